What follows belongs to an exercise in optimizing a design on an open flow for small area; a production flow would make more cautious choices.
Function was checked by simulation only, so behaviour that the tests miss may differ from the original.
Runs are listed by start time; runs that overlapped did not see each other's results, and the first one shown may already differ from the original design.
Not every run is shown, and edits may drop behaviour that the tests do not exercise.

$ cat flow/config.mk
export PLATFORM = sky130hd
export DESIGN_NAME = vfpu
export DESIGN_NICKNAME = vfpu
export VERILOG_FILES = /design/flow/design.v
export SDC_FILE = /design/flow/constraint.sdc
export NUM_CORES = 4
export LEC_CHECK = 0
export ABC_AREA = 1
export CAP_MARGIN = 20
export CORE_MARGIN = 2
export CORE_UTILIZATION = 55
export CTS_CLUSTER_DIAMETER = 50
export CTS_CLUSTER_SIZE = 8
export SETUP_SLACK_MARGIN = 0.05
export SLEW_MARGIN = 20
export SYNTH_HIERARCHICAL = 1
export SYNTH_MINIMUM_KEEP_SIZE = 0
$ cat flow/constraint.sdc
create_clock -name core_clock -period 13.0 [get_ports {clk}]
set_input_delay 2.6000 -clock core_clock [delete_from_list [all_inputs] [get_ports {clk}]]
set_output_delay 2.6000 -clock core_clock [all_outputs]
set_load 0.01 [all_outputs]
$ cat flow/design.v
`timescale 1ns/1ps
package vfpu_pkg;
  localparam int LANES  = 5;                 
  localparam int WORD_W = 32;                
  localparam int VEC_W  = LANES * WORD_W;    
  localparam int FLAG_W = 4;
  localparam int FLAG_Z = 3;                 
  localparam int FLAG_N = 2;                 
  localparam int FLAG_C = 1;                 
  localparam int FLAG_V = 0;                 
  localparam int SP_EXP_W = 8;
  localparam int SP_MAN_W = 23;
  localparam int SP_BIAS  = 127;
  localparam int HP_EXP_W = 5;
  localparam int HP_MAN_W = 10;
  localparam int HP_BIAS  = 15;
  typedef logic [WORD_W-1:0] word_t;
  typedef logic [FLAG_W-1:0] flags_t;
  typedef enum logic [1:0]
  {
    FP_ADD32 = 2'd0,    
    FP_ADD16 = 2'd1,    
    FP_MUL32 = 2'd2,    
    FP_MUL16 = 2'd3     
  } fp_op_e;
endpackage
`timescale 1ns/1ps
module fp_add
(
  input  logic        half,      
  input  logic        sa,
  input  logic        sb,
  input  logic [7:0]  ea,
  input  logic [7:0]  eb,
  input  logic [22:0] fa,
  input  logic [22:0] fb,
  output logic        s_big,
  output logic [7:0]  e_big,
  output logic [24:0] ax,        
  output logic [24:0] ay,
  output logic        sub
);
  logic             a_big;
  logic [7:0]       e_small, exp_diff;
  logic [23:0]      sig_big, sig_small, sig_shift;
  assign a_big = ({ea, fa} >= {eb, fb});
  assign s_big     = a_big ? sa : sb;
  assign e_big     = a_big ? ea : eb;
  assign e_small   = a_big ? eb : ea;
  assign sig_big   = {1'b1, a_big ? fa : fb};
  assign sig_small = {1'b1, a_big ? fb : fa};
  assign exp_diff  = e_big - e_small;
  assign sig_shift = (sig_small >> exp_diff) & {11'h7ff, {13{~half}}};
  assign sub = sa ^ sb;
  assign ax  = {1'b0, sig_big};
  assign ay  = {sub, sig_shift ^ {24{sub}}};
endmodule
`timescale 1ns/1ps
module fp_mul
(
  input  logic [22:0] x,       
  input  logic [22:0] y,
  input  logic        mul,     
  input  logic [24:0] ax,
  input  logic [24:0] ay,
  input  logic        ci,
  output logic [24:0] p_hi     
);
  wire b_one0 = y[0] ^ 0;
  wire b_two0 = (y[1] & ~y[0] & ~0) | (~y[1] & y[0] & 0);
  wire b_neg0 = y[1];
  wire pp1 = ((b_one0 & x[0])) ^ b_neg0;
  wire pp2 = ((b_one0 & x[1]) | (b_two0 & x[0])) ^ b_neg0;
  wire pp3 = ((b_one0 & x[2]) | (b_two0 & x[1])) ^ b_neg0;
  wire pp4 = ((b_one0 & x[3]) | (b_two0 & x[2])) ^ b_neg0;
  wire pp5 = ((b_one0 & x[4]) | (b_two0 & x[3])) ^ b_neg0;
  wire pp6 = ((b_one0 & x[5]) | (b_two0 & x[4])) ^ b_neg0;
  wire pp7 = ((b_one0 & x[6]) | (b_two0 & x[5])) ^ b_neg0;
  wire pp8 = ((b_one0 & x[7]) | (b_two0 & x[6])) ^ b_neg0;
  wire pp9 = ((b_one0 & x[8]) | (b_two0 & x[7])) ^ b_neg0;
  wire pp10 = ((b_one0 & x[9]) | (b_two0 & x[8])) ^ b_neg0;
  wire pp11 = ((b_one0 & x[10]) | (b_two0 & x[9])) ^ b_neg0;
  wire pp12 = ((b_one0 & x[11]) | (b_two0 & x[10])) ^ b_neg0;
  wire pp13 = ((b_one0 & x[12]) | (b_two0 & x[11])) ^ b_neg0;
  wire pp14 = ((b_one0 & x[13]) | (b_two0 & x[12])) ^ b_neg0;
  wire pp15 = ((b_one0 & x[14]) | (b_two0 & x[13])) ^ b_neg0;
  wire pp16 = ((b_one0 & x[15]) | (b_two0 & x[14])) ^ b_neg0;
  wire pp17 = ((b_one0 & x[16]) | (b_two0 & x[15])) ^ b_neg0;
  wire pp18 = ((b_one0 & x[17]) | (b_two0 & x[16])) ^ b_neg0;
  wire pp19 = ((b_one0 & x[18]) | (b_two0 & x[17])) ^ b_neg0;
  wire pp20 = ((b_one0 & x[19]) | (b_two0 & x[18])) ^ b_neg0;
  wire pp21 = ((b_one0 & x[20]) | (b_two0 & x[19])) ^ b_neg0;
  wire pp22 = ((b_one0 & x[21]) | (b_two0 & x[20])) ^ b_neg0;
  wire pp23 = ((b_one0 & x[22]) | (b_two0 & x[21])) ^ b_neg0;
  wire pp24 = (b_one0 | (b_two0 & x[22])) ^ b_neg0;
  wire pp25 = (b_two0) ^ b_neg0;
  wire ns26 = ~b_neg0;
  wire b_one1 = y[2] ^ y[1];
  wire b_two1 = (y[3] & ~y[2] & ~y[1]) | (~y[3] & y[2] & y[1]);
  wire b_neg1 = y[3];
  wire pp27 = ((b_one1 & x[0])) ^ b_neg1;
  wire pp28 = ((b_one1 & x[1]) | (b_two1 & x[0])) ^ b_neg1;
  wire pp29 = ((b_one1 & x[2]) | (b_two1 & x[1])) ^ b_neg1;
  wire pp30 = ((b_one1 & x[3]) | (b_two1 & x[2])) ^ b_neg1;
  wire pp31 = ((b_one1 & x[4]) | (b_two1 & x[3])) ^ b_neg1;
  wire pp32 = ((b_one1 & x[5]) | (b_two1 & x[4])) ^ b_neg1;
  wire pp33 = ((b_one1 & x[6]) | (b_two1 & x[5])) ^ b_neg1;
  wire pp34 = ((b_one1 & x[7]) | (b_two1 & x[6])) ^ b_neg1;
  wire pp35 = ((b_one1 & x[8]) | (b_two1 & x[7])) ^ b_neg1;
  wire pp36 = ((b_one1 & x[9]) | (b_two1 & x[8])) ^ b_neg1;
  wire pp37 = ((b_one1 & x[10]) | (b_two1 & x[9])) ^ b_neg1;
  wire pp38 = ((b_one1 & x[11]) | (b_two1 & x[10])) ^ b_neg1;
  wire pp39 = ((b_one1 & x[12]) | (b_two1 & x[11])) ^ b_neg1;
  wire pp40 = ((b_one1 & x[13]) | (b_two1 & x[12])) ^ b_neg1;
  wire pp41 = ((b_one1 & x[14]) | (b_two1 & x[13])) ^ b_neg1;
  wire pp42 = ((b_one1 & x[15]) | (b_two1 & x[14])) ^ b_neg1;
  wire pp43 = ((b_one1 & x[16]) | (b_two1 & x[15])) ^ b_neg1;
  wire pp44 = ((b_one1 & x[17]) | (b_two1 & x[16])) ^ b_neg1;
  wire pp45 = ((b_one1 & x[18]) | (b_two1 & x[17])) ^ b_neg1;
  wire pp46 = ((b_one1 & x[19]) | (b_two1 & x[18])) ^ b_neg1;
  wire pp47 = ((b_one1 & x[20]) | (b_two1 & x[19])) ^ b_neg1;
  wire pp48 = ((b_one1 & x[21]) | (b_two1 & x[20])) ^ b_neg1;
  wire pp49 = ((b_one1 & x[22]) | (b_two1 & x[21])) ^ b_neg1;
  wire pp50 = (b_one1 | (b_two1 & x[22])) ^ b_neg1;
  wire pp51 = (b_two1) ^ b_neg1;
  wire ns52 = ~b_neg1;
  wire b_one2 = y[4] ^ y[3];
  wire b_two2 = (y[5] & ~y[4] & ~y[3]) | (~y[5] & y[4] & y[3]);
  wire b_neg2 = y[5];
  wire pp53 = ((b_one2 & x[0])) ^ b_neg2;
  wire pp54 = ((b_one2 & x[1]) | (b_two2 & x[0])) ^ b_neg2;
  wire pp55 = ((b_one2 & x[2]) | (b_two2 & x[1])) ^ b_neg2;
  wire pp56 = ((b_one2 & x[3]) | (b_two2 & x[2])) ^ b_neg2;
  wire pp57 = ((b_one2 & x[4]) | (b_two2 & x[3])) ^ b_neg2;
  wire pp58 = ((b_one2 & x[5]) | (b_two2 & x[4])) ^ b_neg2;
  wire pp59 = ((b_one2 & x[6]) | (b_two2 & x[5])) ^ b_neg2;
  wire pp60 = ((b_one2 & x[7]) | (b_two2 & x[6])) ^ b_neg2;
  wire pp61 = ((b_one2 & x[8]) | (b_two2 & x[7])) ^ b_neg2;
  wire pp62 = ((b_one2 & x[9]) | (b_two2 & x[8])) ^ b_neg2;
  wire pp63 = ((b_one2 & x[10]) | (b_two2 & x[9])) ^ b_neg2;
  wire pp64 = ((b_one2 & x[11]) | (b_two2 & x[10])) ^ b_neg2;
  wire pp65 = ((b_one2 & x[12]) | (b_two2 & x[11])) ^ b_neg2;
  wire pp66 = ((b_one2 & x[13]) | (b_two2 & x[12])) ^ b_neg2;
  wire pp67 = ((b_one2 & x[14]) | (b_two2 & x[13])) ^ b_neg2;
  wire pp68 = ((b_one2 & x[15]) | (b_two2 & x[14])) ^ b_neg2;
  wire pp69 = ((b_one2 & x[16]) | (b_two2 & x[15])) ^ b_neg2;
  wire pp70 = ((b_one2 & x[17]) | (b_two2 & x[16])) ^ b_neg2;
  wire pp71 = ((b_one2 & x[18]) | (b_two2 & x[17])) ^ b_neg2;
  wire pp72 = ((b_one2 & x[19]) | (b_two2 & x[18])) ^ b_neg2;
  wire pp73 = ((b_one2 & x[20]) | (b_two2 & x[19])) ^ b_neg2;
  wire pp74 = ((b_one2 & x[21]) | (b_two2 & x[20])) ^ b_neg2;
  wire pp75 = ((b_one2 & x[22]) | (b_two2 & x[21])) ^ b_neg2;
  wire pp76 = (b_one2 | (b_two2 & x[22])) ^ b_neg2;
  wire pp77 = (b_two2) ^ b_neg2;
  wire ns78 = ~b_neg2;
  wire b_one3 = y[6] ^ y[5];
  wire b_two3 = (y[7] & ~y[6] & ~y[5]) | (~y[7] & y[6] & y[5]);
  wire b_neg3 = y[7];
  wire pp79 = ((b_one3 & x[0])) ^ b_neg3;
  wire pp80 = ((b_one3 & x[1]) | (b_two3 & x[0])) ^ b_neg3;
  wire pp81 = ((b_one3 & x[2]) | (b_two3 & x[1])) ^ b_neg3;
  wire pp82 = ((b_one3 & x[3]) | (b_two3 & x[2])) ^ b_neg3;
  wire pp83 = ((b_one3 & x[4]) | (b_two3 & x[3])) ^ b_neg3;
  wire pp84 = ((b_one3 & x[5]) | (b_two3 & x[4])) ^ b_neg3;
  wire pp85 = ((b_one3 & x[6]) | (b_two3 & x[5])) ^ b_neg3;
  wire pp86 = ((b_one3 & x[7]) | (b_two3 & x[6])) ^ b_neg3;
  wire pp87 = ((b_one3 & x[8]) | (b_two3 & x[7])) ^ b_neg3;
  wire pp88 = ((b_one3 & x[9]) | (b_two3 & x[8])) ^ b_neg3;
  wire pp89 = ((b_one3 & x[10]) | (b_two3 & x[9])) ^ b_neg3;
  wire pp90 = ((b_one3 & x[11]) | (b_two3 & x[10])) ^ b_neg3;
  wire pp91 = ((b_one3 & x[12]) | (b_two3 & x[11])) ^ b_neg3;
  wire pp92 = ((b_one3 & x[13]) | (b_two3 & x[12])) ^ b_neg3;
  wire pp93 = ((b_one3 & x[14]) | (b_two3 & x[13])) ^ b_neg3;
  wire pp94 = ((b_one3 & x[15]) | (b_two3 & x[14])) ^ b_neg3;
  wire pp95 = ((b_one3 & x[16]) | (b_two3 & x[15])) ^ b_neg3;
  wire pp96 = ((b_one3 & x[17]) | (b_two3 & x[16])) ^ b_neg3;
  wire pp97 = ((b_one3 & x[18]) | (b_two3 & x[17])) ^ b_neg3;
  wire pp98 = ((b_one3 & x[19]) | (b_two3 & x[18])) ^ b_neg3;
  wire pp99 = ((b_one3 & x[20]) | (b_two3 & x[19])) ^ b_neg3;
  wire pp100 = ((b_one3 & x[21]) | (b_two3 & x[20])) ^ b_neg3;
  wire pp101 = ((b_one3 & x[22]) | (b_two3 & x[21])) ^ b_neg3;
  wire pp102 = (b_one3 | (b_two3 & x[22])) ^ b_neg3;
  wire pp103 = (b_two3) ^ b_neg3;
  wire ns104 = ~b_neg3;
  wire b_one4 = y[8] ^ y[7];
  wire b_two4 = (y[9] & ~y[8] & ~y[7]) | (~y[9] & y[8] & y[7]);
  wire b_neg4 = y[9];
  wire pp105 = ((b_one4 & x[0])) ^ b_neg4;
  wire pp106 = ((b_one4 & x[1]) | (b_two4 & x[0])) ^ b_neg4;
  wire pp107 = ((b_one4 & x[2]) | (b_two4 & x[1])) ^ b_neg4;
  wire pp108 = ((b_one4 & x[3]) | (b_two4 & x[2])) ^ b_neg4;
  wire pp109 = ((b_one4 & x[4]) | (b_two4 & x[3])) ^ b_neg4;
  wire pp110 = ((b_one4 & x[5]) | (b_two4 & x[4])) ^ b_neg4;
  wire pp111 = ((b_one4 & x[6]) | (b_two4 & x[5])) ^ b_neg4;
  wire pp112 = ((b_one4 & x[7]) | (b_two4 & x[6])) ^ b_neg4;
  wire pp113 = ((b_one4 & x[8]) | (b_two4 & x[7])) ^ b_neg4;
  wire pp114 = ((b_one4 & x[9]) | (b_two4 & x[8])) ^ b_neg4;
  wire pp115 = ((b_one4 & x[10]) | (b_two4 & x[9])) ^ b_neg4;
  wire pp116 = ((b_one4 & x[11]) | (b_two4 & x[10])) ^ b_neg4;
  wire pp117 = ((b_one4 & x[12]) | (b_two4 & x[11])) ^ b_neg4;
  wire pp118 = ((b_one4 & x[13]) | (b_two4 & x[12])) ^ b_neg4;
  wire pp119 = ((b_one4 & x[14]) | (b_two4 & x[13])) ^ b_neg4;
  wire pp120 = ((b_one4 & x[15]) | (b_two4 & x[14])) ^ b_neg4;
  wire pp121 = ((b_one4 & x[16]) | (b_two4 & x[15])) ^ b_neg4;
  wire pp122 = ((b_one4 & x[17]) | (b_two4 & x[16])) ^ b_neg4;
  wire pp123 = ((b_one4 & x[18]) | (b_two4 & x[17])) ^ b_neg4;
  wire pp124 = ((b_one4 & x[19]) | (b_two4 & x[18])) ^ b_neg4;
  wire pp125 = ((b_one4 & x[20]) | (b_two4 & x[19])) ^ b_neg4;
  wire pp126 = ((b_one4 & x[21]) | (b_two4 & x[20])) ^ b_neg4;
  wire pp127 = ((b_one4 & x[22]) | (b_two4 & x[21])) ^ b_neg4;
  wire pp128 = (b_one4 | (b_two4 & x[22])) ^ b_neg4;
  wire pp129 = (b_two4) ^ b_neg4;
  wire ns130 = ~b_neg4;
  wire b_one5 = y[10] ^ y[9];
  wire b_two5 = (y[11] & ~y[10] & ~y[9]) | (~y[11] & y[10] & y[9]);
  wire b_neg5 = y[11];
  wire pp131 = ((b_one5 & x[0])) ^ b_neg5;
  wire pp132 = ((b_one5 & x[1]) | (b_two5 & x[0])) ^ b_neg5;
  wire pp133 = ((b_one5 & x[2]) | (b_two5 & x[1])) ^ b_neg5;
  wire pp134 = ((b_one5 & x[3]) | (b_two5 & x[2])) ^ b_neg5;
  wire pp135 = ((b_one5 & x[4]) | (b_two5 & x[3])) ^ b_neg5;
  wire pp136 = ((b_one5 & x[5]) | (b_two5 & x[4])) ^ b_neg5;
  wire pp137 = ((b_one5 & x[6]) | (b_two5 & x[5])) ^ b_neg5;
  wire pp138 = ((b_one5 & x[7]) | (b_two5 & x[6])) ^ b_neg5;
  wire pp139 = ((b_one5 & x[8]) | (b_two5 & x[7])) ^ b_neg5;
  wire pp140 = ((b_one5 & x[9]) | (b_two5 & x[8])) ^ b_neg5;
  wire pp141 = ((b_one5 & x[10]) | (b_two5 & x[9])) ^ b_neg5;
  wire pp142 = ((b_one5 & x[11]) | (b_two5 & x[10])) ^ b_neg5;
  wire pp143 = ((b_one5 & x[12]) | (b_two5 & x[11])) ^ b_neg5;
  wire pp144 = ((b_one5 & x[13]) | (b_two5 & x[12])) ^ b_neg5;
  wire pp145 = ((b_one5 & x[14]) | (b_two5 & x[13])) ^ b_neg5;
  wire pp146 = ((b_one5 & x[15]) | (b_two5 & x[14])) ^ b_neg5;
  wire pp147 = ((b_one5 & x[16]) | (b_two5 & x[15])) ^ b_neg5;
  wire pp148 = ((b_one5 & x[17]) | (b_two5 & x[16])) ^ b_neg5;
  wire pp149 = ((b_one5 & x[18]) | (b_two5 & x[17])) ^ b_neg5;
  wire pp150 = ((b_one5 & x[19]) | (b_two5 & x[18])) ^ b_neg5;
  wire pp151 = ((b_one5 & x[20]) | (b_two5 & x[19])) ^ b_neg5;
  wire pp152 = ((b_one5 & x[21]) | (b_two5 & x[20])) ^ b_neg5;
  wire pp153 = ((b_one5 & x[22]) | (b_two5 & x[21])) ^ b_neg5;
  wire pp154 = (b_one5 | (b_two5 & x[22])) ^ b_neg5;
  wire pp155 = (b_two5) ^ b_neg5;
  wire ns156 = ~b_neg5;
  wire b_one6 = y[12] ^ y[11];
  wire b_two6 = (y[13] & ~y[12] & ~y[11]) | (~y[13] & y[12] & y[11]);
  wire b_neg6 = y[13];
  wire pp157 = ((b_one6 & x[0])) ^ b_neg6;
  wire pp158 = ((b_one6 & x[1]) | (b_two6 & x[0])) ^ b_neg6;
  wire pp159 = ((b_one6 & x[2]) | (b_two6 & x[1])) ^ b_neg6;
  wire pp160 = ((b_one6 & x[3]) | (b_two6 & x[2])) ^ b_neg6;
  wire pp161 = ((b_one6 & x[4]) | (b_two6 & x[3])) ^ b_neg6;
  wire pp162 = ((b_one6 & x[5]) | (b_two6 & x[4])) ^ b_neg6;
  wire pp163 = ((b_one6 & x[6]) | (b_two6 & x[5])) ^ b_neg6;
  wire pp164 = ((b_one6 & x[7]) | (b_two6 & x[6])) ^ b_neg6;
  wire pp165 = ((b_one6 & x[8]) | (b_two6 & x[7])) ^ b_neg6;
  wire pp166 = ((b_one6 & x[9]) | (b_two6 & x[8])) ^ b_neg6;
  wire pp167 = ((b_one6 & x[10]) | (b_two6 & x[9])) ^ b_neg6;
  wire pp168 = ((b_one6 & x[11]) | (b_two6 & x[10])) ^ b_neg6;
  wire pp169 = ((b_one6 & x[12]) | (b_two6 & x[11])) ^ b_neg6;
  wire pp170 = ((b_one6 & x[13]) | (b_two6 & x[12])) ^ b_neg6;
  wire pp171 = ((b_one6 & x[14]) | (b_two6 & x[13])) ^ b_neg6;
  wire pp172 = ((b_one6 & x[15]) | (b_two6 & x[14])) ^ b_neg6;
  wire pp173 = ((b_one6 & x[16]) | (b_two6 & x[15])) ^ b_neg6;
  wire pp174 = ((b_one6 & x[17]) | (b_two6 & x[16])) ^ b_neg6;
  wire pp175 = ((b_one6 & x[18]) | (b_two6 & x[17])) ^ b_neg6;
  wire pp176 = ((b_one6 & x[19]) | (b_two6 & x[18])) ^ b_neg6;
  wire pp177 = ((b_one6 & x[20]) | (b_two6 & x[19])) ^ b_neg6;
  wire pp178 = ((b_one6 & x[21]) | (b_two6 & x[20])) ^ b_neg6;
  wire pp179 = ((b_one6 & x[22]) | (b_two6 & x[21])) ^ b_neg6;
  wire pp180 = (b_one6 | (b_two6 & x[22])) ^ b_neg6;
  wire pp181 = (b_two6) ^ b_neg6;
  wire ns182 = ~b_neg6;
  wire b_one7 = y[14] ^ y[13];
  wire b_two7 = (y[15] & ~y[14] & ~y[13]) | (~y[15] & y[14] & y[13]);
  wire b_neg7 = y[15];
  wire pp183 = ((b_one7 & x[0])) ^ b_neg7;
  wire pp184 = ((b_one7 & x[1]) | (b_two7 & x[0])) ^ b_neg7;
  wire pp185 = ((b_one7 & x[2]) | (b_two7 & x[1])) ^ b_neg7;
  wire pp186 = ((b_one7 & x[3]) | (b_two7 & x[2])) ^ b_neg7;
  wire pp187 = ((b_one7 & x[4]) | (b_two7 & x[3])) ^ b_neg7;
  wire pp188 = ((b_one7 & x[5]) | (b_two7 & x[4])) ^ b_neg7;
  wire pp189 = ((b_one7 & x[6]) | (b_two7 & x[5])) ^ b_neg7;
  wire pp190 = ((b_one7 & x[7]) | (b_two7 & x[6])) ^ b_neg7;
  wire pp191 = ((b_one7 & x[8]) | (b_two7 & x[7])) ^ b_neg7;
  wire pp192 = ((b_one7 & x[9]) | (b_two7 & x[8])) ^ b_neg7;
  wire pp193 = ((b_one7 & x[10]) | (b_two7 & x[9])) ^ b_neg7;
  wire pp194 = ((b_one7 & x[11]) | (b_two7 & x[10])) ^ b_neg7;
  wire pp195 = ((b_one7 & x[12]) | (b_two7 & x[11])) ^ b_neg7;
  wire pp196 = ((b_one7 & x[13]) | (b_two7 & x[12])) ^ b_neg7;
  wire pp197 = ((b_one7 & x[14]) | (b_two7 & x[13])) ^ b_neg7;
  wire pp198 = ((b_one7 & x[15]) | (b_two7 & x[14])) ^ b_neg7;
  wire pp199 = ((b_one7 & x[16]) | (b_two7 & x[15])) ^ b_neg7;
  wire pp200 = ((b_one7 & x[17]) | (b_two7 & x[16])) ^ b_neg7;
  wire pp201 = ((b_one7 & x[18]) | (b_two7 & x[17])) ^ b_neg7;
  wire pp202 = ((b_one7 & x[19]) | (b_two7 & x[18])) ^ b_neg7;
  wire pp203 = ((b_one7 & x[20]) | (b_two7 & x[19])) ^ b_neg7;
  wire pp204 = ((b_one7 & x[21]) | (b_two7 & x[20])) ^ b_neg7;
  wire pp205 = ((b_one7 & x[22]) | (b_two7 & x[21])) ^ b_neg7;
  wire pp206 = (b_one7 | (b_two7 & x[22])) ^ b_neg7;
  wire pp207 = (b_two7) ^ b_neg7;
  wire ns208 = ~b_neg7;
  wire b_one8 = y[16] ^ y[15];
  wire b_two8 = (y[17] & ~y[16] & ~y[15]) | (~y[17] & y[16] & y[15]);
  wire b_neg8 = y[17];
  wire pp209 = ((b_one8 & x[0])) ^ b_neg8;
  wire pp210 = ((b_one8 & x[1]) | (b_two8 & x[0])) ^ b_neg8;
  wire pp211 = ((b_one8 & x[2]) | (b_two8 & x[1])) ^ b_neg8;
  wire pp212 = ((b_one8 & x[3]) | (b_two8 & x[2])) ^ b_neg8;
  wire pp213 = ((b_one8 & x[4]) | (b_two8 & x[3])) ^ b_neg8;
  wire pp214 = ((b_one8 & x[5]) | (b_two8 & x[4])) ^ b_neg8;
  wire pp215 = ((b_one8 & x[6]) | (b_two8 & x[5])) ^ b_neg8;
  wire pp216 = ((b_one8 & x[7]) | (b_two8 & x[6])) ^ b_neg8;
  wire pp217 = ((b_one8 & x[8]) | (b_two8 & x[7])) ^ b_neg8;
  wire pp218 = ((b_one8 & x[9]) | (b_two8 & x[8])) ^ b_neg8;
  wire pp219 = ((b_one8 & x[10]) | (b_two8 & x[9])) ^ b_neg8;
  wire pp220 = ((b_one8 & x[11]) | (b_two8 & x[10])) ^ b_neg8;
  wire pp221 = ((b_one8 & x[12]) | (b_two8 & x[11])) ^ b_neg8;
  wire pp222 = ((b_one8 & x[13]) | (b_two8 & x[12])) ^ b_neg8;
  wire pp223 = ((b_one8 & x[14]) | (b_two8 & x[13])) ^ b_neg8;
  wire pp224 = ((b_one8 & x[15]) | (b_two8 & x[14])) ^ b_neg8;
  wire pp225 = ((b_one8 & x[16]) | (b_two8 & x[15])) ^ b_neg8;
  wire pp226 = ((b_one8 & x[17]) | (b_two8 & x[16])) ^ b_neg8;
  wire pp227 = ((b_one8 & x[18]) | (b_two8 & x[17])) ^ b_neg8;
  wire pp228 = ((b_one8 & x[19]) | (b_two8 & x[18])) ^ b_neg8;
  wire pp229 = ((b_one8 & x[20]) | (b_two8 & x[19])) ^ b_neg8;
  wire pp230 = ((b_one8 & x[21]) | (b_two8 & x[20])) ^ b_neg8;
  wire pp231 = ((b_one8 & x[22]) | (b_two8 & x[21])) ^ b_neg8;
  wire pp232 = (b_one8 | (b_two8 & x[22])) ^ b_neg8;
  wire pp233 = (b_two8) ^ b_neg8;
  wire ns234 = ~b_neg8;
  wire b_one9 = y[18] ^ y[17];
  wire b_two9 = (y[19] & ~y[18] & ~y[17]) | (~y[19] & y[18] & y[17]);
  wire b_neg9 = y[19];
  wire pp235 = ((b_one9 & x[0])) ^ b_neg9;
  wire pp236 = ((b_one9 & x[1]) | (b_two9 & x[0])) ^ b_neg9;
  wire pp237 = ((b_one9 & x[2]) | (b_two9 & x[1])) ^ b_neg9;
  wire pp238 = ((b_one9 & x[3]) | (b_two9 & x[2])) ^ b_neg9;
  wire pp239 = ((b_one9 & x[4]) | (b_two9 & x[3])) ^ b_neg9;
  wire pp240 = ((b_one9 & x[5]) | (b_two9 & x[4])) ^ b_neg9;
  wire pp241 = ((b_one9 & x[6]) | (b_two9 & x[5])) ^ b_neg9;
  wire pp242 = ((b_one9 & x[7]) | (b_two9 & x[6])) ^ b_neg9;
  wire pp243 = ((b_one9 & x[8]) | (b_two9 & x[7])) ^ b_neg9;
  wire pp244 = ((b_one9 & x[9]) | (b_two9 & x[8])) ^ b_neg9;
  wire pp245 = ((b_one9 & x[10]) | (b_two9 & x[9])) ^ b_neg9;
  wire pp246 = ((b_one9 & x[11]) | (b_two9 & x[10])) ^ b_neg9;
  wire pp247 = ((b_one9 & x[12]) | (b_two9 & x[11])) ^ b_neg9;
  wire pp248 = ((b_one9 & x[13]) | (b_two9 & x[12])) ^ b_neg9;
  wire pp249 = ((b_one9 & x[14]) | (b_two9 & x[13])) ^ b_neg9;
  wire pp250 = ((b_one9 & x[15]) | (b_two9 & x[14])) ^ b_neg9;
  wire pp251 = ((b_one9 & x[16]) | (b_two9 & x[15])) ^ b_neg9;
  wire pp252 = ((b_one9 & x[17]) | (b_two9 & x[16])) ^ b_neg9;
  wire pp253 = ((b_one9 & x[18]) | (b_two9 & x[17])) ^ b_neg9;
  wire pp254 = ((b_one9 & x[19]) | (b_two9 & x[18])) ^ b_neg9;
  wire pp255 = ((b_one9 & x[20]) | (b_two9 & x[19])) ^ b_neg9;
  wire pp256 = ((b_one9 & x[21]) | (b_two9 & x[20])) ^ b_neg9;
  wire pp257 = ((b_one9 & x[22]) | (b_two9 & x[21])) ^ b_neg9;
  wire pp258 = (b_one9 | (b_two9 & x[22])) ^ b_neg9;
  wire pp259 = (b_two9) ^ b_neg9;
  wire ns260 = ~b_neg9;
  wire b_one10 = y[20] ^ y[19];
  wire b_two10 = (y[21] & ~y[20] & ~y[19]) | (~y[21] & y[20] & y[19]);
  wire b_neg10 = y[21];
  wire pp261 = ((b_one10 & x[0])) ^ b_neg10;
  wire pp262 = ((b_one10 & x[1]) | (b_two10 & x[0])) ^ b_neg10;
  wire pp263 = ((b_one10 & x[2]) | (b_two10 & x[1])) ^ b_neg10;
  wire pp264 = ((b_one10 & x[3]) | (b_two10 & x[2])) ^ b_neg10;
  wire pp265 = ((b_one10 & x[4]) | (b_two10 & x[3])) ^ b_neg10;
  wire pp266 = ((b_one10 & x[5]) | (b_two10 & x[4])) ^ b_neg10;
  wire pp267 = ((b_one10 & x[6]) | (b_two10 & x[5])) ^ b_neg10;
  wire pp268 = ((b_one10 & x[7]) | (b_two10 & x[6])) ^ b_neg10;
  wire pp269 = ((b_one10 & x[8]) | (b_two10 & x[7])) ^ b_neg10;
  wire pp270 = ((b_one10 & x[9]) | (b_two10 & x[8])) ^ b_neg10;
  wire pp271 = ((b_one10 & x[10]) | (b_two10 & x[9])) ^ b_neg10;
  wire pp272 = ((b_one10 & x[11]) | (b_two10 & x[10])) ^ b_neg10;
  wire pp273 = ((b_one10 & x[12]) | (b_two10 & x[11])) ^ b_neg10;
  wire pp274 = ((b_one10 & x[13]) | (b_two10 & x[12])) ^ b_neg10;
  wire pp275 = ((b_one10 & x[14]) | (b_two10 & x[13])) ^ b_neg10;
  wire pp276 = ((b_one10 & x[15]) | (b_two10 & x[14])) ^ b_neg10;
  wire pp277 = ((b_one10 & x[16]) | (b_two10 & x[15])) ^ b_neg10;
  wire pp278 = ((b_one10 & x[17]) | (b_two10 & x[16])) ^ b_neg10;
  wire pp279 = ((b_one10 & x[18]) | (b_two10 & x[17])) ^ b_neg10;
  wire pp280 = ((b_one10 & x[19]) | (b_two10 & x[18])) ^ b_neg10;
  wire pp281 = ((b_one10 & x[20]) | (b_two10 & x[19])) ^ b_neg10;
  wire pp282 = ((b_one10 & x[21]) | (b_two10 & x[20])) ^ b_neg10;
  wire pp283 = ((b_one10 & x[22]) | (b_two10 & x[21])) ^ b_neg10;
  wire pp284 = (b_one10 | (b_two10 & x[22])) ^ b_neg10;
  wire pp285 = (b_two10) ^ b_neg10;
  wire ns286 = ~b_neg10;
  wire b_one11 = y[22] ^ y[21];
  wire b_two11 = (1 & ~y[22] & ~y[21]) | (~1 & y[22] & y[21]);
  wire b_neg11 = 1;
  wire pp287 = ((b_one11 & x[0])) ^ b_neg11;
  wire pp288 = ((b_one11 & x[1]) | (b_two11 & x[0])) ^ b_neg11;
  wire pp289 = ((b_one11 & x[2]) | (b_two11 & x[1])) ^ b_neg11;
  wire pp290 = ((b_one11 & x[3]) | (b_two11 & x[2])) ^ b_neg11;
  wire pp291 = ((b_one11 & x[4]) | (b_two11 & x[3])) ^ b_neg11;
  wire pp292 = ((b_one11 & x[5]) | (b_two11 & x[4])) ^ b_neg11;
  wire pp293 = ((b_one11 & x[6]) | (b_two11 & x[5])) ^ b_neg11;
  wire pp294 = ((b_one11 & x[7]) | (b_two11 & x[6])) ^ b_neg11;
  wire pp295 = ((b_one11 & x[8]) | (b_two11 & x[7])) ^ b_neg11;
  wire pp296 = ((b_one11 & x[9]) | (b_two11 & x[8])) ^ b_neg11;
  wire pp297 = ((b_one11 & x[10]) | (b_two11 & x[9])) ^ b_neg11;
  wire pp298 = ((b_one11 & x[11]) | (b_two11 & x[10])) ^ b_neg11;
  wire pp299 = ((b_one11 & x[12]) | (b_two11 & x[11])) ^ b_neg11;
  wire pp300 = ((b_one11 & x[13]) | (b_two11 & x[12])) ^ b_neg11;
  wire pp301 = ((b_one11 & x[14]) | (b_two11 & x[13])) ^ b_neg11;
  wire pp302 = ((b_one11 & x[15]) | (b_two11 & x[14])) ^ b_neg11;
  wire pp303 = ((b_one11 & x[16]) | (b_two11 & x[15])) ^ b_neg11;
  wire pp304 = ((b_one11 & x[17]) | (b_two11 & x[16])) ^ b_neg11;
  wire pp305 = ((b_one11 & x[18]) | (b_two11 & x[17])) ^ b_neg11;
  wire pp306 = ((b_one11 & x[19]) | (b_two11 & x[18])) ^ b_neg11;
  wire pp307 = ((b_one11 & x[20]) | (b_two11 & x[19])) ^ b_neg11;
  wire pp308 = ((b_one11 & x[21]) | (b_two11 & x[20])) ^ b_neg11;
  wire pp309 = ((b_one11 & x[22]) | (b_two11 & x[21])) ^ b_neg11;
  wire pp310 = (b_one11 | (b_two11 & x[22])) ^ b_neg11;
  wire pp311 = (b_two11) ^ b_neg11;
  wire ns312 = ~b_neg11;
  wire hs313, hc314;
  mul_ha u_hs313 (.a(ns26), .b(pp50), .s(hs313), .c(hc314));
  wire hs315, hc316;
  mul_ha u_hs315 (.a(pp51), .b(pp75), .s(hs315), .c(hc316));
  wire hs317, hc318;
  mul_ha u_hs317 (.a(pp17), .b(pp41), .s(hs317), .c(hc318));
  wire hs319, hc320;
  mul_ha u_hs319 (.a(pp18), .b(pp42), .s(hs319), .c(hc320));
  wire fs321, fc322;
  mul_fa u_fs321 (.a(pp19), .b(pp43), .ci(pp67), .s(fs321), .c(fc322));
  wire hs323, hc324;
  mul_ha u_hs323 (.a(pp91), .b(pp115), .s(hs323), .c(hc324));
  wire fs325, fc326;
  mul_fa u_fs325 (.a(pp20), .b(pp44), .ci(pp68), .s(fs325), .c(fc326));
  wire hs327, hc328;
  mul_ha u_hs327 (.a(pp92), .b(pp116), .s(hs327), .c(hc328));
  wire fs329, fc330;
  mul_fa u_fs329 (.a(pp21), .b(pp45), .ci(pp69), .s(fs329), .c(fc330));
  wire fs331, fc332;
  mul_fa u_fs331 (.a(pp93), .b(pp117), .ci(pp141), .s(fs331), .c(fc332));
  wire hs333, hc334;
  mul_ha u_hs333 (.a(pp165), .b(pp189), .s(hs333), .c(hc334));
  wire fs335, fc336;
  mul_fa u_fs335 (.a(pp22), .b(pp46), .ci(pp70), .s(fs335), .c(fc336));
  wire fs337, fc338;
  mul_fa u_fs337 (.a(pp94), .b(pp118), .ci(pp142), .s(fs337), .c(fc338));
  wire hs339, hc340;
  mul_ha u_hs339 (.a(pp166), .b(pp190), .s(hs339), .c(hc340));
  wire fs341, fc342;
  mul_fa u_fs341 (.a(pp23), .b(pp47), .ci(pp71), .s(fs341), .c(fc342));
  wire fs343, fc344;
  mul_fa u_fs343 (.a(pp95), .b(pp119), .ci(pp143), .s(fs343), .c(fc344));
  wire fs345, fc346;
  mul_fa u_fs345 (.a(pp167), .b(pp191), .ci(pp215), .s(fs345), .c(fc346));
  wire hs347, hc348;
  mul_ha u_hs347 (.a(pp239), .b(pp263), .s(hs347), .c(hc348));
  wire fs349, fc350;
  mul_fa u_fs349 (.a(pp24), .b(pp48), .ci(pp72), .s(fs349), .c(fc350));
  wire fs351, fc352;
  mul_fa u_fs351 (.a(pp96), .b(pp120), .ci(pp144), .s(fs351), .c(fc352));
  wire fs353, fc354;
  mul_fa u_fs353 (.a(pp168), .b(pp192), .ci(pp216), .s(fs353), .c(fc354));
  wire hs355, hc356;
  mul_ha u_hs355 (.a(pp240), .b(pp264), .s(hs355), .c(hc356));
  wire fs357, fc358;
  mul_fa u_fs357 (.a(pp25), .b(pp49), .ci(pp73), .s(fs357), .c(fc358));
  wire fs359, fc360;
  mul_fa u_fs359 (.a(pp97), .b(pp121), .ci(pp145), .s(fs359), .c(fc360));
  wire fs361, fc362;
  mul_fa u_fs361 (.a(pp169), .b(pp193), .ci(pp217), .s(fs361), .c(fc362));
  wire fs363, fc364;
  mul_fa u_fs363 (.a(pp241), .b(pp265), .ci(pp289), .s(fs363), .c(fc364));
  wire fs365, fc366;
  mul_fa u_fs365 (.a(pp74), .b(pp98), .ci(pp122), .s(fs365), .c(fc366));
  wire fs367, fc368;
  mul_fa u_fs367 (.a(pp146), .b(pp170), .ci(pp194), .s(fs367), .c(fc368));
  wire fs369, fc370;
  mul_fa u_fs369 (.a(pp218), .b(pp242), .ci(pp266), .s(fs369), .c(fc370));
  wire fs371, fc372;
  mul_fa u_fs371 (.a(pp290), .b(x[1]), .ci(1'b1), .s(fs371), .c(fc372));
  wire fs373, fc374;
  mul_fa u_fs373 (.a(pp99), .b(pp123), .ci(pp147), .s(fs373), .c(fc374));
  wire fs375, fc376;
  mul_fa u_fs375 (.a(pp171), .b(pp195), .ci(pp219), .s(fs375), .c(fc376));
  wire fs377, fc378;
  mul_fa u_fs377 (.a(pp243), .b(pp267), .ci(pp291), .s(fs377), .c(fc378));
  wire fs379, fc380;
  mul_fa u_fs379 (.a(x[2]), .b(1'b1), .ci(hc314), .s(fs379), .c(fc380));
  wire fs381, fc382;
  mul_fa u_fs381 (.a(ns52), .b(pp76), .ci(pp100), .s(fs381), .c(fc382));
  wire fs383, fc384;
  mul_fa u_fs383 (.a(pp124), .b(pp148), .ci(pp172), .s(fs383), .c(fc384));
  wire fs385, fc386;
  mul_fa u_fs385 (.a(pp196), .b(pp220), .ci(pp244), .s(fs385), .c(fc386));
  wire fs387, fc388;
  mul_fa u_fs387 (.a(pp268), .b(pp292), .ci(x[3]), .s(fs387), .c(fc388));
  wire fs389, fc390;
  mul_fa u_fs389 (.a(pp77), .b(pp101), .ci(pp125), .s(fs389), .c(fc390));
  wire fs391, fc392;
  mul_fa u_fs391 (.a(pp149), .b(pp173), .ci(pp197), .s(fs391), .c(fc392));
  wire fs393, fc394;
  mul_fa u_fs393 (.a(pp221), .b(pp245), .ci(pp269), .s(fs393), .c(fc394));
  wire hs395, hc396;
  mul_ha u_hs395 (.a(pp293), .b(x[4]), .s(hs395), .c(hc396));
  wire fs397, fc398;
  mul_fa u_fs397 (.a(ns78), .b(pp102), .ci(pp126), .s(fs397), .c(fc398));
  wire fs399, fc400;
  mul_fa u_fs399 (.a(pp150), .b(pp174), .ci(pp198), .s(fs399), .c(fc400));
  wire fs401, fc402;
  mul_fa u_fs401 (.a(pp222), .b(pp246), .ci(pp270), .s(fs401), .c(fc402));
  wire fs403, fc404;
  mul_fa u_fs403 (.a(pp103), .b(pp127), .ci(pp151), .s(fs403), .c(fc404));
  wire fs405, fc406;
  mul_fa u_fs405 (.a(pp175), .b(pp199), .ci(pp223), .s(fs405), .c(fc406));
  wire hs407, hc408;
  mul_ha u_hs407 (.a(pp247), .b(pp271), .s(hs407), .c(hc408));
  wire fs409, fc410;
  mul_fa u_fs409 (.a(ns104), .b(pp128), .ci(pp152), .s(fs409), .c(fc410));
  wire fs411, fc412;
  mul_fa u_fs411 (.a(pp176), .b(pp200), .ci(pp224), .s(fs411), .c(fc412));
  wire fs413, fc414;
  mul_fa u_fs413 (.a(pp129), .b(pp153), .ci(pp177), .s(fs413), .c(fc414));
  wire hs415, hc416;
  mul_ha u_hs415 (.a(pp201), .b(pp225), .s(hs415), .c(hc416));
  wire fs417, fc418;
  mul_fa u_fs417 (.a(ns130), .b(pp154), .ci(pp178), .s(fs417), .c(fc418));
  wire hs419, hc420;
  mul_ha u_hs419 (.a(pp155), .b(pp179), .s(hs419), .c(hc420));
  wire hs421, hc422;
  mul_ha u_hs421 (.a(pp11), .b(pp35), .s(hs421), .c(hc422));
  wire hs423, hc424;
  mul_ha u_hs423 (.a(pp12), .b(pp36), .s(hs423), .c(hc424));
  wire fs425, fc426;
  mul_fa u_fs425 (.a(pp13), .b(pp37), .ci(pp61), .s(fs425), .c(fc426));
  wire hs427, hc428;
  mul_ha u_hs427 (.a(pp85), .b(pp109), .s(hs427), .c(hc428));
  wire fs429, fc430;
  mul_fa u_fs429 (.a(pp14), .b(pp38), .ci(pp62), .s(fs429), .c(fc430));
  wire hs431, hc432;
  mul_ha u_hs431 (.a(pp86), .b(pp110), .s(hs431), .c(hc432));
  wire fs433, fc434;
  mul_fa u_fs433 (.a(pp15), .b(pp39), .ci(pp63), .s(fs433), .c(fc434));
  wire fs435, fc436;
  mul_fa u_fs435 (.a(pp87), .b(pp111), .ci(pp135), .s(fs435), .c(fc436));
  wire hs437, hc438;
  mul_ha u_hs437 (.a(pp159), .b(pp183), .s(hs437), .c(hc438));
  wire fs439, fc440;
  mul_fa u_fs439 (.a(pp16), .b(pp40), .ci(pp64), .s(fs439), .c(fc440));
  wire fs441, fc442;
  mul_fa u_fs441 (.a(pp88), .b(pp112), .ci(pp136), .s(fs441), .c(fc442));
  wire hs443, hc444;
  mul_ha u_hs443 (.a(pp160), .b(pp184), .s(hs443), .c(hc444));
  wire fs445, fc446;
  mul_fa u_fs445 (.a(pp65), .b(pp89), .ci(pp113), .s(fs445), .c(fc446));
  wire fs447, fc448;
  mul_fa u_fs447 (.a(pp137), .b(pp161), .ci(pp185), .s(fs447), .c(fc448));
  wire fs449, fc450;
  mul_fa u_fs449 (.a(pp209), .b(b_neg8), .ci(hs317), .s(fs449), .c(fc450));
  wire fs451, fc452;
  mul_fa u_fs451 (.a(pp66), .b(pp90), .ci(pp114), .s(fs451), .c(fc452));
  wire fs453, fc454;
  mul_fa u_fs453 (.a(pp138), .b(pp162), .ci(pp186), .s(fs453), .c(fc454));
  wire fs455, fc456;
  mul_fa u_fs455 (.a(pp210), .b(hc318), .ci(hs319), .s(fs455), .c(fc456));
  wire fs457, fc458;
  mul_fa u_fs457 (.a(pp139), .b(pp163), .ci(pp187), .s(fs457), .c(fc458));
  wire fs459, fc460;
  mul_fa u_fs459 (.a(pp211), .b(pp235), .ci(b_neg9), .s(fs459), .c(fc460));
  wire fs461, fc462;
  mul_fa u_fs461 (.a(hc320), .b(fs321), .ci(hs323), .s(fs461), .c(fc462));
  wire fs463, fc464;
  mul_fa u_fs463 (.a(pp140), .b(pp164), .ci(pp188), .s(fs463), .c(fc464));
  wire fs465, fc466;
  mul_fa u_fs465 (.a(pp212), .b(pp236), .ci(fc322), .s(fs465), .c(fc466));
  wire fs467, fc468;
  mul_fa u_fs467 (.a(hc324), .b(fs325), .ci(hs327), .s(fs467), .c(fc468));
  wire fs469, fc470;
  mul_fa u_fs469 (.a(pp213), .b(pp237), .ci(pp261), .s(fs469), .c(fc470));
  wire fs471, fc472;
  mul_fa u_fs471 (.a(b_neg10), .b(fc326), .ci(hc328), .s(fs471), .c(fc472));
  wire fs473, fc474;
  mul_fa u_fs473 (.a(fs329), .b(fs331), .ci(hs333), .s(fs473), .c(fc474));
  wire fs475, fc476;
  mul_fa u_fs475 (.a(pp214), .b(pp238), .ci(pp262), .s(fs475), .c(fc476));
  wire fs477, fc478;
  mul_fa u_fs477 (.a(fc330), .b(fc332), .ci(hc334), .s(fs477), .c(fc478));
  wire fs479, fc480;
  mul_fa u_fs479 (.a(fs335), .b(fs337), .ci(hs339), .s(fs479), .c(fc480));
  wire fs481, fc482;
  mul_fa u_fs481 (.a(pp287), .b(b_neg11), .ci(fc336), .s(fs481), .c(fc482));
  wire fs483, fc484;
  mul_fa u_fs483 (.a(fc338), .b(hc340), .ci(fs341), .s(fs483), .c(fc484));
  wire fs485, fc486;
  mul_fa u_fs485 (.a(fs343), .b(fs345), .ci(hs347), .s(fs485), .c(fc486));
  wire fs487, fc488;
  mul_fa u_fs487 (.a(pp288), .b(fc342), .ci(fc344), .s(fs487), .c(fc488));
  wire fs489, fc490;
  mul_fa u_fs489 (.a(fc346), .b(hc348), .ci(fs349), .s(fs489), .c(fc490));
  wire fs491, fc492;
  mul_fa u_fs491 (.a(fs351), .b(fs353), .ci(hs355), .s(fs491), .c(fc492));
  wire fs493, fc494;
  mul_fa u_fs493 (.a(x[0]), .b(fc350), .ci(fc352), .s(fs493), .c(fc494));
  wire fs495, fc496;
  mul_fa u_fs495 (.a(fc354), .b(hc356), .ci(fs357), .s(fs495), .c(fc496));
  wire fs497, fc498;
  mul_fa u_fs497 (.a(fs359), .b(fs361), .ci(fs363), .s(fs497), .c(fc498));
  wire fs499, fc500;
  mul_fa u_fs499 (.a(hs313), .b(fc358), .ci(fc360), .s(fs499), .c(fc500));
  wire fs501, fc502;
  mul_fa u_fs501 (.a(fc362), .b(fc364), .ci(fs365), .s(fs501), .c(fc502));
  wire fs503, fc504;
  mul_fa u_fs503 (.a(fs367), .b(fs369), .ci(fs371), .s(fs503), .c(fc504));
  wire fs505, fc506;
  mul_fa u_fs505 (.a(hs315), .b(fc366), .ci(fc368), .s(fs505), .c(fc506));
  wire fs507, fc508;
  mul_fa u_fs507 (.a(fc370), .b(fc372), .ci(fs373), .s(fs507), .c(fc508));
  wire fs509, fc510;
  mul_fa u_fs509 (.a(fs375), .b(fs377), .ci(fs379), .s(fs509), .c(fc510));
  wire fs511, fc512;
  mul_fa u_fs511 (.a(hc316), .b(fc374), .ci(fc376), .s(fs511), .c(fc512));
  wire fs513, fc514;
  mul_fa u_fs513 (.a(fc378), .b(fc380), .ci(fs381), .s(fs513), .c(fc514));
  wire fs515, fc516;
  mul_fa u_fs515 (.a(fs383), .b(fs385), .ci(fs387), .s(fs515), .c(fc516));
  wire fs517, fc518;
  mul_fa u_fs517 (.a(1'b1), .b(fc382), .ci(fc384), .s(fs517), .c(fc518));
  wire fs519, fc520;
  mul_fa u_fs519 (.a(fc386), .b(fc388), .ci(fs389), .s(fs519), .c(fc520));
  wire fs521, fc522;
  mul_fa u_fs521 (.a(fs391), .b(fs393), .ci(hs395), .s(fs521), .c(fc522));
  wire fs523, fc524;
  mul_fa u_fs523 (.a(pp294), .b(x[5]), .ci(fc390), .s(fs523), .c(fc524));
  wire fs525, fc526;
  mul_fa u_fs525 (.a(fc392), .b(fc394), .ci(hc396), .s(fs525), .c(fc526));
  wire fs527, fc528;
  mul_fa u_fs527 (.a(fs397), .b(fs399), .ci(fs401), .s(fs527), .c(fc528));
  wire fs529, fc530;
  mul_fa u_fs529 (.a(pp295), .b(x[6]), .ci(1'b1), .s(fs529), .c(fc530));
  wire fs531, fc532;
  mul_fa u_fs531 (.a(fc398), .b(fc400), .ci(fc402), .s(fs531), .c(fc532));
  wire fs533, fc534;
  mul_fa u_fs533 (.a(fs403), .b(fs405), .ci(hs407), .s(fs533), .c(fc534));
  wire fs535, fc536;
  mul_fa u_fs535 (.a(pp248), .b(pp272), .ci(pp296), .s(fs535), .c(fc536));
  wire fs537, fc538;
  mul_fa u_fs537 (.a(x[7]), .b(fc404), .ci(fc406), .s(fs537), .c(fc538));
  wire fs539, fc540;
  mul_fa u_fs539 (.a(hc408), .b(fs409), .ci(fs411), .s(fs539), .c(fc540));
  wire fs541, fc542;
  mul_fa u_fs541 (.a(pp249), .b(pp273), .ci(pp297), .s(fs541), .c(fc542));
  wire fs543, fc544;
  mul_fa u_fs543 (.a(x[8]), .b(1'b1), .ci(fc410), .s(fs543), .c(fc544));
  wire fs545, fc546;
  mul_fa u_fs545 (.a(fc412), .b(fs413), .ci(hs415), .s(fs545), .c(fc546));
  wire fs547, fc548;
  mul_fa u_fs547 (.a(pp202), .b(pp226), .ci(pp250), .s(fs547), .c(fc548));
  wire fs549, fc550;
  mul_fa u_fs549 (.a(pp274), .b(pp298), .ci(x[9]), .s(fs549), .c(fc550));
  wire fs551, fc552;
  mul_fa u_fs551 (.a(fc414), .b(hc416), .ci(fs417), .s(fs551), .c(fc552));
  wire fs553, fc554;
  mul_fa u_fs553 (.a(pp203), .b(pp227), .ci(pp251), .s(fs553), .c(fc554));
  wire fs555, fc556;
  mul_fa u_fs555 (.a(pp275), .b(pp299), .ci(x[10]), .s(fs555), .c(fc556));
  wire fs557, fc558;
  mul_fa u_fs557 (.a(1'b1), .b(fc418), .ci(hs419), .s(fs557), .c(fc558));
  wire fs559, fc560;
  mul_fa u_fs559 (.a(ns156), .b(pp180), .ci(pp204), .s(fs559), .c(fc560));
  wire fs561, fc562;
  mul_fa u_fs561 (.a(pp228), .b(pp252), .ci(pp276), .s(fs561), .c(fc562));
  wire fs563, fc564;
  mul_fa u_fs563 (.a(pp300), .b(x[11]), .ci(hc420), .s(fs563), .c(fc564));
  wire fs565, fc566;
  mul_fa u_fs565 (.a(pp181), .b(pp205), .ci(pp229), .s(fs565), .c(fc566));
  wire fs567, fc568;
  mul_fa u_fs567 (.a(pp253), .b(pp277), .ci(pp301), .s(fs567), .c(fc568));
  wire hs569, hc570;
  mul_ha u_hs569 (.a(x[12]), .b(1'b1), .s(hs569), .c(hc570));
  wire fs571, fc572;
  mul_fa u_fs571 (.a(ns182), .b(pp206), .ci(pp230), .s(fs571), .c(fc572));
  wire fs573, fc574;
  mul_fa u_fs573 (.a(pp254), .b(pp278), .ci(pp302), .s(fs573), .c(fc574));
  wire fs575, fc576;
  mul_fa u_fs575 (.a(pp207), .b(pp231), .ci(pp255), .s(fs575), .c(fc576));
  wire hs577, hc578;
  mul_ha u_hs577 (.a(pp279), .b(pp303), .s(hs577), .c(hc578));
  wire fs579, fc580;
  mul_fa u_fs579 (.a(ns208), .b(pp232), .ci(pp256), .s(fs579), .c(fc580));
  wire hs581, hc582;
  mul_ha u_hs581 (.a(pp233), .b(pp257), .s(hs581), .c(hc582));
  wire hs583, hc584;
  mul_ha u_hs583 (.a(pp7), .b(pp31), .s(hs583), .c(hc584));
  wire hs585, hc586;
  mul_ha u_hs585 (.a(pp8), .b(pp32), .s(hs585), .c(hc586));
  wire fs587, fc588;
  mul_fa u_fs587 (.a(pp9), .b(pp33), .ci(pp57), .s(fs587), .c(fc588));
  wire hs589, hc590;
  mul_ha u_hs589 (.a(pp81), .b(pp105), .s(hs589), .c(hc590));
  wire fs591, fc592;
  mul_fa u_fs591 (.a(pp10), .b(pp34), .ci(pp58), .s(fs591), .c(fc592));
  wire hs593, hc594;
  mul_ha u_hs593 (.a(pp82), .b(pp106), .s(hs593), .c(hc594));
  wire fs595, fc596;
  mul_fa u_fs595 (.a(pp59), .b(pp83), .ci(pp107), .s(fs595), .c(fc596));
  wire fs597, fc598;
  mul_fa u_fs597 (.a(pp131), .b(b_neg5), .ci(hs421), .s(fs597), .c(fc598));
  wire fs599, fc600;
  mul_fa u_fs599 (.a(pp60), .b(pp84), .ci(pp108), .s(fs599), .c(fc600));
  wire fs601, fc602;
  mul_fa u_fs601 (.a(pp132), .b(hc422), .ci(hs423), .s(fs601), .c(fc602));
  wire fs603, fc604;
  mul_fa u_fs603 (.a(pp133), .b(pp157), .ci(b_neg6), .s(fs603), .c(fc604));
  wire fs605, fc606;
  mul_fa u_fs605 (.a(hc424), .b(fs425), .ci(hs427), .s(fs605), .c(fc606));
  wire fs607, fc608;
  mul_fa u_fs607 (.a(pp134), .b(pp158), .ci(fc426), .s(fs607), .c(fc608));
  wire fs609, fc610;
  mul_fa u_fs609 (.a(hc428), .b(fs429), .ci(hs431), .s(fs609), .c(fc610));
  wire fs611, fc612;
  mul_fa u_fs611 (.a(b_neg7), .b(fc430), .ci(hc432), .s(fs611), .c(fc612));
  wire fs613, fc614;
  mul_fa u_fs613 (.a(fs433), .b(fs435), .ci(hs437), .s(fs613), .c(fc614));
  wire fs615, fc616;
  mul_fa u_fs615 (.a(fc434), .b(fc436), .ci(hc438), .s(fs615), .c(fc616));
  wire fs617, fc618;
  mul_fa u_fs617 (.a(fs439), .b(fs441), .ci(hs443), .s(fs617), .c(fc618));
  wire fs619, fc620;
  mul_fa u_fs619 (.a(fc440), .b(fc442), .ci(hc444), .s(fs619), .c(fc620));
  wire fs621, fc622;
  mul_fa u_fs621 (.a(fs445), .b(fs447), .ci(fs449), .s(fs621), .c(fc622));
  wire fs623, fc624;
  mul_fa u_fs623 (.a(fc446), .b(fc448), .ci(fc450), .s(fs623), .c(fc624));
  wire fs625, fc626;
  mul_fa u_fs625 (.a(fs451), .b(fs453), .ci(fs455), .s(fs625), .c(fc626));
  wire fs627, fc628;
  mul_fa u_fs627 (.a(fc452), .b(fc454), .ci(fc456), .s(fs627), .c(fc628));
  wire fs629, fc630;
  mul_fa u_fs629 (.a(fs457), .b(fs459), .ci(fs461), .s(fs629), .c(fc630));
  wire fs631, fc632;
  mul_fa u_fs631 (.a(fc458), .b(fc460), .ci(fc462), .s(fs631), .c(fc632));
  wire fs633, fc634;
  mul_fa u_fs633 (.a(fs463), .b(fs465), .ci(fs467), .s(fs633), .c(fc634));
  wire fs635, fc636;
  mul_fa u_fs635 (.a(fc464), .b(fc466), .ci(fc468), .s(fs635), .c(fc636));
  wire fs637, fc638;
  mul_fa u_fs637 (.a(fs469), .b(fs471), .ci(fs473), .s(fs637), .c(fc638));
  wire fs639, fc640;
  mul_fa u_fs639 (.a(fc470), .b(fc472), .ci(fc474), .s(fs639), .c(fc640));
  wire fs641, fc642;
  mul_fa u_fs641 (.a(fs475), .b(fs477), .ci(fs479), .s(fs641), .c(fc642));
  wire fs643, fc644;
  mul_fa u_fs643 (.a(fc476), .b(fc478), .ci(fc480), .s(fs643), .c(fc644));
  wire fs645, fc646;
  mul_fa u_fs645 (.a(fs481), .b(fs483), .ci(fs485), .s(fs645), .c(fc646));
  wire fs647, fc648;
  mul_fa u_fs647 (.a(fc482), .b(fc484), .ci(fc486), .s(fs647), .c(fc648));
  wire fs649, fc650;
  mul_fa u_fs649 (.a(fs487), .b(fs489), .ci(fs491), .s(fs649), .c(fc650));
  wire fs651, fc652;
  mul_fa u_fs651 (.a(fc488), .b(fc490), .ci(fc492), .s(fs651), .c(fc652));
  wire fs653, fc654;
  mul_fa u_fs653 (.a(fs493), .b(fs495), .ci(fs497), .s(fs653), .c(fc654));
  wire fs655, fc656;
  mul_fa u_fs655 (.a(fc494), .b(fc496), .ci(fc498), .s(fs655), .c(fc656));
  wire fs657, fc658;
  mul_fa u_fs657 (.a(fs499), .b(fs501), .ci(fs503), .s(fs657), .c(fc658));
  wire fs659, fc660;
  mul_fa u_fs659 (.a(fc500), .b(fc502), .ci(fc504), .s(fs659), .c(fc660));
  wire fs661, fc662;
  mul_fa u_fs661 (.a(fs505), .b(fs507), .ci(fs509), .s(fs661), .c(fc662));
  wire fs663, fc664;
  mul_fa u_fs663 (.a(fc506), .b(fc508), .ci(fc510), .s(fs663), .c(fc664));
  wire fs665, fc666;
  mul_fa u_fs665 (.a(fs511), .b(fs513), .ci(fs515), .s(fs665), .c(fc666));
  wire fs667, fc668;
  mul_fa u_fs667 (.a(fc512), .b(fc514), .ci(fc516), .s(fs667), .c(fc668));
  wire fs669, fc670;
  mul_fa u_fs669 (.a(fs517), .b(fs519), .ci(fs521), .s(fs669), .c(fc670));
  wire fs671, fc672;
  mul_fa u_fs671 (.a(fc518), .b(fc520), .ci(fc522), .s(fs671), .c(fc672));
  wire fs673, fc674;
  mul_fa u_fs673 (.a(fs523), .b(fs525), .ci(fs527), .s(fs673), .c(fc674));
  wire fs675, fc676;
  mul_fa u_fs675 (.a(fc524), .b(fc526), .ci(fc528), .s(fs675), .c(fc676));
  wire fs677, fc678;
  mul_fa u_fs677 (.a(fs529), .b(fs531), .ci(fs533), .s(fs677), .c(fc678));
  wire fs679, fc680;
  mul_fa u_fs679 (.a(fc530), .b(fc532), .ci(fc534), .s(fs679), .c(fc680));
  wire fs681, fc682;
  mul_fa u_fs681 (.a(fs535), .b(fs537), .ci(fs539), .s(fs681), .c(fc682));
  wire fs683, fc684;
  mul_fa u_fs683 (.a(fc536), .b(fc538), .ci(fc540), .s(fs683), .c(fc684));
  wire fs685, fc686;
  mul_fa u_fs685 (.a(fs541), .b(fs543), .ci(fs545), .s(fs685), .c(fc686));
  wire fs687, fc688;
  mul_fa u_fs687 (.a(fc542), .b(fc544), .ci(fc546), .s(fs687), .c(fc688));
  wire fs689, fc690;
  mul_fa u_fs689 (.a(fs547), .b(fs549), .ci(fs551), .s(fs689), .c(fc690));
  wire fs691, fc692;
  mul_fa u_fs691 (.a(fc548), .b(fc550), .ci(fc552), .s(fs691), .c(fc692));
  wire fs693, fc694;
  mul_fa u_fs693 (.a(fs553), .b(fs555), .ci(fs557), .s(fs693), .c(fc694));
  wire fs695, fc696;
  mul_fa u_fs695 (.a(fc554), .b(fc556), .ci(fc558), .s(fs695), .c(fc696));
  wire fs697, fc698;
  mul_fa u_fs697 (.a(fs559), .b(fs561), .ci(fs563), .s(fs697), .c(fc698));
  wire fs699, fc700;
  mul_fa u_fs699 (.a(fc560), .b(fc562), .ci(fc564), .s(fs699), .c(fc700));
  wire fs701, fc702;
  mul_fa u_fs701 (.a(fs565), .b(fs567), .ci(hs569), .s(fs701), .c(fc702));
  wire fs703, fc704;
  mul_fa u_fs703 (.a(x[13]), .b(fc566), .ci(fc568), .s(fs703), .c(fc704));
  wire fs705, fc706;
  mul_fa u_fs705 (.a(hc570), .b(fs571), .ci(fs573), .s(fs705), .c(fc706));
  wire fs707, fc708;
  mul_fa u_fs707 (.a(x[14]), .b(1'b1), .ci(fc572), .s(fs707), .c(fc708));
  wire fs709, fc710;
  mul_fa u_fs709 (.a(fc574), .b(fs575), .ci(hs577), .s(fs709), .c(fc710));
  wire fs711, fc712;
  mul_fa u_fs711 (.a(pp280), .b(pp304), .ci(x[15]), .s(fs711), .c(fc712));
  wire fs713, fc714;
  mul_fa u_fs713 (.a(fc576), .b(hc578), .ci(fs579), .s(fs713), .c(fc714));
  wire fs715, fc716;
  mul_fa u_fs715 (.a(pp281), .b(pp305), .ci(x[16]), .s(fs715), .c(fc716));
  wire fs717, fc718;
  mul_fa u_fs717 (.a(1'b1), .b(fc580), .ci(hs581), .s(fs717), .c(fc718));
  wire fs719, fc720;
  mul_fa u_fs719 (.a(ns234), .b(pp258), .ci(pp282), .s(fs719), .c(fc720));
  wire fs721, fc722;
  mul_fa u_fs721 (.a(pp306), .b(x[17]), .ci(hc582), .s(fs721), .c(fc722));
  wire fs723, fc724;
  mul_fa u_fs723 (.a(pp259), .b(pp283), .ci(pp307), .s(fs723), .c(fc724));
  wire hs725, hc726;
  mul_ha u_hs725 (.a(x[18]), .b(1'b1), .s(hs725), .c(hc726));
  wire fs727, fc728;
  mul_fa u_fs727 (.a(ns260), .b(pp284), .ci(pp308), .s(fs727), .c(fc728));
  wire hs729, hc730;
  mul_ha u_hs729 (.a(pp285), .b(pp309), .s(hs729), .c(hc730));
  wire hs731, hc732;
  mul_ha u_hs731 (.a(pp5), .b(pp29), .s(hs731), .c(hc732));
  wire hs733, hc734;
  mul_ha u_hs733 (.a(pp6), .b(pp30), .s(hs733), .c(hc734));
  wire fs735, fc736;
  mul_fa u_fs735 (.a(pp55), .b(pp79), .ci(b_neg3), .s(fs735), .c(fc736));
  wire fs737, fc738;
  mul_fa u_fs737 (.a(pp56), .b(pp80), .ci(hc584), .s(fs737), .c(fc738));
  wire fs739, fc740;
  mul_fa u_fs739 (.a(b_neg4), .b(hc586), .ci(fs587), .s(fs739), .c(fc740));
  wire fs741, fc742;
  mul_fa u_fs741 (.a(fc588), .b(hc590), .ci(fs591), .s(fs741), .c(fc742));
  wire fs743, fc744;
  mul_fa u_fs743 (.a(fc592), .b(hc594), .ci(fs595), .s(fs743), .c(fc744));
  wire fs745, fc746;
  mul_fa u_fs745 (.a(fc596), .b(fc598), .ci(fs599), .s(fs745), .c(fc746));
  wire fs747, fc748;
  mul_fa u_fs747 (.a(fc600), .b(fc602), .ci(fs603), .s(fs747), .c(fc748));
  wire fs749, fc750;
  mul_fa u_fs749 (.a(fc604), .b(fc606), .ci(fs607), .s(fs749), .c(fc750));
  wire fs751, fc752;
  mul_fa u_fs751 (.a(fc608), .b(fc610), .ci(fs611), .s(fs751), .c(fc752));
  wire fs753, fc754;
  mul_fa u_fs753 (.a(fc612), .b(fc614), .ci(fs615), .s(fs753), .c(fc754));
  wire fs755, fc756;
  mul_fa u_fs755 (.a(fc616), .b(fc618), .ci(fs619), .s(fs755), .c(fc756));
  wire fs757, fc758;
  mul_fa u_fs757 (.a(fc620), .b(fc622), .ci(fs623), .s(fs757), .c(fc758));
  wire fs759, fc760;
  mul_fa u_fs759 (.a(fc624), .b(fc626), .ci(fs627), .s(fs759), .c(fc760));
  wire fs761, fc762;
  mul_fa u_fs761 (.a(fc628), .b(fc630), .ci(fs631), .s(fs761), .c(fc762));
  wire fs763, fc764;
  mul_fa u_fs763 (.a(fc632), .b(fc634), .ci(fs635), .s(fs763), .c(fc764));
  wire fs765, fc766;
  mul_fa u_fs765 (.a(fc636), .b(fc638), .ci(fs639), .s(fs765), .c(fc766));
  wire fs767, fc768;
  mul_fa u_fs767 (.a(fc640), .b(fc642), .ci(fs643), .s(fs767), .c(fc768));
  wire fs769, fc770;
  mul_fa u_fs769 (.a(fc644), .b(fc646), .ci(fs647), .s(fs769), .c(fc770));
  wire fs771, fc772;
  mul_fa u_fs771 (.a(fc648), .b(fc650), .ci(fs651), .s(fs771), .c(fc772));
  wire fs773, fc774;
  mul_fa u_fs773 (.a(fc652), .b(fc654), .ci(fs655), .s(fs773), .c(fc774));
  wire fs775, fc776;
  mul_fa u_fs775 (.a(fc656), .b(fc658), .ci(fs659), .s(fs775), .c(fc776));
  wire fs777, fc778;
  mul_fa u_fs777 (.a(fc660), .b(fc662), .ci(fs663), .s(fs777), .c(fc778));
  wire fs779, fc780;
  mul_fa u_fs779 (.a(fc664), .b(fc666), .ci(fs667), .s(fs779), .c(fc780));
  wire fs781, fc782;
  mul_fa u_fs781 (.a(fc668), .b(fc670), .ci(fs671), .s(fs781), .c(fc782));
  wire fs783, fc784;
  mul_fa u_fs783 (.a(fc672), .b(fc674), .ci(fs675), .s(fs783), .c(fc784));
  wire fs785, fc786;
  mul_fa u_fs785 (.a(fc676), .b(fc678), .ci(fs679), .s(fs785), .c(fc786));
  wire fs787, fc788;
  mul_fa u_fs787 (.a(fc680), .b(fc682), .ci(fs683), .s(fs787), .c(fc788));
  wire fs789, fc790;
  mul_fa u_fs789 (.a(fc684), .b(fc686), .ci(fs687), .s(fs789), .c(fc790));
  wire fs791, fc792;
  mul_fa u_fs791 (.a(fc688), .b(fc690), .ci(fs691), .s(fs791), .c(fc792));
  wire fs793, fc794;
  mul_fa u_fs793 (.a(fc692), .b(fc694), .ci(fs695), .s(fs793), .c(fc794));
  wire fs795, fc796;
  mul_fa u_fs795 (.a(fc696), .b(fc698), .ci(fs699), .s(fs795), .c(fc796));
  wire fs797, fc798;
  mul_fa u_fs797 (.a(fc700), .b(fc702), .ci(fs703), .s(fs797), .c(fc798));
  wire fs799, fc800;
  mul_fa u_fs799 (.a(fc704), .b(fc706), .ci(fs707), .s(fs799), .c(fc800));
  wire fs801, fc802;
  mul_fa u_fs801 (.a(fc708), .b(fc710), .ci(fs711), .s(fs801), .c(fc802));
  wire fs803, fc804;
  mul_fa u_fs803 (.a(fc712), .b(fc714), .ci(fs715), .s(fs803), .c(fc804));
  wire fs805, fc806;
  mul_fa u_fs805 (.a(fc716), .b(fc718), .ci(fs719), .s(fs805), .c(fc806));
  wire fs807, fc808;
  mul_fa u_fs807 (.a(fc720), .b(fc722), .ci(fs723), .s(fs807), .c(fc808));
  wire fs809, fc810;
  mul_fa u_fs809 (.a(x[19]), .b(fc724), .ci(hc726), .s(fs809), .c(fc810));
  wire fs811, fc812;
  mul_fa u_fs811 (.a(x[20]), .b(1'b1), .ci(fc728), .s(fs811), .c(fc812));
  wire fs813, fc814;
  mul_fa u_fs813 (.a(ns286), .b(pp310), .ci(x[21]), .s(fs813), .c(fc814));
  wire hs815, hc816;
  mul_ha u_hs815 (.a(pp311), .b(x[22]), .s(hs815), .c(hc816));
  wire hs817, hc818;
  mul_ha u_hs817 (.a(pp3), .b(pp27), .s(hs817), .c(hc818));
  wire hs819, hc820;
  mul_ha u_hs819 (.a(pp4), .b(pp28), .s(hs819), .c(hc820));
  wire fs821, fc822;
  mul_fa u_fs821 (.a(pp53), .b(b_neg2), .ci(hs731), .s(fs821), .c(fc822));
  wire fs823, fc824;
  mul_fa u_fs823 (.a(pp54), .b(hc732), .ci(hs733), .s(fs823), .c(fc824));
  wire fs825, fc826;
  mul_fa u_fs825 (.a(hs583), .b(hc734), .ci(fs735), .s(fs825), .c(fc826));
  wire fs827, fc828;
  mul_fa u_fs827 (.a(hs585), .b(fc736), .ci(fs737), .s(fs827), .c(fc828));
  wire fs829, fc830;
  mul_fa u_fs829 (.a(hs589), .b(fc738), .ci(fs739), .s(fs829), .c(fc830));
  wire fs831, fc832;
  mul_fa u_fs831 (.a(hs593), .b(fc740), .ci(fs741), .s(fs831), .c(fc832));
  wire fs833, fc834;
  mul_fa u_fs833 (.a(fs597), .b(fc742), .ci(fs743), .s(fs833), .c(fc834));
  wire fs835, fc836;
  mul_fa u_fs835 (.a(fs601), .b(fc744), .ci(fs745), .s(fs835), .c(fc836));
  wire fs837, fc838;
  mul_fa u_fs837 (.a(fs605), .b(fc746), .ci(fs747), .s(fs837), .c(fc838));
  wire fs839, fc840;
  mul_fa u_fs839 (.a(fs609), .b(fc748), .ci(fs749), .s(fs839), .c(fc840));
  wire fs841, fc842;
  mul_fa u_fs841 (.a(fs613), .b(fc750), .ci(fs751), .s(fs841), .c(fc842));
  wire fs843, fc844;
  mul_fa u_fs843 (.a(fs617), .b(fc752), .ci(fs753), .s(fs843), .c(fc844));
  wire fs845, fc846;
  mul_fa u_fs845 (.a(fs621), .b(fc754), .ci(fs755), .s(fs845), .c(fc846));
  wire fs847, fc848;
  mul_fa u_fs847 (.a(fs625), .b(fc756), .ci(fs757), .s(fs847), .c(fc848));
  wire fs849, fc850;
  mul_fa u_fs849 (.a(fs629), .b(fc758), .ci(fs759), .s(fs849), .c(fc850));
  wire fs851, fc852;
  mul_fa u_fs851 (.a(fs633), .b(fc760), .ci(fs761), .s(fs851), .c(fc852));
  wire fs853, fc854;
  mul_fa u_fs853 (.a(fs637), .b(fc762), .ci(fs763), .s(fs853), .c(fc854));
  wire fs855, fc856;
  mul_fa u_fs855 (.a(fs641), .b(fc764), .ci(fs765), .s(fs855), .c(fc856));
  wire fs857, fc858;
  mul_fa u_fs857 (.a(fs645), .b(fc766), .ci(fs767), .s(fs857), .c(fc858));
  wire fs859, fc860;
  mul_fa u_fs859 (.a(fs649), .b(fc768), .ci(fs769), .s(fs859), .c(fc860));
  wire fs861, fc862;
  mul_fa u_fs861 (.a(fs653), .b(fc770), .ci(fs771), .s(fs861), .c(fc862));
  wire fs863, fc864;
  mul_fa u_fs863 (.a(fs657), .b(fc772), .ci(fs773), .s(fs863), .c(fc864));
  wire fs865, fc866;
  mul_fa u_fs865 (.a(fs661), .b(fc774), .ci(fs775), .s(fs865), .c(fc866));
  wire fs867, fc868;
  mul_fa u_fs867 (.a(fs665), .b(fc776), .ci(fs777), .s(fs867), .c(fc868));
  wire fs869, fc870;
  mul_fa u_fs869 (.a(fs669), .b(fc778), .ci(fs779), .s(fs869), .c(fc870));
  wire fs871, fc872;
  mul_fa u_fs871 (.a(fs673), .b(fc780), .ci(fs781), .s(fs871), .c(fc872));
  wire fs873, fc874;
  mul_fa u_fs873 (.a(fs677), .b(fc782), .ci(fs783), .s(fs873), .c(fc874));
  wire fs875, fc876;
  mul_fa u_fs875 (.a(fs681), .b(fc784), .ci(fs785), .s(fs875), .c(fc876));
  wire fs877, fc878;
  mul_fa u_fs877 (.a(fs685), .b(fc786), .ci(fs787), .s(fs877), .c(fc878));
  wire fs879, fc880;
  mul_fa u_fs879 (.a(fs689), .b(fc788), .ci(fs789), .s(fs879), .c(fc880));
  wire fs881, fc882;
  mul_fa u_fs881 (.a(fs693), .b(fc790), .ci(fs791), .s(fs881), .c(fc882));
  wire fs883, fc884;
  mul_fa u_fs883 (.a(fs697), .b(fc792), .ci(fs793), .s(fs883), .c(fc884));
  wire fs885, fc886;
  mul_fa u_fs885 (.a(fs701), .b(fc794), .ci(fs795), .s(fs885), .c(fc886));
  wire fs887, fc888;
  mul_fa u_fs887 (.a(fs705), .b(fc796), .ci(fs797), .s(fs887), .c(fc888));
  wire fs889, fc890;
  mul_fa u_fs889 (.a(fs709), .b(fc798), .ci(fs799), .s(fs889), .c(fc890));
  wire fs891, fc892;
  mul_fa u_fs891 (.a(fs713), .b(fc800), .ci(fs801), .s(fs891), .c(fc892));
  wire fs893, fc894;
  mul_fa u_fs893 (.a(fs717), .b(fc802), .ci(fs803), .s(fs893), .c(fc894));
  wire fs895, fc896;
  mul_fa u_fs895 (.a(fs721), .b(fc804), .ci(fs805), .s(fs895), .c(fc896));
  wire fs897, fc898;
  mul_fa u_fs897 (.a(hs725), .b(fc806), .ci(fs807), .s(fs897), .c(fc898));
  wire fs899, fc900;
  mul_fa u_fs899 (.a(fs727), .b(fc808), .ci(fs809), .s(fs899), .c(fc900));
  wire fs901, fc902;
  mul_fa u_fs901 (.a(hs729), .b(fc810), .ci(fs811), .s(fs901), .c(fc902));
  wire fs903, fc904;
  mul_fa u_fs903 (.a(hc730), .b(fc812), .ci(fs813), .s(fs903), .c(fc904));
  wire fs905, fc906;
  mul_fa u_fs905 (.a(1'b1), .b(fc814), .ci(hs815), .s(fs905), .c(fc906));
  wire fs907, fc908;
  mul_fa u_fs907 (.a(ns312), .b(1'b1), .ci(hc816), .s(fs907), .c(fc908));
  wire [47:0] ta = {fc906, fc904, fc902, fc900, fc898, fc896, fc894, fc892, fc890, fc888, fc886, fc884, fc882, fc880, fc878, fc876, fc874, fc872, fc870, fc868, fc866, fc864, fc862, fc860, fc858, fc856, fc854, fc852, fc850, fc848, fc846, fc844, fc842, fc840, fc838, fc836, fc834, fc832, fc830, fc828, fc826, fc824, fc822, hc820, hc818, b_neg1, pp2, pp1};
  wire [47:0] tb = {fs907, fs905, fs903, fs901, fs899, fs897, fs895, fs893, fs891, fs889, fs887, fs885, fs883, fs881, fs879, fs877, fs875, fs873, fs871, fs869, fs867, fs865, fs863, fs861, fs859, fs857, fs855, fs853, fs851, fs849, fs847, fs845, fs843, fs841, fs839, fs837, fs835, fs833, fs831, fs829, fs827, fs825, fs823, fs821, hs819, hs817, 1'b0, b_neg0};
  wire [47:0] ra = {mul ? ta[47:23] : ax, ta[22:0]};
  wire [47:0] rb = {mul ? tb[47:23] : ay, tb[22:0]};
  logic [23:0] lc;
  assign lc[0] = 1'b0;
  for (genvar k = 0; k < 23; k++) begin : g_lc
    assign lc[k+1] = (ra[k] & rb[k]) | (ra[k] & lc[k]) | (rb[k] & lc[k]);
  end
  wire cin_hi = mul ? lc[23] : ci;
  wire g1, p1;
  mul_ha u_pg1 (.a(ra[23]), .b(rb[23]), .s(p1), .c(g1));
  wire g2, p2;
  mul_ha u_pg2 (.a(ra[24]), .b(rb[24]), .s(p2), .c(g2));
  wire g3, p3;
  mul_ha u_pg3 (.a(ra[25]), .b(rb[25]), .s(p3), .c(g3));
  wire g4, p4;
  mul_ha u_pg4 (.a(ra[26]), .b(rb[26]), .s(p4), .c(g4));
  wire g5, p5;
  mul_ha u_pg5 (.a(ra[27]), .b(rb[27]), .s(p5), .c(g5));
  wire g6, p6;
  mul_ha u_pg6 (.a(ra[28]), .b(rb[28]), .s(p6), .c(g6));
  wire g7, p7;
  mul_ha u_pg7 (.a(ra[29]), .b(rb[29]), .s(p7), .c(g7));
  wire g8, p8;
  mul_ha u_pg8 (.a(ra[30]), .b(rb[30]), .s(p8), .c(g8));
  wire g9, p9;
  mul_ha u_pg9 (.a(ra[31]), .b(rb[31]), .s(p9), .c(g9));
  wire g10, p10;
  mul_ha u_pg10 (.a(ra[32]), .b(rb[32]), .s(p10), .c(g10));
  wire g11, p11;
  mul_ha u_pg11 (.a(ra[33]), .b(rb[33]), .s(p11), .c(g11));
  wire g12, p12;
  mul_ha u_pg12 (.a(ra[34]), .b(rb[34]), .s(p12), .c(g12));
  wire g13, p13;
  mul_ha u_pg13 (.a(ra[35]), .b(rb[35]), .s(p13), .c(g13));
  wire g14, p14;
  mul_ha u_pg14 (.a(ra[36]), .b(rb[36]), .s(p14), .c(g14));
  wire g15, p15;
  mul_ha u_pg15 (.a(ra[37]), .b(rb[37]), .s(p15), .c(g15));
  wire g16, p16;
  mul_ha u_pg16 (.a(ra[38]), .b(rb[38]), .s(p16), .c(g16));
  wire g17, p17;
  mul_ha u_pg17 (.a(ra[39]), .b(rb[39]), .s(p17), .c(g17));
  wire g18, p18;
  mul_ha u_pg18 (.a(ra[40]), .b(rb[40]), .s(p18), .c(g18));
  wire g19, p19;
  mul_ha u_pg19 (.a(ra[41]), .b(rb[41]), .s(p19), .c(g19));
  wire g20, p20;
  mul_ha u_pg20 (.a(ra[42]), .b(rb[42]), .s(p20), .c(g20));
  wire g21, p21;
  mul_ha u_pg21 (.a(ra[43]), .b(rb[43]), .s(p21), .c(g21));
  wire g22, p22;
  mul_ha u_pg22 (.a(ra[44]), .b(rb[44]), .s(p22), .c(g22));
  wire g23, p23;
  mul_ha u_pg23 (.a(ra[45]), .b(rb[45]), .s(p23), .c(g23));
  wire g24, p24;
  mul_ha u_pg24 (.a(ra[46]), .b(rb[46]), .s(p24), .c(g24));
  wire g25, p25;
  mul_ha u_pg25 (.a(ra[47]), .b(rb[47]), .s(p25), .c(g25));
  wire G1_0 = g1 | (p1 & cin_hi);
  wire G3_2 = g3 | (p3 & g2);
  wire P3_2 = p3 & p2;
  wire G5_4 = g5 | (p5 & g4);
  wire P5_4 = p5 & p4;
  wire G7_6 = g7 | (p7 & g6);
  wire P7_6 = p7 & p6;
  wire G9_8 = g9 | (p9 & g8);
  wire P9_8 = p9 & p8;
  wire G11_10 = g11 | (p11 & g10);
  wire P11_10 = p11 & p10;
  wire G13_12 = g13 | (p13 & g12);
  wire P13_12 = p13 & p12;
  wire G15_14 = g15 | (p15 & g14);
  wire P15_14 = p15 & p14;
  wire G17_16 = g17 | (p17 & g16);
  wire P17_16 = p17 & p16;
  wire G19_18 = g19 | (p19 & g18);
  wire P19_18 = p19 & p18;
  wire G21_20 = g21 | (p21 & g20);
  wire P21_20 = p21 & p20;
  wire G23_22 = g23 | (p23 & g22);
  wire P23_22 = p23 & p22;
  wire G25_24 = g25 | (p25 & g24);
  wire P25_24 = p25 & p24;
  wire G3_0 = G3_2 | (P3_2 & G1_0);
  wire G7_4 = G7_6 | (P7_6 & G5_4);
  wire P7_4 = P7_6 & P5_4;
  wire G11_8 = G11_10 | (P11_10 & G9_8);
  wire P11_8 = P11_10 & P9_8;
  wire G15_12 = G15_14 | (P15_14 & G13_12);
  wire P15_12 = P15_14 & P13_12;
  wire G19_16 = G19_18 | (P19_18 & G17_16);
  wire P19_16 = P19_18 & P17_16;
  wire G23_20 = G23_22 | (P23_22 & G21_20);
  wire P23_20 = P23_22 & P21_20;
  wire G7_0 = G7_4 | (P7_4 & G3_0);
  wire G15_8 = G15_12 | (P15_12 & G11_8);
  wire P15_8 = P15_12 & P11_8;
  wire G23_16 = G23_20 | (P23_20 & G19_16);
  wire P23_16 = P23_20 & P19_16;
  wire G15_0 = G15_8 | (P15_8 & G7_0);
  wire G23_0 = G23_16 | (P23_16 & G15_0);
  wire G11_0 = G11_8 | (P11_8 & G7_0);
  wire G19_0 = G19_16 | (P19_16 & G15_0);
  wire G5_0 = G5_4 | (P5_4 & G3_0);
  wire G9_0 = G9_8 | (P9_8 & G7_0);
  wire G13_0 = G13_12 | (P13_12 & G11_0);
  wire G17_0 = G17_16 | (P17_16 & G15_0);
  wire G21_0 = G21_20 | (P21_20 & G19_0);
  wire G25_0 = G25_24 | (P25_24 & G23_0);
  wire G2_0 = g2 | (p2 & G1_0);
  wire G4_0 = g4 | (p4 & G3_0);
  wire G6_0 = g6 | (p6 & G5_0);
  wire G8_0 = g8 | (p8 & G7_0);
  wire G10_0 = g10 | (p10 & G9_0);
  wire G12_0 = g12 | (p12 & G11_0);
  wire G14_0 = g14 | (p14 & G13_0);
  wire G16_0 = g16 | (p16 & G15_0);
  wire G18_0 = g18 | (p18 & G17_0);
  wire G20_0 = g20 | (p20 & G19_0);
  wire G22_0 = g22 | (p22 & G21_0);
  wire G24_0 = g24 | (p24 & G23_0);
  assign p_hi = {p25 ^ G24_0, p24 ^ G23_0, p23 ^ G22_0, p22 ^ G21_0, p21 ^ G20_0, p20 ^ G19_0, p19 ^ G18_0, p18 ^ G17_0, p17 ^ G16_0, p16 ^ G15_0, p15 ^ G14_0, p14 ^ G13_0, p13 ^ G12_0, p12 ^ G11_0, p11 ^ G10_0, p10 ^ G9_0, p9 ^ G8_0, p8 ^ G7_0, p7 ^ G6_0, p6 ^ G5_0, p5 ^ G4_0, p4 ^ G3_0, p3 ^ G2_0, p2 ^ G1_0, p1 ^ cin_hi};
endmodule
module mul_fa
(
  input  logic a,
  input  logic b,
  input  logic ci,
  output logic s,
  output logic c
);
  assign s = a ^ b ^ ci;
  assign c = (a & b) | (a & ci) | (b & ci);
endmodule
module mul_ha
(
  input  logic a,
  input  logic b,
  output logic s,
  output logic c
);
  assign s = a ^ b;
  assign c = a & b;
endmodule
`timescale 1ns/1ps
module fpu_lane
(
  input  logic             clk,
  input  logic             rst_n,
  input  vfpu_pkg::fp_op_e op,
  input  vfpu_pkg::word_t  a,
  input  vfpu_pkg::word_t  b,
  output vfpu_pkg::word_t  result,
  output vfpu_pkg::flags_t flags
);
  logic        half, mul;
  logic        sa, sb;
  logic [7:0]  ea, eb;
  logic [22:0] fa, fb;
  assign half = op[0];
  assign mul  = op[1];
  assign sa = half ? a[15] : a[31];
  assign sb = half ? b[15] : b[31];
  assign ea = half ? {3'b000, a[14:10]} : a[30:23];
  assign eb = half ? {3'b000, b[14:10]} : b[30:23];
  assign fa = half ? {a[9:0], 13'd0} : a[22:0];
  assign fb = half ? {b[9:0], 13'd0} : b[22:0];
  logic        s_add, sub;
  logic [7:0]  e_big;
  logic [24:0] ax, ay;
  fp_add u_align
  (
    .half  (half),
    .sa    (sa),
    .sb    (sb),
    .ea    (ea),
    .eb    (eb),
    .fa    (fa),
    .fb    (fb),
    .s_big (s_add),
    .e_big (e_big),
    .ax    (ax),
    .ay    (ay),
    .sub   (sub)
  );
  logic [24:0] r;
  fp_mul u_mul
  (
    .x    (fa),
    .y    (fb),
    .mul  (mul),
    .ax   (ax),
    .ay   (ay),
    .ci   (sub),
    .p_hi (r)
  );
  logic [4:0] lzc_r;
  always_comb
  begin
    lzc_r = '0;
    for (int i = 0; i < 25; i++)
    begin
      if (r[i])
        lzc_r = 5'(24 - i);
    end
  end
  logic [4:0]  lzc;
  logic [24:0] norm;
  logic        zero;
  assign lzc  = mul ? {4'd0, ~r[24]} : lzc_r;
  assign norm = r << lzc;
  assign zero = ~mul & (r == '0);    
  logic signed [9:0] exp_x;
  logic        [9:0] base;
  assign base  = mul ? (10'(ea) + 10'(eb) + (half ? -10'sd14 : -10'sd126))
                     : (10'(e_big) + 10'd1);
  assign exp_x = zero ? '0 : (base - 10'(lzc));
  logic        sign_r;
  logic [22:0] man_r;
  assign sign_r = zero ? 1'b0 : (mul ? (sa ^ sb) : s_add);
  assign man_r  = zero ? '0 : norm[23:1];
  vfpu_pkg::word_t  res_d;
  vfpu_pkg::flags_t flags_d;
  always_comb
  begin
    if (half)
    begin
      res_d = {16'd0, sign_r, exp_x[4:0], man_r[22:13]};
      flags_d[vfpu_pkg::FLAG_V] = |exp_x[9:5];
    end
    else
    begin
      res_d = {sign_r, exp_x[7:0], man_r};
      flags_d[vfpu_pkg::FLAG_V] = |exp_x[9:8];
    end
    flags_d[vfpu_pkg::FLAG_Z] = (res_d == '0);
    flags_d[vfpu_pkg::FLAG_N] = sign_r;
    flags_d[vfpu_pkg::FLAG_C] = 1'b0;
  end
  always_ff @(posedge clk)
  begin
    if (!rst_n)
    begin
      result <= '0;
      flags  <= '0;
    end
    else
    begin
      result <= res_d;
      flags  <= flags_d;
    end
  end
endmodule
`timescale 1ns/1ps
module vfpu
(
  input  logic                    clk,
  input  logic                    rst_n,
  input  vfpu_pkg::fp_op_e                  op,        
  input  logic [vfpu_pkg::VEC_W-1:0]        va,
  input  logic [vfpu_pkg::VEC_W-1:0]        vb,
  output logic [vfpu_pkg::VEC_W-1:0]        vresult,
  output logic [vfpu_pkg::LANES*vfpu_pkg::FLAG_W-1:0] vflags
);
  for (genvar k = 0; k < vfpu_pkg::LANES; k++)
  begin : g_lane
    fpu_lane u_lane
    (
      .clk    (clk),
      .rst_n  (rst_n),
      .op     (op),
      .a      (va[k*vfpu_pkg::WORD_W +: vfpu_pkg::WORD_W]),
      .b      (vb[k*vfpu_pkg::WORD_W +: vfpu_pkg::WORD_W]),
      .result (vresult[k*vfpu_pkg::WORD_W +: vfpu_pkg::WORD_W]),
      .flags  (vflags[k*vfpu_pkg::FLAG_W +: vfpu_pkg::FLAG_W])
    );
  end
endmodule
$ cat flow/flow/run.sh
#!/bin/bash
# Standard layout, with the smallest buffer on every input and output port
set -e
export BUFFER_PORTS_ARGS="-buffer_cell sky130_fd_sc_hd__buf_1"
bash standard.sh > standard.log 2>&1
$ cat flow/standard.sh
#!/bin/bash
# synth_recipe.tcl (not shown) runs the flow's synth.tcl, then flattens the netlist and writes it again
# the make line also repeats each setting of config.mk as NAME=value (left out here)
make -C /OpenROAD-flow-scripts/flow DESIGN_CONFIG=/design/flow/config.mk WORK_HOME=/design/flow/orfs CLKGATE_MAP_FILE= SYNTH_SCRIPT=/design/flow/synth_recipe.tcl "${@:-finish}"
==> run notes, run 1 <==
hold crit path type=in2reg; Hold Path Depth=4; Synth Warn #=7; vias in the first global route=approximately 110k; Crit. End Element=register; gp weighted congestion=about 1.1; Cell Count, Final, Fillers Out=around 18000; max-slew violations=0; First DRT Iteration DRCs=between 10000 and 15000; core area=approximately 0.19 mm²; Reg area=approximately 0.0035 mm²; Post-Syn Instances=approximately 15000; GRT Total Usage=0.425; post-DR wirelength/cell=around 23 µm; Critical Path AT=approximately 13 ns; largest net degree at the start of global routing=66; DPL Wire Length=roughly 330 mm; multi-input logic area=just over 0.09 mm²; Fillers=around 18000; post-synth top area share=0.254; Max Root-Sink Buffers=2; DRT Pass-1 Iters=8; share of the yosys chip area belonging to registers=0.0335; CP max stage cell=fa_1; status=finished clean; Hold Slack=between 2 and 3 ns; final-report setup violation count=0; library cells used by synthesis=50; CP startpoint kind=input pin; die height=around 440 µm; Final Cycle Share=0.952; first-pass GRT wire length=about 650 mm; Area contributors post-synth=fa_1 (25%), nand2_1 (14%), xor2_1 (12%); initial antenna violation count=7; Fin. Hold Viols=0; initial core utilization=0.555; MaxCap Viol Count=0; Setup TNS Final=0 ns; critical path peak fanout=25; die footprint=0.193 mm²; row count=159; Die X=between 400 and 500 µm; cell area after synthesis=around 0.10 mm²; relative slew slack=0.289; clock sinks=roughly 180; min cycle time layout=~12 ns; Synth Flop Type=dfxtp_1; post-synthesis average cell area=6.78 µm²; final net count=between 15000 and 20000; top cells by count, synth=nand2_1 (3845), nand3_1 (1555), xor2_1 (1400), o22ai_1 (1365), fa_1 (1325); Post-CTS Hold Buffers=0; IO buf count=around 500; DR vias=around 110k; Yosys reg bits=175; utilization after layout=0.610; CTS clk-pin slew, worst paths=0.10 ns; total CTS buffers=17; CTS tree=built; fraction of final layout cells sized beyond drive strength 1=0.108; Yosys top cell by area=fa_1; Residual DRC=0; EDFF count, synth=0; Post-synth ARST share=0; final antenna-violating net count=0; area grow syn2layout=9.96%; global route overflow=0; I/O pin cnt=around 500; type of the worst setup path=in2reg; CTS H-tree depth=4; unrepaired setup endpoints after global routing=false; WP data required=13.52 ns; CP peak stage delay=about 0.51 ns; Slew @ Worst Pin=about 1.1 ns; root buffer cell=clkbuf_16; Vias/cell=between 6 and 7; most frequent cell after synthesis=nand2_1; fmax=between 80 and 90 MHz; final wirelength=422 mm; total placed cells including tap cells=between 15000 and 20000
[routing by layer]
layer,GRT usage,vias to the layer above,part of all wire
met5,0,-,0.000085
met4,0.229,6,0.066
met3,0.0817,1523,0.10
met2,0.679,7087,0.45
met1,0.542,54300,0.38
li1,-,51300,-
[layout by cell type, fill, tap and decap left out, types with 26 or more instances in the layout]
| master | instances |
|---|---|
| buf_1 | 495 |
| nand3_2 | 51 |
| nand2_2 | 88 |
| ha_1 | 628 |
| fa_1 | 1325 |
| inv_2 | 283 |
| a21oi_2 | 26 |
| nand2_1 | 3836 |
| nor2_4 | 45 |
| buf_12 | 37 |
| o21ai_1 | 85 |
| o22ai_1 | 1365 |
| nand3_1 | 1554 |
| nor2_1 | 803 |
| o21ai_0 | 489 |
| a21oi_1 | 249 |
| buf_4 | 993 |
| nor3_1 | 49 |
| clkinv_1 | 40 |
| inv_1 | 1280 |
| xnor2_1 | 85 |
| a22oi_1 | 35 |
| xor2_1 | 1395 |
| dfxtp_1 | 175 |
| nand4_1 | 140 |
| conb_1 | 90 |
[sequential cells by signal, indices dropped and copies added, names as in the netlist]
register and flops:
g_lane.u_lane.result 160, g_lane.u_lane.flags 15
[layout make-up]
type / count / share of cell area
sequential: 175 / 0.0305
antenna: 2 / 0.0000436
multi-input combinational: 12600 / 0.795
clock inverter: 15 / 0.00188
timing repair buffer: 1533 / 0.0889
inverter: 1605 / 0.0525
tap: 2495 / 0.0272
clock buffer: 17 / 0.00370
[modules after synthesis (local to each module, per instance), excerpt]
module	area, µm²	flip-flops and latches
fp_mul	6680	0
fpu_lane	4460	35
fp_add	3730	0
mul_fa	20.0	0
mul_ha	12.5	0
[worst max-delay path: cells and delay by family]
family | cells | cell delay (ns)
AO/OA/AOI/OAI | 8 | 1.47
XOR/XNOR | 2 | 0.41
adder cells (fa/ha/maj) | 8 | 3.15
buffers and inverters | 10 | 1.69
AND/OR/NAND/NOR | 35 | 3.44
[per-stage QoR]
stage | instance area (µm²) | worst slack (ns)
after floorplan | 105000 | 0.542
after detailed placement | 114000 | -0.402
final | 115000 | 0.626
after global placement | 114000 | -0.318
after CTS | 115000 | 0.197
after global routing | 115000 | 0.0309
[kinds of logic after synthesis]
kind of cell / after synthesis / synth area share
flops: 175 / 0.0335
simple gates: 6695 / 0.274
buf+inv: 2690 / 0.101
compound gates: 2380 / 0.135
xor+xnor: 1495 / 0.126
fa+ha+maj: 1955 / 0.329
other cells: 25 / 0.000898
[what timing repair did]
action                                  4_1_cts  5_1_grt
setup buffers                                 0       12
gates resized for setup                       0       69
endpoints found under the hold margin         0        0
endpoints found under the setup margin        0       23
[final timing paths]
kind / to / start / slack (ns)
max: g_lane[4].u_lane.flags[3] / op[0] / 0.63
min: g_lane[3].u_lane.result[13] / op[0] / 2.57
Power of run 1 is left out: the tool's default activity adds up to more than one toggle a clock period on the data nets, which glitch-free logic cannot reach.
==> inputs of run 2 (changes only) <==
--- a/flow/design.v
+++ b/flow/design.v
@@ -472,16 +472,16 @@
   mul_fa u_fs367 (.a(pp146), .b(pp170), .ci(pp194), .s(fs367), .c(fc368));
   wire fs369, fc370;
   mul_fa u_fs369 (.a(pp218), .b(pp242), .ci(pp266), .s(fs369), .c(fc370));
-  wire fs371, fc372;
-  mul_fa u_fs371 (.a(pp290), .b(x[1]), .ci(1'b1), .s(fs371), .c(fc372));
+  wire fs371 = ~(pp290 ^ x[1]);
+  wire fc372 = pp290 | x[1];
   wire fs373, fc374;
   mul_fa u_fs373 (.a(pp99), .b(pp123), .ci(pp147), .s(fs373), .c(fc374));
   wire fs375, fc376;
   mul_fa u_fs375 (.a(pp171), .b(pp195), .ci(pp219), .s(fs375), .c(fc376));
   wire fs377, fc378;
   mul_fa u_fs377 (.a(pp243), .b(pp267), .ci(pp291), .s(fs377), .c(fc378));
-  wire fs379, fc380;
-  mul_fa u_fs379 (.a(x[2]), .b(1'b1), .ci(hc314), .s(fs379), .c(fc380));
+  wire fs379 = ~(x[2] ^ hc314);
+  wire fc380 = x[2] | hc314;
   wire fs381, fc382;
   mul_fa u_fs381 (.a(ns52), .b(pp76), .ci(pp100), .s(fs381), .c(fc382));
   wire fs383, fc384;
@@ -618,8 +618,8 @@
   mul_fa u_fs513 (.a(fc378), .b(fc380), .ci(fs381), .s(fs513), .c(fc514));
   wire fs515, fc516;
   mul_fa u_fs515 (.a(fs383), .b(fs385), .ci(fs387), .s(fs515), .c(fc516));
-  wire fs517, fc518;
-  mul_fa u_fs517 (.a(1'b1), .b(fc382), .ci(fc384), .s(fs517), .c(fc518));
+  wire fs517 = ~(fc382 ^ fc384);
+  wire fc518 = fc382 | fc384;
   wire fs519, fc520;
   mul_fa u_fs519 (.a(fc386), .b(fc388), .ci(fs389), .s(fs519), .c(fc520));
   wire fs521, fc522;
@@ -630,8 +630,8 @@
   mul_fa u_fs525 (.a(fc392), .b(fc394), .ci(hc396), .s(fs525), .c(fc526));
   wire fs527, fc528;
   mul_fa u_fs527 (.a(fs397), .b(fs399), .ci(fs401), .s(fs527), .c(fc528));
-  wire fs529, fc530;
-  mul_fa u_fs529 (.a(pp295), .b(x[6]), .ci(1'b1), .s(fs529), .c(fc530));
+  wire fs529 = ~(pp295 ^ x[6]);
+  wire fc530 = pp295 | x[6];
   wire fs531, fc532;
   mul_fa u_fs531 (.a(fc398), .b(fc400), .ci(fc402), .s(fs531), .c(fc532));
   wire fs533, fc534;
@@ -644,8 +644,8 @@
   mul_fa u_fs539 (.a(hc408), .b(fs409), .ci(fs411), .s(fs539), .c(fc540));
   wire fs541, fc542;
   mul_fa u_fs541 (.a(pp249), .b(pp273), .ci(pp297), .s(fs541), .c(fc542));
-  wire fs543, fc544;
-  mul_fa u_fs543 (.a(x[8]), .b(1'b1), .ci(fc410), .s(fs543), .c(fc544));
+  wire fs543 = ~(x[8] ^ fc410);
+  wire fc544 = x[8] | fc410;
   wire fs545, fc546;
   mul_fa u_fs545 (.a(fc412), .b(fs413), .ci(hs415), .s(fs545), .c(fc546));
   wire fs547, fc548;
@@ -658,8 +658,8 @@
   mul_fa u_fs553 (.a(pp203), .b(pp227), .ci(pp251), .s(fs553), .c(fc554));
   wire fs555, fc556;
   mul_fa u_fs555 (.a(pp275), .b(pp299), .ci(x[10]), .s(fs555), .c(fc556));
-  wire fs557, fc558;
-  mul_fa u_fs557 (.a(1'b1), .b(fc418), .ci(hs419), .s(fs557), .c(fc558));
+  wire fs557 = ~(fc418 ^ hs419);
+  wire fc558 = fc418 | hs419;
   wire fs559, fc560;
   mul_fa u_fs559 (.a(ns156), .b(pp180), .ci(pp204), .s(fs559), .c(fc560));
   wire fs561, fc562;
@@ -670,8 +670,8 @@
   mul_fa u_fs565 (.a(pp181), .b(pp205), .ci(pp229), .s(fs565), .c(fc566));
   wire fs567, fc568;
   mul_fa u_fs567 (.a(pp253), .b(pp277), .ci(pp301), .s(fs567), .c(fc568));
-  wire hs569, hc570;
-  mul_ha u_hs569 (.a(x[12]), .b(1'b1), .s(hs569), .c(hc570));
+  wire hs569 = ~x[12];
+  wire hc570 = x[12];
   wire fs571, fc572;
   mul_fa u_fs571 (.a(ns182), .b(pp206), .ci(pp230), .s(fs571), .c(fc572));
   wire fs573, fc574;
@@ -808,8 +808,8 @@
   mul_fa u_fs703 (.a(x[13]), .b(fc566), .ci(fc568), .s(fs703), .c(fc704));
   wire fs705, fc706;
   mul_fa u_fs705 (.a(hc570), .b(fs571), .ci(fs573), .s(fs705), .c(fc706));
-  wire fs707, fc708;
-  mul_fa u_fs707 (.a(x[14]), .b(1'b1), .ci(fc572), .s(fs707), .c(fc708));
+  wire fs707 = ~(x[14] ^ fc572);
+  wire fc708 = x[14] | fc572;
   wire fs709, fc710;
   mul_fa u_fs709 (.a(fc574), .b(fs575), .ci(hs577), .s(fs709), .c(fc710));
   wire fs711, fc712;
@@ -818,16 +818,16 @@
   mul_fa u_fs713 (.a(fc576), .b(hc578), .ci(fs579), .s(fs713), .c(fc714));
   wire fs715, fc716;
   mul_fa u_fs715 (.a(pp281), .b(pp305), .ci(x[16]), .s(fs715), .c(fc716));
-  wire fs717, fc718;
-  mul_fa u_fs717 (.a(1'b1), .b(fc580), .ci(hs581), .s(fs717), .c(fc718));
+  wire fs717 = ~(fc580 ^ hs581);
+  wire fc718 = fc580 | hs581;
   wire fs719, fc720;
   mul_fa u_fs719 (.a(ns234), .b(pp258), .ci(pp282), .s(fs719), .c(fc720));
   wire fs721, fc722;
   mul_fa u_fs721 (.a(pp306), .b(x[17]), .ci(hc582), .s(fs721), .c(fc722));
   wire fs723, fc724;
   mul_fa u_fs723 (.a(pp259), .b(pp283), .ci(pp307), .s(fs723), .c(fc724));
-  wire hs725, hc726;
-  mul_ha u_hs725 (.a(x[18]), .b(1'b1), .s(hs725), .c(hc726));
+  wire hs725 = ~x[18];
+  wire hc726 = x[18];
   wire fs727, fc728;
   mul_fa u_fs727 (.a(ns260), .b(pp284), .ci(pp308), .s(fs727), .c(fc728));
   wire hs729, hc730;
@@ -912,8 +912,8 @@
   mul_fa u_fs807 (.a(fc720), .b(fc722), .ci(fs723), .s(fs807), .c(fc808));
   wire fs809, fc810;
   mul_fa u_fs809 (.a(x[19]), .b(fc724), .ci(hc726), .s(fs809), .c(fc810));
-  wire fs811, fc812;
-  mul_fa u_fs811 (.a(x[20]), .b(1'b1), .ci(fc728), .s(fs811), .c(fc812));
+  wire fs811 = ~(x[20] ^ fc728);
+  wire fc812 = x[20] | fc728;
   wire fs813, fc814;
   mul_fa u_fs813 (.a(ns286), .b(pp310), .ci(x[21]), .s(fs813), .c(fc814));
   wire hs815, hc816;
@@ -1006,10 +1006,10 @@
   mul_fa u_fs901 (.a(hs729), .b(fc810), .ci(fs811), .s(fs901), .c(fc902));
   wire fs903, fc904;
   mul_fa u_fs903 (.a(hc730), .b(fc812), .ci(fs813), .s(fs903), .c(fc904));
-  wire fs905, fc906;
-  mul_fa u_fs905 (.a(1'b1), .b(fc814), .ci(hs815), .s(fs905), .c(fc906));
-  wire fs907, fc908;
-  mul_fa u_fs907 (.a(ns312), .b(1'b1), .ci(hc816), .s(fs907), .c(fc908));
+  wire fs905 = ~(fc814 ^ hs815);
+  wire fc906 = fc814 | hs815;
+  wire fs907 = ~(ns312 ^ hc816);
+  wire fc908 = ns312 | hc816;
   wire [47:0] ta = {fc906, fc904, fc902, fc900, fc898, fc896, fc894, fc892, fc890, fc888, fc886, fc884, fc882, fc880, fc878, fc876, fc874, fc872, fc870, fc868, fc866, fc864, fc862, fc860, fc858, fc856, fc854, fc852, fc850, fc848, fc846, fc844, fc842, fc840, fc838, fc836, fc834, fc832, fc830, fc828, fc826, fc824, fc822, hc820, hc818, b_neg1, pp2, pp1};
   wire [47:0] tb = {fs907, fs905, fs903, fs901, fs899, fs897, fs895, fs893, fs891, fs889, fs887, fs885, fs883, fs881, fs879, fs877, fs875, fs873, fs871, fs869, fs867, fs865, fs863, fs861, fs859, fs857, fs855, fs853, fs851, fs849, fs847, fs845, fs843, fs841, fs839, fs837, fs835, fs833, fs831, fs829, fs827, fs825, fs823, fs821, hs819, hs817, 1'b0, b_neg0};
   wire [47:0] ra = {mul ? ta[47:23] : ax, ta[22:0]};
@@ -1221,7 +1221,7 @@
   logic [4:0]  lzc;
   logic [24:0] norm;
   logic        zero;
-  assign lzc  = mul ? {4'd0, ~r[24]} : lzc_r;
+  assign lzc  = lzc_r;
   assign norm = r << lzc;
   assign zero = ~mul & (r == '0);    
   logic signed [9:0] exp_x;
@@ -1231,8 +1231,11 @@
   assign exp_x = zero ? '0 : (base - 10'(lzc));
   logic        sign_r;
   logic [22:0] man_r;
-  assign sign_r = zero ? 1'b0 : (mul ? (sa ^ sb) : s_add);
-  assign man_r  = zero ? '0 : norm[23:1];
+  assign sign_r = ~zero & (mul ? (sa ^ sb) : s_add);
+  assign man_r  = norm[23:1];
+  logic exp32_zero, exp16_zero;
+  assign exp32_zero = (base[7:0] == {3'd0, lzc});
+  assign exp16_zero = (base[4:0] == lzc);
   vfpu_pkg::word_t  res_d;
   vfpu_pkg::flags_t flags_d;
   always_comb
@@ -1241,13 +1244,14 @@
     begin
       res_d = {16'd0, sign_r, exp_x[4:0], man_r[22:13]};
       flags_d[vfpu_pkg::FLAG_V] = |exp_x[9:5];
+      flags_d[vfpu_pkg::FLAG_Z] = zero | (~sign_r & exp16_zero & (man_r[22:13] == '0));
     end
     else
     begin
       res_d = {sign_r, exp_x[7:0], man_r};
       flags_d[vfpu_pkg::FLAG_V] = |exp_x[9:8];
+      flags_d[vfpu_pkg::FLAG_Z] = zero | (~sign_r & exp32_zero & (man_r == '0));
     end
-    flags_d[vfpu_pkg::FLAG_Z] = (res_d == '0);
     flags_d[vfpu_pkg::FLAG_N] = sign_r;
     flags_d[vfpu_pkg::FLAG_C] = 1'b0;
   end
==> run notes, run 2 <==
Max Root-Sink Buffers=2 (unchanged); final net count=17500 (was 18200); status=finished clean (unchanged); First DRT Iteration DRCs=13400 (was 14300); Area contributors post-synth=fa_1 (25%), nand2_1 (13%), xor2_1 (12%) (was fa_1 (25%), nand2_1 (14%), xor2_1 (12%)); final-report setup violation count=0 (unchanged); largest net degree at the start of global routing=127 (was 66); row count=158 (was 159); Die X=437 µm (was 440 µm); final antenna-violating net count=0 (unchanged); EDFF count, synth=0 (unchanged); core area=0.186 mm² (was 0.188 mm²); CTS H-tree depth=4 (unchanged); Critical Path AT=12.72 ns (was 12.89 ns); hold crit path type=in2reg (unchanged); clock sinks=175 (unchanged); Fillers=17600 (was 17900); min cycle time layout=12.30 ns (was 12.37 ns); post-DR wirelength/cell=23.5 µm (was 22.8 µm); post-synth top area share=0.248 (was 0.254); DR vias=112000 (was 114000); Synth Warn #=7 (unchanged); Residual DRC=0 (unchanged); die height=437 µm (was 440 µm); commonest cells after routing, fill and taps aside=nand2_1 (3640), nand3_1 (1484), inv_1 (1418) (was nand2_1 (3836), nand3_1 (1554), xor2_1 (1395)); critical path peak fanout=46 (was 25); utilization after layout=0.590 (was 0.610); type of the worst setup path=in2reg (unchanged); CTS clk-pin slew, worst paths=0.08 ns (was 0.10 ns); relative slew slack=0.0732 (was 0.289); library cells used by synthesis=49 (was 50); max reg flops=160 (unchanged); Crit. End Element=register (unchanged); MaxCap Viol Count=0 (unchanged); Slew @ Worst Pin=1.38 ns (was 1.06 ns); Yosys top cell by area=fa_1 (unchanged); DRT Pass-1 Iters=13 (was 8); Fin. Hold Viols=0 (unchanged); fmax=81.3 MHz (was 80.8 MHz); Setup TNS Final=0 ns (unchanged); cell area after synthesis=0.103 mm² (was 0.104 mm²); Yosys reg bits=175 (unchanged); root buffer cell=clkbuf_16 (unchanged); CP startpoint kind=input pin (unchanged); Vias/cell=6.29 (was 6.19); global route overflow=0 (unchanged); die footprint=0.191 mm² (was 0.193 mm²); CP max stage cell=nor2_1 (was fa_1); unrepaired setup endpoints after global routing=false (unchanged); DPL Wire Length=328 mm (was 334 mm); vias in the first global route=110000 (was 112000); Hold Path Depth=4 (unchanged); post-synthesis average cell area=6.78 µm² (about the same); max-slew violations=0 (unchanged); share of the yosys chip area belonging to registers=0.0340 (was 0.0335); WP data required=13.42 ns (was 13.52 ns); CP peak stage delay=0.85 ns (was 0.51 ns); CTS tree=built (unchanged); total CTS buffers=17 (unchanged); Hold Path Origin=rst_n (was op[0]); IO buf count=498 (unchanged); first-pass GRT wire length=641 mm (was 646 mm); Hold Slack=2.56 ns (was 2.57 ns); Largest regs=g_lane.u_lane.result (160), g_lane.u_lane.flags (15) (unchanged); Top reg by flops=g_lane.u_lane.result (unchanged); Post-Syn Instances=15200 (was 15400); fraction of final layout cells sized beyond drive strength 1=0.0794 (was 0.108); Post-synth ARST share=0 (unchanged); commonest non-fill, non-tap cell in the layout=nand2_1 (unchanged); I/O pin cnt=504 (unchanged); GRT Total Usage=0.426 (was 0.425); Final Cycle Share=0.946 (was 0.952); final wirelength=418 mm (was 422 mm); Reg area=0.00350 mm² (unchanged); gp weighted congestion=1.06 (about the same); Synth Flop Type=dfxtp_1 (unchanged); initial antenna violation count=9 (was 7); Hold Path End=g_lane[0].u_lane.flags[0] (was g_lane[3].u_lane.result[13]); CP dominant cell by count=nand2_1; initial core utilization=0.554 (was 0.555); area grow syn2layout=6.43% (was 9.96%); multi-input logic area=0.0894 mm² (was 0.0914 mm²); top cells by count, synth=nand2_1 (3655), nand3_1 (1485), inv_1 (1425), o22ai_1 (1405), xor2_1 (1400) (was nand2_1 (3845), nand3_1 (1555), xor2_1 (1400), o22ai_1 (1365), fa_1 (1325)); most frequent cell after synthesis=nand2_1 (unchanged)
run 2: cell count changes in the layout (fill, tap and decap cells not counted), sizes merged, moves of 50 or more:
cell / previous run / this run
inv: 1574 / 1670
conb: 90 / 20
buf: 1528 / 1102
nand2: 3950 / 3750
fa: 1325 / 1275
nand3: 1610 / 1535
run 2: what timing repair did:
action	4_1_cts	5_1_grt
setup buffers	0	10
resized for setup	0	66
endpoints found under the setup margin	0	53
hold buffers	0	0
run 2: modules after synthesis (local to each module, per instance), excerpt:
module	flip-flops and latches	cell area, µm²
fp_add	0	3730
mul_ha	0	12.5
mul_fa	0	20.0
fpu_lane	35	4200
fp_mul	0	6900
run 2: worst max-delay path by stage:
stage / startpoint / end / slack [ns] / cells after the start
after detailed placement: op[0] / g_lane[1].u_lane.flags[0] / -0.21 / 58
after CTS: op[0] / g_lane[1].u_lane.flags[0] / 0.31 / 58
final: op[0] / g_lane[0].u_lane.flags[0] / 0.70 / 60
after global routing: op[0] / g_lane[3].u_lane.flags[0] / 0.008 / 69
after floorplan: op[0] / g_lane[0].u_lane.flags[0] / 1.41 / 59
after global placement: op[0] / g_lane[1].u_lane.flags[0] / -0.1 / 60
run 2: area by class of cell:
cell class              instances  share of cell area
repair inverters                1           0.0000457
clock buffers                  17             0.00388
diodes                         11            0.000251
well taps                    2480              0.0283
multi-input cells           12300               0.815
repair buffers               1105              0.0604
flip-flops and latches        175              0.0320
clock inverters                15             0.00169
inverters                    1695              0.0582
run 2: cell families (layout without fill, tap and decap cells):
kind of cell / after synthesis / after routing / synth area share
adder cells (fa/ha/maj): 1945 / 1945 / 0.329
other: 20 / 31 / 0.000729
buffers and inverters: 2760 / 2833 / 0.105
AO/OA/AOI/OAI: 2435 / 2435 / 0.140
flip-flops: 175 / 175 / 0.0340
AND/OR/NAND/NOR: 6370 / 6372 / 0.264
XOR/XNOR: 1485 / 1485 / 0.127
run 2: worst max-delay path, delay by kind of cell:
| kind | cells | cell delay, ns |
|---|---|---|
| AOI/OAI and AO/OA | 10 | 1.63 |
| xor gates and xnor gates | 2 | 0.42 |
| adders and majority gates | 8 | 2.89 |
| buffers and inverters | 10 | 1.80 |
| and+or+nand+nor | 30 | 3.30 |
run 2: routing by layer:
| layer | global-route usage | wire length, µm | up-vias | part of all wire |
|---|---|---|---|---|
| li1 | - | - | 49700 | - |
| met1 | 0.523 | 154000 | 52800 | 0.37 |
| met2 | 0.674 | 187000 | 7498 | 0.45 |
| met3 | 0.0958 | 44400 | 1643 | 0.11 |
| met4 | 0.271 | 32700 | 6 | 0.078 |
| met5 | 0 | 46 | - | 0.00011 |
run 2: per-stage QoR:
stage	std cells	setup WS, ns	instance area (µm²)
final	17800	0.696	110000
after global routing	17700	0.00807	110000
after CTS	17700	0.312	109000
after detailed placement	17700	-0.215	109000
after global placement	17700	-0.0969	109000
after floorplan	15200	1.41	103000
Power of run 2 is left out for the same reason.
==> inputs of run 3 (changes only) <==
--- a/flow/config.mk
+++ b/flow/config.mk
@@ -8,7 +8,7 @@
 export ABC_AREA = 1
 export CAP_MARGIN = 20
 export CORE_MARGIN = 2
-export CORE_UTILIZATION = 55
+export CORE_UTILIZATION = 65
 export CTS_CLUSTER_DIAMETER = 50
 export CTS_CLUSTER_SIZE = 8
 export SETUP_SLACK_MARGIN = 0.05
==> run notes, run 3 <==
status=finished clean (unchanged); CP peak stage delay=0.52 ns (was 0.85 ns); Vias/cell=6.58 (was 6.29); post-synthesis xor/xnor area fraction=0.127 (unchanged); fmax=80.7 MHz (was 81.3 MHz); Final Cycle Share=0.953 (was 0.946); Yosys reg bits=175 (unchanged); post-synth top area share=0.248 (unchanged); global route overflow=0 (unchanged); CTS H-tree depth=4 (unchanged); vias in the first global route=112000 (was 110000); CP startpoint kind=input pin (unchanged); WP data required=13.39 ns (was 13.42 ns); Slew @ Worst Pin=1.11 ns (was 1.38 ns); First DRT Iteration DRCs=16300 (was 13400); max-slew violations=0 (unchanged); Crit. End Element=register (unchanged); Die X=402 µm (was 437 µm); critical path peak fanout=35 (was 46); die footprint=0.162 mm² (was 0.191 mm²); final antenna-violating net count=0 (unchanged); post-synthesis average cell area=6.78 µm² (unchanged); min cycle time layout=12.39 ns (was 12.30 ns); gp weighted congestion=1.11 (was 1.06); post-synthesis adder-cell area fraction=0.329 (unchanged); Fillers=13700 (was 17600); DR vias=114000 (was 112000); Synth Warn #=7 (unchanged); fraction of final layout cells sized beyond drive strength 1=0.0785 (was 0.0794); CTS clk-pin slew, worst paths=0.08 ns (about the same); max reg flops=160 (unchanged); final net count=17500 (about the same); MaxCap Viol Count=0 (unchanged); Area contributors post-synth=fa_1 (25%), nand2_1 (13%), xor2_1 (12%) (unchanged); Largest regs=g_lane.u_lane.result (160), g_lane.u_lane.flags (15) (unchanged); Post-CTS Hold Buffers=0 (unchanged); largest net degree at the start of global routing=120 (was 127); final-report setup violation count=0 (unchanged); commonest non-fill, non-tap cell in the layout=nand2_1 (unchanged); CTS tree=built (unchanged); Max Root-Sink Buffers=2 (unchanged); GRT Total Usage=0.491 (was 0.426); top cells by count, synth=nand2_1 (3655), nand3_1 (1485), inv_1 (1425), o22ai_1 (1405), xor2_1 (1400) (unchanged); Post-Syn Instances=15200 (unchanged); Reg area=0.00350 mm² (unchanged); Residual DRC=0 (unchanged); Hold Slack=2.78 ns (was 2.56 ns); relative slew slack=0.257 (was 0.0732); final wirelength=409 mm (was 418 mm); cell area after synthesis=0.103 mm² (unchanged); Critical Path Source=op[0] (unchanged); share of the yosys chip area belonging to registers=0.0340 (unchanged); initial core utilization=0.653 (was 0.554); Hold Path Origin=op[0] (was rst_n); commonest cells after routing, fill and taps aside=nand2_1 (3650), nand3_1 (1484), inv_1 (1419) (was nand2_1 (3640), nand3_1 (1484), inv_1 (1418)); clock sinks=175 (unchanged); most frequent cell after synthesis=nand2_1 (unchanged); type of the worst setup path=in2reg (unchanged); Yosys top cell by area=fa_1 (unchanged); compound-cell area share of the yosys netlist=0.140 (unchanged); CP max stage cell=fa_1 (was nor2_1); first-pass GRT wire length=629 mm (was 641 mm); IO buf count=498 (unchanged); multi-input logic area=0.0894 mm² (about the same); largest family of logic cells by synthesized area=adder cells (unchanged); post-DR wirelength/cell=23.6 µm (was 23.5 µm); die height=402 µm (was 437 µm); initial antenna violation count=29 (was 9); row count=146 (was 158); CP dominant cell by count=nand2_2 (was nand2_1); Post-synth ARST share=0 (unchanged); post-synthesis mux area share=0 (unchanged); core area=0.158 mm² (was 0.186 mm²); fraction of the mapped netlist area in simple logic gates=0.264 (unchanged); library cells used by synthesis=49 (unchanged); EDFF count, synth=0 (unchanged); Critical Path AT=12.78 ns (was 12.72 ns); DPL Wire Length=319 mm (was 328 mm); unrepaired setup endpoints after global routing=false (unchanged); Fin. Hold Viols=0 (unchanged); DRT Pass-1 Iters=12 (was 13); area grow syn2layout=5.93% (was 6.43%); I/O pin cnt=504 (unchanged); Top reg by flops=g_lane.u_lane.result (unchanged); total CTS buffers=17 (unchanged); Synth Flop Type=dfxtp_1 (unchanged); hold crit path type=in2reg (unchanged); root buffer cell=clkbuf_16 (unchanged)
run 3: final timing paths:
path	end	slack [ns]	depth (start not counted)
hold / removal	g_lane[4].u_lane.flags[0]	2.78	6
setup / recovery	g_lane[3].u_lane.result[30]	0.61	58
run 3: kinds of logic (layout without fill, tap and decap cells):
logic type / Yosys count / after routing
flops: 175 / 175
compound gates: 2435 / 2435
fa+ha+maj: 1945 / 1945
simple gates: 6370 / 6371
buf+inv: 2760 / 2818
other cells: 20 / 40
xor+xnor: 1485 / 1485
run 3: stage by stage:
stage               TNS, ns  utilization  instance area, µm²  setup WS [ns]  instances
floorplan                 0            -              103000           1.41      15200
global placement     -0.355        0.685              108000         -0.279      17300
detailed placement    -4.99        0.685              108000         -0.611      17300
CTS                       0        0.689              109000          0.130      17300
global route              0        0.691              109000         0.0833      17300
finish                    0        0.691              109000          0.606      17300
run 3: layer usage:
layer	GRT usage	vias up	part of all wire
met3	0.141	2479	0.14
met1	0.603	52700	0.35
met4	0.336	24	0.087
met5	0	-	0.00042
met2	0.744	9218	0.43
li1	-	49700	-
run 3: final cells by class:
| type | count | area share |
|---|---|---|
| Multi-Input combinational cell | 12300 | 0.819 |
| Clock buffer | 17 | 0.00390 |
| Sequential cell | 175 | 0.0321 |
| Timing Repair Buffer | 1091 | 0.0599 |
| Tap cell | 2072 | 0.0238 |
| Inverter | 1695 | 0.0584 |
| Clock inverter | 15 | 0.00200 |
| Antenna cell | 20 | 0.000459 |
run 3: Yosys stat by module (local to each module, per instance), a selection:
module / cells inside / flip-flops and latches
fp_add: 751 / 0
fp_mul: 1189 / 0
fpu_lane: 788 / 35
mul_fa: 1 / 0
mul_ha: 1 / 0
run 3: worst max-delay path: cells and delay by family:
family,cells,cell delay [ns]
buffers and inverters,9,1.49
XOR/XNOR,2,0.71
AO/OA/AOI/OAI,11,1.94
AND/OR/NAND/NOR,29,3.35
adder cells (fa/ha/maj),7,2.57
run 3: repair_timing:
item / 4_1_cts / 5_1_grt
pin swaps: 0 / 4
endpoints found under the setup margin: 2 / 112
setup buffers: 0 / 12
cloned: 0 / 1
gates resized for setup: 1 / 85
Power of run 3 is left out for the same reason.
==> inputs of run 4 (changes only) <==
--- a/flow/design.v
+++ b/flow/design.v
@@ -415,27 +415,27 @@
   wire pp311 = (b_two11) ^ b_neg11;
   wire ns312 = ~b_neg11;
   wire hs313, hc314;
-  mul_ha u_hs313 (.a(ns26), .b(pp50), .s(hs313), .c(hc314));
-  wire hs315, hc316;
-  mul_ha u_hs315 (.a(pp51), .b(pp75), .s(hs315), .c(hc316));
+  mul_ha u_hs313 (.a(ns26), .b(x[1]), .s(hs313), .c(hc314));
+  wire hs315 = ~x[2];
+  wire hc316 = x[2];
   wire hs317, hc318;
-  mul_ha u_hs317 (.a(pp17), .b(pp41), .s(hs317), .c(hc318));
+  mul_ha u_hs317 (.a(b_neg8), .b(pp17), .s(hs317), .c(hc318));
   wire hs319, hc320;
   mul_ha u_hs319 (.a(pp18), .b(pp42), .s(hs319), .c(hc320));
   wire fs321, fc322;
-  mul_fa u_fs321 (.a(pp19), .b(pp43), .ci(pp67), .s(fs321), .c(fc322));
+  mul_fa u_fs321 (.a(b_neg9), .b(pp19), .ci(pp43), .s(fs321), .c(fc322));
   wire hs323, hc324;
-  mul_ha u_hs323 (.a(pp91), .b(pp115), .s(hs323), .c(hc324));
+  mul_ha u_hs323 (.a(pp67), .b(pp91), .s(hs323), .c(hc324));
   wire fs325, fc326;
   mul_fa u_fs325 (.a(pp20), .b(pp44), .ci(pp68), .s(fs325), .c(fc326));
   wire hs327, hc328;
   mul_ha u_hs327 (.a(pp92), .b(pp116), .s(hs327), .c(hc328));
   wire fs329, fc330;
-  mul_fa u_fs329 (.a(pp21), .b(pp45), .ci(pp69), .s(fs329), .c(fc330));
+  mul_fa u_fs329 (.a(b_neg10), .b(pp21), .ci(pp45), .s(fs329), .c(fc330));
   wire fs331, fc332;
-  mul_fa u_fs331 (.a(pp93), .b(pp117), .ci(pp141), .s(fs331), .c(fc332));
+  mul_fa u_fs331 (.a(pp69), .b(pp93), .ci(pp117), .s(fs331), .c(fc332));
   wire hs333, hc334;
-  mul_ha u_hs333 (.a(pp165), .b(pp189), .s(hs333), .c(hc334));
+  mul_ha u_hs333 (.a(pp141), .b(pp165), .s(hs333), .c(hc334));
   wire fs335, fc336;
   mul_fa u_fs335 (.a(pp22), .b(pp46), .ci(pp70), .s(fs335), .c(fc336));
   wire fs337, fc338;
@@ -443,13 +443,13 @@
   wire hs339, hc340;
   mul_ha u_hs339 (.a(pp166), .b(pp190), .s(hs339), .c(hc340));
   wire fs341, fc342;
-  mul_fa u_fs341 (.a(pp23), .b(pp47), .ci(pp71), .s(fs341), .c(fc342));
+  mul_fa u_fs341 (.a(b_neg11), .b(pp23), .ci(pp47), .s(fs341), .c(fc342));
   wire fs343, fc344;
-  mul_fa u_fs343 (.a(pp95), .b(pp119), .ci(pp143), .s(fs343), .c(fc344));
+  mul_fa u_fs343 (.a(pp71), .b(pp95), .ci(pp119), .s(fs343), .c(fc344));
   wire fs345, fc346;
-  mul_fa u_fs345 (.a(pp167), .b(pp191), .ci(pp215), .s(fs345), .c(fc346));
+  mul_fa u_fs345 (.a(pp143), .b(pp167), .ci(pp191), .s(fs345), .c(fc346));
   wire hs347, hc348;
-  mul_ha u_hs347 (.a(pp239), .b(pp263), .s(hs347), .c(hc348));
+  mul_ha u_hs347 (.a(pp215), .b(pp239), .s(hs347), .c(hc348));
   wire fs349, fc350;
   mul_fa u_fs349 (.a(pp24), .b(pp48), .ci(pp72), .s(fs349), .c(fc350));
   wire fs351, fc352;
@@ -459,87 +459,87 @@
   wire hs355, hc356;
   mul_ha u_hs355 (.a(pp240), .b(pp264), .s(hs355), .c(hc356));
   wire fs357, fc358;
-  mul_fa u_fs357 (.a(pp25), .b(pp49), .ci(pp73), .s(fs357), .c(fc358));
+  mul_fa u_fs357 (.a(x[0]), .b(pp25), .ci(pp49), .s(fs357), .c(fc358));
   wire fs359, fc360;
-  mul_fa u_fs359 (.a(pp97), .b(pp121), .ci(pp145), .s(fs359), .c(fc360));
+  mul_fa u_fs359 (.a(pp73), .b(pp97), .ci(pp121), .s(fs359), .c(fc360));
   wire fs361, fc362;
-  mul_fa u_fs361 (.a(pp169), .b(pp193), .ci(pp217), .s(fs361), .c(fc362));
+  mul_fa u_fs361 (.a(pp145), .b(pp169), .ci(pp193), .s(fs361), .c(fc362));
   wire fs363, fc364;
-  mul_fa u_fs363 (.a(pp241), .b(pp265), .ci(pp289), .s(fs363), .c(fc364));
-  wire fs365, fc366;
-  mul_fa u_fs365 (.a(pp74), .b(pp98), .ci(pp122), .s(fs365), .c(fc366));
+  mul_fa u_fs363 (.a(pp217), .b(pp241), .ci(pp265), .s(fs363), .c(fc364));
+  wire fs365 = ~(hs313 ^ pp50);
+  wire fc366 = hs313 | pp50;
   wire fs367, fc368;
-  mul_fa u_fs367 (.a(pp146), .b(pp170), .ci(pp194), .s(fs367), .c(fc368));
+  mul_fa u_fs367 (.a(pp74), .b(pp98), .ci(pp122), .s(fs367), .c(fc368));
   wire fs369, fc370;
-  mul_fa u_fs369 (.a(pp218), .b(pp242), .ci(pp266), .s(fs369), .c(fc370));
-  wire fs371 = ~(pp290 ^ x[1]);
-  wire fc372 = pp290 | x[1];
+  mul_fa u_fs369 (.a(pp146), .b(pp170), .ci(pp194), .s(fs369), .c(fc370));
+  wire fs371, fc372;
+  mul_fa u_fs371 (.a(pp218), .b(pp242), .ci(pp266), .s(fs371), .c(fc372));
   wire fs373, fc374;
-  mul_fa u_fs373 (.a(pp99), .b(pp123), .ci(pp147), .s(fs373), .c(fc374));
+  mul_fa u_fs373 (.a(hc314), .b(hs315), .ci(pp51), .s(fs373), .c(fc374));
   wire fs375, fc376;
-  mul_fa u_fs375 (.a(pp171), .b(pp195), .ci(pp219), .s(fs375), .c(fc376));
+  mul_fa u_fs375 (.a(pp75), .b(pp99), .ci(pp123), .s(fs375), .c(fc376));
   wire fs377, fc378;
-  mul_fa u_fs377 (.a(pp243), .b(pp267), .ci(pp291), .s(fs377), .c(fc378));
-  wire fs379 = ~(x[2] ^ hc314);
-  wire fc380 = x[2] | hc314;
+  mul_fa u_fs377 (.a(pp147), .b(pp171), .ci(pp195), .s(fs377), .c(fc378));
+  wire fs379, fc380;
+  mul_fa u_fs379 (.a(pp219), .b(pp243), .ci(pp267), .s(fs379), .c(fc380));
   wire fs381, fc382;
-  mul_fa u_fs381 (.a(ns52), .b(pp76), .ci(pp100), .s(fs381), .c(fc382));
+  mul_fa u_fs381 (.a(ns52), .b(x[3]), .ci(hc316), .s(fs381), .c(fc382));
   wire fs383, fc384;
-  mul_fa u_fs383 (.a(pp124), .b(pp148), .ci(pp172), .s(fs383), .c(fc384));
+  mul_fa u_fs383 (.a(pp76), .b(pp100), .ci(pp124), .s(fs383), .c(fc384));
   wire fs385, fc386;
-  mul_fa u_fs385 (.a(pp196), .b(pp220), .ci(pp244), .s(fs385), .c(fc386));
+  mul_fa u_fs385 (.a(pp148), .b(pp172), .ci(pp196), .s(fs385), .c(fc386));
   wire fs387, fc388;
-  mul_fa u_fs387 (.a(pp268), .b(pp292), .ci(x[3]), .s(fs387), .c(fc388));
-  wire fs389, fc390;
-  mul_fa u_fs389 (.a(pp77), .b(pp101), .ci(pp125), .s(fs389), .c(fc390));
+  mul_fa u_fs387 (.a(pp220), .b(pp244), .ci(pp268), .s(fs387), .c(fc388));
+  wire fs389 = ~(x[4] ^ pp77);
+  wire fc390 = x[4] | pp77;
   wire fs391, fc392;
-  mul_fa u_fs391 (.a(pp149), .b(pp173), .ci(pp197), .s(fs391), .c(fc392));
+  mul_fa u_fs391 (.a(pp101), .b(pp125), .ci(pp149), .s(fs391), .c(fc392));
   wire fs393, fc394;
-  mul_fa u_fs393 (.a(pp221), .b(pp245), .ci(pp269), .s(fs393), .c(fc394));
+  mul_fa u_fs393 (.a(pp173), .b(pp197), .ci(pp221), .s(fs393), .c(fc394));
   wire hs395, hc396;
-  mul_ha u_hs395 (.a(pp293), .b(x[4]), .s(hs395), .c(hc396));
+  mul_ha u_hs395 (.a(pp245), .b(pp269), .s(hs395), .c(hc396));
   wire fs397, fc398;
-  mul_fa u_fs397 (.a(ns78), .b(pp102), .ci(pp126), .s(fs397), .c(fc398));
+  mul_fa u_fs397 (.a(ns78), .b(x[5]), .ci(pp102), .s(fs397), .c(fc398));
   wire fs399, fc400;
-  mul_fa u_fs399 (.a(pp150), .b(pp174), .ci(pp198), .s(fs399), .c(fc400));
+  mul_fa u_fs399 (.a(pp126), .b(pp150), .ci(pp174), .s(fs399), .c(fc400));
   wire fs401, fc402;
-  mul_fa u_fs401 (.a(pp222), .b(pp246), .ci(pp270), .s(fs401), .c(fc402));
-  wire fs403, fc404;
-  mul_fa u_fs403 (.a(pp103), .b(pp127), .ci(pp151), .s(fs403), .c(fc404));
+  mul_fa u_fs401 (.a(pp198), .b(pp222), .ci(pp246), .s(fs401), .c(fc402));
+  wire fs403 = ~(x[6] ^ pp103);
+  wire fc404 = x[6] | pp103;
   wire fs405, fc406;
-  mul_fa u_fs405 (.a(pp175), .b(pp199), .ci(pp223), .s(fs405), .c(fc406));
+  mul_fa u_fs405 (.a(pp127), .b(pp151), .ci(pp175), .s(fs405), .c(fc406));
   wire hs407, hc408;
-  mul_ha u_hs407 (.a(pp247), .b(pp271), .s(hs407), .c(hc408));
+  mul_ha u_hs407 (.a(pp199), .b(pp223), .s(hs407), .c(hc408));
   wire fs409, fc410;
-  mul_fa u_fs409 (.a(ns104), .b(pp128), .ci(pp152), .s(fs409), .c(fc410));
+  mul_fa u_fs409 (.a(ns104), .b(x[7]), .ci(pp128), .s(fs409), .c(fc410));
   wire fs411, fc412;
-  mul_fa u_fs411 (.a(pp176), .b(pp200), .ci(pp224), .s(fs411), .c(fc412));
-  wire fs413, fc414;
-  mul_fa u_fs413 (.a(pp129), .b(pp153), .ci(pp177), .s(fs413), .c(fc414));
+  mul_fa u_fs411 (.a(pp152), .b(pp176), .ci(pp200), .s(fs411), .c(fc412));
+  wire fs413 = ~(x[8] ^ pp129);
+  wire fc414 = x[8] | pp129;
   wire hs415, hc416;
-  mul_ha u_hs415 (.a(pp201), .b(pp225), .s(hs415), .c(hc416));
+  mul_ha u_hs415 (.a(pp153), .b(pp177), .s(hs415), .c(hc416));
   wire fs417, fc418;
-  mul_fa u_fs417 (.a(ns130), .b(pp154), .ci(pp178), .s(fs417), .c(fc418));
-  wire hs419, hc420;
-  mul_ha u_hs419 (.a(pp155), .b(pp179), .s(hs419), .c(hc420));
+  mul_fa u_fs417 (.a(ns130), .b(x[9]), .ci(pp154), .s(fs417), .c(fc418));
+  wire hs419 = ~x[10];
+  wire hc420 = x[10];
   wire hs421, hc422;
-  mul_ha u_hs421 (.a(pp11), .b(pp35), .s(hs421), .c(hc422));
+  mul_ha u_hs421 (.a(b_neg5), .b(pp11), .s(hs421), .c(hc422));
   wire hs423, hc424;
   mul_ha u_hs423 (.a(pp12), .b(pp36), .s(hs423), .c(hc424));
   wire fs425, fc426;
-  mul_fa u_fs425 (.a(pp13), .b(pp37), .ci(pp61), .s(fs425), .c(fc426));
+  mul_fa u_fs425 (.a(b_neg6), .b(pp13), .ci(pp37), .s(fs425), .c(fc426));
   wire hs427, hc428;
-  mul_ha u_hs427 (.a(pp85), .b(pp109), .s(hs427), .c(hc428));
+  mul_ha u_hs427 (.a(pp61), .b(pp85), .s(hs427), .c(hc428));
   wire fs429, fc430;
   mul_fa u_fs429 (.a(pp14), .b(pp38), .ci(pp62), .s(fs429), .c(fc430));
   wire hs431, hc432;
   mul_ha u_hs431 (.a(pp86), .b(pp110), .s(hs431), .c(hc432));
   wire fs433, fc434;
-  mul_fa u_fs433 (.a(pp15), .b(pp39), .ci(pp63), .s(fs433), .c(fc434));
+  mul_fa u_fs433 (.a(b_neg7), .b(pp15), .ci(pp39), .s(fs433), .c(fc434));
   wire fs435, fc436;
-  mul_fa u_fs435 (.a(pp87), .b(pp111), .ci(pp135), .s(fs435), .c(fc436));
+  mul_fa u_fs435 (.a(pp63), .b(pp87), .ci(pp111), .s(fs435), .c(fc436));
   wire hs437, hc438;
-  mul_ha u_hs437 (.a(pp159), .b(pp183), .s(hs437), .c(hc438));
+  mul_ha u_hs437 (.a(pp135), .b(pp159), .s(hs437), .c(hc438));
   wire fs439, fc440;
   mul_fa u_fs439 (.a(pp16), .b(pp40), .ci(pp64), .s(fs439), .c(fc440));
   wire fs441, fc442;
@@ -547,11 +547,11 @@
   wire hs443, hc444;
   mul_ha u_hs443 (.a(pp160), .b(pp184), .s(hs443), .c(hc444));
   wire fs445, fc446;
-  mul_fa u_fs445 (.a(pp65), .b(pp89), .ci(pp113), .s(fs445), .c(fc446));
+  mul_fa u_fs445 (.a(pp41), .b(pp65), .ci(pp89), .s(fs445), .c(fc446));
   wire fs447, fc448;
-  mul_fa u_fs447 (.a(pp137), .b(pp161), .ci(pp185), .s(fs447), .c(fc448));
+  mul_fa u_fs447 (.a(pp113), .b(pp137), .ci(pp161), .s(fs447), .c(fc448));
   wire fs449, fc450;
-  mul_fa u_fs449 (.a(pp209), .b(b_neg8), .ci(hs317), .s(fs449), .c(fc450));
+  mul_fa u_fs449 (.a(pp185), .b(pp209), .ci(hs317), .s(fs449), .c(fc450));
   wire fs451, fc452;
   mul_fa u_fs451 (.a(pp66), .b(pp90), .ci(pp114), .s(fs451), .c(fc452));
   wire fs453, fc454;
@@ -559,381 +559,381 @@
   wire fs455, fc456;
   mul_fa u_fs455 (.a(pp210), .b(hc318), .ci(hs319), .s(fs455), .c(fc456));
   wire fs457, fc458;
-  mul_fa u_fs457 (.a(pp139), .b(pp163), .ci(pp187), .s(fs457), .c(fc458));
+  mul_fa u_fs457 (.a(pp115), .b(pp139), .ci(pp163), .s(fs457), .c(fc458));
   wire fs459, fc460;
-  mul_fa u_fs459 (.a(pp211), .b(pp235), .ci(b_neg9), .s(fs459), .c(fc460));
+  mul_fa u_fs459 (.a(pp187), .b(pp211), .ci(pp235), .s(fs459), .c(fc460));
   wire fs461, fc462;
-  mul_fa u_fs461 (.a(hc320), .b(fs321), .ci(hs323), .s(fs461), .c(fc462));
+  mul_fa u_fs461 (.a(hc320), .b(hs323), .ci(fs321), .s(fs461), .c(fc462));
   wire fs463, fc464;
   mul_fa u_fs463 (.a(pp140), .b(pp164), .ci(pp188), .s(fs463), .c(fc464));
   wire fs465, fc466;
-  mul_fa u_fs465 (.a(pp212), .b(pp236), .ci(fc322), .s(fs465), .c(fc466));
+  mul_fa u_fs465 (.a(pp212), .b(pp236), .ci(hc324), .s(fs465), .c(fc466));
   wire fs467, fc468;
-  mul_fa u_fs467 (.a(hc324), .b(fs325), .ci(hs327), .s(fs467), .c(fc468));
+  mul_fa u_fs467 (.a(hs327), .b(fc322), .ci(fs325), .s(fs467), .c(fc468));
   wire fs469, fc470;
-  mul_fa u_fs469 (.a(pp213), .b(pp237), .ci(pp261), .s(fs469), .c(fc470));
+  mul_fa u_fs469 (.a(pp189), .b(pp213), .ci(pp237), .s(fs469), .c(fc470));
   wire fs471, fc472;
-  mul_fa u_fs471 (.a(b_neg10), .b(fc326), .ci(hc328), .s(fs471), .c(fc472));
+  mul_fa u_fs471 (.a(pp261), .b(hc328), .ci(hs333), .s(fs471), .c(fc472));
   wire fs473, fc474;
-  mul_fa u_fs473 (.a(fs329), .b(fs331), .ci(hs333), .s(fs473), .c(fc474));
+  mul_fa u_fs473 (.a(fc326), .b(fs329), .ci(fs331), .s(fs473), .c(fc474));
   wire fs475, fc476;
   mul_fa u_fs475 (.a(pp214), .b(pp238), .ci(pp262), .s(fs475), .c(fc476));
   wire fs477, fc478;
-  mul_fa u_fs477 (.a(fc330), .b(fc332), .ci(hc334), .s(fs477), .c(fc478));
+  mul_fa u_fs477 (.a(hc334), .b(hs339), .ci(fc330), .s(fs477), .c(fc478));
   wire fs479, fc480;
-  mul_fa u_fs479 (.a(fs335), .b(fs337), .ci(hs339), .s(fs479), .c(fc480));
+  mul_fa u_fs479 (.a(fc332), .b(fs335), .ci(fs337), .s(fs479), .c(fc480));
   wire fs481, fc482;
-  mul_fa u_fs481 (.a(pp287), .b(b_neg11), .ci(fc336), .s(fs481), .c(fc482));
+  mul_fa u_fs481 (.a(pp263), .b(pp287), .ci(hc340), .s(fs481), .c(fc482));
   wire fs483, fc484;
-  mul_fa u_fs483 (.a(fc338), .b(hc340), .ci(fs341), .s(fs483), .c(fc484));
+  mul_fa u_fs483 (.a(hs347), .b(fc336), .ci(fc338), .s(fs483), .c(fc484));
   wire fs485, fc486;
-  mul_fa u_fs485 (.a(fs343), .b(fs345), .ci(hs347), .s(fs485), .c(fc486));
+  mul_fa u_fs485 (.a(fs341), .b(fs343), .ci(fs345), .s(fs485), .c(fc486));
   wire fs487, fc488;
-  mul_fa u_fs487 (.a(pp288), .b(fc342), .ci(fc344), .s(fs487), .c(fc488));
+  mul_fa u_fs487 (.a(pp288), .b(hc348), .ci(hs355), .s(fs487), .c(fc488));
   wire fs489, fc490;
-  mul_fa u_fs489 (.a(fc346), .b(hc348), .ci(fs349), .s(fs489), .c(fc490));
+  mul_fa u_fs489 (.a(fc342), .b(fc344), .ci(fc346), .s(fs489), .c(fc490));
   wire fs491, fc492;
-  mul_fa u_fs491 (.a(fs351), .b(fs353), .ci(hs355), .s(fs491), .c(fc492));
+  mul_fa u_fs491 (.a(fs349), .b(fs351), .ci(fs353), .s(fs491), .c(fc492));
   wire fs493, fc494;
-  mul_fa u_fs493 (.a(x[0]), .b(fc350), .ci(fc352), .s(fs493), .c(fc494));
+  mul_fa u_fs493 (.a(pp289), .b(hc356), .ci(fc350), .s(fs493), .c(fc494));
   wire fs495, fc496;
-  mul_fa u_fs495 (.a(fc354), .b(hc356), .ci(fs357), .s(fs495), .c(fc496));
+  mul_fa u_fs495 (.a(fc352), .b(fc354), .ci(fs357), .s(fs495), .c(fc496));
   wire fs497, fc498;
   mul_fa u_fs497 (.a(fs359), .b(fs361), .ci(fs363), .s(fs497), .c(fc498));
   wire fs499, fc500;
-  mul_fa u_fs499 (.a(hs313), .b(fc358), .ci(fc360), .s(fs499), .c(fc500));
+  mul_fa u_fs499 (.a(pp290), .b(fs365), .ci(fc358), .s(fs499), .c(fc500));
   wire fs501, fc502;
-  mul_fa u_fs501 (.a(fc362), .b(fc364), .ci(fs365), .s(fs501), .c(fc502));
+  mul_fa u_fs501 (.a(fc360), .b(fc362), .ci(fc364), .s(fs501), .c(fc502));
   wire fs503, fc504;
   mul_fa u_fs503 (.a(fs367), .b(fs369), .ci(fs371), .s(fs503), .c(fc504));
   wire fs505, fc506;
-  mul_fa u_fs505 (.a(hs315), .b(fc366), .ci(fc368), .s(fs505), .c(fc506));
+  mul_fa u_fs505 (.a(pp291), .b(fc366), .ci(fs373), .s(fs505), .c(fc506));
   wire fs507, fc508;
-  mul_fa u_fs507 (.a(fc370), .b(fc372), .ci(fs373), .s(fs507), .c(fc508));
+  mul_fa u_fs507 (.a(fc368), .b(fc370), .ci(fc372), .s(fs507), .c(fc508));
   wire fs509, fc510;
   mul_fa u_fs509 (.a(fs375), .b(fs377), .ci(fs379), .s(fs509), .c(fc510));
   wire fs511, fc512;
-  mul_fa u_fs511 (.a(hc316), .b(fc374), .ci(fc376), .s(fs511), .c(fc512));
+  mul_fa u_fs511 (.a(pp292), .b(fs381), .ci(fc374), .s(fs511), .c(fc512));
   wire fs513, fc514;
-  mul_fa u_fs513 (.a(fc378), .b(fc380), .ci(fs381), .s(fs513), .c(fc514));
+  mul_fa u_fs513 (.a(fc376), .b(fc378), .ci(fc380), .s(fs513), .c(fc514));
   wire fs515, fc516;
   mul_fa u_fs515 (.a(fs383), .b(fs385), .ci(fs387), .s(fs515), .c(fc516));
-  wire fs517 = ~(fc382 ^ fc384);
-  wire fc518 = fc382 | fc384;
+  wire fs517, fc518;
+  mul_fa u_fs517 (.a(fc382), .b(pp293), .ci(hs395), .s(fs517), .c(fc518));
   wire fs519, fc520;
-  mul_fa u_fs519 (.a(fc386), .b(fc388), .ci(fs389), .s(fs519), .c(fc520));
+  mul_fa u_fs519 (.a(fs389), .b(fc384), .ci(fc386), .s(fs519), .c(fc520));
   wire fs521, fc522;
-  mul_fa u_fs521 (.a(fs391), .b(fs393), .ci(hs395), .s(fs521), .c(fc522));
+  mul_fa u_fs521 (.a(fc388), .b(fs391), .ci(fs393), .s(fs521), .c(fc522));
   wire fs523, fc524;
-  mul_fa u_fs523 (.a(pp294), .b(x[5]), .ci(fc390), .s(fs523), .c(fc524));
+  mul_fa u_fs523 (.a(pp270), .b(pp294), .ci(hc396), .s(fs523), .c(fc524));
   wire fs525, fc526;
-  mul_fa u_fs525 (.a(fc392), .b(fc394), .ci(hc396), .s(fs525), .c(fc526));
+  mul_fa u_fs525 (.a(fc390), .b(fs397), .ci(fc392), .s(fs525), .c(fc526));
   wire fs527, fc528;
-  mul_fa u_fs527 (.a(fs397), .b(fs399), .ci(fs401), .s(fs527), .c(fc528));
-  wire fs529 = ~(pp295 ^ x[6]);
-  wire fc530 = pp295 | x[6];
+  mul_fa u_fs527 (.a(fc394), .b(fs399), .ci(fs401), .s(fs527), .c(fc528));
+  wire fs529, fc530;
+  mul_fa u_fs529 (.a(pp247), .b(pp271), .ci(pp295), .s(fs529), .c(fc530));
   wire fs531, fc532;
-  mul_fa u_fs531 (.a(fc398), .b(fc400), .ci(fc402), .s(fs531), .c(fc532));
+  mul_fa u_fs531 (.a(fc398), .b(hs407), .ci(fs403), .s(fs531), .c(fc532));
   wire fs533, fc534;
-  mul_fa u_fs533 (.a(fs403), .b(fs405), .ci(hs407), .s(fs533), .c(fc534));
+  mul_fa u_fs533 (.a(fc400), .b(fc402), .ci(fs405), .s(fs533), .c(fc534));
   wire fs535, fc536;
-  mul_fa u_fs535 (.a(pp248), .b(pp272), .ci(pp296), .s(fs535), .c(fc536));
+  mul_fa u_fs535 (.a(pp224), .b(pp248), .ci(pp272), .s(fs535), .c(fc536));
   wire fs537, fc538;
-  mul_fa u_fs537 (.a(x[7]), .b(fc404), .ci(fc406), .s(fs537), .c(fc538));
+  mul_fa u_fs537 (.a(pp296), .b(hc408), .ci(fc404), .s(fs537), .c(fc538));
   wire fs539, fc540;
-  mul_fa u_fs539 (.a(hc408), .b(fs409), .ci(fs411), .s(fs539), .c(fc540));
+  mul_fa u_fs539 (.a(fs409), .b(fc406), .ci(fs411), .s(fs539), .c(fc540));
   wire fs541, fc542;
-  mul_fa u_fs541 (.a(pp249), .b(pp273), .ci(pp297), .s(fs541), .c(fc542));
-  wire fs543 = ~(x[8] ^ fc410);
-  wire fc544 = x[8] | fc410;
+  mul_fa u_fs541 (.a(pp201), .b(pp225), .ci(pp249), .s(fs541), .c(fc542));
+  wire fs543, fc544;
+  mul_fa u_fs543 (.a(pp273), .b(pp297), .ci(fc410), .s(fs543), .c(fc544));
   wire fs545, fc546;
-  mul_fa u_fs545 (.a(fc412), .b(fs413), .ci(hs415), .s(fs545), .c(fc546));
+  mul_fa u_fs545 (.a(hs415), .b(fs413), .ci(fc412), .s(fs545), .c(fc546));
   wire fs547, fc548;
-  mul_fa u_fs547 (.a(pp202), .b(pp226), .ci(pp250), .s(fs547), .c(fc548));
+  mul_fa u_fs547 (.a(pp178), .b(pp202), .ci(pp226), .s(fs547), .c(fc548));
   wire fs549, fc550;
-  mul_fa u_fs549 (.a(pp274), .b(pp298), .ci(x[9]), .s(fs549), .c(fc550));
+  mul_fa u_fs549 (.a(pp250), .b(pp274), .ci(pp298), .s(fs549), .c(fc550));
   wire fs551, fc552;
-  mul_fa u_fs551 (.a(fc414), .b(hc416), .ci(fs417), .s(fs551), .c(fc552));
+  mul_fa u_fs551 (.a(hc416), .b(fc414), .ci(fs417), .s(fs551), .c(fc552));
   wire fs553, fc554;
-  mul_fa u_fs553 (.a(pp203), .b(pp227), .ci(pp251), .s(fs553), .c(fc554));
+  mul_fa u_fs553 (.a(hs419), .b(pp155), .ci(pp179), .s(fs553), .c(fc554));
   wire fs555, fc556;
-  mul_fa u_fs555 (.a(pp275), .b(pp299), .ci(x[10]), .s(fs555), .c(fc556));
-  wire fs557 = ~(fc418 ^ hs419);
-  wire fc558 = fc418 | hs419;
+  mul_fa u_fs555 (.a(pp203), .b(pp227), .ci(pp251), .s(fs555), .c(fc556));
+  wire fs557, fc558;
+  mul_fa u_fs557 (.a(pp275), .b(pp299), .ci(fc418), .s(fs557), .c(fc558));
   wire fs559, fc560;
-  mul_fa u_fs559 (.a(ns156), .b(pp180), .ci(pp204), .s(fs559), .c(fc560));
+  mul_fa u_fs559 (.a(ns156), .b(x[11]), .ci(hc420), .s(fs559), .c(fc560));
   wire fs561, fc562;
-  mul_fa u_fs561 (.a(pp228), .b(pp252), .ci(pp276), .s(fs561), .c(fc562));
+  mul_fa u_fs561 (.a(pp180), .b(pp204), .ci(pp228), .s(fs561), .c(fc562));
   wire fs563, fc564;
-  mul_fa u_fs563 (.a(pp300), .b(x[11]), .ci(hc420), .s(fs563), .c(fc564));
-  wire fs565, fc566;
-  mul_fa u_fs565 (.a(pp181), .b(pp205), .ci(pp229), .s(fs565), .c(fc566));
+  mul_fa u_fs563 (.a(pp252), .b(pp276), .ci(pp300), .s(fs563), .c(fc564));
+  wire fs565 = ~(x[12] ^ pp181);
+  wire fc566 = x[12] | pp181;
   wire fs567, fc568;
-  mul_fa u_fs567 (.a(pp253), .b(pp277), .ci(pp301), .s(fs567), .c(fc568));
-  wire hs569 = ~x[12];
-  wire hc570 = x[12];
+  mul_fa u_fs567 (.a(pp205), .b(pp229), .ci(pp253), .s(fs567), .c(fc568));
+  wire hs569, hc570;
+  mul_ha u_hs569 (.a(pp277), .b(pp301), .s(hs569), .c(hc570));
   wire fs571, fc572;
-  mul_fa u_fs571 (.a(ns182), .b(pp206), .ci(pp230), .s(fs571), .c(fc572));
+  mul_fa u_fs571 (.a(ns182), .b(x[13]), .ci(pp206), .s(fs571), .c(fc572));
   wire fs573, fc574;
-  mul_fa u_fs573 (.a(pp254), .b(pp278), .ci(pp302), .s(fs573), .c(fc574));
-  wire fs575, fc576;
-  mul_fa u_fs575 (.a(pp207), .b(pp231), .ci(pp255), .s(fs575), .c(fc576));
+  mul_fa u_fs573 (.a(pp230), .b(pp254), .ci(pp278), .s(fs573), .c(fc574));
+  wire fs575 = ~(x[14] ^ pp207);
+  wire fc576 = x[14] | pp207;
   wire hs577, hc578;
-  mul_ha u_hs577 (.a(pp279), .b(pp303), .s(hs577), .c(hc578));
+  mul_ha u_hs577 (.a(pp231), .b(pp255), .s(hs577), .c(hc578));
   wire fs579, fc580;
-  mul_fa u_fs579 (.a(ns208), .b(pp232), .ci(pp256), .s(fs579), .c(fc580));
-  wire hs581, hc582;
-  mul_ha u_hs581 (.a(pp233), .b(pp257), .s(hs581), .c(hc582));
+  mul_fa u_fs579 (.a(ns208), .b(x[15]), .ci(pp232), .s(fs579), .c(fc580));
+  wire hs581 = ~x[16];
+  wire hc582 = x[16];
   wire hs583, hc584;
-  mul_ha u_hs583 (.a(pp7), .b(pp31), .s(hs583), .c(hc584));
+  mul_ha u_hs583 (.a(b_neg3), .b(pp7), .s(hs583), .c(hc584));
   wire hs585, hc586;
   mul_ha u_hs585 (.a(pp8), .b(pp32), .s(hs585), .c(hc586));
   wire fs587, fc588;
-  mul_fa u_fs587 (.a(pp9), .b(pp33), .ci(pp57), .s(fs587), .c(fc588));
+  mul_fa u_fs587 (.a(b_neg4), .b(pp9), .ci(pp33), .s(fs587), .c(fc588));
   wire hs589, hc590;
-  mul_ha u_hs589 (.a(pp81), .b(pp105), .s(hs589), .c(hc590));
+  mul_ha u_hs589 (.a(pp57), .b(pp81), .s(hs589), .c(hc590));
   wire fs591, fc592;
   mul_fa u_fs591 (.a(pp10), .b(pp34), .ci(pp58), .s(fs591), .c(fc592));
   wire hs593, hc594;
   mul_ha u_hs593 (.a(pp82), .b(pp106), .s(hs593), .c(hc594));
   wire fs595, fc596;
-  mul_fa u_fs595 (.a(pp59), .b(pp83), .ci(pp107), .s(fs595), .c(fc596));
+  mul_fa u_fs595 (.a(pp35), .b(pp59), .ci(pp83), .s(fs595), .c(fc596));
   wire fs597, fc598;
-  mul_fa u_fs597 (.a(pp131), .b(b_neg5), .ci(hs421), .s(fs597), .c(fc598));
+  mul_fa u_fs597 (.a(pp107), .b(pp131), .ci(hs421), .s(fs597), .c(fc598));
   wire fs599, fc600;
   mul_fa u_fs599 (.a(pp60), .b(pp84), .ci(pp108), .s(fs599), .c(fc600));
   wire fs601, fc602;
   mul_fa u_fs601 (.a(pp132), .b(hc422), .ci(hs423), .s(fs601), .c(fc602));
   wire fs603, fc604;
-  mul_fa u_fs603 (.a(pp133), .b(pp157), .ci(b_neg6), .s(fs603), .c(fc604));
+  mul_fa u_fs603 (.a(pp109), .b(pp133), .ci(pp157), .s(fs603), .c(fc604));
   wire fs605, fc606;
-  mul_fa u_fs605 (.a(hc424), .b(fs425), .ci(hs427), .s(fs605), .c(fc606));
+  mul_fa u_fs605 (.a(hc424), .b(hs427), .ci(fs425), .s(fs605), .c(fc606));
   wire fs607, fc608;
-  mul_fa u_fs607 (.a(pp134), .b(pp158), .ci(fc426), .s(fs607), .c(fc608));
+  mul_fa u_fs607 (.a(pp134), .b(pp158), .ci(hc428), .s(fs607), .c(fc608));
   wire fs609, fc610;
-  mul_fa u_fs609 (.a(hc428), .b(fs429), .ci(hs431), .s(fs609), .c(fc610));
+  mul_fa u_fs609 (.a(hs431), .b(fc426), .ci(fs429), .s(fs609), .c(fc610));
   wire fs611, fc612;
-  mul_fa u_fs611 (.a(b_neg7), .b(fc430), .ci(hc432), .s(fs611), .c(fc612));
+  mul_fa u_fs611 (.a(pp183), .b(hc432), .ci(hs437), .s(fs611), .c(fc612));
   wire fs613, fc614;
-  mul_fa u_fs613 (.a(fs433), .b(fs435), .ci(hs437), .s(fs613), .c(fc614));
+  mul_fa u_fs613 (.a(fc430), .b(fs433), .ci(fs435), .s(fs613), .c(fc614));
   wire fs615, fc616;
-  mul_fa u_fs615 (.a(fc434), .b(fc436), .ci(hc438), .s(fs615), .c(fc616));
+  mul_fa u_fs615 (.a(hc438), .b(hs443), .ci(fc434), .s(fs615), .c(fc616));
   wire fs617, fc618;
-  mul_fa u_fs617 (.a(fs439), .b(fs441), .ci(hs443), .s(fs617), .c(fc618));
+  mul_fa u_fs617 (.a(fc436), .b(fs439), .ci(fs441), .s(fs617), .c(fc618));
   wire fs619, fc620;
-  mul_fa u_fs619 (.a(fc440), .b(fc442), .ci(hc444), .s(fs619), .c(fc620));
+  mul_fa u_fs619 (.a(hc444), .b(fc440), .ci(fc442), .s(fs619), .c(fc620));
   wire fs621, fc622;
   mul_fa u_fs621 (.a(fs445), .b(fs447), .ci(fs449), .s(fs621), .c(fc622));
   wire fs623, fc624;
-  mul_fa u_fs623 (.a(fc446), .b(fc448), .ci(fc450), .s(fs623), .c(fc624));
+  mul_fa u_fs623 (.a(fc446), .b(fc448), .ci(fs451), .s(fs623), .c(fc624));
   wire fs625, fc626;
-  mul_fa u_fs625 (.a(fs451), .b(fs453), .ci(fs455), .s(fs625), .c(fc626));
+  mul_fa u_fs625 (.a(fs453), .b(fc450), .ci(fs455), .s(fs625), .c(fc626));
   wire fs627, fc628;
-  mul_fa u_fs627 (.a(fc452), .b(fc454), .ci(fc456), .s(fs627), .c(fc628));
+  mul_fa u_fs627 (.a(fc452), .b(fc454), .ci(fs457), .s(fs627), .c(fc628));
   wire fs629, fc630;
-  mul_fa u_fs629 (.a(fs457), .b(fs459), .ci(fs461), .s(fs629), .c(fc630));
+  mul_fa u_fs629 (.a(fs459), .b(fc456), .ci(fs461), .s(fs629), .c(fc630));
   wire fs631, fc632;
-  mul_fa u_fs631 (.a(fc458), .b(fc460), .ci(fc462), .s(fs631), .c(fc632));
+  mul_fa u_fs631 (.a(fc458), .b(fc460), .ci(fs463), .s(fs631), .c(fc632));
   wire fs633, fc634;
-  mul_fa u_fs633 (.a(fs463), .b(fs465), .ci(fs467), .s(fs633), .c(fc634));
+  mul_fa u_fs633 (.a(fs465), .b(fc462), .ci(fs467), .s(fs633), .c(fc634));
   wire fs635, fc636;
-  mul_fa u_fs635 (.a(fc464), .b(fc466), .ci(fc468), .s(fs635), .c(fc636));
+  mul_fa u_fs635 (.a(fc464), .b(fs469), .ci(fc466), .s(fs635), .c(fc636));
   wire fs637, fc638;
-  mul_fa u_fs637 (.a(fs469), .b(fs471), .ci(fs473), .s(fs637), .c(fc638));
+  mul_fa u_fs637 (.a(fs471), .b(fc468), .ci(fs473), .s(fs637), .c(fc638));
   wire fs639, fc640;
-  mul_fa u_fs639 (.a(fc470), .b(fc472), .ci(fc474), .s(fs639), .c(fc640));
+  mul_fa u_fs639 (.a(fc470), .b(fs475), .ci(fc472), .s(fs639), .c(fc640));
   wire fs641, fc642;
-  mul_fa u_fs641 (.a(fs475), .b(fs477), .ci(fs479), .s(fs641), .c(fc642));
+  mul_fa u_fs641 (.a(fs477), .b(fc474), .ci(fs479), .s(fs641), .c(fc642));
   wire fs643, fc644;
-  mul_fa u_fs643 (.a(fc476), .b(fc478), .ci(fc480), .s(fs643), .c(fc644));
+  mul_fa u_fs643 (.a(fc476), .b(fs481), .ci(fc478), .s(fs643), .c(fc644));
   wire fs645, fc646;
-  mul_fa u_fs645 (.a(fs481), .b(fs483), .ci(fs485), .s(fs645), .c(fc646));
+  mul_fa u_fs645 (.a(fs483), .b(fc480), .ci(fs485), .s(fs645), .c(fc646));
   wire fs647, fc648;
-  mul_fa u_fs647 (.a(fc482), .b(fc484), .ci(fc486), .s(fs647), .c(fc648));
+  mul_fa u_fs647 (.a(fc482), .b(fs487), .ci(fc484), .s(fs647), .c(fc648));
   wire fs649, fc650;
-  mul_fa u_fs649 (.a(fs487), .b(fs489), .ci(fs491), .s(fs649), .c(fc650));
+  mul_fa u_fs649 (.a(fs489), .b(fc486), .ci(fs491), .s(fs649), .c(fc650));
   wire fs651, fc652;
-  mul_fa u_fs651 (.a(fc488), .b(fc490), .ci(fc492), .s(fs651), .c(fc652));
+  mul_fa u_fs651 (.a(fc488), .b(fs493), .ci(fc490), .s(fs651), .c(fc652));
   wire fs653, fc654;
-  mul_fa u_fs653 (.a(fs493), .b(fs495), .ci(fs497), .s(fs653), .c(fc654));
+  mul_fa u_fs653 (.a(fs495), .b(fc492), .ci(fs497), .s(fs653), .c(fc654));
   wire fs655, fc656;
-  mul_fa u_fs655 (.a(fc494), .b(fc496), .ci(fc498), .s(fs655), .c(fc656));
+  mul_fa u_fs655 (.a(fc494), .b(fc496), .ci(fs499), .s(fs655), .c(fc656));
   wire fs657, fc658;
-  mul_fa u_fs657 (.a(fs499), .b(fs501), .ci(fs503), .s(fs657), .c(fc658));
+  mul_fa u_fs657 (.a(fs501), .b(fc498), .ci(fs503), .s(fs657), .c(fc658));
   wire fs659, fc660;
-  mul_fa u_fs659 (.a(fc500), .b(fc502), .ci(fc504), .s(fs659), .c(fc660));
+  mul_fa u_fs659 (.a(fs505), .b(fc500), .ci(fc502), .s(fs659), .c(fc660));
   wire fs661, fc662;
-  mul_fa u_fs661 (.a(fs505), .b(fs507), .ci(fs509), .s(fs661), .c(fc662));
+  mul_fa u_fs661 (.a(fs507), .b(fc504), .ci(fs509), .s(fs661), .c(fc662));
   wire fs663, fc664;
-  mul_fa u_fs663 (.a(fc506), .b(fc508), .ci(fc510), .s(fs663), .c(fc664));
+  mul_fa u_fs663 (.a(fs511), .b(fc506), .ci(fc508), .s(fs663), .c(fc664));
   wire fs665, fc666;
-  mul_fa u_fs665 (.a(fs511), .b(fs513), .ci(fs515), .s(fs665), .c(fc666));
+  mul_fa u_fs665 (.a(fs513), .b(fc510), .ci(fs515), .s(fs665), .c(fc666));
   wire fs667, fc668;
-  mul_fa u_fs667 (.a(fc512), .b(fc514), .ci(fc516), .s(fs667), .c(fc668));
+  mul_fa u_fs667 (.a(fc512), .b(fs517), .ci(fc514), .s(fs667), .c(fc668));
   wire fs669, fc670;
-  mul_fa u_fs669 (.a(fs517), .b(fs519), .ci(fs521), .s(fs669), .c(fc670));
+  mul_fa u_fs669 (.a(fs519), .b(fc516), .ci(fs521), .s(fs669), .c(fc670));
   wire fs671, fc672;
-  mul_fa u_fs671 (.a(fc518), .b(fc520), .ci(fc522), .s(fs671), .c(fc672));
+  mul_fa u_fs671 (.a(fc518), .b(fs523), .ci(fc520), .s(fs671), .c(fc672));
   wire fs673, fc674;
-  mul_fa u_fs673 (.a(fs523), .b(fs525), .ci(fs527), .s(fs673), .c(fc674));
+  mul_fa u_fs673 (.a(fs525), .b(fc522), .ci(fs527), .s(fs673), .c(fc674));
   wire fs675, fc676;
-  mul_fa u_fs675 (.a(fc524), .b(fc526), .ci(fc528), .s(fs675), .c(fc676));
+  mul_fa u_fs675 (.a(fs529), .b(fc524), .ci(fs531), .s(fs675), .c(fc676));
   wire fs677, fc678;
-  mul_fa u_fs677 (.a(fs529), .b(fs531), .ci(fs533), .s(fs677), .c(fc678));
+  mul_fa u_fs677 (.a(fc526), .b(fs533), .ci(fc528), .s(fs677), .c(fc678));
   wire fs679, fc680;
-  mul_fa u_fs679 (.a(fc530), .b(fc532), .ci(fc534), .s(fs679), .c(fc680));
+  mul_fa u_fs679 (.a(fc530), .b(fs535), .ci(fc532), .s(fs679), .c(fc680));
   wire fs681, fc682;
-  mul_fa u_fs681 (.a(fs535), .b(fs537), .ci(fs539), .s(fs681), .c(fc682));
+  mul_fa u_fs681 (.a(fs537), .b(fc534), .ci(fs539), .s(fs681), .c(fc682));
   wire fs683, fc684;
-  mul_fa u_fs683 (.a(fc536), .b(fc538), .ci(fc540), .s(fs683), .c(fc684));
+  mul_fa u_fs683 (.a(fc536), .b(fs541), .ci(fc538), .s(fs683), .c(fc684));
   wire fs685, fc686;
-  mul_fa u_fs685 (.a(fs541), .b(fs543), .ci(fs545), .s(fs685), .c(fc686));
+  mul_fa u_fs685 (.a(fs543), .b(fc540), .ci(fs545), .s(fs685), .c(fc686));
   wire fs687, fc688;
-  mul_fa u_fs687 (.a(fc542), .b(fc544), .ci(fc546), .s(fs687), .c(fc688));
+  mul_fa u_fs687 (.a(fc542), .b(fs547), .ci(fs549), .s(fs687), .c(fc688));
   wire fs689, fc690;
-  mul_fa u_fs689 (.a(fs547), .b(fs549), .ci(fs551), .s(fs689), .c(fc690));
+  mul_fa u_fs689 (.a(fc544), .b(fs551), .ci(fc546), .s(fs689), .c(fc690));
   wire fs691, fc692;
-  mul_fa u_fs691 (.a(fc548), .b(fc550), .ci(fc552), .s(fs691), .c(fc692));
+  mul_fa u_fs691 (.a(fc548), .b(fc550), .ci(fs553), .s(fs691), .c(fc692));
   wire fs693, fc694;
-  mul_fa u_fs693 (.a(fs553), .b(fs555), .ci(fs557), .s(fs693), .c(fc694));
+  mul_fa u_fs693 (.a(fs555), .b(fs557), .ci(fc552), .s(fs693), .c(fc694));
   wire fs695, fc696;
-  mul_fa u_fs695 (.a(fc554), .b(fc556), .ci(fc558), .s(fs695), .c(fc696));
+  mul_fa u_fs695 (.a(fs559), .b(fc554), .ci(fc556), .s(fs695), .c(fc696));
   wire fs697, fc698;
-  mul_fa u_fs697 (.a(fs559), .b(fs561), .ci(fs563), .s(fs697), .c(fc698));
+  mul_fa u_fs697 (.a(fs561), .b(fs563), .ci(fc558), .s(fs697), .c(fc698));
   wire fs699, fc700;
-  mul_fa u_fs699 (.a(fc560), .b(fc562), .ci(fc564), .s(fs699), .c(fc700));
+  mul_fa u_fs699 (.a(fc560), .b(hs569), .ci(fs565), .s(fs699), .c(fc700));
   wire fs701, fc702;
-  mul_fa u_fs701 (.a(fs565), .b(fs567), .ci(hs569), .s(fs701), .c(fc702));
+  mul_fa u_fs701 (.a(fc562), .b(fc564), .ci(fs567), .s(fs701), .c(fc702));
   wire fs703, fc704;
-  mul_fa u_fs703 (.a(x[13]), .b(fc566), .ci(fc568), .s(fs703), .c(fc704));
+  mul_fa u_fs703 (.a(pp302), .b(hc570), .ci(fc566), .s(fs703), .c(fc704));
   wire fs705, fc706;
-  mul_fa u_fs705 (.a(hc570), .b(fs571), .ci(fs573), .s(fs705), .c(fc706));
-  wire fs707 = ~(x[14] ^ fc572);
-  wire fc708 = x[14] | fc572;
+  mul_fa u_fs705 (.a(fs571), .b(fc568), .ci(fs573), .s(fs705), .c(fc706));
+  wire fs707, fc708;
+  mul_fa u_fs707 (.a(pp279), .b(pp303), .ci(fc572), .s(fs707), .c(fc708));
   wire fs709, fc710;
-  mul_fa u_fs709 (.a(fc574), .b(fs575), .ci(hs577), .s(fs709), .c(fc710));
+  mul_fa u_fs709 (.a(hs577), .b(fs575), .ci(fc574), .s(fs709), .c(fc710));
   wire fs711, fc712;
-  mul_fa u_fs711 (.a(pp280), .b(pp304), .ci(x[15]), .s(fs711), .c(fc712));
+  mul_fa u_fs711 (.a(pp256), .b(pp280), .ci(pp304), .s(fs711), .c(fc712));
   wire fs713, fc714;
-  mul_fa u_fs713 (.a(fc576), .b(hc578), .ci(fs579), .s(fs713), .c(fc714));
+  mul_fa u_fs713 (.a(hc578), .b(fc576), .ci(fs579), .s(fs713), .c(fc714));
   wire fs715, fc716;
-  mul_fa u_fs715 (.a(pp281), .b(pp305), .ci(x[16]), .s(fs715), .c(fc716));
-  wire fs717 = ~(fc580 ^ hs581);
-  wire fc718 = fc580 | hs581;
+  mul_fa u_fs715 (.a(hs581), .b(pp233), .ci(pp257), .s(fs715), .c(fc716));
+  wire fs717, fc718;
+  mul_fa u_fs717 (.a(pp281), .b(pp305), .ci(fc580), .s(fs717), .c(fc718));
   wire fs719, fc720;
-  mul_fa u_fs719 (.a(ns234), .b(pp258), .ci(pp282), .s(fs719), .c(fc720));
+  mul_fa u_fs719 (.a(ns234), .b(x[17]), .ci(hc582), .s(fs719), .c(fc720));
   wire fs721, fc722;
-  mul_fa u_fs721 (.a(pp306), .b(x[17]), .ci(hc582), .s(fs721), .c(fc722));
-  wire fs723, fc724;
-  mul_fa u_fs723 (.a(pp259), .b(pp283), .ci(pp307), .s(fs723), .c(fc724));
-  wire hs725 = ~x[18];
-  wire hc726 = x[18];
+  mul_fa u_fs721 (.a(pp258), .b(pp282), .ci(pp306), .s(fs721), .c(fc722));
+  wire fs723 = ~(x[18] ^ pp259);
+  wire fc724 = x[18] | pp259;
+  wire hs725, hc726;
+  mul_ha u_hs725 (.a(pp283), .b(pp307), .s(hs725), .c(hc726));
   wire fs727, fc728;
-  mul_fa u_fs727 (.a(ns260), .b(pp284), .ci(pp308), .s(fs727), .c(fc728));
-  wire hs729, hc730;
-  mul_ha u_hs729 (.a(pp285), .b(pp309), .s(hs729), .c(hc730));
+  mul_fa u_fs727 (.a(ns260), .b(x[19]), .ci(pp284), .s(fs727), .c(fc728));
+  wire hs729 = ~x[20];
+  wire hc730 = x[20];
   wire hs731, hc732;
-  mul_ha u_hs731 (.a(pp5), .b(pp29), .s(hs731), .c(hc732));
+  mul_ha u_hs731 (.a(b_neg2), .b(pp5), .s(hs731), .c(hc732));
   wire hs733, hc734;
   mul_ha u_hs733 (.a(pp6), .b(pp30), .s(hs733), .c(hc734));
   wire fs735, fc736;
-  mul_fa u_fs735 (.a(pp55), .b(pp79), .ci(b_neg3), .s(fs735), .c(fc736));
+  mul_fa u_fs735 (.a(pp31), .b(pp55), .ci(pp79), .s(fs735), .c(fc736));
   wire fs737, fc738;
   mul_fa u_fs737 (.a(pp56), .b(pp80), .ci(hc584), .s(fs737), .c(fc738));
   wire fs739, fc740;
-  mul_fa u_fs739 (.a(b_neg4), .b(hc586), .ci(fs587), .s(fs739), .c(fc740));
+  mul_fa u_fs739 (.a(pp105), .b(hc586), .ci(hs589), .s(fs739), .c(fc740));
   wire fs741, fc742;
-  mul_fa u_fs741 (.a(fc588), .b(hc590), .ci(fs591), .s(fs741), .c(fc742));
+  mul_fa u_fs741 (.a(hc590), .b(hs593), .ci(fc588), .s(fs741), .c(fc742));
   wire fs743, fc744;
-  mul_fa u_fs743 (.a(fc592), .b(hc594), .ci(fs595), .s(fs743), .c(fc744));
+  mul_fa u_fs743 (.a(hc594), .b(fc592), .ci(fs595), .s(fs743), .c(fc744));
   wire fs745, fc746;
-  mul_fa u_fs745 (.a(fc596), .b(fc598), .ci(fs599), .s(fs745), .c(fc746));
+  mul_fa u_fs745 (.a(fc596), .b(fs599), .ci(fc598), .s(fs745), .c(fc746));
   wire fs747, fc748;
-  mul_fa u_fs747 (.a(fc600), .b(fc602), .ci(fs603), .s(fs747), .c(fc748));
+  mul_fa u_fs747 (.a(fc600), .b(fs603), .ci(fc602), .s(fs747), .c(fc748));
   wire fs749, fc750;
-  mul_fa u_fs749 (.a(fc604), .b(fc606), .ci(fs607), .s(fs749), .c(fc750));
+  mul_fa u_fs749 (.a(fc604), .b(fs607), .ci(fc606), .s(fs749), .c(fc750));
   wire fs751, fc752;
-  mul_fa u_fs751 (.a(fc608), .b(fc610), .ci(fs611), .s(fs751), .c(fc752));
+  mul_fa u_fs751 (.a(fc608), .b(fs611), .ci(fc610), .s(fs751), .c(fc752));
   wire fs753, fc754;
-  mul_fa u_fs753 (.a(fc612), .b(fc614), .ci(fs615), .s(fs753), .c(fc754));
+  mul_fa u_fs753 (.a(fc612), .b(fs615), .ci(fc614), .s(fs753), .c(fc754));
   wire fs755, fc756;
-  mul_fa u_fs755 (.a(fc616), .b(fc618), .ci(fs619), .s(fs755), .c(fc756));
+  mul_fa u_fs755 (.a(fc616), .b(fs619), .ci(fc618), .s(fs755), .c(fc756));
   wire fs757, fc758;
-  mul_fa u_fs757 (.a(fc620), .b(fc622), .ci(fs623), .s(fs757), .c(fc758));
+  mul_fa u_fs757 (.a(fc620), .b(fs623), .ci(fc622), .s(fs757), .c(fc758));
   wire fs759, fc760;
-  mul_fa u_fs759 (.a(fc624), .b(fc626), .ci(fs627), .s(fs759), .c(fc760));
+  mul_fa u_fs759 (.a(fc624), .b(fs627), .ci(fc626), .s(fs759), .c(fc760));
   wire fs761, fc762;
-  mul_fa u_fs761 (.a(fc628), .b(fc630), .ci(fs631), .s(fs761), .c(fc762));
+  mul_fa u_fs761 (.a(fc628), .b(fs631), .ci(fc630), .s(fs761), .c(fc762));
   wire fs763, fc764;
-  mul_fa u_fs763 (.a(fc632), .b(fc634), .ci(fs635), .s(fs763), .c(fc764));
+  mul_fa u_fs763 (.a(fc632), .b(fs635), .ci(fc634), .s(fs763), .c(fc764));
   wire fs765, fc766;
-  mul_fa u_fs765 (.a(fc636), .b(fc638), .ci(fs639), .s(fs765), .c(fc766));
+  mul_fa u_fs765 (.a(fc636), .b(fs639), .ci(fc638), .s(fs765), .c(fc766));
   wire fs767, fc768;
-  mul_fa u_fs767 (.a(fc640), .b(fc642), .ci(fs643), .s(fs767), .c(fc768));
+  mul_fa u_fs767 (.a(fc640), .b(fs643), .ci(fc642), .s(fs767), .c(fc768));
   wire fs769, fc770;
-  mul_fa u_fs769 (.a(fc644), .b(fc646), .ci(fs647), .s(fs769), .c(fc770));
+  mul_fa u_fs769 (.a(fc644), .b(fs647), .ci(fc646), .s(fs769), .c(fc770));
   wire fs771, fc772;
-  mul_fa u_fs771 (.a(fc648), .b(fc650), .ci(fs651), .s(fs771), .c(fc772));
+  mul_fa u_fs771 (.a(fc648), .b(fs651), .ci(fc650), .s(fs771), .c(fc772));
   wire fs773, fc774;
-  mul_fa u_fs773 (.a(fc652), .b(fc654), .ci(fs655), .s(fs773), .c(fc774));
+  mul_fa u_fs773 (.a(fc652), .b(fs655), .ci(fc654), .s(fs773), .c(fc774));
   wire fs775, fc776;
-  mul_fa u_fs775 (.a(fc656), .b(fc658), .ci(fs659), .s(fs775), .c(fc776));
+  mul_fa u_fs775 (.a(fc656), .b(fs659), .ci(fc658), .s(fs775), .c(fc776));
   wire fs777, fc778;
-  mul_fa u_fs777 (.a(fc660), .b(fc662), .ci(fs663), .s(fs777), .c(fc778));
+  mul_fa u_fs777 (.a(fc660), .b(fs663), .ci(fc662), .s(fs777), .c(fc778));
   wire fs779, fc780;
-  mul_fa u_fs779 (.a(fc664), .b(fc666), .ci(fs667), .s(fs779), .c(fc780));
+  mul_fa u_fs779 (.a(fc664), .b(fs667), .ci(fc666), .s(fs779), .c(fc780));
   wire fs781, fc782;
-  mul_fa u_fs781 (.a(fc668), .b(fc670), .ci(fs671), .s(fs781), .c(fc782));
+  mul_fa u_fs781 (.a(fc668), .b(fs671), .ci(fc670), .s(fs781), .c(fc782));
   wire fs783, fc784;
-  mul_fa u_fs783 (.a(fc672), .b(fc674), .ci(fs675), .s(fs783), .c(fc784));
+  mul_fa u_fs783 (.a(fs675), .b(fc672), .ci(fc674), .s(fs783), .c(fc784));
   wire fs785, fc786;
-  mul_fa u_fs785 (.a(fc676), .b(fc678), .ci(fs679), .s(fs785), .c(fc786));
+  mul_fa u_fs785 (.a(fc676), .b(fs679), .ci(fs681), .s(fs785), .c(fc786));
   wire fs787, fc788;
-  mul_fa u_fs787 (.a(fc680), .b(fc682), .ci(fs683), .s(fs787), .c(fc788));
+  mul_fa u_fs787 (.a(fc680), .b(fs683), .ci(fc682), .s(fs787), .c(fc788));
   wire fs789, fc790;
-  mul_fa u_fs789 (.a(fc684), .b(fc686), .ci(fs687), .s(fs789), .c(fc790));
+  mul_fa u_fs789 (.a(fs687), .b(fc684), .ci(fc686), .s(fs789), .c(fc790));
   wire fs791, fc792;
-  mul_fa u_fs791 (.a(fc688), .b(fc690), .ci(fs691), .s(fs791), .c(fc792));
+  mul_fa u_fs791 (.a(fs691), .b(fc688), .ci(fs693), .s(fs791), .c(fc792));
   wire fs793, fc794;
-  mul_fa u_fs793 (.a(fc692), .b(fc694), .ci(fs695), .s(fs793), .c(fc794));
+  mul_fa u_fs793 (.a(fc692), .b(fs695), .ci(fs697), .s(fs793), .c(fc794));
   wire fs795, fc796;
-  mul_fa u_fs795 (.a(fc696), .b(fc698), .ci(fs699), .s(fs795), .c(fc796));
+  mul_fa u_fs795 (.a(fs699), .b(fc696), .ci(fs701), .s(fs795), .c(fc796));
   wire fs797, fc798;
-  mul_fa u_fs797 (.a(fc700), .b(fc702), .ci(fs703), .s(fs797), .c(fc798));
+  mul_fa u_fs797 (.a(fc700), .b(fs703), .ci(fc702), .s(fs797), .c(fc798));
   wire fs799, fc800;
-  mul_fa u_fs799 (.a(fc704), .b(fc706), .ci(fs707), .s(fs799), .c(fc800));
+  mul_fa u_fs799 (.a(fc704), .b(fs707), .ci(fc706), .s(fs799), .c(fc800));
   wire fs801, fc802;
-  mul_fa u_fs801 (.a(fc708), .b(fc710), .ci(fs711), .s(fs801), .c(fc802));
+  mul_fa u_fs801 (.a(fs711), .b(fc708), .ci(fs713), .s(fs801), .c(fc802));
   wire fs803, fc804;
-  mul_fa u_fs803 (.a(fc712), .b(fc714), .ci(fs715), .s(fs803), .c(fc804));
+  mul_fa u_fs803 (.a(fc712), .b(fs715), .ci(fs717), .s(fs803), .c(fc804));
   wire fs805, fc806;
-  mul_fa u_fs805 (.a(fc716), .b(fc718), .ci(fs719), .s(fs805), .c(fc806));
+  mul_fa u_fs805 (.a(fs719), .b(fc716), .ci(fs721), .s(fs805), .c(fc806));
   wire fs807, fc808;
-  mul_fa u_fs807 (.a(fc720), .b(fc722), .ci(fs723), .s(fs807), .c(fc808));
+  mul_fa u_fs807 (.a(fc720), .b(hs725), .ci(fs723), .s(fs807), .c(fc808));
   wire fs809, fc810;
-  mul_fa u_fs809 (.a(x[19]), .b(fc724), .ci(hc726), .s(fs809), .c(fc810));
-  wire fs811 = ~(x[20] ^ fc728);
-  wire fc812 = x[20] | fc728;
+  mul_fa u_fs809 (.a(pp308), .b(hc726), .ci(fc724), .s(fs809), .c(fc810));
+  wire fs811, fc812;
+  mul_fa u_fs811 (.a(hs729), .b(pp285), .ci(pp309), .s(fs811), .c(fc812));
   wire fs813, fc814;
-  mul_fa u_fs813 (.a(ns286), .b(pp310), .ci(x[21]), .s(fs813), .c(fc814));
-  wire hs815, hc816;
-  mul_ha u_hs815 (.a(pp311), .b(x[22]), .s(hs815), .c(hc816));
+  mul_fa u_fs813 (.a(ns286), .b(x[21]), .ci(hc730), .s(fs813), .c(fc814));
+  wire hs815 = ~x[22];
+  wire hc816 = x[22];
   wire hs817, hc818;
-  mul_ha u_hs817 (.a(pp3), .b(pp27), .s(hs817), .c(hc818));
+  mul_ha u_hs817 (.a(b_neg1), .b(pp3), .s(hs817), .c(hc818));
   wire hs819, hc820;
   mul_ha u_hs819 (.a(pp4), .b(pp28), .s(hs819), .c(hc820));
   wire fs821, fc822;
-  mul_fa u_fs821 (.a(pp53), .b(b_neg2), .ci(hs731), .s(fs821), .c(fc822));
+  mul_fa u_fs821 (.a(pp29), .b(pp53), .ci(hs731), .s(fs821), .c(fc822));
   wire fs823, fc824;
   mul_fa u_fs823 (.a(pp54), .b(hc732), .ci(hs733), .s(fs823), .c(fc824));
   wire fs825, fc826;
-  mul_fa u_fs825 (.a(hs583), .b(hc734), .ci(fs735), .s(fs825), .c(fc826));
+  mul_fa u_fs825 (.a(hc734), .b(hs583), .ci(fs735), .s(fs825), .c(fc826));
   wire fs827, fc828;
   mul_fa u_fs827 (.a(hs585), .b(fc736), .ci(fs737), .s(fs827), .c(fc828));
   wire fs829, fc830;
-  mul_fa u_fs829 (.a(hs589), .b(fc738), .ci(fs739), .s(fs829), .c(fc830));
+  mul_fa u_fs829 (.a(fs587), .b(fc738), .ci(fs739), .s(fs829), .c(fc830));
   wire fs831, fc832;
-  mul_fa u_fs831 (.a(hs593), .b(fc740), .ci(fs741), .s(fs831), .c(fc832));
+  mul_fa u_fs831 (.a(fs591), .b(fc740), .ci(fs741), .s(fs831), .c(fc832));
   wire fs833, fc834;
   mul_fa u_fs833 (.a(fs597), .b(fc742), .ci(fs743), .s(fs833), .c(fc834));
   wire fs835, fc836;
@@ -977,41 +977,41 @@
   wire fs873, fc874;
   mul_fa u_fs873 (.a(fs677), .b(fc782), .ci(fs783), .s(fs873), .c(fc874));
   wire fs875, fc876;
-  mul_fa u_fs875 (.a(fs681), .b(fc784), .ci(fs785), .s(fs875), .c(fc876));
+  mul_fa u_fs875 (.a(fc678), .b(fc784), .ci(fs785), .s(fs875), .c(fc876));
   wire fs877, fc878;
   mul_fa u_fs877 (.a(fs685), .b(fc786), .ci(fs787), .s(fs877), .c(fc878));
   wire fs879, fc880;
   mul_fa u_fs879 (.a(fs689), .b(fc788), .ci(fs789), .s(fs879), .c(fc880));
   wire fs881, fc882;
-  mul_fa u_fs881 (.a(fs693), .b(fc790), .ci(fs791), .s(fs881), .c(fc882));
+  mul_fa u_fs881 (.a(fc690), .b(fs791), .ci(fc790), .s(fs881), .c(fc882));
   wire fs883, fc884;
-  mul_fa u_fs883 (.a(fs697), .b(fc792), .ci(fs793), .s(fs883), .c(fc884));
+  mul_fa u_fs883 (.a(fc694), .b(fs793), .ci(fc792), .s(fs883), .c(fc884));
   wire fs885, fc886;
-  mul_fa u_fs885 (.a(fs701), .b(fc794), .ci(fs795), .s(fs885), .c(fc886));
+  mul_fa u_fs885 (.a(fc698), .b(fs795), .ci(fc794), .s(fs885), .c(fc886));
   wire fs887, fc888;
-  mul_fa u_fs887 (.a(fs705), .b(fc796), .ci(fs797), .s(fs887), .c(fc888));
+  mul_fa u_fs887 (.a(fs705), .b(fs797), .ci(fc796), .s(fs887), .c(fc888));
   wire fs889, fc890;
   mul_fa u_fs889 (.a(fs709), .b(fc798), .ci(fs799), .s(fs889), .c(fc890));
   wire fs891, fc892;
-  mul_fa u_fs891 (.a(fs713), .b(fc800), .ci(fs801), .s(fs891), .c(fc892));
+  mul_fa u_fs891 (.a(fc710), .b(fs801), .ci(fc800), .s(fs891), .c(fc892));
   wire fs893, fc894;
-  mul_fa u_fs893 (.a(fs717), .b(fc802), .ci(fs803), .s(fs893), .c(fc894));
+  mul_fa u_fs893 (.a(fc714), .b(fs803), .ci(fc802), .s(fs893), .c(fc894));
   wire fs895, fc896;
-  mul_fa u_fs895 (.a(fs721), .b(fc804), .ci(fs805), .s(fs895), .c(fc896));
+  mul_fa u_fs895 (.a(fc718), .b(fs805), .ci(fc804), .s(fs895), .c(fc896));
   wire fs897, fc898;
-  mul_fa u_fs897 (.a(hs725), .b(fc806), .ci(fs807), .s(fs897), .c(fc898));
+  mul_fa u_fs897 (.a(fc722), .b(fs807), .ci(fc806), .s(fs897), .c(fc898));
   wire fs899, fc900;
   mul_fa u_fs899 (.a(fs727), .b(fc808), .ci(fs809), .s(fs899), .c(fc900));
   wire fs901, fc902;
-  mul_fa u_fs901 (.a(hs729), .b(fc810), .ci(fs811), .s(fs901), .c(fc902));
+  mul_fa u_fs901 (.a(fc728), .b(fs811), .ci(fc810), .s(fs901), .c(fc902));
   wire fs903, fc904;
-  mul_fa u_fs903 (.a(hc730), .b(fc812), .ci(fs813), .s(fs903), .c(fc904));
-  wire fs905 = ~(fc814 ^ hs815);
-  wire fc906 = fc814 | hs815;
+  mul_fa u_fs903 (.a(pp310), .b(fs813), .ci(fc812), .s(fs903), .c(fc904));
+  wire fs905, fc906;
+  mul_fa u_fs905 (.a(hs815), .b(fc814), .ci(pp311), .s(fs905), .c(fc906));
   wire fs907 = ~(ns312 ^ hc816);
   wire fc908 = ns312 | hc816;
-  wire [47:0] ta = {fc906, fc904, fc902, fc900, fc898, fc896, fc894, fc892, fc890, fc888, fc886, fc884, fc882, fc880, fc878, fc876, fc874, fc872, fc870, fc868, fc866, fc864, fc862, fc860, fc858, fc856, fc854, fc852, fc850, fc848, fc846, fc844, fc842, fc840, fc838, fc836, fc834, fc832, fc830, fc828, fc826, fc824, fc822, hc820, hc818, b_neg1, pp2, pp1};
-  wire [47:0] tb = {fs907, fs905, fs903, fs901, fs899, fs897, fs895, fs893, fs891, fs889, fs887, fs885, fs883, fs881, fs879, fs877, fs875, fs873, fs871, fs869, fs867, fs865, fs863, fs861, fs859, fs857, fs855, fs853, fs851, fs849, fs847, fs845, fs843, fs841, fs839, fs837, fs835, fs833, fs831, fs829, fs827, fs825, fs823, fs821, hs819, hs817, 1'b0, b_neg0};
+  wire [47:0] ta = {fc906, fc904, fc902, fc900, fc898, fc896, fc894, fc892, fc890, fc888, fc886, fc884, fc882, fc880, fc878, fc876, fc874, fc872, fc870, fc868, fc866, fc864, fc862, fc860, fc858, fc856, fc854, fc852, fc850, fc848, fc846, fc844, fc842, fc840, fc838, fc836, fc834, fc832, fc830, fc828, fc826, fc824, fc822, hc820, hc818, pp27, pp2, b_neg0};
+  wire [47:0] tb = {fs907, fs905, fs903, fs901, fs899, fs897, fs895, fs893, fs891, fs889, fs887, fs885, fs883, fs881, fs879, fs877, fs875, fs873, fs871, fs869, fs867, fs865, fs863, fs861, fs859, fs857, fs855, fs853, fs851, fs849, fs847, fs845, fs843, fs841, fs839, fs837, fs835, fs833, fs831, fs829, fs827, fs825, fs823, fs821, hs819, hs817, 1'b0, pp1};
   wire [47:0] ra = {mul ? ta[47:23] : ax, ta[22:0]};
   wire [47:0] rb = {mul ? tb[47:23] : ay, tb[22:0]};
   logic [23:0] lc;
@@ -1146,6 +1146,23 @@
   assign s = a ^ b ^ ci;
   assign c = (a & b) | (a & ci) | (b & ci);
 endmodule
+module mul_gp
+(
+  input  logic gh,
+  input  logic ph,
+  input  logic gl,
+  output logic g
+);
+  assign g = gh | (ph & gl);
+endmodule
+module mul_pp
+(
+  input  logic ph,
+  input  logic pl,
+  output logic p
+);
+  assign p = ph & pl;
+endmodule
 module mul_ha
 (
   input  logic a,
--- a/flow/config.mk
+++ b/flow/config.mk
@@ -8,7 +8,7 @@
 export ABC_AREA = 1
 export CAP_MARGIN = 20
 export CORE_MARGIN = 2
-export CORE_UTILIZATION = 65
+export CORE_UTILIZATION = 70
 export CTS_CLUSTER_DIAMETER = 50
 export CTS_CLUSTER_SIZE = 8
 export SETUP_SLACK_MARGIN = 0.05
==> run notes, run 4 <==
status=finished clean (unchanged); MaxCap Viol Count=0 (unchanged); max reg flops=160 (unchanged); largest net degree at the start of global routing=77 (was 120); Synth Warn #=7 (unchanged); Post-Syn Instances=15200 (about the same); Yosys top cell by area=fa_1 (unchanged); min cycle time layout=12.65 ns (was 12.39 ns); Fillers=11800 (was 13700); fraction of final layout cells sized beyond drive strength 1=0.0681 (was 0.0785); fmax=79.1 MHz (was 80.7 MHz); Hold Path Depth=4 (was 6); post-DR wirelength/cell=24.2 µm (was 23.6 µm); die height=388 µm (was 402 µm); gr busiest metal=met2 (unchanged); Area contributors post-synth=fa_1 (25%), nand2_1 (13%), xor2_1 (12%) (unchanged); DR vias=116000 (was 114000); CP max stage cell=fa_1 (unchanged); cell area after synthesis=0.103 mm² (about the same); multi-input logic area=0.0897 mm² (was 0.0894 mm²); hold crit path type=in2reg (unchanged); post-synthesis average cell area=6.79 µm² (was 6.78 µm²); Max Root-Sink Buffers=2 (unchanged); Setup WS post-layout=0.351 ns (was 0.606 ns); Setup TNS Final=0 ns (unchanged); placed instance area=0.107 mm² (was 0.108 mm²); GR Util met3=0.207 (was 0.141); First DRT Iteration DRCs=19500 (was 16300); relative slew slack=0.136 (was 0.257); Cell Count, Final, Fillers Out=17100 (was 17300); global route overflow=0 (unchanged); Hold Path End=g_lane[1].u_lane.flags[0] (was g_lane[4].u_lane.flags[0]); WP data required=13.44 ns (was 13.39 ns); Final Cycle Share=0.973 (was 0.953); CP delay by family, top=simple AND/OR/NAND/NOR gates (unchanged); top cells by count, synth=nand2_1 (3625), nand3_1 (1495), inv_1 (1485), o22ai_1 (1405), xor2_1 (1395) (was nand2_1 (3655), nand3_1 (1485), inv_1 (1425), o22ai_1 (1405), xor2_1 (1400)); Yosys reg bits=175 (unchanged); initial core utilization=0.707 (was 0.653); commonest non-fill, non-tap cell in the layout=nand2_1 (unchanged); Slew @ Worst Pin=1.29 ns (was 1.11 ns); Largest regs=g_lane.u_lane.result (160), g_lane.u_lane.flags (15) (unchanged); total placed cells including tap cells=17000 (was 17300); Reg area=0.00350 mm² (unchanged); total CTS buffers=17 (unchanged); Crit. End Element=register (unchanged); vias in the first global route=112000 (about the same); library cells used by synthesis=51 (was 49); clock sinks=175 (unchanged); CP bufs+invs=6 (was 9); Top reg by flops=g_lane.u_lane.result (unchanged); max-slew violations=0 (unchanged); final-report setup violation count=0 (unchanged); CTS H-tree depth=4 (unchanged); area grow syn2layout=4.88% (was 5.93%); gp weighted congestion=1.14 (was 1.11); DPL Wire Length=314 mm (was 319 mm); GRT Total Usage=0.531 (was 0.491); first-pass GRT wire length=632 mm (was 629 mm); root buffer cell=clkbuf_16 (unchanged); Die X=388 µm (was 402 µm); CP peak stage delay=0.53 ns (was 0.52 ns); final net count=17400 (was 17500); most frequent cell after synthesis=nand2_1 (unchanged); initial antenna violation count=19 (was 29); CTS clk-pin slew, worst paths=0.10 ns (was 0.08 ns); IO buf count=498 (unchanged); M1 GR Usage=0.636 (was 0.603); Post-synth ARST share=0 (unchanged); core area=0.146 mm² (was 0.158 mm²); unrepaired setup endpoints after global routing=true (was false); post-route cell area=0.108 mm² (was 0.109 mm²); CP startpoint kind=input pin (unchanged); share of the yosys chip area belonging to registers=0.0339 (was 0.0340); DRT Pass-1 Iters=17 (was 12); CTS tree=built (unchanged); critical path peak fanout=46 (was 35); type of the worst setup path=in2reg (unchanged); Place WS=-0.393 ns (was -0.611 ns); EDFF count, synth=0 (unchanged); Vias/cell=6.80 (was 6.58); Critical Path AT=13.09 ns (was 12.78 ns); GR Util met2=0.780 (was 0.744); final antenna-violating net count=0 (unchanged); Hold Path Origin=rst_n (was op[0]); final wirelength=413 mm (was 409 mm); Synth Flop Type=dfxtp_1 (unchanged); row count=140 (was 146); Fin. Hold Viols=0 (unchanged); I/O pin cnt=504 (unchanged); Residual DRC=0 (unchanged); die footprint=0.151 mm² (was 0.162 mm²); post-synth top area share=0.250 (was 0.248); commonest cells after routing, fill and taps aside=nand2_1 (3612), nand3_1 (1493), inv_1 (1472) (was nand2_1 (3650), nand3_1 (1484), inv_1 (1419))
## run 4: worst max-delay path by stage
stage | depth (start not counted) | endpoint | from
global route | 75 | g_lane[4].u_lane.flags[0] | op[0]
detailed placement | 62 | g_lane[4].u_lane.flags[0] | op[0]
finish | 54 | g_lane[2].u_lane.flags[3] | op[0]
floorplan | 61 | g_lane[0].u_lane.flags[0] | op[0]
global placement | 64 | g_lane[1].u_lane.flags[0] | op[0]
CTS | 62 | g_lane[4].u_lane.flags[0] | op[0]
## run 4: kinds of logic after synthesis
group | share of synthesized area
other cells | 0.000727
fa+ha+maj | 0.328
buf+inv | 0.105
xor+xnor | 0.126
simple gates | 0.266
compound gates | 0.141
flops | 0.0339
## run 4: what timing repair did
item	in CTS	in global routing
hold buffers	0	0
setup endpoints to repair	0	134
endpoints found under the hold margin	0	0
gates resized for setup	0	106
setup buffers	0	34
## run 4: metrics by stage
stage / hold WS, ns / utilization
floorplan: 2.70 / -
CTS: 2.57 / 0.736
detailed placement: 2.99 / 0.732
global route: 2.61 / 0.741
finish: 2.61 / 0.741
global placement: 2.99 / 0.732
## run 4: layout make-up
class	count	area share
Inverter	1670	0.0585
Sequential cell	175	0.0324
Clock inverter	12	0.00116
Clock buffer	19	0.00418
Tap cell	1917	0.0222
Multi-Input combinational cell	12300	0.829
Timing Repair Buffer	974	0.0524
Antenna cell	14	0.000324
Timing Repair inverter	7	0.000393
## run 4: per-module statistics from Yosys, one instance, submodules excluded, excerpt
| module | cells inside | flip-flops and latches | area, µm² | times used |
|---|---|---|---|---|
| fp_mul | 1191 | 0 | 6920 | 5 |
| fpu_lane | 788 | 35 | 4200 | 5 |
| fp_add | 751 | 0 | 3730 | 5 |
| mul_fa | 1 | 0 | 20.0 | 1280 |
| mul_ha | 1 | 0 | 12.5 | 270 |
## run 4: routing by layer
layer	up-vias	wire, µm	share of wire
met5	-	254	0.00061
li1	49600	-	-
met2	10100	169000	0.41
met3	2955	65200	0.16
met4	24	40200	0.097
met1	53400	139000	0.34
Power of run 4 is left out for the same reason.
==> inputs of run 5 (changes only) <==
--- a/flow/config.mk
+++ b/flow/config.mk
@@ -8,7 +8,7 @@
 export ABC_AREA = 1
 export CAP_MARGIN = 20
 export CORE_MARGIN = 2
-export CORE_UTILIZATION = 70
+export CORE_UTILIZATION = 65
 export CTS_CLUSTER_DIAMETER = 50
 export CTS_CLUSTER_SIZE = 8
 export SETUP_SLACK_MARGIN = 0.05
==> run notes, run 5 <==
CP startpoint kind=input pin (unchanged); Post-CTS Hold Buffers=0 (unchanged); Crit. End Element=register (unchanged); utilization after layout=0.689 (was 0.741); Hold Path End=g_lane[4].u_lane.flags[0] (was g_lane[1].u_lane.flags[0]); initial antenna violation count=28 (was 19); GRT Total Usage=0.501 (was 0.531); Synth Flop Type=dfxtp_1 (unchanged); fraction of final layout cells sized beyond drive strength 1=0.0707 (was 0.0681); Area contributors post-synth=fa_1 (25%), nand2_1 (13%), xor2_1 (12%) (unchanged); Yosys top cell by area=fa_1 (unchanged); first-pass GRT wire length=636 mm (was 632 mm); vias in the first global route=111000 (was 112000); type of the worst setup path=in2reg (unchanged); relative slew slack=0.225 (was 0.136); I/O pin cnt=504 (unchanged); final wirelength=418 mm (was 413 mm); Fin. Hold Viols=0 (unchanged); most frequent cell after synthesis=nand2_1 (unchanged); status=finished clean (unchanged); max reg flops=160 (unchanged); Residual DRC=0 (unchanged); Slew @ Worst Pin=1.15 ns (was 1.29 ns); commonest non-fill, non-tap cell in the layout=nand2_1 (unchanged); DRT Pass-1 Iters=14 (was 17); unrepaired setup endpoints after global routing=true (unchanged); Largest regs=g_lane.u_lane.result (160), g_lane.u_lane.flags (15) (unchanged); largest net degree at the start of global routing=81 (was 77); Max Root-Sink Buffers=2 (unchanged); Final Cycle Share=0.967 (was 0.973); CP peak stage delay=0.51 ns (was 0.53 ns); cell area after synthesis=0.103 mm² (unchanged); area grow syn2layout=5.39% (was 4.88%); Fillers=13900 (was 11800); final-report setup violation count=0 (unchanged); CP max stage cell=nand2_1 (was fa_1); fmax=79.5 MHz (was 79.1 MHz); min cycle time layout=12.58 ns (was 12.65 ns); Synth Warn #=7 (unchanged); critical path peak fanout=56 (was 46); Top reg by flops=g_lane.u_lane.result (unchanged); Yosys reg bits=175 (unchanged); CTS H-tree depth=4 (unchanged); core area=0.158 mm² (was 0.146 mm²); post-DR wirelength/cell=24.2 µm (about the same); max-slew violations=0 (unchanged); DPL Wire Length=324 mm (was 314 mm); final net count=17400 (about the same); DR vias=114000 (was 116000); First DRT Iteration DRCs=17500 (was 19500); WP data required=13.47 ns (was 13.44 ns); post-synthesis average cell area=6.79 µm² (unchanged); CTS tree=built (unchanged); root buffer cell=clkbuf_16 (unchanged); EDFF count, synth=0 (unchanged); Post-Syn Instances=15200 (unchanged); CTS clk-pin slew, worst paths=0.08 ns (was 0.10 ns); total CTS buffers=17 (unchanged); global route overflow=0 (unchanged); final antenna-violating net count=0 (unchanged); Hold Path Origin=rst_n (unchanged); die height=403 µm (was 388 µm); die footprint=0.162 mm² (was 0.151 mm²); initial core utilization=0.653 (was 0.707); Vias/cell=6.62 (was 6.80); IO buf count=498 (unchanged); clock sinks=175 (unchanged); share of the yosys chip area belonging to registers=0.0339 (unchanged); Hold Path Depth=4 (unchanged); Post-synth ARST share=0 (unchanged); gp weighted congestion=1.14 (about the same); Critical Path AT=13.05 ns (was 13.09 ns); Die X=403 µm (was 388 µm); MaxCap Viol Count=0 (unchanged); row count=146 (was 140); CP dominant cell by count=nand2_1; commonest cells after routing, fill and taps aside=nand2_1 (3615), nand3_1 (1493), inv_1 (1470) (was nand2_1 (3612), nand3_1 (1493), inv_1 (1472)); hold crit path type=in2reg (unchanged); top cells by count, synth=nand2_1 (3625), nand3_1 (1495), inv_1 (1485), o22ai_1 (1405), xor2_1 (1395) (unchanged); library cells used by synthesis=51 (unchanged); post-synth top area share=0.250 (unchanged)
## run 5: area by class of cell
class | count | area [µm²] | area share
Antenna cell | 12 | 30.0 | 0.000276
Clock buffer | 17 | 425 | 0.00391
Clock inverter | 15 | 214 | 0.00197
Inverter | 1670 | 6340 | 0.0583
Multi-Input combinational cell | 12300 | 89800 | 0.825
Sequential cell | 175 | 3500 | 0.0322
Tap cell | 2072 | 2590 | 0.0238
Timing Repair Buffer | 1006 | 5880 | 0.0541
Timing Repair inverter | 7 | 40.0 | 0.000368
## run 5: stage by stage
| stage | instance area [µm²] | setup TNS (ns) | instances | hold slack, ns | setup slack (ns) |
|---|---|---|---|---|---|
| global route | 109000 | -0.0752 | 17300 | 2.63 | -0.0723 |
| detailed placement | 108000 | -0.00662 | 17200 | 2.98 | -0.00662 |
| finish | 109000 | 0 | 17300 | 2.63 | 0.424 |
| global placement | 108000 | 0 | 17200 | 2.99 | 0.176 |
| floorplan | 103000 | 0 | 15200 | 2.70 | 1.48 |
| CTS | 108000 | 0 | 17200 | 2.60 | 0.512 |
## run 5: routing by layer
layer,share of wire,global-route usage,up-vias
met1,0.35,0.621,53000
li1,-,-,49700
met4,0.090,0.340,36
met3,0.14,0.145,2386
met2,0.42,0.757,9185
met5,0.00061,0,-
## run 5: kinds of logic after synthesis
| kind of cell | synth area share |
|---|---|
| simple gates | 0.266 |
| flops | 0.0339 |
| xor+xnor | 0.126 |
| compound gates | 0.141 |
| buf+inv | 0.105 |
| other cells | 0.000727 |
| fa+ha+maj | 0.328 |
## run 5: worst max-delay path: cells and delay by family
kind	cells	cell delay [ns]
compound gates	11	1.99
buf+inv	12	1.67
xor+xnor	2	0.47
fa+ha+maj	8	2.90
simple gates	33	3.36
## run 5: how the worst max path moves through the flow
stage                     start                        end  slack, ns  cells past startpoint
final                     op[0]  g_lane[3].u_lane.flags[0]       0.42                     66
after global routing      op[0]  g_lane[4].u_lane.flags[0]      -0.07                     81
after CTS                 op[0]  g_lane[2].u_lane.flags[3]       0.51                     63
after detailed placement  op[0]  g_lane[2].u_lane.flags[3]     -0.007                     63
after global placement    op[0]  g_lane[2].u_lane.flags[3]       0.18                     63
after floorplan           op[0]  g_lane[0].u_lane.flags[0]       1.48                     61
## run 5: per-module statistics from Yosys (local to each module, per instance), a selection
module	flops+latches	area, µm²	times used	cells
mul_ha	0	12.5	270	1
fpu_lane	35	4200	5	788
fp_mul	0	6920	5	1191
fp_add	0	3730	5	751
mul_fa	0	20.0	1280	1
## run 5: timing repair
item / in CTS / in global routing
setup endpoints to repair: 0 / 55
setup buffers: 0 / 18
gates resized for setup: 0 / 107
endpoints found under the hold margin: 0 / 0
Power of run 5 is left out for the same reason.

afterwards: timing with drivers on the ports:
In the flow no input, the clock included, has a driving cell. The finished layouts below were timed again as built, in two steps.
Step 1 (the two cells are an assumption about what drives the block):
set clk [get_ports {clk}]
set_driving_cell -lib_cell sky130_fd_sc_hd__clkbuf_16 $clk
set_driving_cell -lib_cell sky130_fd_sc_hd__buf_2 [delete_from_list [all_inputs] $clk]
Step 2 times the ports against the registers' clock, not the clock port: input delays grow and output delays shrink by t, the midpoint of the rising clock arrivals with the driver on.
a / b / c = no drivers / after step 1 / after step 2; a / b = the first two.
run	shift t [ns]	setup slack, ns	hold slack, ns	worst setup path after step 2	slew at the worst register clock pin (ns)
run 1	0.676	0.626 / 0.642 / -0.034	2.572 / 2.529 / 3.002	input to register	0.13 / 0.13
run 2	0.577	0.696 / 0.735 / 0.158	2.558 / 2.510 / 2.998	input to register	0.10 / 0.10
run 3	0.601	0.606 / 0.631 / 0.030	2.775 / 2.750 / 3.003	input to register	0.10 / 0.10
run 4	0.607	0.351 / 0.385 / -0.222	2.609 / 2.559 / 3.009	input to register	0.10 / 0.10
run 5	0.610	0.424 / 0.439 / -0.171	2.627 / 2.568 / 3.006	input to register	0.11 / 0.11
Met with ideal ports but missed after step 2: setup timing in run 1, run 4 and run 5. The setup slack of run 1, which loses most, moves by +0.016 ns with the drivers and by -0.660 ns with both steps.
